Source: an optimization exercise on an open RTL-to-GDS flow (aim: a short achievable clock period and few clock cycles). Production flows keep margins and buffers that such runs may drop.
RTL that was checked went through simulation tests only; none was proved equivalent to the original.
The runs stand in the order in which they began. Some may have run side by side, so a run need not build on the results above it, and the first need not be the original design.
Not every run is shown, and edits may drop behaviour that the tests do not exercise.
No functional check of the RTL was part of runs 1 to 7.
Power and IR drop assume default switching activity.

$ cat flow/run.sh
#!/bin/bash
# synth_recipe.tcl (not shown) runs the flow's synth.tcl, then flattens the netlist and writes it again
# the make line also repeats each setting of config.mk as NAME=value (left out here)
make -C /OpenROAD-flow-scripts/flow DESIGN_CONFIG=/design/flow/config.mk WORK_HOME=/design/flow/orfs CLKGATE_MAP_FILE= SYNTH_SCRIPT=/design/flow/synth_recipe.tcl finish
$ cat flow/config.mk
export PLATFORM = sky130hd
export DESIGN_NAME = mips_core
export DESIGN_NICKNAME = mips_core
export VERILOG_FILES = /design/flow/design.v
export SDC_FILE = /design/flow/constraint.sdc
export NUM_CORES = 4
export LEC_CHECK = 0
export CAP_MARGIN = 20
export CORE_MARGIN = 2
export CORE_UTILIZATION = 40
export SLEW_MARGIN = 20
$ cat flow/constraint.sdc
create_clock -name core_clock -period 12.0 [get_ports {clk}]
set_input_delay 2.4000 -clock core_clock [delete_from_list [all_inputs] [get_ports {clk}]]
set_output_delay 2.4000 -clock core_clock [all_outputs]
set_load 0.01 [all_outputs]
$ cat flow/design.v
package mips_pkg;
    typedef logic [32-1:0] word_t;
    typedef logic [8-1:0] pc_t;
    typedef logic [4:0] reg_addr_t;
    typedef logic [15:0] imm_t;
    typedef enum logic [5:0] {
        OP_RTYPE = 6'b000000,
        OP_J     = 6'b000010,
        OP_BEQ   = 6'b000100,
        OP_BNE   = 6'b000101,
        OP_ADDI  = 6'b001000,
        OP_SLTI  = 6'b001010,
        OP_ANDI  = 6'b001100,
        OP_ORI   = 6'b001101,
        OP_LUI   = 6'b001111,
        OP_LW    = 6'b100011,
        OP_SW    = 6'b101011
    } opcode_e;
    typedef enum logic [5:0] {
        FN_ADD = 6'b100000,
        FN_SUB = 6'b100010,
        FN_AND = 6'b100100,
        FN_OR  = 6'b100101,
        FN_NOR = 6'b100111,
        FN_SLT = 6'b101010
    } funct_e;
    typedef enum logic [2:0] {
        ALU_ADD, ALU_SUB, ALU_AND, ALU_OR, ALU_NOR, ALU_SLT, ALU_LUI
    } alu_op_e;
    typedef enum logic {
        FETCH_IDLE, FETCH_BUSY
    } fetch_state_e;
endpackage
`timescale 1ns/1ns
module mips_core (
    input  logic                                clk,
    input  logic                                reset,
    input  logic                                run,
    input  logic                                imem_we,
    input  logic [$clog2(64)-1:0] imem_addr,
    input  mips_pkg::word_t                     imem_wdata,
    output logic                                retire,
    output mips_pkg::pc_t                       retire_pc,
    output logic                                wb_en,
    output mips_pkg::reg_addr_t                 wb_reg,
    output mips_pkg::word_t                     wb_data,
    output logic                                overflow,
    output logic                                store_en,
    output mips_pkg::word_t                     store_addr,
    output mips_pkg::word_t                     store_data
);
    logic        reset_q, run_q, we_q;
    logic [5:0]  wa_q;
    logic [31:0] wd_q;
    always_ff @(posedge clk)
    begin
        reset_q <= reset;
        run_q   <= run && !reset;
        we_q    <= imem_we;
        wa_q    <= imem_addr;
        wd_q    <= imem_wdata;
    end
    logic [31:0] imem   [64];
    logic [5:0]  pd_tgt [64];    
    logic        pd_red [64];    
    logic [5:0]  w_op;
    logic        w_j, w_br, w_back, w_same, w_red;
    logic [5:0]  w_tgt;
    assign w_op   = wd_q[31:26];
    assign w_j    = (w_op == 6'h02);
    assign w_br   = (w_op == 6'h04) || (w_op == 6'h05);
    assign w_back = wd_q[15];
    assign w_same = (wd_q[25:21] == wd_q[20:16]);
    assign w_tgt  = w_j ? wd_q[5:0] : (wa_q + 6'd1 + wd_q[5:0]);
    assign w_red  = w_j || (w_br && (w_same ? !w_op[0] : (w_back || w_op[0])));
    always_ff @(posedge clk)
    begin
        if (we_q)
        begin
            imem[wa_q]   <= wd_q;
            pd_tgt[wa_q] <= w_tgt;
            pd_red[wa_q] <= w_red;
        end
    end
    logic [5:0]  pc_f;
    logic        v_d, pred_d;
    logic [31:0] ins_d;
    logic [5:0]  pc_d, alt_d;
    logic        v_e, pred_e;
    logic [5:0]  pc_e, alt_e;
    logic [31:0] a_e, b_e, t_e;
    logic        fa_e, fb_e, ft_e;
    logic        rw_e, ld_e, st_e, beq_e, bne_e, ovf_e, sub_e;
    logic [2:0]  sel_e;
    logic [4:0]  dst_e;
    localparam logic [2:0] SEL_SUM = 3'd0, SEL_AND = 3'd1, SEL_OR = 3'd2, SEL_NOR = 3'd3,
                           SEL_SLT = 3'd4, SEL_B = 3'd5;
    logic        mispredict, issue, fetch_ok;
    logic [31:0] ins_f;
    logic [5:0]  tgt_f, pc_f1, next_f, alt_f;
    logic        red_f, whit;
    assign ins_f  = imem[pc_f];
    assign tgt_f  = pd_tgt[pc_f];
    assign red_f  = pd_red[pc_f];
    assign pc_f1  = pc_f + 6'd1;
    assign next_f = red_f ? tgt_f : pc_f1;
    assign alt_f  = red_f ? pc_f1 : tgt_f;
    assign whit   = we_q && (wa_q == pc_f);      
    assign issue    = v_d && run_q;
    assign fetch_ok = !whit && (!v_d || run_q);
    always_ff @(posedge clk)
    begin
        if (reset)
            pc_f <= '0;
        else if (mispredict)
            pc_f <= alt_e;
        else if (fetch_ok)
            pc_f <= next_f;
    end
    always_ff @(posedge clk)
    begin
        if (reset || mispredict)
            v_d <= 1'b0;
        else if (fetch_ok)
            v_d <= 1'b1;
        else if (issue)
            v_d <= 1'b0;
    end
    always_ff @(posedge clk)
    begin
        if (fetch_ok)
        begin
            ins_d  <= ins_f;
            pc_d   <= pc_f;
            alt_d  <= alt_f;
            pred_d <= red_f;
        end
    end
    logic [31:0] rf [1:31];
    logic [5:0]  op, fn;
    logic [4:0]  rs, rt, rd;
    logic [15:0] imm;
    logic [31:0] rs_v, rt_v, rs_rf, rt_rf, imm_v;
    logic        d_rw, d_ld, d_st, d_beq, d_bne, d_ovf, d_sub, d_imm, d_ze, d_lui;
    logic [2:0]  d_sel;
    logic [4:0]  d_dst;
    assign op  = ins_d[31:26];
    assign fn  = ins_d[5:0];
    assign rs  = ins_d[25:21];
    assign rt  = ins_d[20:16];
    assign rd  = ins_d[15:11];
    assign imm = ins_d[15:0];
    always_comb
    begin
        d_sel = SEL_SUM;
        {d_rw, d_ld, d_st, d_beq, d_bne, d_ovf, d_sub, d_imm, d_ze, d_lui} = '0;
        d_dst = rt;
        case (op)
            6'h00:
            begin
                d_dst = rd;
                d_rw  = 1'b1;
                case (fn)
                    6'h20: d_ovf = 1'b1;
                    6'h22: {d_ovf, d_sub} = 2'b11;
                    6'h24: d_sel = SEL_AND;
                    6'h25: d_sel = SEL_OR;
                    6'h27: d_sel = SEL_NOR;
                    6'h2a: begin d_sel = SEL_SLT; d_sub = 1'b1; end
                    default: d_rw = 1'b0;
                endcase
            end
            6'h08: {d_imm, d_rw, d_ovf} = 3'b111;
            6'h0a: begin d_sel = SEL_SLT; {d_imm, d_rw, d_sub} = 3'b111; end
            6'h0c: begin d_sel = SEL_AND; {d_imm, d_rw, d_ze} = 3'b111; end
            6'h0d: begin d_sel = SEL_OR; {d_imm, d_rw, d_ze} = 3'b111; end
            6'h0f: begin d_sel = SEL_B; {d_imm, d_rw, d_lui} = 3'b111; end
            6'h23: {d_imm, d_rw, d_ld} = 3'b111;
            6'h2b: {d_imm, d_st} = 2'b11;
            6'h04: d_beq = 1'b1;
            6'h05: d_bne = 1'b1;
            default: ;
        endcase
        if (d_dst == 5'd0)
            d_rw = 1'b0;
    end
    assign imm_v = d_lui ? {imm, 16'b0} : d_ze ? {16'b0, imm} : {{16{imm[15]}}, imm};
    assign rs_rf = (rs == 5'd0) ? '0 : rf[rs];
    assign rt_rf = (rt == 5'd0) ? '0 : rf[rt];
    assign rs_v  = (wb_en && wb_reg == rs) ? wb_data : rs_rf;
    assign rt_v  = (wb_en && wb_reg == rt) ? wb_data : rt_rf;
    always_ff @(posedge clk)
    begin
        if (reset || mispredict)
            v_e <= 1'b0;
        else
            v_e <= issue;
    end
    always_ff @(posedge clk)
    begin
        if (issue)
        begin
            pc_e   <= pc_d;
            alt_e  <= alt_d;
            pred_e <= pred_d;
            a_e    <= rs_v;
            b_e    <= d_imm ? imm_v : rt_v;
            t_e    <= rt_v;
            fa_e   <= v_e && rw_e && (dst_e == rs);
            fb_e   <= v_e && rw_e && (dst_e == rt) && !d_imm;
            ft_e   <= v_e && rw_e && (dst_e == rt);
            {rw_e, ld_e, st_e, beq_e, bne_e, ovf_e, sub_e} <=
                {d_rw, d_ld, d_st, d_beq, d_bne, d_ovf, d_sub};
            sel_e  <= d_sel;
            dst_e  <= d_dst;
        end
    end
    logic [31:0] dmem [64];
    logic [31:0] a, b, t, bx, sum, res, ld_v;
    logic [7:0]  ea;
    logic        slt, eq, taken, ovf;
    assign a   = fa_e ? wb_data : a_e;
    assign b   = fb_e ? wb_data : b_e;
    assign t   = ft_e ? wb_data : t_e;
    assign bx  = sub_e ? ~b : b;
    assign sum = a + bx + {31'b0, sub_e};
    assign ovf = (a[31] == bx[31]) && (sum[31] != a[31]);
    assign slt = (a[31] != b[31]) ? a[31] : sum[31];
    assign ea  = a[7:0] + b[7:0];
    assign ld_v = dmem[ea[7:2]];
    assign eq  = (a == t);
    assign taken = (beq_e && eq) || (bne_e && !eq);
    assign mispredict = v_e && (beq_e || bne_e) && (taken != pred_e);
    always_comb
    begin
        case (sel_e)
            SEL_AND: res = a & b;
            SEL_OR:  res = a | b;
            SEL_NOR: res = ~(a | b);
            SEL_SLT: res = {31'b0, slt};
            SEL_B:   res = b;
            default: res = ld_e ? ld_v : sum;
        endcase
    end
    always_ff @(posedge clk)
    begin
        if (v_e && st_e)
            dmem[ea[7:2]] <= t;
    end
    always_ff @(posedge clk)
    begin
        if (reset)
            {retire, wb_en, overflow, store_en} <= 4'b0000;
        else
        begin
            retire   <= v_e;
            wb_en    <= v_e && rw_e;
            overflow <= v_e && ovf_e && ovf;
            store_en <= v_e && st_e;
        end
    end
    always_ff @(posedge clk)
    begin
        retire_pc  <= {pc_e, 2'b00};
        wb_reg     <= dst_e;
        wb_data    <= res;
        store_addr <= sum;
        store_data <= t;
    end
    always_ff @(posedge clk)
    begin
        if (reset_q)
        begin
            for (int i = 1; i < 32; i++)
                rf[i] <= '0;
        end
        else if (wb_en)
            rf[wb_reg] <= wb_data;
    end
endmodule
==> impl_results.md, run 1 <==
* Drt drc at 0
* Initial antenna violation count at 81
* Synth area leader: edfxtp_1
* DR iter-0 viols at 17,725
* Via-to-Cell Ratio at 6.03
* Largest buffer count on any clock path at 4
* Dpl ws at 5.00 ns
* Die area at 618,000 µm²
* Hold Path Class: register to register
* FF-to-FF setup slack at 4.92 ns
* Antenna Nets Post-Route at 0
* Crit-path leading delay family: compound AO/OA/AOI/OAI gates
* Layout area overhead at 13.1%
* Max Cap Viol at 0
* Via count at 134,776
* Hold_buf cts at 0
* Pre-antenna DRT Iters at 6
* Minimum clock period at 7.08 ns
* Hold Path End: retire_pc[6]
* Die H at 786 µm
* Max Freq at 0.141 GHz
* Core area at 610,000 µm²
* Ports at 155
* Critical Path RT at 13.00 ns
* Critical Path Stages at 15
* Worst-Skew Late Latency at 1.13 ns
* Sequential element share of the synthesized area at 71.8%
* CTS tree: built
* H-tree Lvls at 6
* IO Port Bufs at 152
* CP max FO at 116
* Reg-to-Reg End: wb_data[0]
* Final worst setup slack at 4.92 ns
* Most used cell, CP: buf_12
* Peak supply drop at 0.565 mV
* Startpoint types: register
* Max incr delay on CP at 0.74 ns
* YS warnings at 1
* Cells after Synth at 13,468
* Post-Syn Area at 245,000 µm²
* Top cells by area, synth: edfxtp_1, mux4_2, mux2i_1
* Critical R2R Launch: fb_e
* Tot Pwr at 69.7 mW
* Slew @ Worst Pin at 1.27 ns
* Yosys cell types at 90
* Root Driver: clkbuf_16
* Rel. slew slack at 14.5%
* Largest net degree at the start of global routing at 133
* Critical path class: register to register
* Vias in the first global route at 131,208
* Worst setup EP type: register
* Most common cell after layout, fill and taps aside: edfxtp_1
* Leak at 90.3 nW
* Net count, final at 13,812
* Initial Utilization at 40.1%
* R2r worst-path depth at 15
* CTS resizes at 0
* Slowest CP cell: nor3_1
* Post-synth EDFFs at 5,740
* Ys async rst share at 0%
* Period utilization at 59.0%
* Share of the synthesized area in the top cell type at 70.4%
* Hold Startpoint: pc_e[4]
* Syn Area/Cell at 18.2 µm²
* Routed WL per cell at 33.9 µm
* Global route overflow at 0
* Fin. max-slew vios at 0
* Clock sink total at 5,906
* Clock-pin slew of the registers on the worst-case setup and hold paths at 0.06 ns
* Worst-path cell chain: buf_4 > mux2i_1 > ha_1 > a21o_1 > a31oi_4 > xnor2_1 > nand2_4 > buf_12 > buf_12 > o22ai_1 > o21ai_0 > nand3_1 > nor3_1 > a21oi_1 > a41o_1
* Cts bufs inserted at 617
* Die width at 786 µm
* RSZ-0062 raised after global routing: no
* Yosys reg bits at 5,906
* Row count at 287
* First-pass GRT wire length at 1040 mm
* Overall Global Routing Usage at 23.9%
* # Post-CTS Setup Buffers at 0
* Most used DFF post-synth: edfxtp_1
* Final hold vios at 0
* Setup TNS at 0 ns
* Worst Path Buf+Inv at 3
* Routed WL at 758 mm
* Status: complete, no violations
* Final Setup Violations at 0
* PD cells at 252 nW/µm²
* Commonest cells after routing, fill and taps aside: edfxtp_1, mux4_2, mux2i_1
* CP arrival at 8.07 ns
* Hpwl dp at 411 mm
* Worst clock skew at 0.123 ns
* Share of layout cells above drive strength 1 at 20.9%
* Hold Path Depth at 0
* Gpl congestion at 0.875
==> kinds of logic after synthesis <==
kind of cell             after synthesis  synth area share, %
AO/OA/AOI/OAI                       1534                 3.78
XOR/XNOR                             169                0.621
adder cells (fa/ha/maj)               54                0.282
buffers and inverters               1032                 1.81
flip-flops                          5906                 71.8
multiplexers                        2524                 16.9
other                                  1              0.00153
AND/OR/NAND/NOR                     2248                 4.83
==> worst max path at each step <==
stage	start	end
2_1_floorplan	fb_e	dmem[0][0]
3_3_place_gp	fb_e	wb_data[0]
6_report	fb_e	wb_data[0]
4_1_cts	fb_e	wb_data[0]
3_5_place_dp	fb_e	wb_data[0]
5_1_grt	fb_e	wb_data[3]
==> Yosys cell counts, types with 6 or more instances <==
cell	n
o21ai_0	441
nand3b_1	8
buf_2	108
o22a_1	7
xor2_1	60
o22ai_1	440
inv_1	58
mux2_2	115
nor3_1	69
nor2b_1	15
nor2_1	343
nand2b_1	20
mux2i_1	1133
o211ai_1	35
nand2_1	521
edfxtp_1	5740
and3_1	7
nor4_1	84
ha_1	52
a21oi_1	332
o32ai_1	21
a31oi_1	6
o21bai_1	6
a211oi_1	6
nand4_1	56
nand3_1	57
or2_2	37
clkbuf_1	608
a22oi_1	90
dfxtp_1	166
a21o_1	29
mux4_2	1270
and2_1	996
a221oi_1	64
xnor2_1	106
buf_1	158
or3_1	9
buf_6	10
buf_4	88
==> per-stage QoR <==
step                      instance area [µm²]  cells  util (%)  hold WS (ns)
after floorplan                        245000  13469         -         0.323
after CTS                              277000  22314      45.3         0.327
after detailed placement               257000  21187      42.2         0.327
final                                  277000  22338      45.4         0.338
after global placement                 257000  21185      42.2         0.329
after global routing                   277000  22323      45.4         0.347
==> layer usage <==
| metal | wire length, µm | global-route usage, % | part of all wire, % | up-vias |
|---|---|---|---|---|
| met5 | 65 | 0 | 0.0086 | - |
| li1 | - | - | - | 54523 |
| met4 | 30600 | 8.49 | 4.0 | 10 |
| met1 | 301000 | 33.4 | 40 | 71543 |
| met2 | 348000 | 37.4 | 46 | 7320 |
| met3 | 77500 | 4.92 | 10 | 1380 |
==> power by group <==
part	switching, mW	internal, mW
Clock	8.19	10.3
Sequential	0.697	24.0
Combinational	17.0	9.44
Total	25.9	43.8
==> worst reg2reg max path, stage by stage, from the launching register on <==
cell      delay (ns)
edfxtp_1        0.32
buf_4           0.52
mux2i_1         0.54
ha_1            0.42
a21o_1          0.24
a31oi_4         0.31
xnor2_1         0.22
nand2_4         0.59
buf_12          0.60
buf_12          0.69
o22ai_1         0.30
o21ai_0         0.73
nand3_1         0.42
nor3_1          0.74
a21oi_1         0.09
a41o_1          0.24
==> cell type report <==
cell class	count	area (µm²)
Fill cell	51574	333000
Clock inverter	300	2660
Timing Repair Buffer	601	5200
Multi-Input combinational cell	6531	66100
Sequential cell	5906	176000
Inverter	59	228
Clock buffer	827	16700
Antenna cell	22	55.1
Tap cell	8092	10100
==> run 2, diff against run 1 <==
--- a/flow/design.v
+++ b/flow/design.v
@@ -93,6 +93,7 @@
     logic        rw_e, ld_e, st_e, beq_e, bne_e, ovf_e, sub_e;
     logic [2:0]  sel_e;
     logic [4:0]  dst_e;
+    logic [5:0]  ea_e;
     localparam logic [2:0] SEL_SUM = 3'd0, SEL_AND = 3'd1, SEL_OR = 3'd2, SEL_NOR = 3'd3,
                            SEL_SLT = 3'd4, SEL_B = 3'd5;
     logic        mispredict, issue, fetch_ok;
@@ -106,8 +107,9 @@
     assign next_f = red_f ? tgt_f : pc_f1;
     assign alt_f  = red_f ? pc_f1 : tgt_f;
     assign whit   = we_q && (wa_q == pc_f);      
-    assign issue    = v_d && run_q;
-    assign fetch_ok = !whit && (!v_d || run_q);
+    logic ld_haz;
+    assign issue    = v_d && run_q && !ld_haz;
+    assign fetch_ok = !whit && (!v_d || issue);
     always_ff @(posedge clk)
     begin
         if (reset)
@@ -189,6 +191,9 @@
     assign rt_rf = (rt == 5'd0) ? '0 : rf[rt];
     assign rs_v  = (wb_en && wb_reg == rs) ? wb_data : rs_rf;
     assign rt_v  = (wb_en && wb_reg == rt) ? wb_data : rt_rf;
+    assign ld_haz = (d_ld || d_st) && v_e && rw_e && (dst_e == rs);
+    logic [7:0] ea_d;
+    assign ea_d  = rs_v[7:0] + imm[7:0];
     always_ff @(posedge clk)
     begin
         if (reset || mispredict)
@@ -213,11 +218,11 @@
                 {d_rw, d_ld, d_st, d_beq, d_bne, d_ovf, d_sub};
             sel_e  <= d_sel;
             dst_e  <= d_dst;
+            ea_e   <= ea_d[7:2];
         end
     end
     logic [31:0] dmem [64];
     logic [31:0] a, b, t, bx, sum, res, ld_v;
-    logic [7:0]  ea;
     logic        slt, eq, taken, ovf;
     assign a   = fa_e ? wb_data : a_e;
     assign b   = fb_e ? wb_data : b_e;
@@ -226,8 +231,7 @@
     assign sum = a + bx + {31'b0, sub_e};
     assign ovf = (a[31] == bx[31]) && (sum[31] != a[31]);
     assign slt = (a[31] != b[31]) ? a[31] : sum[31];
-    assign ea  = a[7:0] + b[7:0];
-    assign ld_v = dmem[ea[7:2]];
+    assign ld_v = dmem[ea_e];
     assign eq  = (a == t);
     assign taken = (beq_e && eq) || (bne_e && !eq);
     assign mispredict = v_e && (beq_e || bne_e) && (taken != pred_e);
@@ -245,7 +249,7 @@
     always_ff @(posedge clk)
     begin
         if (v_e && st_e)
-            dmem[ea[7:2]] <= t;
+            dmem[ea_e] <= t;
     end
     always_ff @(posedge clk)
     begin
==> flow/flow/run.sh (new file) <==
#!/bin/bash
set -euo pipefail
bash standard.sh SETUP_SLACK_MARGIN=7.8 finish > flow_make.log 2>&1
==> flow/standard.sh (new file) <==
#!/bin/bash
# synth_recipe.tcl (not shown) runs the flow's synth.tcl, then flattens the netlist and writes it again
# the make line also repeats each setting of config.mk as NAME=value (left out here)
make -C /OpenROAD-flow-scripts/flow DESIGN_CONFIG=/design/flow/config.mk WORK_HOME=/design/flow/orfs CLKGATE_MAP_FILE= SYNTH_SCRIPT=/design/flow/synth_recipe.tcl "${@:-finish}"
--- a/flow/config.mk
+++ b/flow/config.mk
@@ -5,7 +5,8 @@
 export SDC_FILE = /design/flow/constraint.sdc
 export NUM_CORES = 4
 export LEC_CHECK = 0
+export ABC_CLOCK_PERIOD_IN_PS = 4000
 export CAP_MARGIN = 20
 export CORE_MARGIN = 2
-export CORE_UTILIZATION = 40
+export CORE_UTILIZATION = 55
 export SLEW_MARGIN = 20
removed: flow/run.sh
==> impl_results.md, run 2 <==
* Most common cell after layout, fill and taps aside: edfxtp_1
* Status: complete, no violations
* Global route overflow at 0 (unchanged)
* Comb power frac at 33.1% (-4.9 points)
* Overall Global Routing Usage at 33.6% (+9.7 points)
* Largest buffer count on any clock path at 4 (unchanged)
* Routed WL per cell at 40.7 µm (+20%)
* Period utilization at 35.1% (-24 points)
* Critical path class: register to register
* Peak supply drop at 0.248 mV (-56%)
* Share of layout cells above drive strength 1 at 31.8% (+11 points)
* IO Port Bufs at 152 (unchanged)
* FF-to-FF setup slack at 7.79 ns (+2.87 ns)
* Dpl ws at 6.66 ns (+1.66 ns)
* Layout filler cell count at 30,402 (-41%)
* H-tree Lvls at 6 (unchanged)
* Max Cap Viol at 0 (unchanged)
* Via-to-Cell Ratio at 6.87 (+14%)
* Largest net degree at the start of global routing at 143 (+7.5%)
* Critical Path RT at 12.80 ns (-0.20 ns)
* Drt drc at 0 (unchanged)
* Die width at 670 µm (-15%)
* Int Pwr at 44.4 mW (+1.5%)
* Number of instances in the placed design at 17,303 (-18%)
* Sequential element share of the synthesized area at 72.2% (+0.39 points)
* Most used DFF post-synth: edfxtp_1
* Layout area overhead at 14.2%
* Final hold vios at 0 (unchanged)
* Worst setup EP type: register
* Util after Layout at 63.1% (+18 points)
* Hold Path Class: register to register
* CP max FO at 90 (-22%)
* Non-filler cells, final at 18,653 (-16%)
* Minimum clock period at 4.21 ns (-2.87 ns)
* Post-Syn Area at 244,000 µm² (-0.36%)
* Synth area leader: edfxtp_1
* First-pass GRT wire length at 1040 mm (-0.63%)
* Top cells by area, synth: edfxtp_1, mux4_2, and2_1
* Cts bufs inserted at 619 (+0.32%)
* Leak at 89.1 nW (-1.3%)
* Final worst setup slack at 7.79 ns (+2.87 ns)
* Rel. slew slack at 19.6% (+5.0 points)
* PD cells at 236 nW/µm² (-6.3%)
* FF/Latch Area at 176,000 µm² (+0.26%)
* Startpoint types: register
* Clock power share at 28.8% (+2.3 points)
* Switch Pwr at 21.2 mW (-18%)
* Net count, final at 12,291 (-11%)
* Root Driver: clkbuf_16
* Row count at 244 (-15%)
* Share of the synthesized area in the top cell type at 70.8% (+0.33 points)
* Slew @ Worst Pin at 1.20 ns (-0.0746 ns)
* Antenna Nets Post-Route at 0 (unchanged)
* Clock sink total at 5,918 (+0.20%)
* YS warnings at 1 (unchanged)
* DR iter-0 viols at 18,520 (+4.5%)
* Ports at 155 (unchanged)
* Worst-Skew Late Latency at 1.08 ns (-0.05 ns)
* Initial Utilization at 55.2% (+15 points)
* Cells after Synth at 11,652 (-13%)
* Fin. max-slew vios at 0 (unchanged)
* Commonest cells after routing, fill and taps aside: edfxtp_1, mux4_2, and2_1
* Initial antenna violation count at 53 (-35%)
* Sw Share at 32.3% (-4.8 points)
* Final Setup Violations at 0 (unchanged)
* Yosys reg bits at 5,918 (+0.20%)
* Gpl congestion at 0.924 (+5.6%)
* Ys async rst share at 0% (unchanged)
* Top cells by count, synth: edfxtp_1, mux4_2, and2_1
* Worst clock skew at 0.0412 ns (-0.0815 ns)
* Die H at 670 µm (-15%)
* Post-synth EDFFs at 5,746 (+0.10%)
* Die area at 449,000 µm² (-27%)
* Core area at 441,000 µm² (-28%)
* Max Freq at 0.238 GHz (+68%)
* RSZ-0062 raised after global routing: yes
* CP arrival at 5.01 ns (-3.06 ns)
* Most instantiated library cell after synthesis: edfxtp_1
* CTS tree: built
* Vias in the first global route at 128,234 (-2.3%)
* Via count at 128,117 (-4.9%)
* Multi-input logic area at 65,800 µm² (-0.47%)
* Hpwl dp at 401 mm (-2.3%)
* Yosys cell types at 74 (-18%)
* Syn Area/Cell at 20.9 µm² (+15%)
* Setup TNS at 0 ns (unchanged)
* Routed WL at 759 mm (about the same)
* Share of power burned in registers at 38.1% (+2.6 points)
* Pre-antenna DRT Iters at 7 (+1)
* Clock-pin slew of the registers on the worst-case setup and hold paths at 0.06 ns (about the same)
run 2: kinds of logic after synthesis:
group	after synthesis	share of synthesized area (%)
adders and majority gates	46	0.242
DFF	5918	72.2
other	1	0.00154
and+or+nand+nor	1739	3.86
muxes	2289	20.1
buffers and inverters	927	1.53
xor gates and xnor gates	175	0.629
AOI/OAI and AO/OA	557	1.48
run 2: what timing repair did:
| action | 4_1_cts | 5_1_grt |
|---|---|---|
| pin swaps | 3 | 5 |
| hold buffers | 0 | 0 |
| setup buffers | 85 | 32 |
| gates cloned | 61 | 4 |
| resized for setup | 576 | 61 |
| endpoints found under the setup margin | 517 | 78 |
run 2: layout make-up:
class                           count  share of cell area [%]
Inverter                           94                   0.132
Multi-Input combinational cell   4810                    23.6
Tap cell                         5904                    2.65
Clock inverter                    316                    1.11
Antenna cell                       43                  0.0386
Clock buffer                      808                    6.02
Timing Repair Buffer              760                    3.13
Sequential cell                  5918                    63.3
run 2: worst max-delay path: stages, from the launching register on:
cell	delay, ns
edfxtp_1	0.37
buf_12	0.18
buf_4	0.29
buf_12	0.54
mux4_2	0.61
mux4_2	0.49
mux2i_1	0.60
o21ai_0	0.35
o21a_1	0.27
run 2: routing by layer:
layer	vias to the layer above	routed length (µm)	share of wire [%]	track usage [%]
met3	1461	70600	9.3	5.77
met1	69602	282000	37	46.1
met5	-	80	0.011	0
li1	49636	-	-	-
met2	7408	366000	48	53.8
met4	10	39600	5.2	15.0
run 2: worst paths after layout:
kind | startpoint | end | cells past startpoint
worst max-delay path | ins_d[16] | b_e[1] | 8
worst min-delay path | pc_e[1] | retire_pc[3] | 0
worst max register to register | ins_d[16] | b_e[1] | 8
worst min register to register | pc_e[1] | retire_pc[3] | 0
run 2: power by group through the flow:
stage / clock, mW / sequential (mW) / combinational, mW
6_report: 18.9 / 25.0 / 21.7
5_1_grt: 19.9 / 25.0 / 22.4
4_1_cts: 19.1 / 25.0 / 21.4
3_5_place_dp: 0 / 25.5 / 19.6
3_3_place_gp: 0 / 25.5 / 19.4
2_1_floorplan: 0 / 24.8 / 12.6
run 2: metrics by stage:
stage | power [mW] | hold slack [ns] | instance area (µm²)
2_1_floorplan | 37.5 | 0.323 | 244000
6_report | 65.7 | 0.331 | 278000
3_5_place_dp | 45.1 | 0.329 | 254000
4_1_cts | 65.5 | 0.331 | 278000
3_3_place_gp | 44.9 | 0.330 | 254000
5_1_grt | 67.4 | 0.332 | 278000
==> run 3, diff against run 2 <==
--- a/flow/design.v
+++ b/flow/design.v
@@ -49,37 +49,26 @@
     output mips_pkg::word_t                     store_addr,
     output mips_pkg::word_t                     store_data
 );
-    logic        reset_q, run_q, we_q;
-    logic [5:0]  wa_q;
-    logic [31:0] wd_q;
-    always_ff @(posedge clk)
-    begin
-        reset_q <= reset;
-        run_q   <= run && !reset;
-        we_q    <= imem_we;
-        wa_q    <= imem_addr;
-        wd_q    <= imem_wdata;
-    end
     logic [31:0] imem   [64];
     logic [5:0]  pd_tgt [64];    
     logic        pd_red [64];    
+    logic        flip   [64];    
     logic [5:0]  w_op;
-    logic        w_j, w_br, w_back, w_same, w_red;
+    logic        w_j, w_br, w_same, w_red;
     logic [5:0]  w_tgt;
-    assign w_op   = wd_q[31:26];
+    assign w_op   = imem_wdata[31:26];
     assign w_j    = (w_op == 6'h02);
     assign w_br   = (w_op == 6'h04) || (w_op == 6'h05);
-    assign w_back = wd_q[15];
-    assign w_same = (wd_q[25:21] == wd_q[20:16]);
-    assign w_tgt  = w_j ? wd_q[5:0] : (wa_q + 6'd1 + wd_q[5:0]);
-    assign w_red  = w_j || (w_br && (w_same ? !w_op[0] : (w_back || w_op[0])));
-    always_ff @(posedge clk)
-    begin
-        if (we_q)
-        begin
-            imem[wa_q]   <= wd_q;
-            pd_tgt[wa_q] <= w_tgt;
-            pd_red[wa_q] <= w_red;
+    assign w_same = (imem_wdata[25:21] == imem_wdata[20:16]);
+    assign w_tgt  = w_j ? imem_wdata[5:0] : (imem_addr + 6'd1 + imem_wdata[5:0]);
+    assign w_red  = w_j || (w_br && (w_same ? !w_op[0] : (imem_wdata[15] || w_op[0])));
+    always_ff @(posedge clk)
+    begin
+        if (imem_we)
+        begin
+            imem[imem_addr]   <= imem_wdata;
+            pd_tgt[imem_addr] <= w_tgt;
+            pd_red[imem_addr] <= w_red;
         end
     end
     logic [5:0]  pc_f;
@@ -94,43 +83,63 @@
     logic [2:0]  sel_e;
     logic [4:0]  dst_e;
     logic [5:0]  ea_e;
+    logic [31:0] ains_e;
+    logic        ared_e;
+    logic [5:0]  anext_e, aalt_e;
     localparam logic [2:0] SEL_SUM = 3'd0, SEL_AND = 3'd1, SEL_OR = 3'd2, SEL_NOR = 3'd3,
                            SEL_SLT = 3'd4, SEL_B = 3'd5;
-    logic        mispredict, issue, fetch_ok;
+    logic        mispredict, issue, fetch_ok, ld_haz;
     logic [31:0] ins_f;
     logic [5:0]  tgt_f, pc_f1, next_f, alt_f;
-    logic        red_f, whit;
+    logic        red_f;
     assign ins_f  = imem[pc_f];
     assign tgt_f  = pd_tgt[pc_f];
-    assign red_f  = pd_red[pc_f];
+    assign red_f  = pd_red[pc_f] ^ flip[pc_f];
     assign pc_f1  = pc_f + 6'd1;
     assign next_f = red_f ? tgt_f : pc_f1;
     assign alt_f  = red_f ? pc_f1 : tgt_f;
-    assign whit   = we_q && (wa_q == pc_f);      
-    logic ld_haz;
-    assign issue    = v_d && run_q && !ld_haz;
-    assign fetch_ok = !whit && (!v_d || issue);
-    always_ff @(posedge clk)
-    begin
-        if (reset)
-            pc_f <= '0;
+    logic        z_hit;
+    logic [5:0]  z_next, z_alt;
+    assign z_hit  = imem_we && (imem_addr == 6'd0);
+    assign z_next = pd_red[0] ? pd_tgt[0] : 6'd1;
+    assign z_alt  = pd_red[0] ? 6'd1 : pd_tgt[0];
+    assign issue    = v_d && run && !ld_haz;
+    assign fetch_ok = !v_d || issue;
+    always_ff @(posedge clk)
+    begin
+        if (reset)
+            pc_f <= z_hit ? 6'd0 : z_next;
         else if (mispredict)
-            pc_f <= alt_e;
+            pc_f <= anext_e;
         else if (fetch_ok)
             pc_f <= next_f;
     end
     always_ff @(posedge clk)
     begin
-        if (reset || mispredict)
-            v_d <= 1'b0;
-        else if (fetch_ok)
+        if (reset)
+            v_d <= !z_hit;
+        else if (mispredict || fetch_ok)
             v_d <= 1'b1;
         else if (issue)
             v_d <= 1'b0;
     end
     always_ff @(posedge clk)
     begin
-        if (fetch_ok)
+        if (reset)
+        begin
+            ins_d  <= imem[0];
+            pc_d   <= 6'd0;
+            alt_d  <= z_alt;
+            pred_d <= pd_red[0];
+        end
+        else if (mispredict)
+        begin
+            ins_d  <= ains_e;
+            pc_d   <= alt_e;
+            alt_d  <= aalt_e;
+            pred_d <= ared_e;
+        end
+        else if (fetch_ok)
         begin
             ins_d  <= ins_f;
             pc_d   <= pc_f;
@@ -146,6 +155,7 @@
     logic        d_rw, d_ld, d_st, d_beq, d_bne, d_ovf, d_sub, d_imm, d_ze, d_lui;
     logic [2:0]  d_sel;
     logic [4:0]  d_dst;
+    logic [7:0]  ea_d;
     assign op  = ins_d[31:26];
     assign fn  = ins_d[5:0];
     assign rs  = ins_d[25:21];
@@ -192,8 +202,12 @@
     assign rs_v  = (wb_en && wb_reg == rs) ? wb_data : rs_rf;
     assign rt_v  = (wb_en && wb_reg == rt) ? wb_data : rt_rf;
     assign ld_haz = (d_ld || d_st) && v_e && rw_e && (dst_e == rs);
-    logic [7:0] ea_d;
-    assign ea_d  = rs_v[7:0] + imm[7:0];
+    assign ea_d   = rs_v[7:0] + imm[7:0];
+    logic [5:0] a_tgt, a_1;
+    logic       a_red;
+    assign a_tgt = pd_tgt[alt_d];
+    assign a_red = pd_red[alt_d] ^ flip[alt_d];
+    assign a_1   = alt_d + 6'd1;
     always_ff @(posedge clk)
     begin
         if (reset || mispredict)
@@ -205,34 +219,38 @@
     begin
         if (issue)
         begin
-            pc_e   <= pc_d;
-            alt_e  <= alt_d;
-            pred_e <= pred_d;
-            a_e    <= rs_v;
-            b_e    <= d_imm ? imm_v : rt_v;
-            t_e    <= rt_v;
-            fa_e   <= v_e && rw_e && (dst_e == rs);
-            fb_e   <= v_e && rw_e && (dst_e == rt) && !d_imm;
-            ft_e   <= v_e && rw_e && (dst_e == rt);
+            pc_e    <= pc_d;
+            alt_e   <= alt_d;
+            pred_e  <= pred_d;
+            a_e     <= rs_v;
+            b_e     <= d_imm ? imm_v : rt_v;
+            t_e     <= rt_v;
+            fa_e    <= v_e && rw_e && (dst_e == rs);
+            fb_e    <= v_e && rw_e && (dst_e == rt) && !d_imm;
+            ft_e    <= v_e && rw_e && (dst_e == rt);
             {rw_e, ld_e, st_e, beq_e, bne_e, ovf_e, sub_e} <=
                 {d_rw, d_ld, d_st, d_beq, d_bne, d_ovf, d_sub};
-            sel_e  <= d_sel;
-            dst_e  <= d_dst;
-            ea_e   <= ea_d[7:2];
+            sel_e   <= d_sel;
+            dst_e   <= d_dst;
+            ea_e    <= ea_d[7:2];
+            ains_e  <= imem[alt_d];
+            ared_e  <= a_red;
+            anext_e <= a_red ? a_tgt : a_1;
+            aalt_e  <= a_red ? a_1 : a_tgt;
         end
     end
     logic [31:0] dmem [64];
     logic [31:0] a, b, t, bx, sum, res, ld_v;
     logic        slt, eq, taken, ovf;
-    assign a   = fa_e ? wb_data : a_e;
-    assign b   = fb_e ? wb_data : b_e;
-    assign t   = ft_e ? wb_data : t_e;
-    assign bx  = sub_e ? ~b : b;
-    assign sum = a + bx + {31'b0, sub_e};
-    assign ovf = (a[31] == bx[31]) && (sum[31] != a[31]);
-    assign slt = (a[31] != b[31]) ? a[31] : sum[31];
+    assign a    = fa_e ? wb_data : a_e;
+    assign b    = fb_e ? wb_data : b_e;
+    assign t    = ft_e ? wb_data : t_e;
+    assign bx   = sub_e ? ~b : b;
+    assign sum  = a + bx + {31'b0, sub_e};
+    assign ovf  = (a[31] == bx[31]) && (sum[31] != a[31]);
+    assign slt  = (a[31] != b[31]) ? a[31] : sum[31];
     assign ld_v = dmem[ea_e];
-    assign eq  = (a == t);
+    assign eq   = (a == t);
     assign taken = (beq_e && eq) || (bne_e && !eq);
     assign mispredict = v_e && (beq_e || bne_e) && (taken != pred_e);
     always_comb
@@ -248,6 +266,16 @@
     end
     always_ff @(posedge clk)
     begin
+        if (reset)
+        begin
+            for (int i = 0; i < 64; i++)
+                flip[i] <= 1'b0;
+        end
+        else if (mispredict)
+            flip[pc_e] <= !flip[pc_e];
+    end
+    always_ff @(posedge clk)
+    begin
         if (v_e && st_e)
             dmem[ea_e] <= t;
     end
@@ -273,7 +301,7 @@
     end
     always_ff @(posedge clk)
     begin
-        if (reset_q)
+        if (reset)
         begin
             for (int i = 1; i < 32; i++)
                 rf[i] <= '0;
==> impl_results.md, run 3 <==
* Root Driver: clkbuf_16
* Crit path launch: imem_addr[0]
* Overall Global Routing Usage at 35.4% (+1.8 points)
* CP arrival at 5.12 ns (+0.11 ns)
* Max Cap Viol at 0 (unchanged)
* Commonest cells after routing, fill and taps aside: edfxtp_1, mux4_2, and2_1
* Routed WL at 884 mm (+17%)
* PD cells at 252 nW/µm² (+6.7%)
* Worst clock skew at 0.0484 ns (+0.00714 ns)
* Drt drc at 0 (unchanged)
* Hpwl dp at 485 mm (+21%)
* Uppermost layer routed: met5
* CTS tree: built
* Max incr delay on CP at 0.72 ns (+0.11 ns)
* DR iter-0 viols at 22,519 (+22%)
* M1 wire length at 317 mm (+12%)
* Vias in the first global route at 149,363 (+16%)
* Top cells by area, synth: edfxtp_1, mux4_2, and2_1
* Yosys reg bits at 6,008 (+1.5%)
* Gpl congestion at 0.897 (-3.0%)
* Routed length on met3 at 89.2 mm (+26%)
* Clock sink total at 6,008 (+1.5%)
* Die H at 705 µm (+5.2%)
* First-pass GRT wire length at 1210 mm (+17%)
* Most common cell after layout, fill and taps aside: edfxtp_1
* Most used DFF post-synth: edfxtp_1
* Fin Hold WS at 0.472 ns (+0.141 ns)
* Period utilization at 36.4% (+1.3 points)
* Crit-path leading delay family: buffers and inverters
* Routed WL per cell at 42.7 µm (+5.0%)
* RSZ-0062 raised after global routing: yes
* Share of layout cells above drive strength 1 at 37.0% (+5.2 points)
* Minimum clock period at 4.37 ns (+0.160 ns)
* Yosys cell types at 81 (+9.5%)
* Worst-Skew Late Latency at 1.13 ns (+0.05 ns)
* Critical Path RT at 12.75 ns (-0.05 ns)
* Row count at 257 (+5.3%)
* Core area at 490,000 µm² (+11%)
* H-tree Lvls at 6 (unchanged)
* Leak at 99.4 nW (+12%)
* IO Port Bufs at 152 (unchanged)
* Initial antenna violation count at 66 (+25%)
* Worst setup EP type: register
* CP max FO at 24 (-73%)
* Cells after Synth at 13,175 (+13%)
* Antenna Nets Post-Route at 0 (unchanged)
* Dpl ws at 5.39 ns (-1.28 ns)
* Final Setup Violations at 0 (unchanged)
* Top cells by count, synth: edfxtp_1, mux4_2, and2_1
* Final hold vios at 0 (unchanged)
* Critical R2R Launch: fa_e
* Cts bufs inserted at 638 (+3.1%)
* Hold Path Class: register to register
* Fin. max-slew vios at 0 (unchanged)
* Net count, final at 13,765 (+12%)
* Hold Startpoint: pc_d[4]
* Initial Utilization at 55.2% (about the same)
* Clock-pin slew of the registers on the worst-case setup and hold paths at 0.06 ns (about the same)
* Slowest CP cell: clkdlybuf4s50_1
* Metal2 WL at 428 mm (+17%)
* Critical path class: input pin to register
* Slew @ Worst Pin at 1.24 ns (+0.0401 ns)
* Die area at 497,000 µm² (+11%)
* Synth area leader: edfxtp_1
* Worst-path cell chain: clkdlybuf4s50_1 > inv_4 > nor2_1 > nand2_2 > nor2_4 > buf_4 > buf_12
* Max Freq at 0.229 GHz (-3.7%)
* Peak supply drop at 0.179 mV (-28%)
* Layout filler cell count at 33,195 (+9.2%)
* Share of the synthesized area in the top cell type at 65.1% (-5.7 points)
* Pre-antenna DRT Iters at 6 (-1)
* Ports at 155 (unchanged)
* Layout area overhead at 14.1% (about the same)
* Ys async rst share at 0% (unchanged)
* Sequential element share of the synthesized area at 66.2% (-6.0 points)
* Setup TNS at 0 ns (unchanged)
* Via count at 148,704 (+16%)
* Syn Area/Cell at 20.5 µm² (-2.0%)
* Global route overflow at 0 (unchanged)
* Largest buffer count on any clock path at 4 (unchanged)
* Startpoint types: input pin
* YS warnings at 1 (unchanged)
* Rel. slew slack at 17.5% (-2.1 points)
* Status: complete, no violations
* Largest net degree at the start of global routing at 142 (-0.70%)
* Post-Syn Area at 270,000 µm² (+11%)
* Final worst setup slack at 7.63 ns (-0.160 ns)
* Via-to-Cell Ratio at 7.18 (+4.6%)
* Die width at 705 µm (+5.2%)
* Worst Path Buf+Inv at 4 (+1)
* Tot Pwr at 77.6 mW (+18%)
* Most instantiated library cell after synthesis: edfxtp_1
* Post-synth EDFFs at 5,856 (+1.9%)
[run 3: final cells by class]
cell class / instances / area, µm² / area share [%]
Tap cell: 6475 / 8100 / 2.63
Clock inverter: 365 / 3390 / 1.10
Timing Repair Buffer: 922 / 11000 / 3.56
Multi-Input combinational cell: 6012 / 89400 / 29.0
Timing Repair inverter: 1 / 8.76 / 0.00284
Sequential cell: 6008 / 179000 / 58.1
Antenna cell: 33 / 82.6 / 0.0268
Inverter: 93 / 378 / 0.122
Clock buffer: 798 / 17000 / 5.51
[run 3: path summary, 6_finish.rpt]
check                  to  slack (ns)  cells past startpoint
max          imem[17][11]        7.63                      7
min               pc_e[4]        0.47                      0
max reg2reg      ins_d[9]        7.68                     13
min reg2reg       pc_e[4]        0.47                      0
[run 3: cells by family (layout without fill, tap and decap cells)]
family / count (synthesis) / count (layout) / synth area share (%)
adder cells (fa/ha/maj): 47 / 47 / 0.223
flip-flops: 6008 / 6008 / 66.2
XOR/XNOR: 185 / 185 / 0.600
AND/OR/NAND/NOR: 1855 / 1857 / 3.70
other: 1 / 35 / 0.00139
multiplexers: 3276 / 3276 / 26.1
AO/OA/AOI/OAI: 644 / 645 / 1.50
buffers and inverters: 1159 / 2179 / 1.71
[run 3: stage by stage]
step                      instances  util (%)  cell area (µm²)
after floorplan               13176         -           271000
after global placement        19206      57.4           281000
after detailed placement      19212      57.4           281000
after CTS                     20620      62.7           307000
after global routing          20677      63.0           308000
final                         20707      63.0           308000
[run 3: repair_timing]
| action | 4_1_cts | 5_1_grt |
|---|---|---|
| resized for setup | 781 | 157 |
| endpoints found under the setup margin | 2521 | 1216 |
| hold buffers | 0 | 0 |
| pin swaps | 40 | 26 |
| gates cloned | 75 | 5 |
| setup buffers | 170 | 47 |
[run 3: per-layer routing]
layer	vias to the layer above	GRT usage, %
met4	34	16.6
met1	80306	47.6
met5	-	0
met3	1929	7.02
li1	56718	-
met2	9717	56.7
[run 3: report_power, final]
part | switching, mW | internal, mW
clock network | 8.42 | 11.0
registers | 1.29 | 25.4
logic | 17.4 | 14.1
total | 27.2 | 50.4
==> run 4, diff against run 3 <==
==> flow/flow/run.sh (replaced) <==
#!/bin/bash
set -euo pipefail
bash standard.sh SETUP_SLACK_MARGIN=8.3 finish > flow_make.log 2>&1
==> impl_results.md, run 4 <==
* Status: complete, no violations
* Layout filler cell count at 32,422 (-2.3%)
* Cts bufs inserted at 639 (+0.16%)
* Fin. max-slew vios at 0 (unchanged)
* Number of instances in the placed design at 19,178 (-0.18%)
* Via count at 152,544 (+2.6%)
* Top cells by count, synth: edfxtp_1, mux4_2, and2_1
* Post-synth EDFFs at 5,856 (unchanged)
* Initial antenna violation count at 80 (+21%)
* RSZ-0062 raised after global routing: yes
* Critical path class: register to register
* Final hold vios at 0 (unchanged)
* CP arrival at 5.17 ns (+0.05 ns)
* First-pass GRT wire length at 1250 mm (+2.9%)
* Post-Syn Area at 270,000 µm² (unchanged)
* Leak at 102 nW (+2.9%)
* Most used DFF post-synth: edfxtp_1
* Period utilization at 35.0% (-1.4 points)
* Overall Global Routing Usage at 36.6% (+1.2 points)
* Critical Path RT at 12.97 ns (+0.22 ns)
* PD cells at 256 nW/µm² (+1.7%)
* Hold Path Class: register to register
* Routed WL at 916 mm (+3.5%)
* CP max FO at 6 (-75%)
* Setup TNS at 0 ns (unchanged)
* Syn Area/Cell at 20.5 µm² (unchanged)
* Minimum clock period at 4.20 ns (-0.163 ns)
* Cells after Synth at 13,175 (unchanged)
* YS warnings at 1 (unchanged)
* Clock-pin slew of the registers on the worst-case setup and hold paths at 0.06 ns (about the same)
* Pre-antenna DRT Iters at 7 (+1)
* Top cells by area, synth: edfxtp_1, mux4_2, and2_1
* Routed length on met3 at 101 mm (+13%)
* Worst clock skew at 0.0609 ns (+0.0125 ns)
* Uppermost layer routed: met5
* Vias in the first global route at 152,103 (+1.8%)
* Hpwl dp at 471 mm (-3.0%)
* Non-filler cells, final at 21,005 (+1.4%)
* Max Freq at 0.238 GHz (+3.9%)
* Initial Utilization at 55.2% (unchanged)
* Via-to-Cell Ratio at 7.26 (+1.1%)
* Share of the synthesized area in the top cell type at 65.1% (unchanged)
* Most instantiated library cell after synthesis: edfxtp_1
* Ys async rst share at 0% (unchanged)
* Startpoint types: register
* CTS tree: built
* Drt drc at 0 (unchanged)
* Yosys cell types at 81 (unchanged)
* Synth area leader: edfxtp_1
* Metal2 WL at 436 mm (+1.9%)
* IO Port Bufs at 152 (unchanged)
* Worst setup EP type: register
* DR iter-0 viols at 24,293 (+7.9%)
* Commonest cells after routing, fill and taps aside: edfxtp_1, mux4_2, and2_1
* Max Cap Viol at 0 (unchanged)
* Yosys reg bits at 6,008 (unchanged)
* Layout area overhead at 16.9%
* Worst-Skew Late Latency at 1.13 ns (about the same)
* Net count, final at 14,073 (+2.2%)
* M1 wire length at 331 mm (+4.5%)
* Row count at 257 (unchanged)
* Antenna Nets Post-Route at 0 (unchanged)
* FF/Latch Area at 179,000 µm² (about the same)
* Gpl congestion at 0.899 (+0.21%)
* Routed WL per cell at 43.6 µm (+2.1%)
* Die width at 705 µm (unchanged)
* Die H at 705 µm (unchanged)
* Core area at 490,000 µm² (unchanged)
* Largest net degree at the start of global routing at 81 (-43%)
* Peak supply drop at 0.208 mV (+16%)
* H-tree Lvls at 6 (unchanged)
* Multi-input logic area at 91,800 µm² (+2.7%)
* Util after Layout at 64.5% (+1.5 points)
* Rel. slew slack at 17.3% (-0.16 points)
* Slew @ Worst Pin at 1.24 ns (+0.00233 ns)
* Root Driver: clkbuf_16
* Largest buffer count on any clock path at 4 (unchanged)
* Clock sink total at 6,008 (unchanged)
* Ports at 155 (unchanged)
* Sequential element share of the synthesized area at 66.2% (unchanged)
* Final Setup Violations at 0 (unchanged)
* Global route overflow at 0 (unchanged)
* Share of layout cells above drive strength 1 at 40.8% (+3.9 points)
* Most common cell after layout, fill and taps aside: edfxtp_1
* Die area at 497,000 µm² (unchanged)
[run 4: cell counts after synthesis]
No cell type changed its count.
[run 4: final timing paths]
| check | startpoint | end | slack, ns | cells after the start |
|---|---|---|---|---|
| hold reg to reg | pc_d[3] | pc_e[3] | 0.44 | 0 |
| setup reg to reg | fa_e | register | 7.80 | 18 |
| hold / removal | pc_d[3] | pc_e[3] | 0.44 | 0 |
| setup / recovery | fa_e | register | 7.80 | 18 |
[run 4: kinds of logic (layout without fill, tap and decap cells)]
logic type | after synthesis | count (layout) | synth area share, %
flip-flops | 6008 | 6008 | 66.2
multiplexers | 3276 | 3276 | 26.1
AND/OR/NAND/NOR | 1855 | 1864 | 3.70
buffers and inverters | 1159 | 2473 | 1.71
AO/OA/AOI/OAI | 644 | 648 | 1.50
XOR/XNOR | 185 | 185 | 0.600
adder cells (fa/ha/maj) | 47 | 47 | 0.223
other | 1 | 29 | 0.00139
[run 4: cell type report]
cell class | instances | area share [%]
sequential | 6008 | 56.7
multi-input combinational | 6022 | 29.0
clock buffer | 822 | 5.43
timing repair buffer | 1216 | 5.13
tap | 6475 | 2.56
clock inverter | 338 | 0.953
inverter | 93 | 0.132
antenna | 27 | 0.0214
timing repair inverter | 4 | 0.0127
[run 4: repair_timing]
action	CTS	global route
endpoints found under the hold margin	0	0
resized for setup	1592	363
gates cloned	137	17
setup endpoints to repair	4460	2241
hold buffers	0	0
setup buffers	383	103
pin swaps	177	126
[run 4: critical path: stages (launching register included)]
cell	delay [ns]
edfxtp_1	0.42
buf_6	0.15
buf_12	0.14
buf_12	0.15
buf_12	0.13
mux2i_4	0.19
xnor2_2	0.18
nor4_2	0.17
o211ai_1	0.33
a21oi_4	0.37
buf_6	0.14
a32o_2	0.19
buf_12	0.14
o211a_4	0.20
buf_12	0.17
buf_16	0.21
mux2i_4	0.29
o21ai_4	0.14
mux2_4	0.32
[run 4: per-stage QoR]
step	worst slack (ns)	power (mW)	hold slack [ns]	area [µm²]
after detailed placement	5.02	55.7	0.438	281000
after CTS	7.81	79.5	0.452	313000
final	7.80	80.8	0.443	316000
after global placement	5.05	55.4	0.438	281000
after global routing	7.81	82.8	0.467	316000
after floorplan	7.42	45.1	0.346	272000
[run 4: per-layer routing]
metal | up-vias | track usage [%]
li1 | 57425 | -
met1 | 82868 | 50.0
met2 | 10391 | 57.6
met3 | 1832 | 8.40
met4 | 28 | 15.5
met5 | - | 0
[run 4: report_power, final]
part | switching (mW) | internal [mW] | total [mW]
logic | 18.8 | 16.1 | 34.9
clock network | 8.40 | 10.9 | 19.3
registers | 1.30 | 25.4 | 26.7
==> run 5, diff against run 4 <==
--- a/flow/design.v
+++ b/flow/design.v
@@ -77,10 +77,12 @@
     logic [5:0]  pc_d, alt_d;
     logic        v_e, pred_e;
     logic [5:0]  pc_e, alt_e;
-    logic [31:0] a_e, b_e, t_e;
+    logic [31:0] a_e, bx_e, t_e;
     logic        fa_e, fb_e, ft_e;
     logic        rw_e, ld_e, st_e, beq_e, bne_e, ovf_e, sub_e;
-    logic [2:0]  sel_e;
+    logic        m_sum, m_ld, m_and, m_or, m_nor, m_slt, m_b;
+    logic [31:0] fw_q;
+    logic [4:0]  wreg_q;
     logic [4:0]  dst_e;
     logic [5:0]  ea_e;
     logic [31:0] ains_e;
@@ -199,8 +201,8 @@
     assign imm_v = d_lui ? {imm, 16'b0} : d_ze ? {16'b0, imm} : {{16{imm[15]}}, imm};
     assign rs_rf = (rs == 5'd0) ? '0 : rf[rs];
     assign rt_rf = (rt == 5'd0) ? '0 : rf[rt];
-    assign rs_v  = (wb_en && wb_reg == rs) ? wb_data : rs_rf;
-    assign rt_v  = (wb_en && wb_reg == rt) ? wb_data : rt_rf;
+    assign rs_v  = (wreg_q != 5'd0 && wreg_q == rs) ? fw_q : rs_rf;
+    assign rt_v  = (wreg_q != 5'd0 && wreg_q == rt) ? fw_q : rt_rf;
     assign ld_haz = (d_ld || d_st) && v_e && rw_e && (dst_e == rs);
     assign ea_d   = rs_v[7:0] + imm[7:0];
     logic [5:0] a_tgt, a_1;
@@ -217,53 +219,57 @@
     end
     always_ff @(posedge clk)
     begin
-        if (issue)
-        begin
-            pc_e    <= pc_d;
-            alt_e   <= alt_d;
-            pred_e  <= pred_d;
-            a_e     <= rs_v;
-            b_e     <= d_imm ? imm_v : rt_v;
-            t_e     <= rt_v;
-            fa_e    <= v_e && rw_e && (dst_e == rs);
-            fb_e    <= v_e && rw_e && (dst_e == rt) && !d_imm;
-            ft_e    <= v_e && rw_e && (dst_e == rt);
-            {rw_e, ld_e, st_e, beq_e, bne_e, ovf_e, sub_e} <=
-                {d_rw, d_ld, d_st, d_beq, d_bne, d_ovf, d_sub};
-            sel_e   <= d_sel;
-            dst_e   <= d_dst;
-            ea_e    <= ea_d[7:2];
-            ains_e  <= imem[alt_d];
-            ared_e  <= a_red;
-            anext_e <= a_red ? a_tgt : a_1;
-            aalt_e  <= a_red ? a_1 : a_tgt;
-        end
+        pc_e    <= pc_d;
+        alt_e   <= alt_d;
+        pred_e  <= pred_d;
+        a_e     <= rs_v;
+        bx_e    <= d_sub ? ~(d_imm ? imm_v : rt_v) : (d_imm ? imm_v : rt_v);
+        t_e     <= rt_v;
+        fa_e    <= v_e && rw_e && (dst_e == rs);
+        fb_e    <= v_e && rw_e && (dst_e == rt) && !d_imm;
+        ft_e    <= v_e && rw_e && (dst_e == rt);
+        {rw_e, ld_e, st_e, beq_e, bne_e, ovf_e, sub_e} <=
+            {d_rw, d_ld, d_st, d_beq, d_bne, d_ovf, d_sub};
+        m_sum   <= (d_sel == SEL_SUM) && !d_ld;
+        m_ld    <= d_ld;
+        m_and   <= (d_sel == SEL_AND);
+        m_or    <= (d_sel == SEL_OR);
+        m_nor   <= (d_sel == SEL_NOR);
+        m_slt   <= (d_sel == SEL_SLT);
+        m_b     <= (d_sel == SEL_B);
+        dst_e   <= d_dst;
+        ea_e    <= ea_d[7:2];
+        ains_e  <= imem[alt_d];
+        ared_e  <= a_red;
+        anext_e <= a_red ? a_tgt : a_1;
+        aalt_e  <= a_red ? a_1 : a_tgt;
     end
     logic [31:0] dmem [64];
-    logic [31:0] a, b, t, bx, sum, res, ld_v;
+    logic [31:0] a, bx, fwx, t, sum, res, ld_v;
+    logic [31:0] sum_00, sum_10, sum_01, sum_11;
     logic        slt, eq, taken, ovf;
-    assign a    = fa_e ? wb_data : a_e;
-    assign b    = fb_e ? wb_data : b_e;
-    assign t    = ft_e ? wb_data : t_e;
-    assign bx   = sub_e ? ~b : b;
-    assign sum  = a + bx + {31'b0, sub_e};
+    assign fwx    = fw_q ^ {32{sub_e}};
+    assign sum_00 = a_e + bx_e + {31'b0, sub_e};
+    assign sum_10 = fw_q + bx_e + {31'b0, sub_e};
+    assign sum_01 = a_e + fwx + {31'b0, sub_e};
+    assign sum_11 = fw_q + fwx + {31'b0, sub_e};
+    assign sum    = fa_e ? (fb_e ? sum_11 : sum_10) : (fb_e ? sum_01 : sum_00);
+    assign a    = fa_e ? fw_q : a_e;
+    assign bx   = fb_e ? fwx : bx_e;         
+    assign t    = ft_e ? fw_q : t_e;
     assign ovf  = (a[31] == bx[31]) && (sum[31] != a[31]);
-    assign slt  = (a[31] != b[31]) ? a[31] : sum[31];
+    assign slt  = (a[31] == bx[31]) ? a[31] : sum[31];
     assign ld_v = dmem[ea_e];
-    assign eq   = (a == t);
+    logic eq_at, eq_wt, eq_aw;
+    assign eq_at = (a_e == t_e);
+    assign eq_aw = (fw_q == t_e);
+    assign eq_wt = (a_e == fw_q);
+    assign eq    = fa_e ? (ft_e || eq_aw) : (ft_e ? eq_wt : eq_at);
     assign taken = (beq_e && eq) || (bne_e && !eq);
     assign mispredict = v_e && (beq_e || bne_e) && (taken != pred_e);
-    always_comb
-    begin
-        case (sel_e)
-            SEL_AND: res = a & b;
-            SEL_OR:  res = a | b;
-            SEL_NOR: res = ~(a | b);
-            SEL_SLT: res = {31'b0, slt};
-            SEL_B:   res = b;
-            default: res = ld_e ? ld_v : sum;
-        endcase
-    end
+    assign res = ({32{m_sum}} & sum) | ({32{m_ld}} & ld_v) | ({32{m_and}} & (a & bx))
+               | ({32{m_or}} & (a | bx)) | ({32{m_nor}} & ~(a | bx))
+               | {31'b0, m_slt & slt} | ({32{m_b}} & bx);
     always_ff @(posedge clk)
     begin
         if (reset)
@@ -302,11 +308,23 @@
     always_ff @(posedge clk)
     begin
         if (reset)
+            wreg_q <= 5'd0;
+        else
+            wreg_q <= (v_e && rw_e) ? dst_e : 5'd0;
+    end
+    always_ff @(posedge clk)
+    begin
+        if (v_e && rw_e)
+            fw_q <= res;
+    end
+    always_ff @(posedge clk)
+    begin
+        if (reset)
         begin
             for (int i = 1; i < 32; i++)
                 rf[i] <= '0;
         end
-        else if (wb_en)
-            rf[wb_reg] <= wb_data;
+        else if (wreg_q != 5'd0)
+            rf[wreg_q] <= fw_q;
     end
 endmodule
==> impl_results.md, run 5 <==
* Status: complete, no violations
* Largest net degree at the start of global routing at 100 (+23%)
* Post-synth EDFFs at 5,710 (-2.5%)
* Fin. max-slew vios at 0 (unchanged)
* Layout area overhead at 16.6%
* YS warnings at 1 (unchanged)
* Gpl congestion at 0.984 (+9.5%)
* CP max FO at 1 (-5)
* Crit-path leading delay family: flip-flops
* CTS tree: built
* Layout filler cell count at 33,355 (+2.9%)
* Worst Path Buf+Inv at 1 (-7)
* Routed WL at 971 mm (+6.1%)
* Yosys reg bits at 6,036 (+0.47%)
* Overall Global Routing Usage at 37.9% (+1.3 points)
* Slew @ Worst Pin at 1.14 ns (-0.0999 ns)
* Commonest cells after routing, fill and taps aside: edfxtp_1, mux4_2, and2_1
* Vias in the first global route at 159,711 (+5.0%)
* Global route overflow at 0 (unchanged)
* Number of instances in the placed design at 20,578 (+7.3%)
* Die H at 704 µm (-0.16%)
* PD cells at 252 nW/µm² (-1.7%)
* Clock sink total at 6,036 (+0.47%)
* Top cells by area, synth: edfxtp_1, mux4_2, dfxtp_1
* Worst setup EP type: primary output
* Ports at 155 (unchanged)
* Ys async rst share at 0% (unchanged)
* IO Port Bufs at 152 (unchanged)
* Share of layout cells above drive strength 1 at 34.3% (-6.6 points)
* First-pass GRT wire length at 1300 mm (+4.2%)
* Most instantiated library cell after synthesis: edfxtp_1
* Clock-pin slew of the registers on the worst-case setup and hold paths at 0.06 ns (about the same)
* Worst-path cell chain: buf_6
* Row count at 257 (unchanged)
* Worst clock skew at 0.0872 ns (+0.0264 ns)
* Most common cell after layout, fill and taps aside: edfxtp_1
* Sequential element share of the synthesized area at 66.1% (-0.13 points)
* Startpoint types: register
* Non-filler cells, final at 22,326 (+6.3%)
* Yosys cell types at 89 (+9.9%)
* Die area at 495,000 µm² (-0.31%)
* Antenna Nets Post-Route at 0 (unchanged)
* Peak supply drop at 0.172 mV (-17%)
* Cells after Synth at 14,616 (+11%)
* Initial Utilization at 55.1% (-0.065 points)
* RSZ-0062 raised after global routing: yes
* Die width at 704 µm (-0.16%)
* Worst-Skew Late Latency at 1.14 ns (about the same)
* Core area at 489,000 µm² (-0.20%)
* Max incr delay on CP at 0.47 ns (+0.05 ns)
* Max Cap Viol at 0 (unchanged)
* CP arrival at 1.75 ns (-3.42 ns)
* FF/Latch Area at 178,000 µm² (-0.47%)
* Drt drc at 0 (unchanged)
* Post-Syn Area at 269,000 µm² (-0.31%)
* Critical path class: register to primary output
* Via-to-Cell Ratio at 7.31 (+0.68%)
* Final Setup Violations at 0 (unchanged)
* Final hold vios at 0 (unchanged)
* Critical Path RT at 9.60 ns (-3.37 ns)
* Pre-antenna DRT Iters at 8 (+1)
* Multi-input logic area at 92,200 µm² (+0.44%)
* Most used DFF post-synth: edfxtp_1
* Rel. slew slack at 24.0% (+6.7 points)
* Share of the synthesized area in the top cell type at 63.7% (-1.4 points)
* Slowest CP cell: dfxtp_4
* Minimum clock period at 4.15 ns (-0.0499 ns)
* Syn Area/Cell at 18.4 µm² (-10%)
* Hpwl dp at 527 mm (+12%)
* Initial antenna violation count at 38 (-53%)
* Largest buffer count on any clock path at 4 (unchanged)
* Max Freq at 0.241 GHz (+1.2%)
* Setup TNS at 0 ns (unchanged)
* Leak at 102 nW (-0.43%)
* Hold Path Class: register to register
* H-tree Lvls at 6 (unchanged)
* Net count, final at 15,483 (+10%)
* DR iter-0 viols at 25,199 (+3.7%)
* Via count at 163,242 (+7.0%)
* Cts bufs inserted at 634 (-0.78%)
* Top cells by count, synth: edfxtp_1, mux4_2, and2_1
* Root Driver: clkbuf_16
* Routed WL per cell at 43.5 µm (-0.22%)
* Synth area leader: edfxtp_1
* Period utilization at 34.6% (-0.42 points)
[run 5: power breakdown]
group | internal, mW | switching [mW]
Clock | 11.0 | 8.57
Combinational | 14.2 | 18.5
Sequential | 25.1 | 1.56
Total | 50.3 | 28.7
[run 5: repair_timing]
action | 4_1_cts | 5_1_grt
setup buffers | 269 | 170
gates resized for setup | 1417 | 510
pin swaps | 141 | 113
hold buffers | 0 | 0
gates cloned | 77 | 46
setup endpoints to repair | 5813 | 1784
[run 5: layout make-up]
| cell class | instances | area share (%) |
|---|---|---|
| multi-input combinational | 7356 | 29.3 |
| sequential | 6036 | 56.8 |
| timing repair buffer | 1174 | 4.59 |
| inverter | 100 | 0.140 |
| clock buffer | 830 | 5.43 |
| tap | 6475 | 2.58 |
| antenna | 20 | 0.0159 |
| clock inverter | 334 | 1.10 |
| timing repair inverter | 1 | 0.00279 |
[run 5: worst paths after layout]
kind	from	endpoint	slack (ns)	cells after the start
min reg2reg	pred_d	pred_e	0.33	0
max reg2reg	fw_q[0]	wb_data[24]	7.90	14
max	wb_reg[0]	wb_reg[0]	7.85	1
min	pred_d	pred_e	0.33	0
[run 5: cell families after synthesis]
group	share of synthesized area, %
flip-flops	66.1
adder cells (fa/ha/maj)	0.658
XOR/XNOR	0.914
AND/OR/NAND/NOR	4.16
buffers and inverters	1.87
multiplexers	20.6
other	0.00139
AO/OA/AOI/OAI	5.69
[run 5: through the flow]
step	util, %	hold slack [ns]	instance area, µm²	setup slack, ns	total power, mW
global placement	57.4	0.331	281000	5.39	55.1
floorplan	-	0.323	272000	7.48	44.3
finish	64.2	0.331	314000	7.85	79.0
global route	64.2	0.344	314000	7.81	80.8
CTS	63.3	0.325	309000	7.83	77.2
detailed placement	57.4	0.335	281000	5.36	55.3
[run 5: per-layer routing]
| layer | share of wire, % | wire [µm] | vias up | track usage [%] |
|---|---|---|---|---|
| met1 | 36 | 346000 | 86654 | 51.7 |
| met4 | 6.4 | 61900 | 6 | 18.6 |
| li1 | - | - | 62809 | - |
| met2 | 47 | 454000 | 11622 | 59.0 |
| met5 | 0.0038 | 37 | - | 0 |
| met3 | 11 | 109000 | 2151 | 8.01 |
==> run 6, diff against run 5 <==
--- a/flow/design.v
+++ b/flow/design.v
@@ -49,6 +49,16 @@
     output mips_pkg::word_t                     store_addr,
     output mips_pkg::word_t                     store_data
 );
+    logic        reset_q, we_q;
+    logic [5:0]  wa_q;
+    logic [31:0] wd_q;
+    always_ff @(posedge clk)
+    begin
+        reset_q <= reset;
+        we_q    <= imem_we;
+        wa_q    <= imem_addr;
+        wd_q    <= imem_wdata;
+    end
     logic [31:0] imem   [64];
     logic [5:0]  pd_tgt [64];    
     logic        pd_red [64];    
@@ -56,19 +66,19 @@
     logic [5:0]  w_op;
     logic        w_j, w_br, w_same, w_red;
     logic [5:0]  w_tgt;
-    assign w_op   = imem_wdata[31:26];
+    assign w_op   = wd_q[31:26];
     assign w_j    = (w_op == 6'h02);
     assign w_br   = (w_op == 6'h04) || (w_op == 6'h05);
-    assign w_same = (imem_wdata[25:21] == imem_wdata[20:16]);
-    assign w_tgt  = w_j ? imem_wdata[5:0] : (imem_addr + 6'd1 + imem_wdata[5:0]);
-    assign w_red  = w_j || (w_br && (w_same ? !w_op[0] : (imem_wdata[15] || w_op[0])));
+    assign w_same = (wd_q[25:21] == wd_q[20:16]);
+    assign w_tgt  = w_j ? wd_q[5:0] : (wa_q + 6'd1 + wd_q[5:0]);
+    assign w_red  = w_j || (w_br && (w_same ? !w_op[0] : (wd_q[15] || w_op[0])));
     always_ff @(posedge clk)
     begin
-        if (imem_we)
+        if (we_q)
         begin
-            imem[imem_addr]   <= imem_wdata;
-            pd_tgt[imem_addr] <= w_tgt;
-            pd_red[imem_addr] <= w_red;
+            imem[wa_q]   <= wd_q;
+            pd_tgt[wa_q] <= w_tgt;
+            pd_red[wa_q] <= w_red;
         end
     end
     logic [5:0]  pc_f;
@@ -88,6 +98,7 @@
     logic [31:0] ains_e;
     logic        ared_e;
     logic [5:0]  anext_e, aalt_e;
+    logic        aok_e;      
     localparam logic [2:0] SEL_SUM = 3'd0, SEL_AND = 3'd1, SEL_OR = 3'd2, SEL_NOR = 3'd3,
                            SEL_SLT = 3'd4, SEL_B = 3'd5;
     logic        mispredict, issue, fetch_ok, ld_haz;
@@ -102,17 +113,19 @@
     assign alt_f  = red_f ? pc_f1 : tgt_f;
     logic        z_hit;
     logic [5:0]  z_next, z_alt;
-    assign z_hit  = imem_we && (imem_addr == 6'd0);
+    assign z_hit  = (we_q && wa_q == 6'd0) || (imem_we && imem_addr == 6'd0);
     assign z_next = pd_red[0] ? pd_tgt[0] : 6'd1;
     assign z_alt  = pd_red[0] ? 6'd1 : pd_tgt[0];
     assign issue    = v_d && run && !ld_haz;
-    assign fetch_ok = !v_d || issue;
+    logic whit;
+    assign whit     = we_q && (wa_q == pc_f);    
+    assign fetch_ok = !whit && (!v_d || issue);
     always_ff @(posedge clk)
     begin
         if (reset)
             pc_f <= z_hit ? 6'd0 : z_next;
         else if (mispredict)
-            pc_f <= anext_e;
+            pc_f <= aok_e ? anext_e : alt_e;
         else if (fetch_ok)
             pc_f <= next_f;
     end
@@ -120,7 +133,9 @@
     begin
         if (reset)
             v_d <= !z_hit;
-        else if (mispredict || fetch_ok)
+        else if (mispredict)
+            v_d <= aok_e;
+        else if (fetch_ok)
             v_d <= 1'b1;
         else if (issue)
             v_d <= 1'b0;
@@ -199,12 +214,20 @@
             d_rw = 1'b0;
     end
     assign imm_v = d_lui ? {imm, 16'b0} : d_ze ? {16'b0, imm} : {{16{imm[15]}}, imm};
-    assign rs_rf = (rs == 5'd0) ? '0 : rf[rs];
-    assign rt_rf = (rt == 5'd0) ? '0 : rf[rt];
+    assign rs_rf = (rs == 5'd0 || reset_q) ? '0 : rf[rs];
+    assign rt_rf = (rt == 5'd0 || reset_q) ? '0 : rf[rt];
     assign rs_v  = (wreg_q != 5'd0 && wreg_q == rs) ? fw_q : rs_rf;
     assign rt_v  = (wreg_q != 5'd0 && wreg_q == rt) ? fw_q : rt_rf;
-    assign ld_haz = (d_ld || d_st) && v_e && rw_e && (dst_e == rs);
-    assign ea_d   = rs_v[7:0] + imm[7:0];
+    logic        base_ex;
+    logic [7:0]  lo_a, lo_bx, lo_res;
+    assign base_ex = v_e && rw_e && (dst_e == rs);
+    assign ld_haz  = (d_ld || d_st) && base_ex && (m_slt || m_ld);
+    assign lo_a    = fa_e ? fw_q[7:0] : a_e[7:0];
+    assign lo_bx   = fb_e ? fw_q[7:0] ^ {8{sub_e}} : bx_e[7:0];
+    assign lo_res  = ({8{m_sum}} & (lo_a + lo_bx + {7'b0, sub_e})) | ({8{m_and}} & (lo_a & lo_bx))
+                   | ({8{m_or}} & (lo_a | lo_bx)) | ({8{m_nor}} & ~(lo_a | lo_bx))
+                   | ({8{m_b}} & lo_bx);
+    assign ea_d    = (base_ex ? lo_res : rs_v[7:0]) + imm[7:0];
     logic [5:0] a_tgt, a_1;
     logic       a_red;
     assign a_tgt = pd_tgt[alt_d];
@@ -243,6 +266,7 @@
         ared_e  <= a_red;
         anext_e <= a_red ? a_tgt : a_1;
         aalt_e  <= a_red ? a_1 : a_tgt;
+        aok_e   <= !(we_q && wa_q == alt_d);
     end
     logic [31:0] dmem [64];
     logic [31:0] a, bx, fwx, t, sum, res, ld_v;
@@ -319,7 +343,7 @@
     end
     always_ff @(posedge clk)
     begin
-        if (reset)
+        if (reset_q)
         begin
             for (int i = 1; i < 32; i++)
                 rf[i] <= '0;
==> impl_results.md, run 6 <==
* Status: complete, no violations
* Final Setup Violations at 0 (unchanged)
* RSZ-0062 raised after global routing: yes
* YS warnings at 1 (unchanged)
* Fin. max-slew vios at 0 (unchanged)
* Share of layout cells above drive strength 1 at 33.6% (-0.67 points)
* Final instance area at 315,000 µm² (+0.29%)
* Routed WL at 1020 mm (+5.5%)
* Yosys cell types at 93 (+4.5%)
* Largest net degree at the start of global routing at 94 (-6.0%)
* Rel. slew slack at 12.3% (-12 points)
* Startpoint types: register
* Overall Global Routing Usage at 40.4% (+2.5 points)
* Clock sink total at 6,077 (+0.68%)
* Largest buffer count on any clock path at 4 (unchanged)
* Hpwl dp at 532 mm (+1.1%)
* CP arrival at 5.18 ns (+3.43 ns)
* Period utilization at 36.4% (+1.7 points)
* Initial antenna violation count at 73 (+92%)
* Util after Layout at 64.2% (about the same)
* Top cells by count, synth: edfxtp_1, mux4_2, and2_1
* Commonest cells after routing, fill and taps aside: edfxtp_1, mux4_2, and2_1
* Final hold vios at 0 (unchanged)
* DR iter-0 viols at 27,869 (+11%)
* CTS tree: built
* Ports at 155 (unchanged)
* Post-Syn Area at 271,000 µm² (+0.63%)
* Net count, final at 15,682 (+1.3%)
* Gpl congestion at 0.945 (-4.0%)
* Hold Path Class: register to register
* Vias in the first global route at 163,028 (+2.1%)
* Most instantiated library cell after synthesis: edfxtp_1
* H-tree Lvls at 6 (unchanged)
* Antenna Nets Post-Route at 0 (unchanged)
* Slew @ Worst Pin at 1.32 ns (+0.175 ns)
* Setup TNS at 0 ns (unchanged)
* Critical Path RT at 12.81 ns (+3.21 ns)
* PD cells at 236 nW/µm² (-6.0%)
* Syn Area/Cell at 18.3 µm² (-0.80%)
* Clock-pin slew of the registers on the worst-case setup and hold paths at 0.06 ns (about the same)
* CP max FO at 8 (+7)
* Synth area leader: edfxtp_1
* Row count at 257 (unchanged)
* Cts bufs inserted at 639 (+0.79%)
* Post-synth EDFFs at 5,710 (unchanged)
* IO Port Bufs at 152 (unchanged)
* Worst-Skew Late Latency at 1.13 ns (about the same)
* Pre-antenna DRT Iters at 8 (unchanged)
* Die area at 499,000 µm² (+0.62%)
* Root Driver: clkbuf_16
* Drt drc at 0 (unchanged)
* Global route overflow at 0 (unchanged)
* Worst clock skew at 0.0727 ns (-0.0146 ns)
* FF-to-FF setup slack at 7.64 ns (-0.26 ns)
* Via-to-Cell Ratio at 7.46 (+2.0%)
* Minimum clock period at 4.36 ns (+0.209 ns)
* Initial Utilization at 55.3% (+0.16 points)
* Yosys reg bits at 6,077 (+0.68%)
* First-pass GRT wire length at 1370 mm (+5.5%)
* Ys async rst share at 0% (unchanged)
* Layout area overhead at 16.2%
* Most common cell after layout, fill and taps aside: edfxtp_1
* Share of the synthesized area in the top cell type at 63.3% (-0.40 points)
* Most used DFF post-synth: edfxtp_1
* Max Cap Viol at 0 (unchanged)
* Top cells by area, synth: edfxtp_1, mux4_2, dfxtp_1
* Max Freq at 0.229 GHz (-4.8%)
* Peak supply drop at 0.274 mV (+59%)
* Sequential element share of the synthesized area at 66.0% (-0.11 points)
* Leak at 103 nW (+0.94%)
* Post-DP Area at 282,000 µm² (+0.32%)
* Die H at 706 µm (+0.31%)
* Critical path class: register to register
* Via count at 168,129 (+3.0%)
* Worst setup EP type: register
* Cells after Synth at 14,827 (+1.4%)
* Routed WL per cell at 45.5 µm (+4.5%)
* Die width at 706 µm (+0.31%)
* Core area at 490,000 µm² (+0.33%)
-- run 6: cell count changes after synthesis, sizes merged, moves of 35 or more --
cell,before,now
mux2i,160,206
dfxtp,326,367
nor3,174,95
buf,351,402
and2,879,950
o21ai,318,283
-- run 6: final cells by class --
| class | instances | area, µm² |
|---|---|---|
| diodes | 39 | 97.6 |
| well taps | 6475 | 8100 |
| repair inverters | 6 | 58.8 |
| clock buffers | 863 | 17400 |
| inverters | 96 | 414 |
| clock inverters | 320 | 3500 |
| multi-input cells | 7538 | 93000 |
| fillers | 33347 | 175000 |
| flip-flops and latches | 6077 | 179000 |
| repair buffers | 1131 | 13200 |
-- run 6: critical path, stage by stage (launching register included) --
cell,delay [ns]
dfxtp_4,0.35
buf_12,0.14
buf_6,0.12
buf_16,0.13
mux2_4,0.33
buf_12,0.14
xor2_4,0.15
nor4_4,0.43
nand4_1,0.28
o32ai_4,0.51
mux2_4,0.40
buf_12,0.15
nand2_8,0.06
or3b_4,0.44
buf_12,0.16
buf_12,0.12
o21ai_2,0.10
-- run 6: timing repair --
action | in CTS | in global routing
resized for setup | 1542 | 338
endpoints found under the setup margin | 2514 | 765
cloned | 121 | 18
endpoints found under the hold margin | 0 | 0
pin swaps | 221 | 121
setup buffers | 295 | 135
hold buffers | 0 | 0
-- run 6: layer usage --
layer / up-vias / GRT usage (%) / part of all wire (%)
met5: - / 0.0577 / 0.018
met4: 26 / 23.5 / 7.4
met3: 2896 / 9.11 / 12
met2: 13138 / 62.4 / 46
met1: 88735 / 53.4 / 35
li1: 63334 / - / -
-- run 6: report_power, final --
group          total, mW  internal [mW]  leakage [nW]  switching (mW)
registers           26.2           24.7          56.3            1.52
clock network       19.8           11.1          10.1            8.71
logic               28.4           12.5          36.4            15.9
total               74.4           48.3           103            26.1
-- run 6: cells by family after synthesis --
group           synth area share [%]
compound gates                  5.61
xor+xnor                       0.979
fa+ha+maj                      0.719
buf+inv                         1.91
flops                           66.0
mux                             20.4
other cells                  0.00138
simple gates                    4.38
-- run 6: final timing paths --
path | startpoint | end | cells past startpoint
min reg2reg | pc_d[2] | pc_e[2] | 0
max | ft_e | flip[15] | 16
min | pc_d[2] | pc_e[2] | 0
max reg2reg | ft_e | flip[15] | 16
-- run 6: per-stage QoR --
step,hold slack (ns),setup WS (ns),power [mW],cells
2_1_floorplan,0.323,7.90,42.2,14860
3_3_place_gp,0.352,5.39,51.2,20748
3_5_place_dp,0.348,5.32,51.4,20754
4_1_cts,0.357,7.81,73.3,22353
5_1_grt,0.360,7.71,76.0,22512
6_report,0.356,7.64,74.4,22545
==> run 7, diff against run 6 <==
--- a/flow/design.v
+++ b/flow/design.v
@@ -85,10 +85,13 @@
     logic        v_d, pred_d;
     logic [31:0] ins_d;
     logic [5:0]  pc_d, alt_d;
-    logic        v_e, pred_e;
+    logic        v_e;
     logic [5:0]  pc_e, alt_e;
     logic [31:0] a_e, bx_e, t_e;
     logic        fa_e, fb_e, ft_e;
+    logic        s_00, s_10, s_01, s_11;             
+    logic        c_at, c_aw, c_wt, c_ww;             
+    logic        mpe_e, mpn_e;
     logic        rw_e, ld_e, st_e, beq_e, bne_e, ovf_e, sub_e;
     logic        m_sum, m_ld, m_and, m_or, m_nor, m_slt, m_b;
     logic [31:0] fw_q;
@@ -236,21 +239,36 @@
     always_ff @(posedge clk)
     begin
         if (reset || mispredict)
-            v_e <= 1'b0;
+            {v_e, mpe_e, mpn_e} <= 3'b000;
         else
-            v_e <= issue;
+        begin
+            v_e   <= issue;
+            mpe_e <= issue && (d_beq ? !pred_d : (d_bne && pred_d));
+            mpn_e <= issue && (d_beq ? pred_d : (d_bne && !pred_d));
+        end
     end
+    logic f_a, f_b, f_t;
+    assign f_a = v_e && rw_e && (dst_e == rs);
+    assign f_b = v_e && rw_e && (dst_e == rt) && !d_imm;
+    assign f_t = v_e && rw_e && (dst_e == rt);
     always_ff @(posedge clk)
     begin
         pc_e    <= pc_d;
         alt_e   <= alt_d;
-        pred_e  <= pred_d;
         a_e     <= rs_v;
         bx_e    <= d_sub ? ~(d_imm ? imm_v : rt_v) : (d_imm ? imm_v : rt_v);
         t_e     <= rt_v;
-        fa_e    <= v_e && rw_e && (dst_e == rs);
-        fb_e    <= v_e && rw_e && (dst_e == rt) && !d_imm;
-        ft_e    <= v_e && rw_e && (dst_e == rt);
+        fa_e    <= f_a;
+        fb_e    <= f_b;
+        ft_e    <= f_t;
+        s_00    <= !f_a && !f_b;
+        s_10    <= f_a && !f_b;
+        s_01    <= !f_a && f_b;
+        s_11    <= f_a && f_b;
+        c_at    <= (d_beq || d_bne) && !f_a && !f_t;
+        c_aw    <= (d_beq || d_bne) && f_a && !f_t;
+        c_wt    <= (d_beq || d_bne) && !f_a && f_t;
+        c_ww    <= (d_beq || d_bne) && f_a && f_t;
         {rw_e, ld_e, st_e, beq_e, bne_e, ovf_e, sub_e} <=
             {d_rw, d_ld, d_st, d_beq, d_bne, d_ovf, d_sub};
         m_sum   <= (d_sel == SEL_SUM) && !d_ld;
@@ -271,13 +289,14 @@
     logic [31:0] dmem [64];
     logic [31:0] a, bx, fwx, t, sum, res, ld_v;
     logic [31:0] sum_00, sum_10, sum_01, sum_11;
-    logic        slt, eq, taken, ovf;
+    logic        slt, eq, ovf;
     assign fwx    = fw_q ^ {32{sub_e}};
     assign sum_00 = a_e + bx_e + {31'b0, sub_e};
     assign sum_10 = fw_q + bx_e + {31'b0, sub_e};
     assign sum_01 = a_e + fwx + {31'b0, sub_e};
     assign sum_11 = fw_q + fwx + {31'b0, sub_e};
-    assign sum    = fa_e ? (fb_e ? sum_11 : sum_10) : (fb_e ? sum_01 : sum_00);
+    assign sum    = ({32{s_00}} & sum_00) | ({32{s_10}} & sum_10)
+                  | ({32{s_01}} & sum_01) | ({32{s_11}} & sum_11);
     assign a    = fa_e ? fw_q : a_e;
     assign bx   = fb_e ? fwx : bx_e;         
     assign t    = ft_e ? fw_q : t_e;
@@ -288,21 +307,27 @@
     assign eq_at = (a_e == t_e);
     assign eq_aw = (fw_q == t_e);
     assign eq_wt = (a_e == fw_q);
-    assign eq    = fa_e ? (ft_e || eq_aw) : (ft_e ? eq_wt : eq_at);
-    assign taken = (beq_e && eq) || (bne_e && !eq);
-    assign mispredict = v_e && (beq_e || bne_e) && (taken != pred_e);
+    assign eq    = (c_at & eq_at) | (c_aw & eq_aw) | (c_wt & eq_wt) | c_ww;
+    assign mispredict = eq ? mpe_e : mpn_e;
     assign res = ({32{m_sum}} & sum) | ({32{m_ld}} & ld_v) | ({32{m_and}} & (a & bx))
                | ({32{m_or}} & (a | bx)) | ({32{m_nor}} & ~(a | bx))
                | {31'b0, m_slt & slt} | ({32{m_b}} & bx);
+    logic       mp_q;
+    logic [5:0] mp_pc_q;
     always_ff @(posedge clk)
     begin
-        if (reset)
+        mp_q    <= mispredict && !reset;
+        mp_pc_q <= pc_e;
+    end
+    always_ff @(posedge clk)
+    begin
+        if (reset_q)
         begin
             for (int i = 0; i < 64; i++)
                 flip[i] <= 1'b0;
         end
-        else if (mispredict)
-            flip[pc_e] <= !flip[pc_e];
+        else if (mp_q)
+            flip[mp_pc_q] <= !flip[mp_pc_q];
     end
     always_ff @(posedge clk)
     begin
==> impl_results.md, run 7 <==
* CP max FO at 1 (-7)
* Max incr delay on CP at 0.46 ns (-0.05 ns)
* Global route overflow at 0 (unchanged)
* Final Setup Violations at 0 (unchanged)
* Hold Path Depth at 0 (unchanged)
* Number of instances in the placed design at 20,999 (+1.2%)
* Routed WL at 998 mm (-2.7%)
* Non-filler cells, final at 22,698 (+0.68%)
* XOR/XNOR Fraction of Synth Area at 1.03% (+0.050 points)
* Die width at 708 µm (+0.21%)
* Worst Path Buf+Inv at 1 (-6)
* Layout filler cell count at 33,974 (+1.9%)
* Final worst setup slack at 7.85 ns (+0.214 ns)
* Minimum clock period at 4.15 ns (-0.214 ns)
* Cells after Synth at 15,004 (+1.2%)
* Ports at 155 (unchanged)
* Slew @ Worst Pin at 1.22 ns (-0.0988 ns)
* Initial antenna violation count at 71 (-2.7%)
* DR iter-0 viols at 27,347 (-1.9%)
* Most instantiated library cell after synthesis: edfxtp_1
* Most used DFF post-synth: edfxtp_1
* Top cells by count, synth: edfxtp_1, mux4_2, and2_1
* Most common cell after layout, fill and taps aside: edfxtp_1
* FF-to-FF setup slack at 7.86 ns (+0.22 ns)
* Commonest cells after routing, fill and taps aside: edfxtp_1, mux4_2, and2_1
* Max Freq at 0.241 GHz (+5.2%)
* Largest net degree at the start of global routing at 111 (+18%)
* Dpl ws at 5.75 ns (+0.426 ns)
* Cts bufs inserted at 645 (+0.94%)
* Fin. max-slew vios at 0 (unchanged)
* Core area at 493,000 µm² (+0.59%)
* Yosys reg bits at 6,085 (+0.13%)
* Critical R2R Launch: sub_e
* Period utilization at 34.6% (-1.8 points)
* Simple-Gate Fraction of Synth Area at 4.41% (+0.031 points)
* Row count at 258 (+0.39%)
* Clock-pin slew of the registers on the worst-case setup and hold paths at 0.06 ns (about the same)
* Worst clock skew at 0.0927 ns (+0.0201 ns)
* CP arrival at 1.75 ns (-3.43 ns)
* Gpl congestion at 0.931 (-1.4%)
* Startpoint types: register
* Drt drc at 0 (unchanged)
* Hold Path End: mp_pc_q[3]
* Max Cap Viol at 0 (unchanged)
* Hold Path Class: register to register
* R2r worst-path depth at 15 (-1)
* Ys async rst share at 0% (unchanged)
* Die area at 501,000 µm² (+0.43%)
* Leak at 103 nW (about the same)
* H-tree Lvls at 6 (unchanged)
* Routed WL per cell at 43.9 µm (-3.3%)
* Crit-path leading delay family: flip-flops
* Final hold vios at 0 (unchanged)
* First-pass GRT wire length at 1350 mm (-1.8%)
* Status: complete, no violations
* Critical path class: register to primary output
* Clock sink total at 6,085 (+0.13%)
* Hold_buf cts at 0 (unchanged)
* Vias in the first global route at 163,758 (+0.45%)
* RSZ-0062 raised after global routing: yes
* Root Driver: clkbuf_16
* YS warnings at 1 (unchanged)
* Syn Area/Cell at 18.1 µm² (-0.76%)
* Share of layout cells above drive strength 1 at 32.5% (-1.1 points)
* Worst-path cell chain: buf_6
* Overall Global Routing Usage at 39.2% (-1.2 points)
* Via-to-Cell Ratio at 7.39 (-0.87%)
* Setup TNS at 0 ns (unchanged)
* Worst-Skew Late Latency at 1.15 ns (+0.02 ns)
* Util after Layout at 63.9% (-0.28 points)
* Antenna Nets Post-Route at 0 (unchanged)
* Hpwl dp at 550 mm (+3.4%)
* Synth area leader: edfxtp_1
* Share of the synthesized area in the top cell type at 63.0% (-0.27 points)
* Worst setup EP type: primary output
* Sequential element share of the synthesized area at 65.7% (-0.22 points)
* Adder-Cell Fraction of Synth Area at 0.716% (-0.0031 points)
* Mux cell area share after synthesis at 20.2% (-0.23 points)
* PD cells at 239 nW/µm² (+0.94%)
* Net count, final at 15,831 (+0.95%)
* Post-synthesis compound-gate area fraction at 5.90% (+0.29 points)
* Hold Startpoint: pc_e[3]
* Peak supply drop at 0.178 mV (-35%)
* Rel. slew slack at 18.9% (+6.6 points)
* Yosys cell types at 91 (-2.2%)
* Layout area overhead at 15.8%
* Post-Syn Area at 272,000 µm² (+0.43%)
* IO Port Bufs at 152 (unchanged)
* Initial Utilization at 55.2% (-0.086 points)
* Post-synth EDFFs at 5,710 (unchanged)
* Largest family of logic cells by synthesized area: multiplexers
* Slowest CP cell: dfxtp_4
* Largest buffer count on any clock path at 4 (unchanged)
* Top cells by area, synth: edfxtp_1, mux4_2, dfxtp_1
* Critical Path RT at 9.60 ns (-3.21 ns)
* Critical Path Stages at 1 (-15)
* Reg-to-Reg End: fw_q[14]
* Die H at 708 µm (+0.21%)
* Via count at 167,793 (-0.20%)
* Pre-antenna DRT Iters at 6 (-2)
* CTS tree: built
==> run 7: through the flow <==
stage	power [mW]	instance area [µm²]	hold WS [ns]
2_1_floorplan	42.6	273000	0.310
3_3_place_gp	51.9	283000	0.313
3_5_place_dp	52.2	283000	0.314
4_1_cts	74.1	312000	0.325
5_1_grt	77.0	315000	0.326
6_report	75.2	315000	0.323
==> run 7: worst max path at each step <==
stage	start	endpoint	slack [ns]
global placement	run	register	5.74
global route	store_en	store_en	7.83
floorplan	wreg_q[0]	rf[13][0]	7.83
CTS	store_addr[4]	store_addr[4]	7.82
detailed placement	run	register	5.75
finish	store_en	store_en	7.85
==> run 7: area by class of cell <==
class	count	area, µm²	area share, %
Multi-Input combinational cell	7624	92500	29.3
Antenna cell	27	67.6	0.0214
Tap cell	6500	8130	2.58
Timing Repair Buffer	1172	13900	4.42
Clock inverter	342	3730	1.18
Clock buffer	838	17200	5.46
Inverter	107	457	0.145
Timing Repair inverter	3	15.0	0.00476
Sequential cell	6085	179000	56.9
==> run 7: cell families (layout without fill, tap and decap cells) <==
| family | after synthesis | in the layout |
|---|---|---|
| AO/OA/AOI/OAI | 2269 | 2269 |
| buffers and inverters | 1332 | 2462 |
| multiplexers | 2608 | 2608 |
| flip-flops | 6085 | 6085 |
| adder cells (fa/ha/maj) | 151 | 151 |
| XOR/XNOR | 319 | 319 |
| other | 1 | 61 |
| AND/OR/NAND/NOR | 2239 | 2243 |
==> run 7: per-layer routing <==
metal  share of wire (%)  up-vias  GRT usage, %
met5               0.014        -             0
met4                 5.9       20          18.5
met3                  12     2391          8.91
met2                  46    12693          60.8
met1                  36    88552          53.4
li1                    -    64137             -
==> run 7: what timing repair did <==
action / in CTS / in global routing
endpoints found under the setup margin: 2498 / 561
setup buffers: 273 / 118
pin swaps: 142 / 157
resized for setup: 1394 / 322
cloned: 73 / 26
==> run 7: report_power, final <==
group / switching, mW / internal (mW) / total, mW
clock network: 8.71 / 11.2 / 19.9
logic: 16.5 / 12.9 / 29.4
registers: 1.28 / 24.7 / 26.0
total: 26.5 / 48.7 / 75.2
==> run 8, diff against run 7 <==
--- a/flow/design.v
+++ b/flow/design.v
@@ -312,22 +312,15 @@
     assign res = ({32{m_sum}} & sum) | ({32{m_ld}} & ld_v) | ({32{m_and}} & (a & bx))
                | ({32{m_or}} & (a | bx)) | ({32{m_nor}} & ~(a | bx))
                | {31'b0, m_slt & slt} | ({32{m_b}} & bx);
-    logic       mp_q;
-    logic [5:0] mp_pc_q;
     always_ff @(posedge clk)
     begin
-        mp_q    <= mispredict && !reset;
-        mp_pc_q <= pc_e;
-    end
-    always_ff @(posedge clk)
-    begin
-        if (reset_q)
+        if (reset)
         begin
             for (int i = 0; i < 64; i++)
                 flip[i] <= 1'b0;
         end
-        else if (mp_q)
-            flip[mp_pc_q] <= !flip[mp_pc_q];
+        else if (mispredict)
+            flip[pc_e] <= !flip[pc_e];
     end
     always_ff @(posedge clk)
     begin
==> impl_results.md, run 8 <==
* Gpl congestion at 0.946 (+1.5%)
* Row count at 258 (unchanged)
* Final worst setup slack at 7.85 ns (+0.00387 ns)
* Ys async rst share at 0% (unchanged)
* Hold Path Class: register to register
* Most common cell after layout, fill and taps aside: edfxtp_1
* PD cells at 238 nW/µm² (-0.33%)
* Vias in the first global route at 162,642 (-0.68%)
* Worst clock skew at 0.0867 ns (-0.00597 ns)
* Final hold vios at 0 (unchanged)
* Layout filler cell count at 33,675 (-0.88%)
* Pre-antenna DRT Iters at 8 (+2)
* Final instance area at 314,000 µm² (-0.47%)
* Yosys reg bits at 6,084 (-0.016%)
* Simple-Gate Fraction of Synth Area at 4.37% (-0.037 points)
* RSZ-0062 raised after global routing: yes
* Clock sink total at 6,084 (-0.016%)
* Share of layout cells above drive strength 1 at 32.9% (+0.49 points)
* Worst-path cell chain: buf_6
* Period utilization at 34.5% (about the same)
* Worst setup EP type: primary output
* Via count at 166,025 (-1.1%)
* Cells after Synth at 14,853 (-1.0%)
* IO Port Bufs at 152 (unchanged)
* Ports at 155 (unchanged)
* Clock-pin slew of the registers on the worst-case setup and hold paths at 0.06 ns (about the same)
* Crit-path leading delay family: flip-flops
* Routed WL at 993 mm (-0.48%)
* Worst Path Buf+Inv at 1 (unchanged)
* CTS tree: built
* Share of the synthesized area in the top cell type at 63.1% (+0.10 points)
* Synth area leader: edfxtp_1
* Drt drc at 0 (unchanged)
* Global route overflow at 0 (unchanged)
* Initial antenna violation count at 72 (+1.4%)
* CP max FO at 1 (unchanged)
* YS warnings at 1 (unchanged)
* Die H at 707 µm (about the same)
* Setup TNS at 0 ns (unchanged)
* Routed WL per cell at 44.1 µm (+0.46%)
* Max incr delay on CP at 0.48 ns (+0.02 ns)
* DR iter-0 viols at 27,055 (-1.1%)
* Critical Path RT at 9.60 ns (about the same)
* Yosys cell types at 89 (-2.2%)
* Post-synthesis compound-gate area fraction at 5.79% (-0.11 points)
* Commonest cells after routing, fill and taps aside: edfxtp_1, mux4_2, and2_1
* Cts bufs inserted at 637 (-1.2%)
* Syn Area/Cell at 18.3 µm² (+0.85%)
* Overall Global Routing Usage at 39.1% (-0.10 points)
* Sequential element share of the synthesized area at 65.8% (+0.099 points)
* Antenna Nets Post-Route at 0 (unchanged)
* Largest net degree at the start of global routing at 130 (+17%)
* XOR/XNOR Fraction of Synth Area at 1.03% (-0.0034 points)
* Post-Syn Area at 272,000 µm² (-0.16%)
* Startpoint types: register
* Critical path class: register to primary output
* Initial Utilization at 55.1% (about the same)
* Status: complete, no violations
* Die area at 500,000 µm² (-0.16%)
* Minimum clock period at 4.15 ns (-0.00387 ns)
* Top cells by area, synth: edfxtp_1, mux4_2, dfxtp_1
* Top cells by count, synth: edfxtp_1, mux4_2, and2_1
* Core area at 493,000 µm² (about the same)
* Max Cap Viol at 0 (unchanged)
* Peak supply drop at 0.224 mV (+26%)
* Slew @ Worst Pin at 1.23 ns (+0.0149 ns)
* Largest family of logic cells by synthesized area: multiplexers
* H-tree Lvls at 6 (unchanged)
* Die width at 707 µm (about the same)
* Via-to-Cell Ratio at 7.38 (-0.12%)
* Max Freq at 0.241 GHz (about the same)
* First-pass GRT wire length at 1340 mm (-0.70%)
* Root Driver: clkbuf_16
* Slowest CP cell: dfxtp_4
* Hold_buf cts at 0 (unchanged)
* Rel. slew slack at 17.9% (-0.99 points)
* Leak at 102 nW (-0.49%)
* Most instantiated library cell after synthesis: edfxtp_1
* Most used DFF post-synth: edfxtp_1
* CP arrival at 1.75 ns (about the same)
* Final Setup Violations at 0 (unchanged)
* Hpwl dp at 536 mm (-2.6%)
* Net count, final at 15,599 (-1.5%)
* Fin. max-slew vios at 0 (unchanged)
* Largest buffer count on any clock path at 4 (unchanged)
* Post-DP Area at 283,000 µm² (-0.18%)
* Dpl ws at 5.21 ns (-0.538 ns)
* Worst-Skew Late Latency at 1.14 ns (about the same)
* Layout area overhead at 15.5%
* Post-synth EDFFs at 5,710 (unchanged)
* Adder-Cell Fraction of Synth Area at 0.717% (+0.0012 points)
* Mux cell area share after synthesis at 20.3% (+0.13 points)
run 8: repair_timing:
action,CTS,global route
setup buffers,202,140
cloned,62,24
pin swaps,161,166
endpoints found under the hold margin,0,0
endpoints found under the setup margin,2757,767
gates resized for setup,1232,334
run 8: worst reg2reg max path, delay by kind of cell (launching register included):
kind,cells,cell delay (ns)
and+or+nand+nor,3,1.16
buffers and inverters,1,0.16
AOI/OAI and AO/OA,6,1.54
adders and majority gates,1,0.50
DFF,1,0.45
run 8: layer usage:
metal	share of wire (%)	vias up	track usage (%)
met5	0.013	-	0
met4	5.8	18	18.2
met3	12	2345	9.78
met2	46	12473	59.7
met1	36	87969	53.5
li1	-	63220	-
run 8: path summary, 6_finish.rpt:
check | from | slack (ns) | end | depth (start not counted)
hold / removal | pc_d[5] | 0.34 | pc_e[5] | 0
setup reg to reg | bx_e[15] | 7.95 | fw_q[31] | 11
hold reg to reg | pc_d[5] | 0.34 | pc_e[5] | 0
setup / recovery | store_en | 7.85 | store_en | 1
run 8: layout make-up:
| class | count | area, µm² | share of cell area (%) |
|---|---|---|---|
| Multi-Input combinational cell | 7497 | 92400 | 29.4 |
| Inverter | 104 | 485 | 0.155 |
| Timing Repair inverter | 4 | 35.0 | 0.0112 |
| Tap cell | 6500 | 8130 | 2.59 |
| Clock inverter | 353 | 4270 | 1.36 |
| Antenna cell | 50 | 125 | 0.0399 |
| Clock buffer | 816 | 17000 | 5.40 |
| Sequential cell | 6084 | 179000 | 57.1 |
| Timing Repair Buffer | 1078 | 12200 | 3.89 |
run 8: cells by family (layout without fill, tap and decap cells):
kind of cell             after synthesis  count (layout)
buffers and inverters               1316            2355
adder cells (fa/ha/maj)              151             151
other                                  1              84
XOR/XNOR                             314             314
multiplexers                        2615            2615
AND/OR/NAND/NOR                     2197            2207
AO/OA/AOI/OAI                       2175            2176
flip-flops                          6084            6084
run 8: per-stage QoR:
| step | util [%] | instances | hold WS [ns] | power, mW |
|---|---|---|---|---|
| final | 63.7 | 22486 | 0.335 | 74.6 |
| after detailed placement | 57.4 | 20839 | 0.344 | 51.9 |
| after floorplan | - | 14886 | 0.329 | 42.5 |
| after global routing | 63.7 | 22442 | 0.336 | 76.4 |
| after global placement | 57.3 | 20829 | 0.343 | 51.6 |
| after CTS | 63.0 | 22272 | 0.333 | 73.6 |
run 8: report_power, final:
part | switching, mW | internal, mW | leakage, nW
sequential | 1.25 | 24.7 | 56.5
clock | 8.76 | 11.4 | 10.3
combinational | 16.0 | 12.5 | 35.6
total | 26.0 | 48.7 | 102
Testbench counts for the RTL of run 8, summed over its fixed seeds: cycles 11,505.
==> run 9, diff against run 8 <==
--- a/flow/design.v
+++ b/flow/design.v
@@ -89,7 +89,8 @@
     logic [5:0]  pc_e, alt_e;
     logic [31:0] a_e, bx_e, t_e;
     logic        fa_e, fb_e, ft_e;
-    logic        s_00, s_10, s_01, s_11;             
+    logic        s_00, s_10, s_01a, s_01s, s_11a;    
+    logic [31:0] fwn_q;                              
     logic        c_at, c_aw, c_wt, c_ww;             
     logic        mpe_e, mpn_e;
     logic        rw_e, ld_e, st_e, beq_e, bne_e, ovf_e, sub_e;
@@ -222,15 +223,16 @@
     assign rs_v  = (wreg_q != 5'd0 && wreg_q == rs) ? fw_q : rs_rf;
     assign rt_v  = (wreg_q != 5'd0 && wreg_q == rt) ? fw_q : rt_rf;
     logic        base_ex;
-    logic [7:0]  lo_a, lo_bx, lo_res;
+    logic [7:0]  lo_a, lo_bx, lo_bl, lo_log, ea_sum;
     assign base_ex = v_e && rw_e && (dst_e == rs);
     assign ld_haz  = (d_ld || d_st) && base_ex && (m_slt || m_ld);
     assign lo_a    = fa_e ? fw_q[7:0] : a_e[7:0];
-    assign lo_bx   = fb_e ? fw_q[7:0] ^ {8{sub_e}} : bx_e[7:0];
-    assign lo_res  = ({8{m_sum}} & (lo_a + lo_bx + {7'b0, sub_e})) | ({8{m_and}} & (lo_a & lo_bx))
-                   | ({8{m_or}} & (lo_a | lo_bx)) | ({8{m_nor}} & ~(lo_a | lo_bx))
-                   | ({8{m_b}} & lo_bx);
-    assign ea_d    = (base_ex ? lo_res : rs_v[7:0]) + imm[7:0];
+    assign lo_bx   = fb_e ? (sub_e ? fwn_q[7:0] : fw_q[7:0]) : bx_e[7:0];
+    assign lo_bl   = fb_e ? fw_q[7:0] : bx_e[7:0];
+    assign lo_log  = ({8{m_and}} & (lo_a & lo_bl)) | ({8{m_or}} & (lo_a | lo_bl))
+                   | ({8{m_nor}} & ~(lo_a | lo_bl)) | ({8{m_b}} & lo_bl);
+    assign ea_sum  = lo_a + lo_bx + imm[7:0] + {7'b0, sub_e};
+    assign ea_d    = !base_ex ? rs_v[7:0] + imm[7:0] : m_sum ? ea_sum : lo_log + imm[7:0];
     logic [5:0] a_tgt, a_1;
     logic       a_red;
     assign a_tgt = pd_tgt[alt_d];
@@ -263,8 +265,9 @@
         ft_e    <= f_t;
         s_00    <= !f_a && !f_b;
         s_10    <= f_a && !f_b;
-        s_01    <= !f_a && f_b;
-        s_11    <= f_a && f_b;
+        s_01a   <= !f_a && f_b && !d_sub;
+        s_01s   <= !f_a && f_b && d_sub;
+        s_11a   <= f_a && f_b && !d_sub;     
         c_at    <= (d_beq || d_bne) && !f_a && !f_t;
         c_aw    <= (d_beq || d_bne) && f_a && !f_t;
         c_wt    <= (d_beq || d_bne) && !f_a && f_t;
@@ -287,21 +290,23 @@
         aok_e   <= !(we_q && wa_q == alt_d);
     end
     logic [31:0] dmem [64];
-    logic [31:0] a, bx, fwx, t, sum, res, ld_v;
-    logic [31:0] sum_00, sum_10, sum_01, sum_11;
+    logic [31:0] a, bl, t, sum, res, ld_v;
+    logic [31:0] sum_00, sum_10, sum_01a, sum_01s, sum_11a;
+    logic        bx31;
     logic        slt, eq, ovf;
-    assign fwx    = fw_q ^ {32{sub_e}};
-    assign sum_00 = a_e + bx_e + {31'b0, sub_e};
-    assign sum_10 = fw_q + bx_e + {31'b0, sub_e};
-    assign sum_01 = a_e + fwx + {31'b0, sub_e};
-    assign sum_11 = fw_q + fwx + {31'b0, sub_e};
-    assign sum    = ({32{s_00}} & sum_00) | ({32{s_10}} & sum_10)
-                  | ({32{s_01}} & sum_01) | ({32{s_11}} & sum_11);
+    assign sum_00  = a_e + bx_e + {31'b0, sub_e};
+    assign sum_10  = fw_q + bx_e + {31'b0, sub_e};
+    assign sum_01a = a_e + fw_q;
+    assign sum_01s = a_e + fwn_q + 32'd1;
+    assign sum_11a = {fw_q[30:0], 1'b0};
+    assign sum    = ({32{s_00}} & sum_00) | ({32{s_10}} & sum_10) | ({32{s_01a}} & sum_01a)
+                  | ({32{s_01s}} & sum_01s) | ({32{s_11a}} & sum_11a);
     assign a    = fa_e ? fw_q : a_e;
-    assign bx   = fb_e ? fwx : bx_e;         
+    assign bl   = fb_e ? fw_q : bx_e;        
+    assign bx31 = fb_e ? (sub_e ? fwn_q[31] : fw_q[31]) : bx_e[31];
     assign t    = ft_e ? fw_q : t_e;
-    assign ovf  = (a[31] == bx[31]) && (sum[31] != a[31]);
-    assign slt  = (a[31] == bx[31]) ? a[31] : sum[31];
+    assign ovf  = (a[31] == bx31) && (sum[31] != a[31]);
+    assign slt  = (a[31] == bx31) ? a[31] : sum[31];
     assign ld_v = dmem[ea_e];
     logic eq_at, eq_wt, eq_aw;
     assign eq_at = (a_e == t_e);
@@ -309,43 +314,63 @@
     assign eq_wt = (a_e == fw_q);
     assign eq    = (c_at & eq_at) | (c_aw & eq_aw) | (c_wt & eq_wt) | c_ww;
     assign mispredict = eq ? mpe_e : mpn_e;
-    assign res = ({32{m_sum}} & sum) | ({32{m_ld}} & ld_v) | ({32{m_and}} & (a & bx))
-               | ({32{m_or}} & (a | bx)) | ({32{m_nor}} & ~(a | bx))
-               | {31'b0, m_slt & slt} | ({32{m_b}} & bx);
+    assign res = ({32{m_sum}} & sum) | ({32{m_ld}} & ld_v) | ({32{m_and}} & (a & bl))
+               | ({32{m_or}} & (a | bl)) | ({32{m_nor}} & ~(a | bl))
+               | {31'b0, m_slt & slt} | ({32{m_b}} & bl);
+    logic       mp_q;
+    logic [5:0] mp_pc_q;
     always_ff @(posedge clk)
     begin
-        if (reset)
+        mp_q    <= mispredict && !reset;
+        mp_pc_q <= pc_e;
+    end
+    always_ff @(posedge clk)
+    begin
+        if (reset_q)
         begin
             for (int i = 0; i < 64; i++)
                 flip[i] <= 1'b0;
         end
-        else if (mispredict)
-            flip[pc_e] <= !flip[pc_e];
+        else if (mp_q)
+            flip[mp_pc_q] <= !flip[mp_pc_q];
     end
     always_ff @(posedge clk)
     begin
         if (v_e && st_e)
             dmem[ea_e] <= t;
     end
+    logic        r1_retire, r1_wb_en, r1_overflow, r1_store_en;
+    logic [7:0]  r1_retire_pc;
+    logic [4:0]  r1_wb_reg;
+    logic [31:0] r1_wb_data, r1_store_addr, r1_store_data;
     always_ff @(posedge clk)
     begin
         if (reset)
+        begin
+            {r1_retire, r1_wb_en, r1_overflow, r1_store_en} <= 4'b0000;
             {retire, wb_en, overflow, store_en} <= 4'b0000;
+        end
         else
         begin
-            retire   <= v_e;
-            wb_en    <= v_e && rw_e;
-            overflow <= v_e && ovf_e && ovf;
-            store_en <= v_e && st_e;
+            r1_retire   <= v_e;
+            r1_wb_en    <= v_e && rw_e;
+            r1_overflow <= v_e && ovf_e && ovf;
+            r1_store_en <= v_e && st_e;
+            {retire, wb_en, overflow, store_en} <= {r1_retire, r1_wb_en, r1_overflow, r1_store_en};
         end
     end
     always_ff @(posedge clk)
     begin
-        retire_pc  <= {pc_e, 2'b00};
-        wb_reg     <= dst_e;
-        wb_data    <= res;
-        store_addr <= sum;
-        store_data <= t;
+        r1_retire_pc  <= {pc_e, 2'b00};
+        r1_wb_reg     <= dst_e;
+        r1_wb_data    <= res;
+        r1_store_addr <= sum;
+        r1_store_data <= t;
+        retire_pc     <= r1_retire_pc;
+        wb_reg        <= r1_wb_reg;
+        wb_data       <= r1_wb_data;
+        store_addr    <= r1_store_addr;
+        store_data    <= r1_store_data;
     end
     always_ff @(posedge clk)
     begin
@@ -357,7 +382,10 @@
     always_ff @(posedge clk)
     begin
         if (v_e && rw_e)
-            fw_q <= res;
+        begin
+            fw_q  <= res;
+            fwn_q <= ~res;
+        end
     end
     always_ff @(posedge clk)
     begin
==> flow/flow/run.sh (replaced) <==
#!/bin/bash
set -euo pipefail
M=SETUP_SLACK_MARGIN=8.3
bash standard.sh $M place > flow_place.log 2>&1
RES=orfs/results/${FLOW_PLATFORM}/mips_core/base
openroad -no_init -exit -threads ${NUM_CORES:-4} flow/move_out_flops.tcl > flow_move.log 2>&1
bash standard.sh $M finish > flow_finish.log 2>&1
==> flow/flow/move_out_flops.tcl (new file) <==
# Move each output port's driving flip-flop next to the port's buffer, then
# legalise. Reads and rewrites the placed design (3_place.odb).
set res "orfs/results/$::env(FLOW_PLATFORM)/mips_core/base"
read_db $res/3_place.odb
set block [ord::get_db_block]

proc driver_of {net} {
  foreach it [$net getITerms] {
    if {[$it isOutputSignal]} { return $it }
  }
  return ""
}

set moved 0
foreach bterm [$block getBTerms] {
  if {[$bterm getIoType] ne "OUTPUT"} { continue }
  set net [$bterm getNet]
  if {$net eq "NULL"} { continue }
  set drv [driver_of $net]
  if {$drv eq ""} { continue }
  set buf [$drv getInst]
  set loc [$buf getLocation]
  set inst $buf
  # walk back through buffers to the flip-flop
  for {set k 0} {$k < 4} {incr k} {
    set in_net ""
    foreach it [$inst getITerms] {
      if {[$it isInputSignal]} { set in_net [$it getNet] }
    }
    if {$in_net eq "" || $in_net eq "NULL"} { break }
    set d [driver_of $in_net]
    if {$d eq ""} { break }
    set inst [$d getInst]
    set m [[$inst getMaster] getName]
    if {[string match "*df*" $m]} {
      # only when the flop drives nothing else
      if {[llength [$in_net getITerms]] == 2} {
        $inst setLocation [lindex $loc 0] [lindex $loc 1]
        $inst setPlacementStatus PLACED
        incr moved
      }
      break
    }
    if {![string match "*buf*" $m]} { break }
  }
}
puts "moved $moved flip-flops"
if {[info exists ::env(CELL_PAD_IN_SITES_DETAIL_PLACEMENT)]} {
  set_placement_padding -global -left $::env(CELL_PAD_IN_SITES_DETAIL_PLACEMENT) -right $::env(CELL_PAD_IN_SITES_DETAIL_PLACEMENT)
}
detailed_placement
check_placement -verbose
write_db $res/3_place.odb
==> impl_results.md, run 9 <==
* Status: complete, no violations
* Hold Path Class: register to register
* Peak supply drop at 0.223 mV (-0.57%)
* Worst-Skew Late Latency at 1.16 ns (+0.02 ns)
* Crit path launch: retire
* Critical R2R Launch: fw_q[2]
* Largest net degree at the start of global routing at 128 (-1.5%)
* Cells after Synth at 15,034 (+1.2%)
* Critical path class: register to primary output
* R2r worst-path depth at 14 (+3)
* IO Port Bufs at 152 (unchanged)
* Slowest CP cell: dfxtp_2
* Row count at 259 (+0.39%)
* FF-to-FF setup slack at 8.16 ns (+0.21 ns)
* Setup TNS at 0 ns (unchanged)
* Util after Layout at 63.9% (+0.24 points)
* Crit-path leading delay family: flip-flops
* Max incr delay on CP at 0.32 ns (-0.16 ns)
* Final Setup Violations at 0 (unchanged)
* Global route overflow at 0 (unchanged)
* Core area at 498,000 µm² (+0.98%)
* Synth area leader: edfxtp_1
* Commonest cells after routing, fill and taps aside: edfxtp_1, mux4_2, and2_1
* Minimum clock period at 3.98 ns (-0.166 ns)
* Critical Path RT at 9.60 ns (about the same)
* Vias in the first global route at 163,735 (+0.67%)
* Yosys cell types at 89 (unchanged)
* Top cells by area, synth: edfxtp_1, mux4_2, dfxtp_1
* Critical Path Stages at 1 (unchanged)
* DR iter-0 viols at 25,739 (-4.9%)
* Rel. slew slack at 18.0% (+0.090 points)
* Worst-path cell chain: buf_6
* Antenna Nets Post-Route at 0 (unchanged)
* Die H at 711 µm (+0.58%)
* Cts bufs inserted at 654 (+2.7%)
* Net count, final at 15,822 (+1.4%)
* Overall Global Routing Usage at 38.2% (-0.91 points)
* Yosys reg bits at 6,229 (+2.4%)
* PD cells at 239 nW/µm² (+0.50%)
* Die area at 506,000 µm² (+1.2%)
* Max Cap Viol at 0 (unchanged)
* Largest buffer count on any clock path at 4 (unchanged)
* Most used DFF post-synth: edfxtp_1
* Via count at 166,691 (+0.40%)
* Tot Pwr at 76.0 mW (+1.9%)
* Most instantiated library cell after synthesis: edfxtp_1
* Hold_buf cts at 0 (unchanged)
* CP max FO at 1 (unchanged)
* Period utilization at 33.2% (-1.4 points)
* Initial antenna violation count at 73 (+1.4%)
* Initial Utilization at 55.2% (+0.099 points)
* Most common cell after layout, fill and taps aside: edfxtp_1
* Routed WL per cell at 42.7 µm (-3.2%)
* Layout area overhead at 15.7%
* CTS tree: built
* Post-synth EDFFs at 5,742 (+0.56%)
* Root Driver: clkbuf_16
* Syn Area/Cell at 18.3 µm² (about the same)
* Clock-pin slew of the registers on the worst-case setup and hold paths at 0.06 ns (about the same)
* YS warnings at 1 (unchanged)
* Reg-to-Reg End: fw_q[27]
* Ys async rst share at 0% (unchanged)
* Hpwl dp at 533 mm (-0.49%)
* Leak at 104 nW (+1.9%)
* Fin. max-slew vios at 0 (unchanged)
* Routed WL at 980 mm (-1.3%)
* Ports at 155 (unchanged)
* Share of the synthesized area in the top cell type at 62.7% (-0.37 points)
* Die width at 711 µm (+0.58%)
* Post-Syn Area at 275,000 µm² (+1.2%)
* Layout filler cell count at 34,283 (+1.8%)
* First-pass GRT wire length at 1340 mm (about the same)
* Startpoint types: register
* Pre-antenna DRT Iters at 14 (+6)
* Gpl congestion at 0.915 (-3.2%)
* Via-to-Cell Ratio at 7.27 (-1.5%)
* Worst setup EP type: primary output
* Share of layout cells above drive strength 1 at 32.2% (-0.71 points)
* Top cells by count, synth: edfxtp_1, mux4_2, and2_1
* Clock sink total at 6,229 (+2.4%)
* Worst Path Buf+Inv at 1 (unchanged)
* RSZ-0062 raised after global routing: yes
* Max Freq at 0.251 GHz (+4.2%)
* Final hold vios at 0 (unchanged)
* Sequential element share of the synthesized area at 66.3% (+0.42 points)
* Slew @ Worst Pin at 1.23 ns (-0.00135 ns)
* H-tree Lvls at 6 (unchanged)
* Crit path to: retire
* Worst clock skew at 0.0814 ns (-0.00536 ns)
* Drt drc at 0 (unchanged)
* CP arrival at 1.58 ns (-0.17 ns)
-- run 9: changes by cell type in the layout (fill, tap and decap cells not counted), sizes merged, moves of 41 or more --
cell / change
diode: +45
clkbuf: +55
inv: -47
nand2: +61
dfxtp: +113
xnor2: -57
or2: -42
and2: -41
o21ai: +94
-- run 9: kinds of logic after synthesis --
kind of cell             count (synthesis)  share of synthesized area, %
buffers and inverters                 1306                          1.87
AO/OA/AOI/OAI                         2241                          5.81
multiplexers                          2655                          20.2
other                                    1                       0.00136
flip-flops                            6229                          66.3
adder cells (fa/ha/maj)                161                         0.771
AND/OR/NAND/NOR                       2172                          4.22
XOR/XNOR                               269                         0.860
-- run 9: routing by layer --
layer,vias to the layer above,part of all wire [%],global-route usage (%)
met3,2357,11,7.88
met1,88478,36,51.6
met5,-,0.023,0
met4,32,6.1,19.1
met2,11793,47,59.8
li1,64031,-,-
-- run 9: worst min-delay path by stage --
| stage | from | slack, ns | end | cells past startpoint |
|---|---|---|---|---|
| after CTS | pc_e[1] | 0.32 | mp_pc_q[1] | 0 |
| final | pc_e[1] | 0.31 | mp_pc_q[1] | 0 |
| after detailed placement | r1_store_data[9] | 0.31 | store_data[9] | 0 |
| after global routing | pc_e[1] | 0.32 | mp_pc_q[1] | 0 |
| after floorplan | pc_e[0] | 0.31 | mp_pc_q[0] | 0 |
| after global placement | r1_store_data[26] | 0.31 | store_data[26] | 0 |
-- run 9: cell type report --
cell class              instances  area, µm²  share of cell area (%)
flip-flops and latches       6229     182000                    57.4
multi-input cells            7534      91900                    28.9
clock buffers                 878      17800                    5.59
repair buffers               1126      13200                    4.15
well taps                    6655       8330                    2.62
clock inverters               337       3880                    1.22
inverters                      71        307                  0.0964
diodes                         95        238                  0.0747
repair inverters                3       22.5                 0.00708
-- run 9: timing repair --
action                                   CTS  global route
gates cloned                              76            12
setup buffers                            231            92
resized for setup                       1132           373
endpoints found under the setup margin  2147           401
pin swaps                                123           115
-- run 9: metrics by stage --
step           area, µm²  worst slack (ns)  hold slack, ns  instances
6_report          318000              8.02           0.313      22928
5_1_grt           318000              7.98           0.319      22877
4_1_cts           315000              7.95           0.316      22729
3_5_place_dp      286000              5.89           0.312      21207
3_3_place_gp      286000              5.92           0.310      21204
2_1_floorplan     275000              7.88           0.310      15067
-- run 9: report_power, final --
group	total (mW)	internal [mW]	leakage, nW	switching [mW]
Sequential	26.9	25.4	57.7	1.49
Clock	20.4	11.5	10.5	8.88
Combinational	28.7	13.0	36.1	15.7
Total	76.0	50.0	104	26.1
Testbench counts for the RTL of run 9, summed over its fixed seeds: cycles 11,601.
==> run 10, diff against run 9 <==
--- a/flow/design.v
+++ b/flow/design.v
@@ -32,6 +32,54 @@
     } fetch_state_e;
 endpackage
 `timescale 1ns/1ns
+module mips_decode (
+    input  logic [31:0] ins,
+    output logic        d_rw,        
+    output logic        d_ld, d_st, d_beq, d_bne, d_ovf, d_sub, d_imm,
+    output logic [2:0]  d_sel,       
+    output logic [4:0]  d_dst,
+    output logic [31:0] imm_v        
+);
+    logic [5:0] op, fn;
+    logic       d_ze, d_lui, rw;
+    assign op = ins[31:26];
+    assign fn = ins[5:0];
+    always_comb
+    begin
+        d_sel = 3'd0;
+        {rw, d_ld, d_st, d_beq, d_bne, d_ovf, d_sub, d_imm, d_ze, d_lui} = '0;
+        d_dst = ins[20:16];
+        case (op)
+            6'h00:
+            begin
+                d_dst = ins[15:11];
+                rw    = 1'b1;
+                case (fn)
+                    6'h20: d_ovf = 1'b1;
+                    6'h22: {d_ovf, d_sub} = 2'b11;
+                    6'h24: d_sel = 3'd1;
+                    6'h25: d_sel = 3'd2;
+                    6'h27: d_sel = 3'd3;
+                    6'h2a: begin d_sel = 3'd4; d_sub = 1'b1; end
+                    default: rw = 1'b0;
+                endcase
+            end
+            6'h08: {d_imm, rw, d_ovf} = 3'b111;
+            6'h0a: begin d_sel = 3'd4; {d_imm, rw, d_sub} = 3'b111; end
+            6'h0c: begin d_sel = 3'd1; {d_imm, rw, d_ze} = 3'b111; end
+            6'h0d: begin d_sel = 3'd2; {d_imm, rw, d_ze} = 3'b111; end
+            6'h0f: begin d_sel = 3'd5; {d_imm, rw, d_lui} = 3'b111; end
+            6'h23: {d_imm, rw, d_ld} = 3'b111;
+            6'h2b: {d_imm, d_st} = 2'b11;
+            6'h04: d_beq = 1'b1;
+            6'h05: d_bne = 1'b1;
+            default: ;
+        endcase
+    end
+    assign d_rw  = rw && (d_dst != 5'd0);
+    assign imm_v = d_lui ? {ins[15:0], 16'b0} : d_ze ? {16'b0, ins[15:0]} : {{16{ins[15]}}, ins[15:0]};
+endmodule
+`timescale 1ns/1ns
 module mips_core (
     input  logic                                clk,
     input  logic                                reset,
@@ -115,11 +163,20 @@
     assign pc_f1  = pc_f + 6'd1;
     assign next_f = red_f ? tgt_f : pc_f1;
     assign alt_f  = red_f ? pc_f1 : tgt_f;
-    logic        z_hit;
-    logic [5:0]  z_next, z_alt;
-    assign z_hit  = (we_q && wa_q == 6'd0) || (imem_we && imem_addr == 6'd0);
+    logic        z_ok, n_ok, n_red;
+    logic [5:0]  z_next, z_alt, n_tgt, n_1;
+    assign z_ok   = !((we_q && wa_q == 6'd0) || (imem_we && imem_addr == 6'd0));
     assign z_next = pd_red[0] ? pd_tgt[0] : 6'd1;
     assign z_alt  = pd_red[0] ? 6'd1 : pd_tgt[0];
+    assign n_ok   = !((we_q && wa_q == z_next) || (imem_we && imem_addr == z_next));
+    assign n_red  = pd_red[z_next];
+    assign n_tgt  = pd_tgt[z_next];
+    assign n_1    = z_next + 6'd1;
+    logic p_e, commit_ok, unprime;
+    always_ff @(posedge clk)
+        p_e <= reset;
+    assign commit_ok = !reset && (!p_e || run);
+    assign unprime   = p_e && !run;      
     assign issue    = v_d && run && !ld_haz;
     logic whit;
     assign whit     = we_q && (wa_q == pc_f);    
@@ -127,7 +184,9 @@
     always_ff @(posedge clk)
     begin
         if (reset)
-            pc_f <= z_hit ? 6'd0 : z_next;
+            pc_f <= !z_ok ? 6'd0 : !n_ok ? z_next : n_red ? n_tgt : n_1;
+        else if (unprime)
+            pc_f <= 6'd0;
         else if (mispredict)
             pc_f <= aok_e ? anext_e : alt_e;
         else if (fetch_ok)
@@ -136,7 +195,9 @@
     always_ff @(posedge clk)
     begin
         if (reset)
-            v_d <= !z_hit;
+            v_d <= z_ok && n_ok;
+        else if (unprime)
+            v_d <= 1'b0;
         else if (mispredict)
             v_d <= aok_e;
         else if (fetch_ok)
@@ -148,10 +209,10 @@
     begin
         if (reset)
         begin
-            ins_d  <= imem[0];
-            pc_d   <= 6'd0;
-            alt_d  <= z_alt;
-            pred_d <= pd_red[0];
+            ins_d  <= imem[z_next];
+            pc_d   <= z_next;
+            alt_d  <= n_red ? n_1 : n_tgt;
+            pred_d <= n_red;
         end
         else if (mispredict)
         begin
@@ -173,7 +234,7 @@
     logic [4:0]  rs, rt, rd;
     logic [15:0] imm;
     logic [31:0] rs_v, rt_v, rs_rf, rt_rf, imm_v;
-    logic        d_rw, d_ld, d_st, d_beq, d_bne, d_ovf, d_sub, d_imm, d_ze, d_lui;
+    logic        d_rw, d_ld, d_st, d_beq, d_bne, d_ovf, d_sub, d_imm;
     logic [2:0]  d_sel;
     logic [4:0]  d_dst;
     logic [7:0]  ea_d;
@@ -183,41 +244,10 @@
     assign rt  = ins_d[20:16];
     assign rd  = ins_d[15:11];
     assign imm = ins_d[15:0];
-    always_comb
-    begin
-        d_sel = SEL_SUM;
-        {d_rw, d_ld, d_st, d_beq, d_bne, d_ovf, d_sub, d_imm, d_ze, d_lui} = '0;
-        d_dst = rt;
-        case (op)
-            6'h00:
-            begin
-                d_dst = rd;
-                d_rw  = 1'b1;
-                case (fn)
-                    6'h20: d_ovf = 1'b1;
-                    6'h22: {d_ovf, d_sub} = 2'b11;
-                    6'h24: d_sel = SEL_AND;
-                    6'h25: d_sel = SEL_OR;
-                    6'h27: d_sel = SEL_NOR;
-                    6'h2a: begin d_sel = SEL_SLT; d_sub = 1'b1; end
-                    default: d_rw = 1'b0;
-                endcase
-            end
-            6'h08: {d_imm, d_rw, d_ovf} = 3'b111;
-            6'h0a: begin d_sel = SEL_SLT; {d_imm, d_rw, d_sub} = 3'b111; end
-            6'h0c: begin d_sel = SEL_AND; {d_imm, d_rw, d_ze} = 3'b111; end
-            6'h0d: begin d_sel = SEL_OR; {d_imm, d_rw, d_ze} = 3'b111; end
-            6'h0f: begin d_sel = SEL_B; {d_imm, d_rw, d_lui} = 3'b111; end
-            6'h23: {d_imm, d_rw, d_ld} = 3'b111;
-            6'h2b: {d_imm, d_st} = 2'b11;
-            6'h04: d_beq = 1'b1;
-            6'h05: d_bne = 1'b1;
-            default: ;
-        endcase
-        if (d_dst == 5'd0)
-            d_rw = 1'b0;
-    end
-    assign imm_v = d_lui ? {imm, 16'b0} : d_ze ? {16'b0, imm} : {{16{imm[15]}}, imm};
+    mips_decode dec_i (
+        .ins(ins_d), .d_rw, .d_ld, .d_st, .d_beq, .d_bne, .d_ovf, .d_sub, .d_imm,
+        .d_sel, .d_dst, .imm_v
+    );
     assign rs_rf = (rs == 5'd0 || reset_q) ? '0 : rf[rs];
     assign rt_rf = (rt == 5'd0 || reset_q) ? '0 : rf[rt];
     assign rs_v  = (wreg_q != 5'd0 && wreg_q == rs) ? fw_q : rs_rf;
@@ -240,7 +270,13 @@
     assign a_1   = alt_d + 6'd1;
     always_ff @(posedge clk)
     begin
-        if (reset || mispredict)
+        if (reset)
+        begin
+            v_e   <= z_ok;
+            mpe_e <= z_ok && (p_beq ? !pd_red[0] : (p_bne && pd_red[0]));
+            mpn_e <= z_ok && (p_beq ? pd_red[0] : (p_bne && !pd_red[0]));
+        end
+        else if (mispredict)
             {v_e, mpe_e, mpn_e} <= 3'b000;
         else
         begin
@@ -253,7 +289,46 @@
     assign f_a = v_e && rw_e && (dst_e == rs);
     assign f_b = v_e && rw_e && (dst_e == rt) && !d_imm;
     assign f_t = v_e && rw_e && (dst_e == rt);
-    always_ff @(posedge clk)
+    logic        p_rw, p_ld, p_st, p_beq, p_bne, p_ovf, p_sub, p_imm;
+    logic [2:0]  p_sel;
+    logic [4:0]  p_dst;
+    logic [31:0] p_immv, p_b;
+    mips_decode dec0_i (
+        .ins(imem[0]), .d_rw(p_rw), .d_ld(p_ld), .d_st(p_st), .d_beq(p_beq), .d_bne(p_bne),
+        .d_ovf(p_ovf), .d_sub(p_sub), .d_imm(p_imm), .d_sel(p_sel), .d_dst(p_dst), .imm_v(p_immv)
+    );
+    assign p_b = p_imm ? p_immv : 32'd0;
+    always_ff @(posedge clk)
+    if (reset)
+    begin
+        pc_e    <= 6'd0;
+        alt_e   <= z_alt;
+        a_e     <= '0;
+        bx_e    <= p_sub ? ~p_b : p_b;
+        t_e     <= '0;
+        fa_e    <= 1'b0;
+        fb_e    <= 1'b0;
+        ft_e    <= 1'b0;
+        {s_00, s_10, s_01a, s_01s, s_11a} <= 5'b10000;
+        c_at    <= p_beq || p_bne;
+        {c_aw, c_wt, c_ww} <= 3'b000;
+        {rw_e, ld_e, st_e, beq_e, bne_e, ovf_e, sub_e} <=
+            {p_rw, p_ld, p_st, p_beq, p_bne, p_ovf, p_sub};
+        m_sum   <= (p_sel == SEL_SUM) && !p_ld;
+        m_ld    <= p_ld;
+        m_and   <= (p_sel == SEL_AND);
+        m_or    <= (p_sel == SEL_OR);
+        m_nor   <= (p_sel == SEL_NOR);
+        m_slt   <= (p_sel == SEL_SLT);
+        m_b     <= (p_sel == SEL_B);
+        dst_e   <= p_dst;
+        ains_e  <= imem[z_alt];
+        ared_e  <= pd_red[z_alt];
+        anext_e <= pd_red[z_alt] ? pd_tgt[z_alt] : z_alt + 6'd1;
+        aalt_e  <= pd_red[z_alt] ? z_alt + 6'd1 : pd_tgt[z_alt];
+        aok_e   <= !((we_q && wa_q == z_alt) || (imem_we && imem_addr == z_alt));
+    end
+    else
     begin
         pc_e    <= pc_d;
         alt_e   <= alt_d;
@@ -282,13 +357,14 @@
         m_slt   <= (d_sel == SEL_SLT);
         m_b     <= (d_sel == SEL_B);
         dst_e   <= d_dst;
-        ea_e    <= ea_d[7:2];
         ains_e  <= imem[alt_d];
         ared_e  <= a_red;
         anext_e <= a_red ? a_tgt : a_1;
         aalt_e  <= a_red ? a_1 : a_tgt;
         aok_e   <= !(we_q && wa_q == alt_d);
     end
+    always_ff @(posedge clk)
+        ea_e <= ea_d[7:2];
     logic [31:0] dmem [64];
     logic [31:0] a, bl, t, sum, res, ld_v;
     logic [31:0] sum_00, sum_10, sum_01a, sum_01s, sum_11a;
@@ -307,13 +383,15 @@
     assign t    = ft_e ? fw_q : t_e;
     assign ovf  = (a[31] == bx31) && (sum[31] != a[31]);
     assign slt  = (a[31] == bx31) ? a[31] : sum[31];
-    assign ld_v = dmem[ea_e];
+    logic [5:0] ea_x;
+    assign ea_x = p_e ? imem[0][7:2] : ea_e;
+    assign ld_v = dmem[ea_x];
     logic eq_at, eq_wt, eq_aw;
     assign eq_at = (a_e == t_e);
     assign eq_aw = (fw_q == t_e);
     assign eq_wt = (a_e == fw_q);
     assign eq    = (c_at & eq_at) | (c_aw & eq_aw) | (c_wt & eq_wt) | c_ww;
-    assign mispredict = eq ? mpe_e : mpn_e;
+    assign mispredict = (eq ? mpe_e : mpn_e) && (!p_e || run);
     assign res = ({32{m_sum}} & sum) | ({32{m_ld}} & ld_v) | ({32{m_and}} & (a & bl))
                | ({32{m_or}} & (a | bl)) | ({32{m_nor}} & ~(a | bl))
                | {31'b0, m_slt & slt} | ({32{m_b}} & bl);
@@ -336,8 +414,8 @@
     end
     always_ff @(posedge clk)
     begin
-        if (v_e && st_e)
-            dmem[ea_e] <= t;
+        if (v_e && st_e && commit_ok)
+            dmem[ea_x] <= t;
     end
     logic        r1_retire, r1_wb_en, r1_overflow, r1_store_en;
     logic [7:0]  r1_retire_pc;
@@ -352,10 +430,10 @@
         end
         else
         begin
-            r1_retire   <= v_e;
-            r1_wb_en    <= v_e && rw_e;
-            r1_overflow <= v_e && ovf_e && ovf;
-            r1_store_en <= v_e && st_e;
+            r1_retire   <= v_e && commit_ok;
+            r1_wb_en    <= v_e && commit_ok && rw_e;
+            r1_overflow <= v_e && commit_ok && ovf_e && ovf;
+            r1_store_en <= v_e && commit_ok && st_e;
             {retire, wb_en, overflow, store_en} <= {r1_retire, r1_wb_en, r1_overflow, r1_store_en};
         end
     end
@@ -377,15 +455,12 @@
         if (reset)
             wreg_q <= 5'd0;
         else
-            wreg_q <= (v_e && rw_e) ? dst_e : 5'd0;
+            wreg_q <= (v_e && commit_ok && rw_e) ? dst_e : 5'd0;
     end
     always_ff @(posedge clk)
     begin
-        if (v_e && rw_e)
-        begin
-            fw_q  <= res;
-            fwn_q <= ~res;
-        end
+        fw_q  <= res;
+        fwn_q <= ~res;
     end
     always_ff @(posedge clk)
     begin
==> flow/flow/run.sh (replaced) <==
#!/bin/bash
set -euo pipefail
M=SETUP_SLACK_MARGIN=8.6
bash standard.sh $M place > flow_place.log 2>&1
RES=orfs/results/${FLOW_PLATFORM}/mips_core/base
openroad -no_init -exit -threads ${NUM_CORES:-4} flow/move_out_flops.tcl > flow_move.log 2>&1
bash standard.sh $M finish > flow_finish.log 2>&1
==> impl_results.md, run 10 <==
* Status: complete, no violations
* Via count at 245,351 (+47%)
* Top cells by count, synth: edfxtp_1, mux4_2, clkbuf_1
* Ports at 155 (unchanged)
* Layout area overhead at 22.8%
* Share of power burned in registers at 31.6% (-3.8 points)
* Startpoint types: register
* CP arrival at 5.10 ns (+3.52 ns)
* Sw Share at 36.8% (+2.5 points)
* Max Cap Viol at 0 (unchanged)
* Pre-antenna DRT Iters at 11 (-3)
* Minimum clock period at 4.06 ns (+0.0818 ns)
* CP max FO at 5 (+4)
* Hpwl dp at 734 mm (+38%)
* Comb power frac at 43.7% (+5.9 points)
* Fin Hold WS at 0.326 ns (+0.0130 ns)
* CTS tree: built
* Clock-pin slew of the registers on the worst-case setup and hold paths at 0.06 ns (about the same)
* Most used DFF post-synth: edfxtp_1
* Share of the synthesized area in the top cell type at 54.0% (-8.7 points)
* Die width at 762 µm (+7.2%)
* Cells after Synth at 20,319 (+35%)
* Die area at 581,000 µm² (+15%)
* Hold_buf cts at 0 (unchanged)
* RSZ-0062 raised after global routing: yes
* IO Port Bufs at 152 (unchanged)
* Yosys cell types at 96 (+7.9%)
* FF/Latch Area at 181,000 µm² (-0.58%)
* Max Freq at 0.246 GHz (-2.0%)
* Most common cell after layout, fill and taps aside: edfxtp_1
* Layout filler cell count at 37,705 (+10%)
* Root Driver: clkbuf_16
* Vias in the first global route at 223,186 (+36%)
* Multi-input logic area at 137,000 µm² (+49%)
* Final Setup Violations at 0 (unchanged)
* Worst setup EP type: register
* Setup TNS at 0 ns (unchanged)
* Int Pwr at 53.4 mW (+6.9%)
* Post-Syn Area at 316,000 µm² (+15%)
* Initial Utilization at 55.2% (-0.057 points)
* Largest buffer count on any clock path at 4 (unchanged)
* Share of layout cells above drive strength 1 at 37.4% (+5.2 points)
* Routed WL at 1500 mm (+53%)
* Worst-path cell chain: buf_12 > buf_16 > mux4_2 > mux4_2 > mux2i_4 > o21ai_4 > ha_4 > nand3_4 > a2111oi_4 > nand4_1 > buf_4 > nand3_4 > a31oi_4 > inv_2 > a21oi_2 > xnor2_2 > mux2i_1
* Max incr delay on CP at 0.59 ns (+0.27 ns)
* Leak at 130 nW (+24%)
* Switch Pwr at 31.1 mW (+19%)
* Ys async rst share at 0% (unchanged)
* Synth area leader: edfxtp_1
* Worst clock skew at 0.141 ns (+0.0594 ns)
* Die H at 762 µm (+7.2%)
* Most instantiated library cell after synthesis: edfxtp_1
* Clock sink total at 6,197 (-0.51%)
* Core area at 573,000 µm² (+15%)
* Overall Global Routing Usage at 49.3% (+11 points)
* Clock power share at 24.7% (-2.1 points)
* Critical path class: register to register
* Routed WL per cell at 50.1 µm (+17%)
* DR iter-0 viols at 49,949 (+94%)
* Commonest cells after routing, fill and taps aside: edfxtp_1, mux4_2, buf_4
* Largest net degree at the start of global routing at 133 (+3.9%)
* Final hold vios at 0 (unchanged)
* Peak supply drop at 0.203 mV (-8.8%)
* Global route overflow at 0 (unchanged)
* Period utilization at 33.8% (+0.68 points)
* Slowest CP cell: mux4_2
* YS warnings at 2 (+1)
* Top cells by area, synth: edfxtp_1, mux4_2, dfxtp_1
* Slew @ Worst Pin at 1.36 ns (+0.126 ns)
* Gpl congestion at 0.953 (+4.1%)
* PD cells at 218 nW/µm² (-8.8%)
* Via-to-Cell Ratio at 8.18 (+13%)
* Row count at 278 (+7.3%)
* Tot Pwr at 84.5 mW (+11%)
* Critical Path RT at 13.04 ns (+3.44 ns)
* H-tree Lvls at 6 (unchanged)
* Drt drc at 0 (unchanged)
* Worst-Skew Late Latency at 1.21 ns (+0.05 ns)
* Sequential element share of the synthesized area at 57.3% (-9.0 points)
* First-pass GRT wire length at 1950 mm (+46%)
* Net count, final at 21,942 (+39%)
* Post-synth EDFFs at 5,684 (-1.0%)
* Yosys reg bits at 6,197 (-0.51%)
* Rel. slew slack at 9.27% (-8.7 points)
* Initial antenna violation count at 130 (+78%)
* Fin. max-slew vios at 0 (unchanged)
* Syn Area/Cell at 15.5 µm² (-15%)
* Antenna Nets Post-Route at 0 (unchanged)
* Hold Path Class: register to register
* Cts bufs inserted at 669 (+2.3%)
## run 10: cell count changes after synthesis, sizes merged, moves of 166 or more
cell	previous run	this run
a21oi	239	808
a22o	223	9
a22oi	603	64
a311oi	7	173
buf	345	760
clkbuf	890	1146
mux2i	209	456
mux4	2304	3052
nand2	365	949
nor2	373	811
o21ai	320	835
o221ai	13	243
o22ai	14	1047
## run 10: cells by family (layout without fill, tap and decap cells)
kind of cell	count (synthesis)	count (layout)	share of synthesized area (%)
flip-flops	6197	6197	57.3
AO/OA/AOI/OAI	4315	4317	8.94
multiplexers	3698	3698	23.9
AND/OR/NAND/NOR	3657	3699	5.75
buffers and inverters	2006	3897	2.66
XOR/XNOR	282	282	0.782
adder cells (fa/ha/maj)	163	163	0.679
other	1	169	0.00119
## run 10: final timing paths
path              slack (ns)              to  cells past startpoint               from
setup / recovery        7.94         ea_e[5]                     17           register
hold / removal          0.33  store_data[23]                      0  r1_store_data[23]
setup reg to reg        7.94         ea_e[5]                     17           register
hold reg to reg         0.33  store_data[23]                      0  r1_store_data[23]
## run 10: metal layers
| layer | GRT usage (%) | wire length (µm) | vias up |
|---|---|---|---|
| met5 | 0.967 | 1850 | - |
| met1 | 60.9 | 465000 | 123057 |
| li1 | - | - | 87731 |
| met2 | 68.3 | 616000 | 26788 |
| met3 | 21.4 | 260000 | 7689 |
| met4 | 38.1 | 159000 | 86 |
## run 10: critical path: cells and delay by family, from the launching register on
| kind | cells | cell delay, ns |
|---|---|---|
| mux | 4 | 1.59 |
| simple gates | 3 | 0.36 |
| buf+inv | 4 | 0.58 |
| flops | 1 | 0.47 |
| fa+ha+maj | 1 | 0.30 |
| compound gates | 4 | 0.49 |
| xor+xnor | 1 | 0.14 |
## run 10: power groups by stage
| stage | logic [mW] | registers, mW | clock network (mW) |
|---|---|---|---|
| floorplan | 18.2 | 26.2 | 0 |
| global placement | 26.5 | 27.6 | 0 |
| detailed placement | 26.6 | 27.7 | 0 |
| CTS | 33.4 | 26.6 | 20.7 |
| global route | 37.0 | 26.7 | 21.5 |
| finish | 36.9 | 26.7 | 20.8 |
## run 10: area by class of cell
class / instances / area share [%]
clock inverters: 363 / 0.890
flip-flops and latches: 6197 / 46.8
well taps: 7560 / 2.44
clock buffers: 858 / 4.67
inverters: 100 / 0.138
multi-input cells: 12193 / 35.3
diodes: 135 / 0.0871
repair buffers: 2566 / 9.63
repair inverters: 10 / 0.0261
## run 10: through the flow
stage	instances	cell area [µm²]	setup slack (ns)	utilization, %
2_1_floorplan	20352	317000	6.86	-
3_3_place_gp	26848	327000	5.77	57.1
3_5_place_dp	26871	328000	5.80	57.2
4_1_cts	29320	377000	7.93	65.8
5_1_grt	29868	388000	7.98	67.7
6_report	29982	388000	7.94	67.7
## run 10: timing repair
item / 4_1_cts / 5_1_grt
pin swaps: 412 / 471
cloned: 330 / 92
setup buffers: 898 / 435
endpoints found under the setup margin: 3593 / 1721
resized for setup: 2632 / 1087
Testbench counts for the RTL of run 10, summed over its fixed seeds: cycles 11,505.
==> run 11, diff against run 10 <==
==> flow/design.v: back to that of run 9 <==
==> impl_results.md, run 11 <==
* Status: complete, no violations
* Fin. max-slew vios at 0 (unchanged)
* Top cells by area, synth: edfxtp_1, mux4_2, dfxtp_1
* Layout area overhead at 17.4%
* Pre-antenna DRT Iters at 8 (-3)
* Max incr delay on CP at 0.31 ns (-0.28 ns)
* Critical Path RT at 9.60 ns (-3.44 ns)
* Startpoint types: register
* Rel. slew slack at 19.4% (+10 points)
* Die area at 506,000 µm² (-13%)
* Most used DFF post-synth: edfxtp_1
* Leak at 106 nW (-18%)
* Hold Path Class: register to register
* Post-Syn Area at 275,000 µm² (-13%)
* Critical path class: register to primary output
* Post-synth EDFFs at 5,742 (+1.0%)
* Worst Path Buf+Inv at 1 (-3)
* Yosys cell types at 89 (-7.3%)
* Antenna Nets Post-Route at 0 (unchanged)
* Final Setup Violations at 0 (unchanged)
* Yosys reg bits at 6,229 (+0.52%)
* Routed WL at 992 mm (-34%)
* Peak supply drop at 0.205 mV (+1.2%)
* Hold Path End: wb_reg[0]
* Final hold vios at 0 (unchanged)
* Vias in the first global route at 165,214 (-26%)
* Non-filler cells, final at 23,099 (-23%)
* Die width at 711 µm (-6.7%)
* Die H at 711 µm (-6.7%)
* CTS tree: built
* Commonest cells after routing, fill and taps aside: edfxtp_1, mux4_2, and2_1
* Sequential element share of the synthesized area at 66.3% (+9.0 points)
* Most instantiated library cell after synthesis: edfxtp_1
* Fin Hold WS at 0.308 ns (-0.0179 ns)
* Setup TNS at 0 ns (unchanged)
* Via-to-Cell Ratio at 7.27 (-11%)
* Critical R2R Launch: fw_q[0]
* Minimum clock period at 3.99 ns (-0.0756 ns)
* Routed WL per cell at 42.9 µm (-14%)
* CP arrival at 1.59 ns (-3.51 ns)
* Slew @ Worst Pin at 1.21 ns (-0.149 ns)
* RSZ-0062 raised after global routing: yes
* Initial Utilization at 55.2% (+0.057 points)
* Initial antenna violation count at 75 (-42%)
* Share of the synthesized area in the top cell type at 62.7% (+8.7 points)
* Root Driver: clkbuf_16
* IO Port Bufs at 152 (unchanged)
* H-tree Lvls at 6 (unchanged)
* Period utilization at 33.2% (-0.63 points)
* PD cells at 240 nW/µm² (+10%)
* Reg-to-Reg End: fwn_q[28]
* Util after Layout at 64.9% (-2.9 points)
* Cts bufs inserted at 659 (-1.5%)
* Global route overflow at 0 (unchanged)
* YS warnings at 1 (-1)
* Largest buffer count on any clock path at 4 (unchanged)
* Hold_buf cts at 0 (unchanged)
* Hpwl dp at 526 mm (-28%)
* Drt drc at 0 (unchanged)
* Top cells by count, synth: edfxtp_1, mux4_2, and2_1
* Synth area leader: edfxtp_1
* Clock-pin slew of the registers on the worst-case setup and hold paths at 0.06 ns (about the same)
* Via count at 168,032 (-32%)
* CP max FO at 1 (-4)
* Row count at 259 (-6.8%)
* Core area at 498,000 µm² (-13%)
* Slowest CP cell: dfxtp_1
* First-pass GRT wire length at 1350 mm (-31%)
* FF-to-FF setup slack at 8.16 ns (+0.22 ns)
* Worst-path cell chain: buf_2
* Hold Path Depth at 0 (unchanged)
* Worst-Skew Late Latency at 1.15 ns (-0.06 ns)
* Largest net degree at the start of global routing at 91 (-32%)
* Crit-path leading delay family: flip-flops
* Gpl congestion at 0.933 (-2.1%)
* Tot Pwr at 77.6 mW (-8.1%)
* Max Cap Viol at 0 (unchanged)
* Net count, final at 16,003 (-27%)
* Ports at 155 (unchanged)
* Hold Startpoint: r1_wb_reg[0]
* Ys async rst share at 0% (unchanged)
* Worst setup EP type: primary output
* Cells after Synth at 15,034 (-26%)
* R2r worst-path depth at 16 (-1)
* Overall Global Routing Usage at 38.7% (-11 points)
* Number of instances in the placed design at 21,198 (-21%)
* Max Freq at 0.251 GHz (+1.9%)
* DR iter-0 viols at 25,344 (-49%)
* Clock sink total at 6,229 (+0.52%)
* Syn Area/Cell at 18.3 µm² (+18%)
* Most common cell after layout, fill and taps aside: edfxtp_1
* Worst clock skew at 0.119 ns (-0.0216 ns)
* Share of layout cells above drive strength 1 at 34.1% (-3.3 points)
[run 11: layout make-up]
cell class	count	area, µm²
Sequential cell	6229	182000
Fill cell	33909	175000
Multi-Input combinational cell	7535	93700
Clock buffer	907	18100
Timing Repair Buffer	1299	16500
Tap cell	6655	8330
Clock inverter	307	3190
Inverter	71	319
Antenna cell	91	228
Timing Repair inverter	5	61.3
[run 11: worst max-delay path by stage]
stage                         startpoint  cells after the start  slack (ns)             end
after floorplan                wreg_q[0]                      6        7.88       rf[13][0]
after global placement          register                      8        6.21        ins_d[8]
after detailed placement             run                      7        6.18        register
after CTS                 store_data[31]                      1        7.95  store_data[31]
after global routing          wb_data[6]                      1        7.99      wb_data[6]
final                         wb_data[6]                      1        8.01      wb_data[6]
[run 11: power breakdown]
part           leakage, nW  internal [mW]  switching [mW]
Sequential            57.7           25.4            1.42
Combinational         38.0           14.2            16.5
Clock                 10.4           11.4            8.80
[run 11: metrics by stage]
stage,worst slack (ns),instance area [µm²]
global route,7.99,323000
CTS,7.95,320000
global placement,6.21,287000
detailed placement,6.18,287000
floorplan,7.88,276000
finish,8.01,323000
[run 11: kinds of logic after synthesis]
group | Yosys count | synth area share (%)
buffers and inverters | 1306 | 1.87
AOI/OAI and AO/OA | 2241 | 5.81
adders and majority gates | 161 | 0.771
xor gates and xnor gates | 269 | 0.860
DFF | 6229 | 66.3
and+or+nand+nor | 2172 | 4.22
other | 1 | 0.00136
muxes | 2655 | 20.2
[run 11: what timing repair did]
item | CTS | global route
pin swaps | 244 | 177
gates cloned | 116 | 10
endpoints found under the hold margin | 0 | 0
setup endpoints to repair | 4026 | 843
gates resized for setup | 1633 | 378
setup buffers | 364 | 106
[run 11: per-layer routing]
layer / GRT usage [%] / part of all wire (%) / wire, µm / up-vias
met2: 61.5 / 47 / 471000 / 11930
li1: - / - / - / 64454
met5: 0 / 0.016 / 161 / -
met3: 7.88 / 11 / 107000 / 2668
met4: 20.8 / 6.5 / 64600 / 26
met1: 50.9 / 35 / 349000 / 88954
Testbench counts for the RTL of run 11, summed over its fixed seeds: cycles 11,601.

## static timing again, ports no longer ideal
The flow's constraints put no driver on any port. The routed layouts listed below were extracted and timed again, unchanged, in two steps. Step 1: set_driving_cell puts a clkbuf_16 on clk and a buf_2 on each other input, an assumption about the parent block. Step 2 adds t to the input delays and takes it off the output delays; t is the mean of the earliest and latest rising clock arrival at the registers after step 1. Input paths then give back, and output paths get back, about the clock's delay inside the block. Three values: ideal, step 1, step 2; two values: the first two.
| run | shift t [ns] | setup WS [ns] | hold slack, ns | worst setup path after step 2 | pins driven straight from the clock port |
|---|---|---|---|---|---|
| run 1 | 1.191 | 4.921 / 4.921 / 4.921 | 0.338 / 0.338 / 0.338 | register to register | 1 |
| run 2 | 1.183 | 7.793 / 7.721 / 7.793 | 0.331 / 0.331 / 0.331 | register to register | 1 |
| run 3 | 1.222 | 7.633 / 7.682 / 6.503 | 0.472 / 0.472 / 0.472 | input to register | 1 |
| run 4 | 1.222 | 7.795 / 7.746 / 6.972 | 0.443 / 0.443 / 0.443 | input to register | 1 |
| run 5 | 1.222 | 7.845 / 7.727 / 7.080 | 0.331 / 0.331 / 0.331 | input to register | 1 |
| run 6 | 1.236 | 7.637 / 7.637 / 6.555 | 0.356 / 0.356 / 0.356 | input to register | 1 |
| run 7 | 1.230 | 7.851 / 7.724 / 6.987 | 0.323 / 0.323 / 0.323 | input to register | 1 |
| run 8 | 1.230 | 7.855 / 7.728 / 7.281 | 0.335 / 0.335 / 0.335 | input to register | 1 |
| run 9 | 1.263 | 8.020 / 7.875 / 7.029 | 0.313 / 0.313 / 0.313 | input to register | 1 |
| run 10 | 1.296 | 7.938 / 7.821 / 7.099 | 0.326 / 0.326 / 0.326 | input to register | 1 |
| run 11 | 1.219 | 8.014 / 7.889 / 7.359 | 0.308 / 0.308 / 0.308 | input to register | 1 |
After both steps setup and hold are still met in every run listed. For run 3, which loses most, drivers alone change the setup slack by +0.049 ns; drivers and shift together by -1.130 ns.
